This is an optimization exercise on Yosys and OpenROAD, whose aim is small area, a short achievable clock period and few clock cycles per item, not a production implementation. RTL that was checked went through simulation tests only; none was proved equivalent to the original. Runs are listed by start time; runs that overlapped did not see each other's results, and the first one shown may already differ from the original design. The series may have gaps, and a smaller design here may also do less where the tests do not look. Only the layout flow was run in runs 2 to 7 and 23; the RTL was not checked for function there. Power is estimated from default activity; no workload was simulated.

<file path="flow/config.mk">
export PLATFORM = sky130hd
export DESIGN_NAME = fat_dir_entry_name_decoder_core
export DESIGN_NICKNAME = fat_dir_entry_name_decoder_core
export VERILOG_FILES = /design/flow/design.v
export SDC_FILE = /design/flow/constraint.sdc
export NUM_CORES = 4
export LEC_CHECK = 0
export CAP_MARGIN = 20
export CORE_MARGIN = 2
export CORE_UTILIZATION = 40
export SLEW_MARGIN = 20
</file>
<file path="flow/constraint.sdc">
create_clock -name core_clock -period 6.0 [get_ports {aclk}]
set_input_delay 1.2000 -clock core_clock [delete_from_list [all_inputs] [get_ports {aclk}]]
set_output_delay 1.2000 -clock core_clock [all_outputs]
set_load 0.01 [all_outputs]
</file>
<file path="flow/design.v">
package fdn_pkg;
    localparam int ENTRY_W     = 256;
    localparam int IN_TDATA_W  = 264;
    localparam int NEW_DIR_BIT = 256;
    localparam int OUT_TDATA_W = 88;
    localparam int OUT_PAD_W   = 7;
    localparam int CHAR_W     = 8;
    localparam int CHAR_POS_W = 6;
    localparam int WORD_W     = 32;
    localparam int UNIT_W     = 16;
    localparam int SFN_MAX    = 12;
    localparam int SFN_LEN_W  = 4;
    localparam int LFN_POS_W  = 9;
    localparam int UNIT_IDX_W = 4;
    localparam int SEQ_W      = 5;
    localparam int UNITS_PER_ENTRY = 13;
    localparam logic [UNIT_IDX_W-1:0] UNIT_LAST = UNIT_IDX_W'(UNITS_PER_ENTRY - 1);
    localparam logic [CHAR_W-1:0] BYTE_END       = 8'h00;
    localparam logic [CHAR_W-1:0] BYTE_DELETED   = 8'hE5;
    localparam logic [CHAR_W-1:0] BYTE_DOT       = 8'h2E;
    localparam logic [CHAR_W-1:0] BYTE_SPACE     = 8'h20;
    localparam logic [CHAR_W-1:0] ATTR_LONG      = 8'h0F;
    localparam logic [CHAR_W-1:0] ATTR_VOLUME    = 8'h08;
    localparam logic [CHAR_W-1:0] ATTR_DIRECTORY = 8'h10;
    localparam logic [UNIT_W-1:0] UNIT_EMPTY     = 16'h0000;
    localparam logic [UNIT_W-1:0] UNIT_PAD       = 16'hFFFF;
    localparam logic [UNITS_PER_ENTRY*5-1:0] UNIT_OFFSET = {
        5'd30, 5'd28, 5'd24, 5'd22, 5'd20, 5'd18, 5'd16, 5'd14, 5'd9, 5'd7, 5'd5, 5'd3, 5'd1
    };
    typedef enum logic [2:0] {
        ST_IDLE,
        ST_LFN_WRITE,
        ST_LONG_SCAN,
        ST_SHORT_EMIT,
        ST_END_MARK
    } fsm_state_t;
    typedef struct packed {
        logic [SFN_MAX-1:0][CHAR_W-1:0] chars;
        logic [SFN_LEN_W-1:0]           len;
    } sfn_t;
endpackage
import fdn_pkg::*;
module fdn_short_name (
    input  logic [10:0][7:0] name_bytes,
    output fdn_pkg::sfn_t    sfn
);
    logic [SFN_MAX-1:0][CHAR_W-1:0] padded;
    assign padded = {CHAR_W'(0), name_bytes};
    always_comb begin
        logic [SFN_LEN_W-1:0] stem_len;
        logic [1:0]           ext_len;
        logic                 has_ext;
        logic                 stop;
        logic [SFN_LEN_W-1:0] rel;
        stem_len = SFN_LEN_W'(8);
        stop     = 1'b0;
        for (int k = 0; k < 8; k++) begin
            if (!stop && padded[k] == BYTE_SPACE) begin
                stem_len = SFN_LEN_W'(k);
                stop     = 1'b1;
            end
        end
        has_ext = (padded[8] != BYTE_SPACE);
        ext_len = 2'd3;
        stop    = 1'b0;
        for (int j = 0; j < 3; j++) begin
            if (!stop && padded[8 + j] == BYTE_SPACE) begin
                ext_len = 2'(j);
                stop    = 1'b1;
            end
        end
        for (int k = 0; k < SFN_MAX; k++) begin
            rel = SFN_LEN_W'(k) - stem_len;
            if (SFN_LEN_W'(k) < stem_len) begin
                sfn.chars[k] = padded[k];
            end else if (has_ext && rel == '0) begin
                sfn.chars[k] = BYTE_DOT;
            end else if (has_ext && rel <= {2'b00, ext_len}) begin
                case (rel)
                    4'd1:    sfn.chars[k] = padded[8];
                    4'd2:    sfn.chars[k] = padded[9];
                    4'd3:    sfn.chars[k] = padded[10];
                    default: sfn.chars[k] = '0;
                endcase
            end else begin
                sfn.chars[k] = '0;
            end
        end
        sfn.len = SFN_LEN_W'(SFN_MAX);
        stop    = 1'b0;
        for (int k = 0; k < SFN_MAX; k++) begin
            if (!stop && sfn.chars[k] == '0) begin
                sfn.len = SFN_LEN_W'(k);
                stop    = 1'b1;
            end
        end
    end
endmodule
import fdn_pkg::*;
module fdn_name_ram #(
    parameter int DEPTH = 64,
    localparam int AW = $clog2(DEPTH)
) (
    input  logic          clk,
    input  logic          rst_n,
    input  logic          clear,
    input  logic          wr_en,
    input  logic [AW-1:0] wr_addr,
    input  logic [7:0]    wr_data,
    input  logic [AW-1:0] rd_addr,
    output logic [7:0]    rd_data
);
    logic [CHAR_W-1:0] mem [DEPTH];
    logic [DEPTH-1:0]  valid_reg;
    logic [CHAR_W-1:0] rd_data_reg;
    logic              rd_valid_reg;
    always_ff @(posedge clk) begin
        if (wr_en) begin
            mem[wr_addr] <= wr_data;
        end
        rd_data_reg <= mem[rd_addr];
    end
    always_ff @(posedge clk) begin
        if (!rst_n) begin
            valid_reg    <= '0;
            rd_valid_reg <= 1'b0;
        end else begin
            rd_valid_reg <= valid_reg[rd_addr];
            if (clear) begin
                valid_reg <= '0;
            end else if (wr_en) begin
                valid_reg[wr_addr] <= 1'b1;
            end
        end
    end
    assign rd_data = rd_valid_reg ? rd_data_reg : '0;
endmodule
import fdn_pkg::*;
module fat_dir_entry_name_decoder_core #(
    parameter int NAME_CAPACITY = 64
) (
    input  logic                           aclk,
    input  logic                           aresetn,
    input  logic                           s_tvalid,
    output logic                           s_tready,
    input  logic [fdn_pkg::IN_TDATA_W-1:0] s_tdata,
    output logic                            m_tvalid,
    input  logic                            m_tready,
    output logic [fdn_pkg::OUT_TDATA_W-1:0] m_tdata,
    output logic                            m_tlast
);
    localparam int AW = $clog2(NAME_CAPACITY);
    localparam logic [LFN_POS_W-1:0] POS_LIMIT = LFN_POS_W'(NAME_CAPACITY - 1);
    fdn_pkg::fsm_state_t state_reg, state_next;
    logic [AW-1:0] len_reg, len_next;
    logic          pending_reg, pending_next;
    logic          ended_reg, ended_next;
    logic [ENTRY_W-1:0]    entry_reg;
    logic [LFN_POS_W-1:0]  off_reg;
    logic [UNIT_IDX_W-1:0] unit_reg;
    logic [AW-1:0]         scan_len_reg;
    logic [AW-1:0]         idx_reg;
    logic [CHAR_W-1:0]     held_reg;
    logic                  have_held_reg, have_held_next;
    fdn_pkg::sfn_t                  sfn_reg;
    logic [SFN_LEN_W-1:0]  sidx_reg;
    logic                  from_long_reg;
    logic                  isdir_reg;
    logic [WORD_W-1:0]     size_reg;
    logic [WORD_W-1:0]     clus_reg;
    logic                   m_valid_reg, m_valid_next;
    logic [OUT_TDATA_W-1:0] m_data_reg;
    logic                   m_last_reg;
    logic              s_fire;
    logic              new_dir;
    logic [CHAR_W-1:0] b0;
    logic [CHAR_W-1:0] attr;
    logic [SEQ_W-1:0]  lfn_seq;
    logic              ended_eff;
    logic              pending_eff;
    logic [AW-1:0]     len_eff;
    logic              is_end, is_del, is_lfn, is_skip, is_vis;
    fdn_pkg::sfn_t              sfn;
    assign s_tready    = (state_reg == ST_IDLE);
    assign s_fire      = s_tvalid & s_tready;
    assign new_dir     = s_tdata[NEW_DIR_BIT];
    assign b0          = s_tdata[7:0];
    assign attr        = s_tdata[95:88];
    assign lfn_seq     = b0[SEQ_W-1:0];
    assign ended_eff   = ended_reg & ~new_dir;
    assign pending_eff = pending_reg & ~new_dir;
    assign len_eff     = new_dir ? '0 : len_reg;
    assign is_end  = (b0 == BYTE_END);
    assign is_del  = !is_end && (b0 == BYTE_DELETED);
    assign is_lfn  = !is_end && !is_del && (attr == ATTR_LONG);
    assign is_skip = !is_end && !is_del && !is_lfn &&
                     (((attr & ATTR_VOLUME) != '0) || (b0 == BYTE_DOT));
    assign is_vis  = !is_end && !is_del && !is_lfn && !is_skip;
    fdn_short_name u_short_name (
        .name_bytes (s_tdata[87:0]),
        .sfn        (sfn)
    );
    logic [31:0][CHAR_W-1:0] entry_bytes;
    logic [4:0]              unit_ofs;
    logic [UNIT_W-1:0]       unit_val;
    logic [LFN_POS_W-1:0]    lfn_pos;
    logic                    lfn_stop;
    logic                    store_last;
    assign entry_bytes = entry_reg;
    assign unit_ofs    = fdn_pkg::UNIT_OFFSET[unit_reg*5 +: 5];
    assign unit_val    = {entry_bytes[5'(unit_ofs + 5'd1)], entry_bytes[unit_ofs]};
    assign lfn_pos     = off_reg + LFN_POS_W'(unit_reg);
    assign lfn_stop    = (lfn_pos >= POS_LIMIT) || (unit_val == UNIT_EMPTY) ||
                         (unit_val == UNIT_PAD);
    assign store_last  = lfn_stop || (unit_reg == UNIT_LAST);
    logic              ram_we;
    logic [AW-1:0]     rd_addr;
    logic [CHAR_W-1:0] ram_rdata;
    fdn_name_ram #(
        .DEPTH (NAME_CAPACITY)
    ) u_name_ram (
        .clk     (aclk),
        .rst_n   (aresetn),
        .clear   (s_fire & new_dir),
        .wr_en   (ram_we),
        .wr_addr (lfn_pos[AW-1:0]),
        .wr_data (unit_val[CHAR_W-1:0]),
        .rd_addr (rd_addr),
        .rd_data (ram_rdata)
    );
    logic scan_end;
    logic scan_adv;
    logic slot_free;
    logic short_last;
    assign scan_end   = (idx_reg >= scan_len_reg) || (ram_rdata == '0);
    assign slot_free  = ~m_valid_reg | m_tready;
    assign short_last = (sfn_reg.len == '0) || (SFN_LEN_W'(sidx_reg + 1'b1) == sfn_reg.len);
    logic                  out_load;
    logic [CHAR_W-1:0]     o_char;
    logic [CHAR_POS_W-1:0] o_pos;
    logic                  o_eod;
    logic                  o_last;
    always_comb begin
        out_load = 1'b0;
        o_char   = '0;
        o_pos    = '0;
        o_eod    = 1'b0;
        o_last   = 1'b0;
        ram_we   = 1'b0;
        scan_adv = 1'b0;
        rd_addr  = '0;
        case (state_reg)
            ST_IDLE: begin
                rd_addr = '0;
            end
            ST_LFN_WRITE: begin
                ram_we = ~lfn_stop;
            end
            ST_LONG_SCAN: begin
                if (!have_held_reg) begin
                    scan_adv = ~scan_end;
                    out_load = scan_end & slot_free;
                    o_last   = 1'b1;
                end else if (slot_free) begin
                    out_load = 1'b1;
                    o_char   = held_reg;
                    o_pos    = CHAR_POS_W'(idx_reg - 1'b1);
                    o_last   = scan_end;
                    scan_adv = ~scan_end;
                end
                rd_addr = scan_adv ? AW'(idx_reg + 1'b1) : idx_reg;
            end
            ST_SHORT_EMIT: begin
                out_load = slot_free;
                o_char   = (sfn_reg.len == '0) ? '0 : sfn_reg.chars[sidx_reg];
                o_pos    = CHAR_POS_W'(sidx_reg);
                o_last   = short_last;
            end
            ST_END_MARK: begin
                out_load = slot_free;
                o_eod    = 1'b1;
                o_last   = 1'b1;
            end
            default: begin
                out_load = 1'b0;
            end
        endcase
    end
    always_comb begin
        state_next = state_reg;
        case (state_reg)
            ST_IDLE: begin
                if (s_fire && !ended_eff) begin
                    if (is_end) begin
                        state_next = ST_END_MARK;
                    end else if (is_lfn && lfn_seq != '0) begin
                        state_next = ST_LFN_WRITE;
                    end else if (is_vis) begin
                        state_next = pending_eff ? ST_LONG_SCAN : ST_SHORT_EMIT;
                    end
                end
            end
            ST_LFN_WRITE: begin
                if (store_last) begin
                    state_next = ST_IDLE;
                end
            end
            ST_LONG_SCAN, ST_SHORT_EMIT: begin
                if (out_load && o_last) begin
                    state_next = ST_IDLE;
                end
            end
            ST_END_MARK: begin
                if (out_load) begin
                    state_next = ST_IDLE;
                end
            end
            default: begin
                state_next = ST_IDLE;
            end
        endcase
    end
    always_comb begin
        len_next       = len_reg;
        pending_next   = pending_reg;
        ended_next     = ended_reg;
        have_held_next = have_held_reg;
        if (s_fire) begin
            len_next       = len_eff;
            pending_next   = pending_eff;
            ended_next     = ended_eff;
            have_held_next = 1'b0;
            if (!ended_eff) begin
                if (is_lfn) begin
                    pending_next = 1'b1;
                end else begin
                    pending_next = 1'b0;
                    len_next     = '0;
                    if (is_end) begin
                        ended_next = 1'b1;
                    end
                end
            end
        end
        if (ram_we && ((lfn_pos + 1'b1) > LFN_POS_W'(len_reg))) begin
            len_next = AW'(lfn_pos + 1'b1);
        end
        if (state_reg == ST_LONG_SCAN && scan_adv) begin
            have_held_next = 1'b1;
        end
    end
    assign m_valid_next = out_load | (m_valid_reg & ~m_tready);
    always_ff @(posedge aclk) begin
        if (!aresetn) begin
            state_reg     <= ST_IDLE;
            len_reg       <= '0;
            pending_reg   <= 1'b0;
            ended_reg     <= 1'b0;
            have_held_reg <= 1'b0;
            m_valid_reg   <= 1'b0;
        end else begin
            state_reg     <= state_next;
            len_reg       <= len_next;
            pending_reg   <= pending_next;
            ended_reg     <= ended_next;
            have_held_reg <= have_held_next;
            m_valid_reg   <= m_valid_next;
        end
    end
    always_ff @(posedge aclk) begin
        if (s_fire) begin
            entry_reg     <= s_tdata[ENTRY_W-1:0];
            off_reg       <= LFN_POS_W'(lfn_seq - 1'b1) * LFN_POS_W'(UNITS_PER_ENTRY);
            unit_reg      <= '0;
            scan_len_reg  <= len_eff;
            idx_reg       <= '0;
            sfn_reg       <= sfn;
            sidx_reg      <= '0;
            from_long_reg <= pending_eff;
            isdir_reg     <= (attr & ATTR_DIRECTORY) != '0;
            size_reg      <= s_tdata[255:224];
            clus_reg      <= {s_tdata[175:160], s_tdata[223:208]};
        end else begin
            if (state_reg == ST_LFN_WRITE) begin
                unit_reg <= UNIT_IDX_W'(unit_reg + 1'b1);
            end
            if (state_reg == ST_LONG_SCAN) begin
                idx_reg <= rd_addr;
                if (scan_adv) begin
                    held_reg <= ram_rdata;
                end
            end
            if (state_reg == ST_SHORT_EMIT && out_load && !o_last) begin
                sidx_reg <= SFN_LEN_W'(sidx_reg + 1'b1);
            end
        end
        if (out_load) begin
            m_last_reg <= o_last;
            if (o_eod) begin
                m_data_reg <= {OUT_PAD_W'(0), 1'b1, WORD_W'(0), WORD_W'(0), 1'b0, 1'b0,
                               o_pos, o_char};
            end else begin
                m_data_reg <= {OUT_PAD_W'(0), 1'b0, clus_reg, size_reg, isdir_reg,
                               from_long_reg, o_pos, o_char};
            end
        end
    end
    assign m_tvalid = m_valid_reg;
    assign m_tdata  = m_data_reg;
    assign m_tlast  = m_last_reg;
endmodule
</file>
<file path="flow/run.sh">
#!/bin/bash
# synth_recipe.tcl (not shown) runs the flow's synth.tcl, then flattens the netlist and writes it again
# the make line also repeats each setting of config.mk as NAME=value (left out here)
make -C /OpenROAD-flow-scripts/flow DESIGN_CONFIG=/design/flow/config.mk WORK_HOME=/design/flow/orfs CLKGATE_MAP_FILE= SYNTH_SCRIPT=/design/flow/synth_recipe.tcl finish
</file>
==> impl_metrics.yaml, run 1 <==
run_status:
  outcome: "complete, no violations"
sta:
  fin_skew_ns: 0.0321
  setup_viol: 0
  setup_slack_ns: 0.217
  min_period_ns: 5.78
  max_freq_ghz: 0.173
  max_slew_margin: 0.272
  drv_slew: 0
  hold_violations: 0
  worst_slew_pin_slew_ns: 1.09
  fin_crit_sh: 0.964
critical_path:
  rr_startpoint: "unit_reg[0]$_SDFFE_PP0P_"
  path_class: "input pin to register"
  reg2reg_slack_ns: 0.25
  r2r-end: "u_name_ram.mem[38][2]$_DFFE_PP_"
  critPathLaunchType: "input pin"
  crit_arrival_ns: 6.37
  crit_required_ns: 6.59
  critPathLaunch: "s_tdata[16]"
  reg2regPathDepth: 17
  endpoint_kind: "register"
  critPathMaxFanout: 6
clocking:
  clk_pin_slew_worst_paths_ns: 0.06
  htreeDepth: 3
  cts_tree: "built"
  cts_setup_buffers: 0
  clock_sinks: 1074
  cts_hold_buf: 0
  cts_root_buffer: "clkbuf_16"
  numCtsBuffers: 113
  clock_path_buffers: 3
  clk_latency_ns: 0.75
logic_synthesis:
  yosysWarnings: 3
  ys_types: 103
  syn_area_mm2: 0.0517
  synth_edf_count: 974
  ys_async_sr_fraction: 0
  ys_seq_area_frac: 0.604
  ys_seq_elements: 1074
  synth_ff_type: "edfxtp_1"
  syn_area_per_cell_um2: 11.7
  synthCells: 4419
detailed_routing:
  drt_iter0_markers: 5025
  ant_nets: 0
  top_layer: "met5"
  met1_length_um: 75100
  drtPass1Iterations: 7
  wire_per_inst_um: 26.8
  route.met2.wl_um: 85500
  wl_um: 186000
  vias_per_cell: 5.87
  met3_length_um: 16700
  route.detailed.drc: 0
  vias: 40800
power:
  power_density_mw_per_mm2: 379
  power_mw: 24.5
  p_leak_nw: 23.0
  peakVddDrop_uv: 442
cells_and_area:
  syn_to_final_growth_pct: 25.1
  fill_cells: 11200
  register_area_mm2: 0.0313
  fin_nets: 5448
  largest_reg_flops: 512
  final_cell_area_mm2: 0.0647
  drive_gt1_frac: 0.175
  multi_input_area_mm2: 0.0194
placed_design:
  dp_hpwl_um: 134000
  place_area_mm2: 0.0607
  place_ws_ns: -0.504
  gp_congestion: 1.00
  io_buffers: 344
floorplan:
  dieArea_mm2: 0.132
  row_count: 131
  die_w_um: 364
  start_util: 0.404
  design.core.area_mm2: 0.128
  ios: 359
  die_height_um: 364
global_routing:
  grt_pass1_vias: 39100
  grt_max_degree: 140
  grt_usage: 0.278
  grt_pass1_wl_um: 268000
  grt_overflow_total: 0
  antenna_found_initial: 26
job:
  cap_violations: 0
hold_path:
  holdCritStartpoint: "u_name_ram.valid_reg[30]$_SDFFE_PP0P_"
  hold_path_class: "register to register"
  holdPathEnd: "u_name_ram.valid_reg[30]$_SDFFE_PP0P_"
  holdPathStages: 2
-- cells by family after synthesis --
logic type,count (synthesis),synth area share
fa+ha+maj,65,0.0166
other cells,1,0.0000725
simple gates,1872,0.170
flops,1074,0.604
xor+xnor,59,0.0107
compound gates,742,0.0985
buf+inv,373,0.0308
mux,233,0.0688
-- where the power goes --
group          switching (mW)  internal [mW]  total (mW)
Combinational            4.42           2.25        6.67
Sequential              0.560           9.99        10.6
Clock                    3.05           4.23        7.28
-- placed cells by master, fill, tap and decap left out, types with 93 or more instances in the layout --
cell             synthesis  final
nor2b_1                 93     93
clkdlybuf4s50_1          0    344
buf_4                   18    497
clkbuf_16                0    115
mux2i_1                109    105
a21oi_1                137    134
and3_1                 103    103
nor2_1                 188    185
nand2_1                883    882
o21ai_0                128    127
edfxtp_1               974    974
dfxtp_1                100     97
nand3_1                240    240
-- layer usage --
| metal | up-vias | GRT usage |
|---|---|---|
| li1 | 18100 | - |
| met1 | 20300 | 0.376 |
| met2 | 2023 | 0.436 |
| met3 | 400 | 0.0507 |
| met4 | 8 | 0.127 |
| met5 | - | 0 |
-- critical path, cell delays in order --
cell and delay, ns:
clkdlybuf4s50_1 0.42, or4_1 0.66, or4_4 0.58, a21oi_1 0.16, o22ai_1 0.12, a21oi_1 0.27
inv_1 0.11, ha_1 0.32, ha_1 0.31, nor2b_1 0.13, o2bb2ai_1 0.13, o311ai_1 0.21
buf_4 0.22, or4_1 0.49, o2bb2ai_1 0.20, nand4bb_1 0.16, buf_4 0.15, or3b_1 0.35
a21oi_1 0.17
-- stage by stage --
stage,hold slack [ns],setup TNS [ns],cells,util
2_1_floorplan,0.419,-35.57,4433,-
3_3_place_gp,0.431,-1.71,6728,0.474
3_5_place_dp,0.437,-1.82,6728,0.474
4_1_cts,0.445,0,6940,0.505
5_1_grt,0.470,-0.0227,6950,0.505
6_report,0.448,0,6954,0.505
-- area by class of cell --
class / instances / share of cell area
Timing Repair Buffer: 866 / 0.119
Clock inverter: 72 / 0.0132
Sequential cell: 1074 / 0.483
Clock buffer: 140 / 0.0461
Inverter: 74 / 0.00429
Tap cell: 1729 / 0.0334
Antenna cell: 13 / 0.000503
Multi-Input combinational cell: 2986 / 0.301
-- how the worst max path moves through the flow --
stage	cells past startpoint	slack [ns]	endpoint
after detailed placement	20	-0.50	sfn_reg[2]$_SDFFCE_PP0P_
after floorplan	24	-0.21	u_name_ram.mem[26][0]$_DFFE_PP_
after global placement	19	-0.46	sfn_reg[2]$_SDFFCE_PP0P_
after global routing	20	-0.02	sfn_reg[2]$_SDFFCE_PP0P_
final	19	0.22	sfn_reg[2]$_SDFFCE_PP0P_
after CTS	17	0.05	u_name_ram.mem[38][2]$_DFFE_PP_
-- cell usage after synthesis, types with 29 or more instances --
cell type | number | area, um2
buf_2 | 45 | 225
dfxtp_1 | 100 | 2000
a31oi_1 | 54 | 338
nand3_1 | 240 | 1200
nor3_1 | 86 | 430
inv_1 | 69 | 259
edfxtp_1 | 974 | 29200
o21a_1 | 38 | 285
o21ai_1 | 29 | 145
buf_1 | 49 | 184
ha_1 | 59 | 738
and3_1 | 103 | 644
a21oi_1 | 137 | 686
clkbuf_1 | 178 | 668
o21ai_0 | 128 | 641
xnor2_1 | 38 | 333
nor2_1 | 188 | 706
mux2i_1 | 109 | 1090
nand2_1 | 883 | 3310
nor2b_1 | 93 | 582
o22ai_1 | 34 | 213
nand4_1 | 40 | 250
a211oi_1 | 29 | 218
a311oi_1 | 49 | 429
mux4_2 | 92 | 2070
nor4_1 | 76 | 475
-- timing repair --
action	CTS	global route
endpoints found under the hold margin	0	0
gates cloned	0	0
gates resized for setup	3	6
setup endpoints to repair	20	155
Testbench counts, summed over its fixed seeds: cycles 28,697, entries 2,409.
==> inputs of run 2 (changes only) <==
==> flow/design.v (replaced) <==
package fdn_pkg;
    localparam int ENTRY_W     = 256;
    localparam int IN_TDATA_W  = 264;
    localparam int NEW_DIR_BIT = 256;
    localparam int OUT_TDATA_W = 88;
    localparam int SLOTS = 63;
    localparam int UNITS_PER_ENTRY = 13;
    localparam logic [7:0] BYTE_END     = 8'h00;
    localparam logic [7:0] BYTE_DELETED = 8'hE5;
    localparam logic [7:0] BYTE_DOT     = 8'h2E;
    localparam logic [7:0] BYTE_SPACE   = 8'h20;
    localparam logic [7:0] ATTR_LONG    = 8'h0F;
    localparam logic [UNITS_PER_ENTRY*5-1:0] UNIT_OFFSET = {
        5'd30, 5'd28, 5'd24, 5'd22, 5'd20, 5'd18, 5'd16, 5'd14, 5'd9, 5'd7, 5'd5, 5'd3, 5'd1
    };
endpackage
import fdn_pkg::*;
module fdn_short_name (
    input  logic             clk,
    input  logic             load,         
    input  logic [10:0][7:0] name_bytes,
    input  logic             step,         
    output logic [7:0]       first_char,   
    output logic             first_last,   
    output logic [7:0]       next_char,    
    output logic             next_last     
);
    logic [6:0][7:0] stem_reg;     
    logic [2:0][7:0] ext_reg;      
    logic            has_ext_reg;
    logic            in_ext_reg;   
    logic has_ext;
    assign has_ext = (name_bytes[8] != BYTE_SPACE);
    always_comb begin
        if (name_bytes[0] != BYTE_SPACE) begin
            first_char = name_bytes[0];
            first_last = (name_bytes[1] != BYTE_SPACE) ? (name_bytes[1] == 8'h00) : !has_ext;
        end else begin
            first_char = has_ext ? BYTE_DOT : 8'h00;
            first_last = !has_ext || (name_bytes[8] == 8'h00);
        end
    end
    always_comb begin
        if (!in_ext_reg) begin
            if (stem_reg[0] != BYTE_SPACE) begin
                next_char = stem_reg[0];
                next_last = (stem_reg[1] != BYTE_SPACE) ? (stem_reg[1] == 8'h00) : !has_ext_reg;
            end else begin
                next_char = BYTE_DOT;
                next_last = (ext_reg[0] == 8'h00);
            end
        end else begin
            next_char = ext_reg[0];
            next_last = (ext_reg[1] == BYTE_SPACE) || (ext_reg[1] == 8'h00);
        end
    end
    always_ff @(posedge clk) begin
        if (load) begin
            stem_reg    <= name_bytes[7:1];
            ext_reg     <= name_bytes[10:8];
            has_ext_reg <= has_ext;
            in_ext_reg  <= (name_bytes[0] == BYTE_SPACE);
        end else if (step) begin
            if (!in_ext_reg) begin
                if (stem_reg[0] == BYTE_SPACE) begin
                    in_ext_reg <= 1'b1;
                end else begin
                    stem_reg <= {BYTE_SPACE, stem_reg[6:1]};
                end
            end else begin
                ext_reg <= {BYTE_SPACE, ext_reg[2:1]};
            end
        end
    end
endmodule
import fdn_pkg::*;
module fdn_name_ram (
    input  logic                clk,
    input  logic                clear,
    input  logic [SLOTS-1:0]    wr_en,
    input  logic [12:0][7:0]    wr_unit,      
    input  logic [5:0]          rd_addr,
    output logic [7:0]          rd_ahead,     
    output logic [7:0]          slot0,
    output logic [7:0]          slot1
);
    logic [SLOTS-1:0][7:0] mem;
    logic [12:0][7:0]      wr_data;
    always_comb begin
        for (int u = 0; u < UNITS_PER_ENTRY; u++) begin
            wr_data[u] = clear ? 8'h00 : wr_unit[u];
        end
    end
    always_ff @(posedge clk) begin
        for (int p = 0; p < SLOTS; p++) begin
            if (wr_en[p] || clear) begin
                mem[p] <= wr_data[p % UNITS_PER_ENTRY];
            end
        end
    end
    logic [63:0][7:0] mem_ahead;
    assign mem_ahead = {24'h000000, mem[SLOTS-1:2]};
    assign rd_ahead  = mem_ahead[rd_addr];
    assign slot0     = mem[0];
    assign slot1     = mem[1];
endmodule
import fdn_pkg::*;
module fat_dir_entry_name_decoder_core #(
    parameter int NAME_CAPACITY = 64
) (
    input  logic                           aclk,
    input  logic                           aresetn,
    input  logic                           s_tvalid,
    output logic                           s_tready,
    input  logic [fdn_pkg::IN_TDATA_W-1:0] s_tdata,
    output logic                            m_tvalid,
    input  logic                            m_tready,
    output logic [fdn_pkg::OUT_TDATA_W-1:0] m_tdata,
    output logic                            m_tlast
);
    logic [5:0] len_reg;
    logic [3:0] nu_reg;           
    logic [2:0] nseq_reg;         
    logic       pending_reg;
    logic       ended_reg;
    logic       pre_done_reg;     
    logic       peek_reg;         
    logic        ob_valid_reg;
    logic        long_reg;        
    logic        eod_reg;
    logic [5:0]  pos_reg;
    logic [5:0]  lim2_reg;        
    logic [7:0]  char_reg;        
    logic        last_reg;        
    logic [7:0]  nxt_reg;         
    logic        isdir_reg;
    logic [31:0] size_reg;
    logic [31:0] clus_reg;
    logic [31:0][7:0] b;
    logic             new_dir;
    logic [7:0]       b0;
    logic [7:0]       attr;
    logic [4:0]       seq;
    logic             is_end, is_del, is_lfn, is_skip, is_vis;
    logic             drop;
    logic             pending_eff;
    assign b       = s_tdata[ENTRY_W-1:0];
    assign new_dir = s_tdata[NEW_DIR_BIT];
    assign b0      = b[0];
    assign attr    = b[11];
    assign seq     = b0[4:0];
    assign is_end  = (b0 == BYTE_END);
    assign is_del  = !is_end && (b0 == BYTE_DELETED);
    assign is_lfn  = !is_end && !is_del && (attr == ATTR_LONG);
    assign is_skip = !is_end && !is_del && !is_lfn && (attr[3] || (b0 == BYTE_DOT));
    assign is_vis  = !is_end && !is_del && !is_lfn && !is_skip;
    assign drop        = ended_reg & ~new_dir;
    assign pending_eff = pending_reg & ~new_dir;
    logic [12:0][7:0] unit_lo;
    logic [12:0]      unit_ok;      
    logic [3:0]       n_units;      
    logic             seq_in;       
    assign seq_in = (seq != 5'd0) && (seq <= 5'd5);
    always_comb begin
        logic        run;
        logic [15:0] u16;
        run = 1'b1;
        n_units = '0;
        for (int u = 0; u < UNITS_PER_ENTRY; u++) begin
            u16 = {b[UNIT_OFFSET[u*5 +: 5] + 1], b[UNIT_OFFSET[u*5 +: 5]]};
            unit_lo[u] = u16[7:0];
            if (u16 == 16'h0000 || u16 == 16'hFFFF) run = 1'b0;
            if (u >= 11 && seq == 5'd5) run = 1'b0;
            unit_ok[u] = run;
            if (run) n_units = 4'(u + 1);
        end
    end
    logic [5:0] nbase;
    logic [5:0] nlen;
    logic [5:0] len_cur;
    always_comb begin
        case (nseq_reg)
            3'd1:    nbase = 6'd0;
            3'd2:    nbase = 6'd13;
            3'd3:    nbase = 6'd26;
            3'd4:    nbase = 6'd39;
            default: nbase = 6'd52;
        endcase
        nlen    = (nseq_reg != 3'd0 && nu_reg != 4'd0) ? nbase + 6'(nu_reg) : 6'd0;
        len_cur = (nlen > len_reg) ? nlen : len_reg;
    end
    logic       take, adv, fin, player_free;
    logic       long_busy;
    assign take        = ob_valid_reg & m_tready;
    assign adv         = take & ~last_reg;
    assign fin         = take & last_reg;
    assign player_free = ~ob_valid_reg | fin;
    assign long_busy   = ob_valid_reg & long_reg & ~last_reg;
    logic lfn_safe;
    logic harmless;
    always_comb begin
        lfn_safe = 1'b1;
        if (long_busy) begin
            case (seq)
                5'd1: lfn_safe = (pos_reg >= 6'd13);
                5'd2: lfn_safe = (pos_reg >= 6'd26) || (lim2_reg < 6'd12);
                5'd3: lfn_safe = (pos_reg >= 6'd39) || (lim2_reg < 6'd25);
                5'd4: lfn_safe = (pos_reg >= 6'd52) || (lim2_reg < 6'd38);
                5'd5: lfn_safe = (lim2_reg < 6'd51);
                default: lfn_safe = 1'b1;
            endcase
        end
        harmless = !new_dir && (drop || is_del || is_skip || (is_lfn && lfn_safe));
    end
    assign s_tready = (player_free & (~new_dir | pre_done_reg)) | peek_reg;
    logic s_fire;
    logic act;        
    logic load;       
    logic clear;
    assign s_fire = s_tvalid & s_tready;
    assign act    = s_fire & ~drop;
    assign load   = act & (is_end | is_vis);
    assign clear  = ~aresetn | (s_tvalid & new_dir & ~pre_done_reg & ~long_busy);
    logic [SLOTS-1:0] wr_en;
    logic [7:0]       rd_ahead;
    logic [7:0]       slot0;
    logic [7:0]       slot1;
    always_comb begin
        for (int p = 0; p < SLOTS; p++) begin
            wr_en[p] = act && is_lfn && (seq == 5'(p / UNITS_PER_ENTRY + 1)) &&
                       unit_ok[p % UNITS_PER_ENTRY];
        end
    end
    fdn_name_ram u_name_ram (
        .clk      (aclk),
        .clear    (clear),
        .wr_en    (wr_en),
        .wr_unit  (unit_lo),
        .rd_addr  (pos_reg),
        .rd_ahead (rd_ahead),
        .slot0    (slot0),
        .slot1    (slot1)
    );
    logic [7:0] sn_first;
    logic       sn_first_last;
    logic [7:0] sn_next;
    logic       sn_next_last;
    fdn_short_name u_short_name (
        .clk        (aclk),
        .load       (load),
        .name_bytes (b[10:0]),
        .step       (adv & ~long_reg),
        .first_char (sn_first),
        .first_last (sn_first_last),
        .next_char  (sn_next),
        .next_last  (sn_next_last)
    );
    always_ff @(posedge aclk) begin
        if (!aresetn) begin
            len_reg      <= '0;
            nu_reg       <= '0;
            nseq_reg     <= '0;
            pending_reg  <= 1'b0;
            ended_reg    <= 1'b0;
            ob_valid_reg <= 1'b0;
            pre_done_reg <= 1'b0;
            peek_reg     <= 1'b0;
        end else begin
            if (act) begin
                if (is_lfn) begin
                    pending_reg <= 1'b1;
                    len_reg     <= new_dir ? 6'd0 : len_cur;
                    nu_reg      <= n_units;
                    nseq_reg    <= seq_in ? seq[2:0] : 3'd0;
                    ended_reg   <= 1'b0;
                end else begin
                    pending_reg <= 1'b0;
                    len_reg     <= '0;
                    nu_reg      <= '0;
                    nseq_reg    <= '0;
                    ended_reg   <= is_end;
                end
            end
            ob_valid_reg <= load | (ob_valid_reg & ~fin);
            pre_done_reg <= (pre_done_reg | (s_tvalid & new_dir & ~long_busy)) & ~s_fire;
            peek_reg     <= s_tvalid & ~s_fire & harmless;
        end
    end
    always_ff @(posedge aclk) begin
        if (load) begin
            pos_reg   <= '0;
            long_reg  <= is_vis & pending_eff;
            eod_reg   <= is_end;
            lim2_reg  <= len_cur - 6'd2;
            nxt_reg   <= slot1;
            isdir_reg <= is_vis & attr[4];
            size_reg  <= is_vis ? {b[31], b[30], b[29], b[28]} : 32'd0;
            clus_reg  <= is_vis ? {b[21], b[20], b[27], b[26]} : 32'd0;
            if (is_end) begin
                char_reg <= 8'h00;
                last_reg <= 1'b1;
            end else if (pending_eff) begin
                char_reg <= (len_cur == 6'd0) ? 8'h00 : slot0;
                last_reg <= (len_cur <= 6'd1) || (slot0 == 8'h00) || (slot1 == 8'h00);
            end else begin
                char_reg <= sn_first;
                last_reg <= sn_first_last;
            end
        end else if (adv) begin
            pos_reg <= pos_reg + 6'd1;
            if (long_reg) begin
                char_reg <= nxt_reg;
                nxt_reg  <= rd_ahead;
                last_reg <= (pos_reg == lim2_reg) || (rd_ahead == 8'h00);
            end else begin
                char_reg <= sn_next;
                last_reg <= sn_next_last;
            end
        end
    end
    assign m_tvalid = ob_valid_reg;
    assign m_tlast  = last_reg;
    assign m_tdata  = {7'd0, eod_reg, clus_reg, size_reg, isdir_reg, long_reg, pos_reg, char_reg};
endmodule
--- a/flow/config.mk
+++ b/flow/config.mk
@@ -8,4 +8,5 @@
 export CAP_MARGIN = 20
 export CORE_MARGIN = 2
 export CORE_UTILIZATION = 40
+export SETUP_SLACK_MARGIN = 0.3
 export SLEW_MARGIN = 20
==> run 2 against run 1 <==
Clock-buffer cell count is 43 lower. Synthesized cell count down 52%. Final cell count shrank 49%. Sequential share of layout area increased by 6.4 points. Synthesized area shrank 40%. Still clean on timing, DRC and antenna. Largest cell class unchanged.
==> impl_metrics.yaml, run 2 <==
clocking:
  clk_latency_ns: 0.63
  cts_setup_buffers: 0
  clk_pin_slew_worst_paths_ns: 0.06
  cts_hold_buf: 0
  numCtsBuffers: 77
  clock_path_buffers: 3
  clock_sinks: 700
  cts_root_buffer: "clkbuf_16"
  htreeDepth: 3
  cts_tree: "built"
  post_cts_resize_count: 0
critical_path:
  reg2regPathDepth: 17
  crit_path_frequent_cell: "buf_4"
  r2r-end: "char_reg[4]$_DFFE_PP_"
  critPathLaunchType: "input pin"
  endpoint_kind: "register"
  crit_required_ns: 6.25
  cp_cell_sequence: "clkdlybuf4s50_1, nand4_1, nor4_1, nor3_1, nand4b_1, nor2_1, buf_4, nand2_1, o21ai_1, buf_4, nor2b_1"
  slowest_delay_ns: 0.89
  path_class: "input pin to register"
  crit_arrival_ns: 5.22
  cp_slowest_cell: "nor3_1"
  reg2reg_slack_ns: 1.19
  rr_startpoint: "nseq_reg[2]$_SDFFE_PN0P_"
  critPathMaxFanout: 10
cells_and_area:
  syn_to_final_growth_pct: 23.2
  fin_nets: 2735
  utilization: 0.499
  largest_reg_flops: 504
  final_common_cell: "edfxtp_1"
  final_cells: 3543
  final_cell_mix: "676 x edfxtp_1, 328 x clkdlybuf4s50_1, 250 x nand2_1, 127 x and2_1, 115 x mux4_2"
  drive_gt1_frac: 0.131
  final_cell_area_mm2: 0.0380
global_routing:
  grt_usage: 0.266
  antenna_found_initial: 1
  grt_pass1_wl_um: 149000
  grt_pass1_vias: 20600
  grt_max_degree: 81
  grt_overflow_total: 0
detailed_routing:
  ant_nets: 0
  drtPass1Iterations: 6
  vias_per_cell: 5.96
  route.detailed.drc: 0
  wl_um: 106000
  drt_iter0_markers: 2689
  vias: 21100
  wire_per_inst_um: 30.0
logic_synthesis:
  syn_area_mm2: 0.0309
  syn_area_per_cell_um2: 14.7
  synthTopCellsByCount: "676 x edfxtp_1, 250 x nand2_1, 128 x and2_1"
  ys_async_sr_fraction: 0
  synth_largest_area_cell: "edfxtp_1"
  synth_ff_type: "edfxtp_1"
  ys_types: 93
  ys_seq_elements: 700
  synth.most_common_cell: "edfxtp_1"
  synth_edf_count: 676
  yosysWarnings: 3
  synthCells: 2107
  synth_area_leaders: "edfxtp_1 66%, mux4_2 8.4%, nand2_1 3.0%, and2_1 2.6%, dfxtp_1 1.6%"
  ys_seq_area_frac: 0.673
  yosysTopAreaCellShare: 0.657
sta:
  setup_viol: 0
  rsz0062_at_grt: "no"
  fin_crit_sh: 0.828
  fin_skew_ns: 0.0248
  setup_slack_ns: 1.03
  tns_ns: 0
  hold_violations: 0
  whs_ns: 0.497
  worst_slew_pin_slew_ns: 1.19
  max_freq_ghz: 0.201
  max_slew_margin: 0.207
  drv_slew: 0
  min_period_ns: 4.97
floorplan:
  dieArea_mm2: 0.0794
  design.core.area_mm2: 0.0762
  start_util: 0.405
  die_w_um: 282
  ios: 359
  die_height_um: 282
  row_count: 101
run_status:
  outcome: "complete, no violations"
power:
  peakVddDrop_uv: 213
  power_mw: 12.2
  power_density_mw_per_mm2: 320
  p_leak_nw: 13.5
hold_path:
  holdCritStartpoint: "pending_reg$_SDFFE_PN0P_"
  hold_path_class: "register to register"
  holdPathStages: 2
  holdPathEnd: "pending_reg$_SDFFE_PN0P_"
placed_design:
  io_buffers: 328
  place_ws_ns: 0.436
  gp_congestion: 0.989
  place_area_mm2: 0.0354
  dp_hpwl_um: 76500
  dpl.cell_count: 3403
job:
  cap_violations: 0
[run 2: cell count changes after synthesis, moves of 83 or more]
cell      delta
nor2_1      -87
and2_1     +102
edfxtp_1   -298
a21oi_1     -92
nand2_1    -633
o21ai_0     -83
nand3_1    -223
clkbuf_1   -126
[run 2: cell families (layout without fill, tap and decap cells)]
kind of cell | Yosys count | count (layout) | share of synthesized area
other | 1 | 8 | 0.000121
AOI/OAI and AO/OA | 232 | 232 | 0.0524
adders and majority gates | 15 | 15 | 0.00632
and+or+nand+nor | 814 | 814 | 0.138
muxes | 165 | 165 | 0.101
DFF | 700 | 700 | 0.673
xor gates and xnor gates | 16 | 16 | 0.00454
buffers and inverters | 164 | 563 | 0.0246
[run 2: worst max-delay path by stage]
stage | startpoint | endpoint | slack, ns | cells past startpoint
final | s_tdata[61] | u_name_ram.mem[497]$_DFFE_PP_ | 1.03 | 11
after global routing | nseq_reg[2]$_SDFFE_PN0P_ | char_reg[4]$_DFFE_PP_ | 0.85 | 17
after CTS | s_tdata[61] | u_name_ram.mem[497]$_DFFE_PP_ | 1.09 | 11
after detailed placement | s_tdata[61] | u_name_ram.mem[500]$_DFFE_PP_ | 0.44 | 11
after global placement | s_tdata[61] | u_name_ram.mem[500]$_DFFE_PP_ | 0.57 | 11
after floorplan | m_tready | u_short_name.stem_reg[0]$_DFFE_PP_ | 1.07 | 2
[run 2: critical path: cells and delay by family]
family | cells | cell delay, ns
compound gates | 1 | 0.23
buf+inv | 3 | 1.04
simple gates | 7 | 2.73
[run 2: cell type report]
cell class | count | area [um2]
antenna | 1 | 2.50
timing repair buffer | 384 | 3770
clock buffer | 97 | 2110
clock inverter | 42 | 499
sequential | 700 | 20800
multi-input combinational | 1249 | 9420
fill | 6464 | 38200
tap | 1030 | 1290
inverter | 40 | 155
[run 2: power by group]
part | switching (mW) | total, mW | leakage, nW | internal, mW
logic | 0.758 | 1.31 | 5.18 | 0.549
clock network | 1.97 | 4.94 | 1.26 | 2.96
registers | 0.165 | 5.94 | 7.08 | 5.78
[run 2: routing by layer]
| layer | wire (um) | up-vias | global-route usage |
|---|---|---|---|
| li1 | - | 8908 | - |
| met1 | 41000 | 10800 | 0.358 |
| met2 | 51300 | 1252 | 0.430 |
| met3 | 9490 | 181 | 0.0438 |
| met4 | 4360 | 0 | 0.106 |
| met5 | 0 | - | 0 |
==> inputs of run 3 (changes only) <==
--- a/flow/config.mk
+++ b/flow/config.mk
@@ -5,8 +5,9 @@
 export SDC_FILE = /design/flow/constraint.sdc
 export NUM_CORES = 4
 export LEC_CHECK = 0
+export ABC_CLOCK_PERIOD_IN_PS = 3500
 export CAP_MARGIN = 20
 export CORE_MARGIN = 2
 export CORE_UTILIZATION = 40
-export SETUP_SLACK_MARGIN = 0.3
+export SETUP_SLACK_MARGIN = 2.5
 export SLEW_MARGIN = 20
==> run 3 against run 2 <==
Clock-buffer cell count shrank 6. Clock power decreased by 6.3%. Synthesized area is the same. Hold slack got worse by 0.013 ns. Register-to-register slack improved by 0.65 ns. Highest routed layer is now met5. Clock skew grew 0.0013 ns. Design area is 3.5% higher. Critical path depth up 6. Power shrank 1.9%. Sequential share of layout area down 1.8 points. Worst setup slack gained 0.81 ns. Combinational power increased by 5%.
==> impl_metrics.yaml, run 3 <==
run_status:
  outcome: "complete, no violations"
global_routing:
  grt_overflow_total: 0
  antenna_found_initial: 5
  grt_pass1_vias: 21100
  grt_max_degree: 75
  grt_pass1_wl_um: 153000
  grt_usage: 0.274
placed_design:
  io_buffers: 328
  dpl.cell_count: 3403
  place_ws_ns: 0.950
  gp_congestion: 0.914
  dp_hpwl_um: 77300
  place_area_mm2: 0.0355
sta:
  worst_slew_pin_slew_ns: 0.999
  drv_slew: 0
  setup_viol: 0
  setup_slack_ns: 1.84
  rsz0062_at_grt: "yes"
  tns_ns: 0
  fin_skew_ns: 0.0262
  min_period_ns: 4.16
  max_slew_margin: 0.331
  hold_violations: 0
  fin_crit_sh: 0.693
  max_freq_ghz: 0.240
cells_and_area:
  largest_reg_flops: 504
  final_cells: 3608
  final_cell_mix: "676 x edfxtp_1, 300 x clkdlybuf4s50_1, 244 x nand2_1, 127 x and2_1, 115 x mux4_2"
  final_common_cell: "edfxtp_1"
  final_cell_area_mm2: 0.0394
  syn_to_final_growth_pct: 27.5
  drive_gt1_frac: 0.203
  fin_nets: 2803
critical_path:
  reg2regPathDepth: 17
  critPathLaunch: "nseq_reg[2]$_SDFFE_PN0P_"
  rr_startpoint: "nseq_reg[2]$_SDFFE_PN0P_"
  path_class: "register to register"
  crit_end: "char_reg[4]$_DFFE_PP_"
  critPathMaxFanout: 7
  crit_required_ns: 6.39
  critPathLaunchType: "register"
  crit_arrival_ns: 4.54
  r2r-end: "char_reg[4]$_DFFE_PP_"
  reg2reg_slack_ns: 1.84
  endpoint_kind: "register"
logic_synthesis:
  yosysWarnings: 3
  synthTopCellsByCount: "676 x edfxtp_1, 250 x nand2_1, 128 x and2_1"
  synthCells: 2107
  synth_area_leaders: "edfxtp_1 66%, mux4_2 8.4%, nand2_1 3.0%, and2_1 2.6%, dfxtp_1 1.6%"
  syn_area_per_cell_um2: 14.7
  synth_ff_type: "edfxtp_1"
  ys_async_sr_fraction: 0
  syn_area_mm2: 0.0309
  synth_largest_area_cell: "edfxtp_1"
  ys_seq_area_frac: 0.673
  ys_types: 93
  ys_seq_elements: 700
  synth.most_common_cell: "edfxtp_1"
  yosysTopAreaCellShare: 0.657
  synth_edf_count: 676
clocking:
  clk_latency_ns: 0.64
  clk_pin_slew_worst_paths_ns: 0.06
  numCtsBuffers: 76
  clock_sinks: 700
  cts_hold_buf: 0
  cts_root_buffer: "clkbuf_16"
  clock_path_buffers: 3
  cts_tree: "built"
  htreeDepth: 3
detailed_routing:
  ant_nets: 0
  vias: 21700
  drtPass1Iterations: 6
  route.detailed.drc: 0
  wl_um: 110000
  vias_per_cell: 6.01
  drt_iter0_markers: 2563
  wire_per_inst_um: 30.5
power:
  p_leak_nw: 14.2
  power_density_mw_per_mm2: 304
  power_mw: 12.0
  peakVddDrop_uv: 182
job:
  cap_violations: 0
floorplan:
  die_height_um: 282
  dieArea_mm2: 0.0794
  ios: 359
  design.core.area_mm2: 0.0762
  start_util: 0.405
  row_count: 101
  die_w_um: 282
hold_path:
  hold_path_class: "register to register"
-- run 3: cell count changes in the layout (fill, tap and decap cells not counted), sizes merged, moves of 4 or more --
cell / change
clkdlybuf4s50: -28
clkinvlp: +6
buf: +67
clkbuf: -4
dlymetal6s2s: +14
bufinv: -6
dlygate4sd2: +11
-- run 3: how the worst min path moves through the flow --
stage,from,to,cells after the start
after floorplan,pending_reg$_SDFFE_PN0P_,pending_reg$_SDFFE_PN0P_,2
after global placement,pending_reg$_SDFFE_PN0P_,pending_reg$_SDFFE_PN0P_,2
after CTS,pending_reg$_SDFFE_PN0P_,pending_reg$_SDFFE_PN0P_,2
after global routing,pending_reg$_SDFFE_PN0P_,pending_reg$_SDFFE_PN0P_,2
after detailed placement,pending_reg$_SDFFE_PN0P_,pending_reg$_SDFFE_PN0P_,2
final,pending_reg$_SDFFE_PN0P_,pending_reg$_SDFFE_PN0P_,2
-- run 3: critical path, cell delays in order (launching register included) --
cell and delay (ns):
dfxtp_4 0.37, buf_4 0.16, nand2_2 0.08, nand2_2 0.08
ha_1 0.29, a21o_1 0.17, a21oi_2 0.16, xor2_2 0.23
nor2_1 0.09, ha_1 0.35, a21oi_2 0.20, nor2b_4 0.07
o31a_4 0.39, o211ai_4 0.26, a32oi_4 0.19, a211oi_4 0.27
a31oi_4 0.18, a221o_1 0.34
-- run 3: through the flow --
step | hold WS (ns) | util
after floorplan | 0.452 | -
after global placement | 0.471 | 0.466
after detailed placement | 0.479 | 0.466
after CTS | 0.484 | 0.509
after global routing | 0.522 | 0.517
final | 0.484 | 0.517
-- run 3: kinds of logic after synthesis --
logic type,after synthesis,synth area share
AOI/OAI and AO/OA,232,0.0524
xor gates and xnor gates,16,0.00454
adders and majority gates,15,0.00632
buffers and inverters,164,0.0246
DFF,700,0.673
muxes,165,0.101
other,1,0.000121
and+or+nand+nor,814,0.138
-- run 3: layout make-up --
type / count / area (um2)
Fill cell: 6295 / 36800
Clock buffer: 91 / 1990
Inverter: 40 / 174
Multi-Input combinational cell: 1250 / 10200
Antenna cell: 2 / 5.00
Clock inverter: 43 / 425
Tap cell: 1030 / 1290
Sequential cell: 700 / 20800
Timing Repair Buffer: 452 / 4480
-- run 3: metal layers --
layer / vias to the layer above / share of wire / global-route usage
li1: 9055 / - / -
met1: 11100 / 0.38 / 0.360
met2: 1281 / 0.49 / 0.451
met3: 226 / 0.086 / 0.0445
met4: 2 / 0.048 / 0.115
met5: - / 0.00012 / 0
-- run 3: power by group --
part           total [mW]  leakage, nW  switching (mW)  internal (mW)
combinational        1.38         5.95           0.799          0.581
sequential           5.94         7.08           0.161           5.78
clock                4.63         1.17            2.02           2.61
-- run 3: what timing repair did --
item | in CTS | in global routing
resized for setup | 133 | 75
pin swaps | 28 | 29
gates cloned | 1 | 1
setup buffers | 35 | 32
setup endpoints to repair | 795 | 436
==> inputs of run 4 (changes only) <==
--- a/flow/design.v
+++ b/flow/design.v
@@ -119,8 +119,7 @@
     output logic                            m_tlast
 );
     logic [5:0] len_reg;
-    logic [3:0] nu_reg;           
-    logic [2:0] nseq_reg;         
+    logic [5:0] nlen_reg;         
     logic       pending_reg;
     logic       ended_reg;
     logic       pre_done_reg;     
@@ -129,7 +128,7 @@
     logic        long_reg;        
     logic        eod_reg;
     logic [5:0]  pos_reg;
-    logic [5:0]  lim2_reg;        
+    logic [5:0]  lim_reg;         
     logic [7:0]  char_reg;        
     logic        last_reg;        
     logic [7:0]  nxt_reg;         
@@ -159,8 +158,7 @@
     logic [12:0][7:0] unit_lo;
     logic [12:0]      unit_ok;      
     logic [3:0]       n_units;      
-    logic             seq_in;       
-    assign seq_in = (seq != 5'd0) && (seq <= 5'd5);
+    logic [5:0]       end_in;       
     always_comb begin
         logic        run;
         logic [15:0] u16;
@@ -174,21 +172,25 @@
             unit_ok[u] = run;
             if (run) n_units = 4'(u + 1);
         end
+        if (n_units == 4'd0) begin
+            end_in = 6'd0;
+        end else begin
+            case (seq)
+                5'd1:    end_in = 6'(n_units);
+                5'd2:    end_in = 6'd13 + 6'(n_units);
+                5'd3:    end_in = 6'd26 + 6'(n_units);
+                5'd4:    end_in = 6'd39 + 6'(n_units);
+                5'd5:    end_in = 6'd52 + 6'(n_units);
+                default: end_in = 6'd0;
+            endcase
+        end
     end
-    logic [5:0] nbase;
-    logic [5:0] nlen;
     logic [5:0] len_cur;
-    always_comb begin
-        case (nseq_reg)
-            3'd1:    nbase = 6'd0;
-            3'd2:    nbase = 6'd13;
-            3'd3:    nbase = 6'd26;
-            3'd4:    nbase = 6'd39;
-            default: nbase = 6'd52;
-        endcase
-        nlen    = (nseq_reg != 3'd0 && nu_reg != 4'd0) ? nbase + 6'(nu_reg) : 6'd0;
-        len_cur = (nlen > len_reg) ? nlen : len_reg;
-    end
+    logic       len_zero;
+    logic       len_le1;
+    assign len_cur  = (nlen_reg > len_reg) ? nlen_reg : len_reg;
+    assign len_zero = (len_reg == 6'd0) && (nlen_reg == 6'd0);
+    assign len_le1  = (len_reg <= 6'd1) && (nlen_reg <= 6'd1);
     logic       take, adv, fin, player_free;
     logic       long_busy;
     assign take        = ob_valid_reg & m_tready;
@@ -203,10 +205,10 @@
         if (long_busy) begin
             case (seq)
                 5'd1: lfn_safe = (pos_reg >= 6'd13);
-                5'd2: lfn_safe = (pos_reg >= 6'd26) || (lim2_reg < 6'd12);
-                5'd3: lfn_safe = (pos_reg >= 6'd39) || (lim2_reg < 6'd25);
-                5'd4: lfn_safe = (pos_reg >= 6'd52) || (lim2_reg < 6'd38);
-                5'd5: lfn_safe = (lim2_reg < 6'd51);
+                5'd2: lfn_safe = (pos_reg >= 6'd26) || (lim_reg <= 6'd13);
+                5'd3: lfn_safe = (pos_reg >= 6'd39) || (lim_reg <= 6'd26);
+                5'd4: lfn_safe = (pos_reg >= 6'd52) || (lim_reg <= 6'd39);
+                5'd5: lfn_safe = (lim_reg <= 6'd52);
                 default: lfn_safe = 1'b1;
             endcase
         end
@@ -258,8 +260,7 @@
     always_ff @(posedge aclk) begin
         if (!aresetn) begin
             len_reg      <= '0;
-            nu_reg       <= '0;
-            nseq_reg     <= '0;
+            nlen_reg     <= '0;
             pending_reg  <= 1'b0;
             ended_reg    <= 1'b0;
             ob_valid_reg <= 1'b0;
@@ -270,14 +271,12 @@
                 if (is_lfn) begin
                     pending_reg <= 1'b1;
                     len_reg     <= new_dir ? 6'd0 : len_cur;
-                    nu_reg      <= n_units;
-                    nseq_reg    <= seq_in ? seq[2:0] : 3'd0;
+                    nlen_reg    <= end_in;
                     ended_reg   <= 1'b0;
                 end else begin
                     pending_reg <= 1'b0;
                     len_reg     <= '0;
-                    nu_reg      <= '0;
-                    nseq_reg    <= '0;
+                    nlen_reg    <= '0;
                     ended_reg   <= is_end;
                 end
             end
@@ -291,7 +290,7 @@
             pos_reg   <= '0;
             long_reg  <= is_vis & pending_eff;
             eod_reg   <= is_end;
-            lim2_reg  <= len_cur - 6'd2;
+            lim_reg   <= len_cur;
             nxt_reg   <= slot1;
             isdir_reg <= is_vis & attr[4];
             size_reg  <= is_vis ? {b[31], b[30], b[29], b[28]} : 32'd0;
@@ -300,8 +299,8 @@
                 char_reg <= 8'h00;
                 last_reg <= 1'b1;
             end else if (pending_eff) begin
-                char_reg <= (len_cur == 6'd0) ? 8'h00 : slot0;
-                last_reg <= (len_cur <= 6'd1) || (slot0 == 8'h00) || (slot1 == 8'h00);
+                char_reg <= len_zero ? 8'h00 : slot0;
+                last_reg <= len_le1 || (slot0 == 8'h00) || (slot1 == 8'h00);
             end else begin
                 char_reg <= sn_first;
                 last_reg <= sn_first_last;
@@ -311,7 +310,7 @@
             if (long_reg) begin
                 char_reg <= nxt_reg;
                 nxt_reg  <= rd_ahead;
-                last_reg <= (pos_reg == lim2_reg) || (rd_ahead == 8'h00);
+                last_reg <= (pos_reg + 6'd2 == lim_reg) || (rd_ahead == 8'h00);
             end else begin
                 char_reg <= sn_next;
                 last_reg <= sn_next_last;
--- a/flow/config.mk
+++ b/flow/config.mk
@@ -5,9 +5,9 @@
 export SDC_FILE = /design/flow/constraint.sdc
 export NUM_CORES = 4
 export LEC_CHECK = 0
-export ABC_CLOCK_PERIOD_IN_PS = 3500
+export ABC_CLOCK_PERIOD_IN_PS = 3300
 export CAP_MARGIN = 20
 export CORE_MARGIN = 2
 export CORE_UTILIZATION = 40
-export SETUP_SLACK_MARGIN = 2.5
+export SETUP_SLACK_MARGIN = 2.7
 export SLEW_MARGIN = 20
==> run 4 against run 3 <==
Synthesized area decreased by 1.1%. Synthesized cell count decreased by 1.6%. Still clean on timing, DRC and antenna. Sequential share of layout area decreased by 0.15 points.
==> impl_metrics.yaml, run 4 <==
job:
  cap_violations: 0
logic_synthesis:
  synthAdderAreaFrac: 0.0102
  synth.most_common_cell: "edfxtp_1"
  synth_area_leaders: "edfxtp_1 66%, mux4_2 8.9%, nand2_1 3.5%, and2_1 2.6%, a22oi_1 1.6%"
  yosysTopAreaCellShare: 0.665
  synthTopCellsByCount: "676 x edfxtp_1, 284 x nand2_1, 125 x and2_1"
  synthSimpleGateAreaFrac: 0.132
  ys_types: 78
  synth-compound-area-share: 0.0591
  synth_ff_type: "edfxtp_1"
  synth_comb_area_leader: "simple AND/OR/NAND/NOR gates"
  synth_largest_area_cell: "edfxtp_1"
  yosysWarnings: 3
  muxShareOfSynthArea: 0.0924
  ys_async_sr_fraction: 0
  syn_area_mm2: 0.0305
  ys_seq_area_frac: 0.680
  synth_xor_area_frac: 0.00258
  synth_edf_count: 676
  syn_area_per_cell_um2: 14.7
  ys_seq_elements: 699
  synthCells: 2073
critical_path:
  crit_path_frequent_cell: "buf_4"
  critPathMaxFanout: 4
  cp_slowest_cell: "and4_2"
  path_class: "input pin to register"
  crit_required_ns: 6.48
  endpoint_kind: "register"
  crit_arrival_ns: 4.06
  cp_cell_sequence: "dlygate4sd2_1, nor4_1, and4_2, buf_6, a211oi_2, buf_4, o2111ai_4, o211ai_1, o21ba_4, buf_4, ha_4, inv_1, a21oi_2, o22ai_1, a221o_1, a31oi_1, nor3_1"
  slowest_delay_ns: 0.32
  critPathLaunchType: "input pin"
placed_design:
  gp_congestion: 0.907
  io_buffers: 328
  dpl.cell_count: 3305
  dp_hpwl_um: 71500
  place_ws_ns: 0.736
sta:
  min_period_ns: 3.58
  max_slew_margin: 0.185
  hold_violations: 0
  rsz0062_at_grt: "yes"
  tns_ns: 0
  setup_viol: 0
  setup_slack_ns: 2.42
  max_freq_ghz: 0.280
  drv_slew: 0
  fin_crit_sh: 0.596
  fin_skew_ns: 0.0339
  worst_slew_pin_slew_ns: 1.22
cells_and_area:
  largest_reg_flops: 504
  final_cells: 3533
  diodes: 0
  final_cell_mix: "676 x edfxtp_1, 274 x nand2_1, 146 x clkdlybuf4s50_1, 130 x dlygate4sd2_1, 124 x and2_1"
  drive_gt1_frac: 0.238
  final_common_cell: "edfxtp_1"
  syn_to_final_growth_pct: 29.1
  fill_cells: 6248
  fin_nets: 2792
clocking:
  cts_root_buffer: "clkbuf_16"
  clock_sinks: 699
  clk_pin_slew_worst_paths_ns: 0.06
  htreeDepth: 3
  clk_latency_ns: 0.63
  cts_tree: "built"
  clock_path_buffers: 3
  numCtsBuffers: 74
detailed_routing:
  wl_um: 102000
  drtPass1Iterations: 6
  drt_iter0_markers: 2447
  wire_per_inst_um: 28.9
  vias_per_cell: 5.92
  route.detailed.drc: 0
  ant_nets: 0
  vias: 20900
global_routing:
  grt_max_degree: 92
  grt_pass1_vias: 20500
  grt_usage: 0.253
  grt_pass1_wl_um: 143000
  grt_overflow_total: 0
  antenna_found_initial: 2
floorplan:
  ios: 359
  die_height_um: 280
  design.core.area_mm2: 0.0757
  die_w_um: 280
  row_count: 101
  dieArea_mm2: 0.0786
  start_util: 0.403
run_status:
  outcome: "complete, no violations"
power:
  power_density_mw_per_mm2: 306
  p_leak_nw: 14.5
  peakVddDrop_uv: 181
hold_path:
  hold_path_class: "register to register"
run 4: cell types whose count changed after synthesis, sizes merged, moves of 11 or more:
cell and change:
clkbuf +28, mux2i -29, nor2 -30, nand2 +35, a22oi +59, buf -29
a21oi +22, ha +11
run 4: cells by family (layout without fill, tap and decap cells):
kind of cell,after synthesis,count (layout)
and+or+nand+nor,782,782
xor gates and xnor gates,9,9
other,1,7
DFF,699,699
muxes,131,131
AOI/OAI and AO/OA,273,273
adders and majority gates,25,25
buffers and inverters,153,629
run 4: report_power, final:
group	internal (mW)	switching (mW)
sequential	5.78	0.127
combinational	0.611	0.868
clock	2.76	1.91
run 4: final timing paths:
kind	cells after the start	startpoint	endpoint	slack, ns
max	17	s_tdata[131]	nlen_reg[4]$_SDFFE_PN0P_	2.42
min	2	nlen_reg[2]$_SDFFE_PN0P_	nlen_reg[2]$_SDFFE_PN0P_	0.50
max reg2reg	10	pos_reg[0]$_SDFFE_PP0P_	last_reg$_DFFE_PP_	2.76
min reg2reg	2	nlen_reg[2]$_SDFFE_PN0P_	nlen_reg[2]$_SDFFE_PN0P_	0.50
run 4: cell type report:
| cell class | count | area (um2) | area share |
|---|---|---|---|
| timing repair inverter | 2 | 17.5 | 0.000444 |
| sequential | 699 | 20800 | 0.527 |
| multi-input combinational | 1227 | 10300 | 0.262 |
| timing repair buffer | 465 | 4500 | 0.114 |
| clock inverter | 46 | 508 | 0.0129 |
| inverter | 30 | 129 | 0.00327 |
| clock buffer | 86 | 1950 | 0.0495 |
| tap | 978 | 1220 | 0.0310 |
run 4: repair_timing:
item	in CTS	in global routing
setup buffers	50	37
pin swaps	62	43
hold buffers	0	0
setup endpoints to repair	1003	440
endpoints found under the hold margin	0	0
resized for setup	440	87
cloned	2	6
run 4: critical path: cells and delay by family:
kind,cells,cell delay [ns]
adders and majority gates,1,0.13
AOI/OAI and AO/OA,8,1.37
buffers and inverters,5,0.74
and+or+nand+nor,3,0.61
run 4: routing by layer:
layer	vias to the layer above	global-route usage	routed length (um)
met2	1057	0.428	51500
met3	163	0.0386	7610
met1	10700	0.337	39700
met4	0	0.0795	3100
li1	8981	-	-
met5	-	0	0
run 4: per-stage QoR:
stage | util | cell area, um2 | power [mW] | hold slack (ns)
4_1_cts | 0.511 | 38700 | 12.0 | 0.501
3_5_place_dp | 0.465 | 35200 | 7.35 | 0.487
2_1_floorplan | - | 30900 | 6.65 | 0.452
3_3_place_gp | 0.465 | 35200 | 7.32 | 0.473
6_report | 0.521 | 39400 | 12.1 | 0.499
5_1_grt | 0.521 | 39400 | 12.4 | 0.538
==> inputs of run 5 (changes only) <==
--- a/flow/config.mk
+++ b/flow/config.mk
@@ -5,9 +5,9 @@
 export SDC_FILE = /design/flow/constraint.sdc
 export NUM_CORES = 4
 export LEC_CHECK = 0
-export ABC_CLOCK_PERIOD_IN_PS = 3300
+export ABC_CLOCK_PERIOD_IN_PS = 2800
 export CAP_MARGIN = 20
 export CORE_MARGIN = 2
 export CORE_UTILIZATION = 40
-export SETUP_SLACK_MARGIN = 2.7
+export SETUP_SLACK_MARGIN = 3.2
 export SLEW_MARGIN = 20
==> run 5 against run 4 <==
Still clean. Routed wire length increased by 4.9%. Register-to-register slack improved by 0.21 ns. Global-route usage increased by 1.4 points. Sequential share of layout area decreased by 2.1 points. Utilization increased by 2.2 points. Power decreased by 0.34%. Worst setup slack got worse by 0.0086 ns. First-iteration DRC count decreased by 0.61%. Design area increased by 4.3%. Final cell count increased by 2.8%. Flip-flop and latch count unchanged. Largest cell class unchanged. Largest power group unchanged.
==> impl_metrics.yaml, run 5 <==
run_status:
  outcome: "complete, no violations"
hold_path:
  hold_path_class: "register to register"
  holdPathEnd: "ended_reg$_SDFFE_PN0P_"
  holdPathStages: 2
  holdCritStartpoint: "ended_reg$_SDFFE_PN0P_"
power:
  p_int_mw: 9.00
  p_leak_nw: 15.2
  p_sw_mw: 3.01
  power_density_mw_per_mm2: 292
  power_mw: 12.0
  peakVddDrop_uv: 183
  swShare: 0.251
  comb_power_share: 0.139
  p_seq_frac: 0.491
  p_clk_frac: 0.370
cells_and_area:
  drive_gt1_frac: 0.317
  largest_reg_flops: 504
  fin_nets: 2889
  syn_to_final_growth_pct: 34.6
  final_cells: 3632
  utilization: 0.543
  final_cell_area_mm2: 0.0411
  final_cell_mix: "676 x edfxtp_1, 269 x nand2_1, 134 x buf_4, 120 x mux4_2, 117 x dlygate4sd2_1"
  final_common_cell: "edfxtp_1"
floorplan:
  die_w_um: 280
  start_util: 0.403
  ios: 359
  design.core.area_mm2: 0.0757
  row_count: 101
  dieArea_mm2: 0.0786
  die_height_um: 280
sta:
  min_period_ns: 3.58
  whs_ns: 0.509
  rsz0062_at_grt: "yes"
  max_slew_margin: 0.372
  worst_slew_pin_slew_ns: 0.938
  fin_crit_sh: 0.597
  tns_ns: 0
  max_freq_ghz: 0.279
  setup_slack_ns: 2.42
  setup_viol: 0
  hold_violations: 0
  fin_skew_ns: 0.0180
  drv_slew: 0
logic_synthesis:
  synth.most_common_cell: "edfxtp_1"
  yosysTopAreaCellShare: 0.665
  syn_area_mm2: 0.0305
  synth_area_leaders: "edfxtp_1 66%, mux4_2 8.9%, nand2_1 3.5%, and2_1 2.6%, a22oi_1 1.6%"
  yosysWarnings: 3
  synth_largest_area_cell: "edfxtp_1"
  synthCells: 2073
  ys_async_sr_fraction: 0
  ys_seq_area_frac: 0.680
  synth_ff_type: "edfxtp_1"
  ys_seq_elements: 699
  synth_edf_count: 676
  syn_area_per_cell_um2: 14.7
  ys_types: 78
  synthTopCellsByCount: "676 x edfxtp_1, 284 x nand2_1, 125 x and2_1"
clocking:
  htreeDepth: 3
  clk_pin_slew_worst_paths_ns: 0.06
  clock_sinks: 699
  cts_root_buffer: "clkbuf_16"
  clk_latency_ns: 0.62
  numCtsBuffers: 74
  cts_tree: "built"
  clock_path_buffers: 3
  cts_hold_buf: 0
global_routing:
  grt_max_degree: 68
  grt_pass1_vias: 21400
  grt_usage: 0.267
  grt_pass1_wl_um: 150000
  antenna_found_initial: 4
  grt_overflow_total: 0
detailed_routing:
  route.detailed.drc: 0
  ant_nets: 0
  drt_iter0_markers: 2432
  vias_per_cell: 5.98
  wire_per_inst_um: 29.4
  wl_um: 107000
  vias: 21700
  drtPass1Iterations: 7
critical_path:
  crit_arrival_ns: 4.12
  rr_startpoint: "pos_reg[0]$_SDFFE_PP0P_"
  r2r-end: "last_reg$_DFFE_PP_"
  crit_required_ns: 6.54
  reg2regPathDepth: 11
  critPathLaunchType: "input pin"
  reg2reg_slack_ns: 2.97
  endpoint_kind: "register"
  path_class: "input pin to register"
  critPathMaxFanout: 3
placed_design:
  dpl.cell_count: 3302
  dp_hpwl_um: 70600
  place_area_mm2: 0.0352
  place_ws_ns: 0.805
  io_buffers: 328
  gp_congestion: 0.897
job:
  cap_violations: 0
run 5: per-layer routing:
| metal | wire length (um) | GRT usage |
|---|---|---|
| met1 | 41300 | 0.349 |
| met2 | 53400 | 0.451 |
| met3 | 8330 | 0.0453 |
| met4 | 3980 | 0.0899 |
| met5 | 0 | 0 |
run 5: power by group through the flow:
stage,Clock [mW],Combinational [mW],Sequential [mW]
2_1_floorplan,0,0.713,5.94
3_3_place_gp,0,1.32,6.00
3_5_place_dp,0,1.34,6.01
4_1_cts,4.48,1.56,5.89
5_1_grt,4.68,1.74,5.92
6_report,4.45,1.67,5.89
run 5: worst max-delay path by stage:
stage                       startpoint                             to  slack, ns  cells past startpoint
after global placement     s_tdata[66]       nlen_reg[3]$_SDFFE_PN0P_       0.93                     15
after CTS                 s_tdata[147]       nlen_reg[3]$_SDFFE_PN0P_       2.49                     15
after global routing      s_tdata[229]       nlen_reg[3]$_SDFFE_PN0P_       2.35                     17
final                      s_tdata[54]       nlen_reg[3]$_SDFFE_PN0P_       2.42                     18
after floorplan            s_tdata[66]       nlen_reg[3]$_SDFFE_PN0P_       2.02                     12
after detailed placement    s_tdata[1]  u_name_ram.mem[348]$_DFFE_PP_       0.81                     10
run 5: area by class of cell:
type	count	area [um2]
timing repair inverter	1	8.76
inverter	30	163
sequential	699	20800
antenna	1	2.50
tap	978	1220
clock inverter	39	305
multi-input combinational	1228	10900
clock buffer	94	2000
timing repair buffer	562	5700
fill	6029	34600
run 5: worst max-delay path, cell delays in order:
cell             delay [ns]
clkdlybuf4s15_1        0.25
nand4_1                0.19
nor4_4                 0.37
nor2_4                 0.11
buf_4                  0.16
nand3b_1               0.13
o211ai_1               0.13
buf_4                  0.16
buf_4                  0.12
buf_4                  0.12
buf_4                  0.12
buf_4                  0.12
buf_4                  0.12
buf_4                  0.12
buf_4                  0.12
a311o_1                0.34
o22a_1                 0.17
o31ai_1                0.06
run 5: logic make-up (layout without fill, tap and decap cells):
kind of cell,count (synthesis),count (layout),synth area share
muxes,131,131,0.0924
other,1,8,0.000123
and+or+nand+nor,782,783,0.132
AOI/OAI and AO/OA,273,273,0.0591
adders and majority gates,25,25,0.0102
xor gates and xnor gates,9,9,0.00258
buffers and inverters,153,726,0.0232
DFF,699,699,0.680
run 5: what timing repair did:
action | in CTS | in global routing
endpoints found under the hold margin | 0 | 0
endpoints found under the setup margin | 1371 | 1209
pin swaps | 116 | 81
gates cloned | 15 | 2
gates resized for setup | 724 | 177
setup buffers | 127 | 52
==> inputs of run 6 (changes only) <==
--- a/flow/design.v
+++ b/flow/design.v
@@ -119,7 +119,8 @@
     output logic                            m_tlast
 );
     logic [5:0] len_reg;
-    logic [5:0] nlen_reg;         
+    logic [3:0] nu_reg;           
+    logic [2:0] nseq_reg;         
     logic       pending_reg;
     logic       ended_reg;
     logic       pre_done_reg;     
@@ -158,7 +159,8 @@
     logic [12:0][7:0] unit_lo;
     logic [12:0]      unit_ok;      
     logic [3:0]       n_units;      
-    logic [5:0]       end_in;       
+    logic             seq_in;       
+    assign seq_in = (seq != 5'd0) && (seq <= 5'd5);
     always_comb begin
         logic        run;
         logic [15:0] u16;
@@ -172,25 +174,27 @@
             unit_ok[u] = run;
             if (run) n_units = 4'(u + 1);
         end
-        if (n_units == 4'd0) begin
-            end_in = 6'd0;
-        end else begin
-            case (seq)
-                5'd1:    end_in = 6'(n_units);
-                5'd2:    end_in = 6'd13 + 6'(n_units);
-                5'd3:    end_in = 6'd26 + 6'(n_units);
-                5'd4:    end_in = 6'd39 + 6'(n_units);
-                5'd5:    end_in = 6'd52 + 6'(n_units);
-                default: end_in = 6'd0;
-            endcase
-        end
     end
+    logic [5:0] nbase;
+    logic [5:0] nlen;
+    logic       nlen_zero;
     logic [5:0] len_cur;
     logic       len_zero;
     logic       len_le1;
-    assign len_cur  = (nlen_reg > len_reg) ? nlen_reg : len_reg;
-    assign len_zero = (len_reg == 6'd0) && (nlen_reg == 6'd0);
-    assign len_le1  = (len_reg <= 6'd1) && (nlen_reg <= 6'd1);
+    always_comb begin
+        case (nseq_reg)
+            3'd1:    nbase = 6'd0;
+            3'd2:    nbase = 6'd13;
+            3'd3:    nbase = 6'd26;
+            3'd4:    nbase = 6'd39;
+            default: nbase = 6'd52;
+        endcase
+    end
+    assign nlen_zero = (nseq_reg == 3'd0) || (nu_reg == 4'd0);
+    assign nlen      = nlen_zero ? 6'd0 : nbase + 6'(nu_reg);
+    assign len_cur   = (nlen > len_reg) ? nlen : len_reg;
+    assign len_zero  = (len_reg == 6'd0) && nlen_zero;
+    assign len_le1   = (len_reg <= 6'd1) && (nlen_zero || (nseq_reg == 3'd1 && nu_reg == 4'd1));
     logic       take, adv, fin, player_free;
     logic       long_busy;
     assign take        = ob_valid_reg & m_tready;
@@ -260,7 +264,8 @@
     always_ff @(posedge aclk) begin
         if (!aresetn) begin
             len_reg      <= '0;
-            nlen_reg     <= '0;
+            nu_reg       <= '0;
+            nseq_reg     <= '0;
             pending_reg  <= 1'b0;
             ended_reg    <= 1'b0;
             ob_valid_reg <= 1'b0;
@@ -271,12 +276,14 @@
                 if (is_lfn) begin
                     pending_reg <= 1'b1;
                     len_reg     <= new_dir ? 6'd0 : len_cur;
-                    nlen_reg    <= end_in;
+                    nu_reg      <= n_units;
+                    nseq_reg    <= seq_in ? seq[2:0] : 3'd0;
                     ended_reg   <= 1'b0;
                 end else begin
                     pending_reg <= 1'b0;
                     len_reg     <= '0;
-                    nlen_reg    <= '0;
+                    nu_reg      <= '0;
+                    nseq_reg    <= '0;
                     ended_reg   <= is_end;
                 end
             end
--- a/flow/config.mk
+++ b/flow/config.mk
@@ -5,9 +5,9 @@
 export SDC_FILE = /design/flow/constraint.sdc
 export NUM_CORES = 4
 export LEC_CHECK = 0
-export ABC_CLOCK_PERIOD_IN_PS = 2800
+export ABC_CLOCK_PERIOD_IN_PS = 3300
 export CAP_MARGIN = 20
 export CORE_MARGIN = 2
 export CORE_UTILIZATION = 40
-export SETUP_SLACK_MARGIN = 3.2
+export SETUP_SLACK_MARGIN = 2.7
 export SLEW_MARGIN = 20
==> run 6 against run 5 <==
Still clean. First-iteration DRC count fell by 2.4%. Synthesized area fell by 0.36%. Fmax rose by 3.7%. Die area fell by 0.35%. Utilization fell by 2.6 points. Largest power group unchanged.
==> impl_metrics.yaml, run 6 <==
sta:
  drv_slew: 0
  worst_slew_pin_slew_ns: 1.10
  whs_ns: 0.490
  setup_viol: 0
  fin_crit_sh: 0.576
  rsz0062_at_grt: "yes"
  max_freq_ghz: 0.289
  min_period_ns: 3.46
  tns_ns: 0
  max_slew_margin: 0.263
  fin_skew_ns: 0.0270
  hold_violations: 0
clocking:
  clock_sinks: 700
  htreeDepth: 3
  cts_root_buffer: "clkbuf_16"
  clock_path_buffers: 3
  clk_pin_slew_worst_paths_ns: 0.05
  cts_hold_buf: 0
  clk_latency_ns: 0.63
  cts_tree: "built"
  numCtsBuffers: 74
power:
  peakVddDrop_uv: 179
  p_leak_nw: 14.5
  power_mw: 12.0
  power_density_mw_per_mm2: 306
detailed_routing:
  wl_um: 106000
  vias_per_cell: 6.02
  drt_iter0_markers: 2373
  drtPass1Iterations: 6
  vias: 20900
  wire_per_inst_um: 30.6
  ant_nets: 0
  route.detailed.drc: 0
global_routing:
  grt_util_met3: 0.0464
  grt_pass1_wl_um: 148000
  gr-usage-met1: 0.358
  grt_max_degree: 80
  grt_usage: 0.267
  busiest_layer: "met2"
  grt_overflow_total: 0
  grt_pass1_vias: 20300
  met2_usage: 0.446
  antenna_found_initial: 4
critical_path:
  path_delay_family: "adder cells"
  critPathMaxFanout: 6
  critPathLaunchType: "register"
  rr_startpoint: "nseq_reg[1]$_SDFFE_PN0P_"
  cp_slowest_cell: "dfxtp_4"
  path_depth: 20
  slowest_delay_ns: 0.35
  reg2reg_slack_ns: 2.54
  path_class: "register to register"
  endpoint_kind: "register"
  cp_cell_sequence: "nand2b_4, nor2b_4, nor2_1, ha_2, inv_2, fa_2, inv_1, a21o_1, a21oi_2, xnor2_1, nor2_1, ha_1, and3_4, a221oi_4, a41oi_2, buf_6, buf_6, mux2i_4, a22oi_1, nor2b_1"
  cp_num_buf_inv: 4
  r2r-end: "len_reg[0]$_SDFFE_PN0P_"
  crit_required_ns: 6.50
  crit_arrival_ns: 3.96
  critPathLaunch: "nseq_reg[1]$_SDFFE_PN0P_"
  crit_end: "len_reg[0]$_SDFFE_PN0P_"
  reg2regPathDepth: 20
logic_synthesis:
  yosysTopAreaCellShare: 0.667
  synth_ff_type: "edfxtp_1"
  synth_area_leaders: "edfxtp_1 67%, mux4_2 8.2%, nand2_1 3.1%, and2_1 2.5%, dfxtp_1 1.6%"
  syn_area_per_cell_um2: 15.0
  synth_largest_area_cell: "edfxtp_1"
  ys_seq_area_frac: 0.683
  ys_async_sr_fraction: 0
  ys_seq_elements: 700
  synthTopCellsByCount: "676 x edfxtp_1, 250 x nand2_1, 124 x and2_1"
  synthCells: 2034
  synth.most_common_cell: "edfxtp_1"
  syn_area_mm2: 0.0304
  synth_edf_count: 676
  ys_types: 73
  yosysWarnings: 3
floorplan:
  start_util: 0.403
  dieArea_mm2: 0.0783
  ios: 359
  die_height_um: 280
  die_w_um: 280
  row_count: 101
  design.core.area_mm2: 0.0756
cells_and_area:
  final_cell_mix: "676 x edfxtp_1, 240 x nand2_1, 200 x clkdlybuf4s50_1, 123 x and2_1, 112 x mux4_2"
  final_cells: 3467
  diodes: 0
  syn_to_final_growth_pct: 28.4
  final_common_cell: "edfxtp_1"
  drive_gt1_frac: 0.204
  largest_reg_flops: 504
  fin_nets: 2719
  utilization: 0.517
run_status:
  outcome: "complete, no violations"
placed_design:
  dp_hpwl_um: 73900
  gp_congestion: 0.925
  dpl.cell_count: 3258
  io_buffers: 328
hold_path:
  hold_path_class: "register to register"
job:
  cap_violations: 0
==> run 6: worst reg2reg max path, cell delays in order, from the launching register on <==
cell and delay, ns:
dfxtp_4 0.35, nand2b_4 0.14, nor2b_4 0.12, nor2_1 0.10
ha_2 0.20, inv_2 0.04, fa_2 0.33, inv_1 0.06
a21o_1 0.12, a21oi_2 0.06, xnor2_1 0.19, nor2_1 0.09
ha_1 0.32, and3_4 0.22, a221oi_4 0.28, a41oi_2 0.06
buf_6 0.15, buf_6 0.12, mux2i_4 0.17, a22oi_1 0.15
nor2b_1 0.07
==> run 6: through the flow <==
| stage | cell area (um2) | setup slack, ns |
|---|---|---|
| global placement | 35200 | 1.05 |
| finish | 39100 | 2.54 |
| floorplan | 31000 | 2.37 |
| CTS | 38700 | 2.62 |
| global route | 39100 | 2.38 |
| detailed placement | 35200 | 1.01 |
==> run 6: how the worst min path moves through the flow <==
stage / start / end / slack, ns / depth (start not counted)
4_1_cts: pending_reg$_SDFFE_PN0P_ / pending_reg$_SDFFE_PN0P_ / 0.49 / 2
5_1_grt: pending_reg$_SDFFE_PN0P_ / pending_reg$_SDFFE_PN0P_ / 0.53 / 2
6_report: pending_reg$_SDFFE_PN0P_ / pending_reg$_SDFFE_PN0P_ / 0.49 / 2
2_1_floorplan: pending_reg$_SDFFE_PN0P_ / pending_reg$_SDFFE_PN0P_ / 0.45 / 2
3_3_place_gp: pending_reg$_SDFFE_PN0P_ / pending_reg$_SDFFE_PN0P_ / 0.47 / 2
3_5_place_dp: pending_reg$_SDFFE_PN0P_ / pending_reg$_SDFFE_PN0P_ / 0.49 / 2
==> run 6: layout make-up <==
type                       instances  area, um2
fill                            6205      36500
sequential                       700      20800
multi-input combinational       1191      10000
timing repair buffer             444       4530
clock buffer                     100       2060
tap                              978       1220
clock inverter                    31        347
inverter                          23        103
==> run 6: logic make-up after synthesis <==
group                    count (synthesis)  synth area share
AO/OA/AOI/OAI                          271            0.0569
XOR/XNOR                                12           0.00345
adder cells (fa/ha/maj)                 17           0.00724
buffers and inverters                  150            0.0234
flip-flops                             700             0.683
multiplexers                           133            0.0944
other                                    1          0.000123
AND/OR/NAND/NOR                        750             0.131
==> run 6: where the power goes <==
part	switching [mW]	internal, mW	total, mW
Clock	1.91	2.71	4.62
Sequential	0.133	5.78	5.91
Combinational	0.848	0.574	1.42
Total	2.89	9.06	12.0
==> run 6: repair_timing <==
item	4_1_cts	5_1_grt
setup buffers	62	14
gates cloned	2	0
gates resized for setup	179	144
pin swaps	46	38
endpoints found under the setup margin	1205	447
==> run 6: metal layers <==
layer  up-vias  wire length, um  part of all wire
met2      1154            52000              0.49
met3       152             9530             0.090
li1       8807                -                 -
met4         2             3360             0.032
met5         -               13           0.00012
met1     10800            41100              0.39
==> inputs of run 7 (changes only) <==
==> flow/flow/run.sh (new file) <==
#!/bin/bash
# The standard layout, with the port buffers that buffer_ports inserts made
# plain buffers (sky130_fd_sc_hd__buf_2) instead of the cell it picks by itself.
# Everything else is the standard flow, run through standard.sh.
set -euo pipefail
export BUFFER_PORTS_ARGS="-buffer_cell sky130_fd_sc_hd__buf_2"
bash standard.sh > standard_flow.log 2>&1
==> flow/standard.sh (new file) <==
#!/bin/bash
# synth_recipe.tcl (not shown) runs the flow's synth.tcl, then flattens the netlist and writes it again
# the make line also repeats each setting of config.mk as NAME=value (left out here)
make -C /OpenROAD-flow-scripts/flow DESIGN_CONFIG=/design/flow/config.mk WORK_HOME=/design/flow/orfs CLKGATE_MAP_FILE= SYNTH_SCRIPT=/design/flow/synth_recipe.tcl "${@:-finish}"
removed: flow/run.sh
==> run 7 against run 6 <==
Still clean on timing, DRC and antenna. Critical path depth decreased by 1. Utilization decreased by 2.8 points. First-iteration DRC count increased by 2.0%. Flip-flop and latch count unchanged. Final cell count decreased by 0.84%. Hold slack improved by 0.026 ns. Power decreased by 2.7%. Die area unchanged. Largest cell class unchanged. Largest power group unchanged.
==> impl_metrics.yaml, run 7 <==
run_status:
  outcome: "complete, no violations"
detailed_routing:
  drtPass1Iterations: 5
  wire_per_inst_um: 30.0
  route.detailed.drc: 0
  vias_per_cell: 5.98
  ant_nets: 0
  wl_um: 103000
  vias: 20600
  drt_iter0_markers: 2421
sta:
  max_slew_margin: 0.306
  setup_slack_ns: 2.60
  rsz0062_at_grt: "yes"
  whs_ns: 0.516
  drv_slew: 0
  hold_violations: 0
  max_freq_ghz: 0.294
  min_period_ns: 3.40
  tns_ns: 0
  worst_slew_pin_slew_ns: 1.03
  fin_skew_ns: 0.0314
  setup_viol: 0
  fin_crit_sh: 0.566
critical_path:
  path_class: "register to register"
  cp_num_buf_inv: 3
  slowest_delay_ns: 0.36
  crit_required_ns: 6.52
  critPathMaxFanout: 6
  path_delay_family: "simple AND/OR/NAND/NOR gates"
  rr_startpoint: "nseq_reg[1]$_SDFFE_PN0P_"
  critPathLaunch: "nseq_reg[1]$_SDFFE_PN0P_"
  critPathLaunchType: "register"
  crit_arrival_ns: 3.92
  cp_cell_sequence: "nand2b_4, nor2b_4, nor2_1, ha_2, inv_2, fa_2, inv_2, a21o_1, a21oi_2, xnor2_2, nor2_2, ha_4, and3_4, a221oi_2, a41oi_2, buf_6, mux2_4, a22oi_2, nor2b_1"
  cp_slowest_cell: "dfxtp_4"
  endpoint_kind: "register"
  crit_path_frequent_cell: "inv_2"
cells_and_area:
  final_cell_area_mm2: 0.0370
  largest_reg_flops: 504
  syn_to_final_growth_pct: 21.5
  register_area_mm2: 0.0208
  fill_cells: 6373
  fin_nets: 2691
  multi_input_area_mm2: 0.00995
  final_common_cell: "edfxtp_1"
  utilization: 0.489
  drive_gt1_frac: 0.319
  final_cell_mix: "676 x edfxtp_1, 327 x buf_2, 242 x nand2_1, 123 x and2_1, 111 x mux4_2"
  diodes: 0
  final_cells: 3438
logic_synthesis:
  ys_types: 73
  ys_async_sr_fraction: 0
  synthAdderAreaFrac: 0.00724
  syn_area_per_cell_um2: 15.0
  synth-compound-area-share: 0.0569
  synth.most_common_cell: "edfxtp_1"
  synth_ff_type: "edfxtp_1"
  synth_area_leaders: "edfxtp_1 67%, mux4_2 8.2%, nand2_1 3.1%, and2_1 2.5%, dfxtp_1 1.6%"
  synth_xor_area_frac: 0.00345
  synth_comb_area_leader: "simple AND/OR/NAND/NOR gates"
  synthSimpleGateAreaFrac: 0.131
  synth_edf_count: 676
  muxShareOfSynthArea: 0.0944
  syn_area_mm2: 0.0304
  synth_largest_area_cell: "edfxtp_1"
  synthCells: 2034
  ys_seq_area_frac: 0.683
  yosysTopAreaCellShare: 0.667
  synthTopCellsByCount: "676 x edfxtp_1, 250 x nand2_1, 124 x and2_1"
  ys_seq_elements: 700
  yosysWarnings: 3
clocking:
  cts_tree: "built"
  numCtsBuffers: 74
  clock_path_buffers: 3
  cts_hold_buf: 0
  clock_sinks: 700
  clk_pin_slew_worst_paths_ns: 0.06
  clk_latency_ns: 0.64
  cts_root_buffer: "clkbuf_16"
  htreeDepth: 3
floorplan:
  dieArea_mm2: 0.0783
  design.core.area_mm2: 0.0756
  start_util: 0.403
  ios: 359
  die_w_um: 280
  die_height_um: 280
  row_count: 101
power:
  power_mw: 11.6
  p_leak_nw: 13.6
  power_density_mw_per_mm2: 314
  peakVddDrop_uv: 179
global_routing:
  grt_pass1_vias: 20000
  grt_usage: 0.259
  grt_overflow_total: 0
  antenna_found_initial: 5
  grt_max_degree: 114
  grt_pass1_wl_um: 143000
placed_design:
  dp_hpwl_um: 72300
  io_buffers: 328
  gp_congestion: 0.917
  place_area_mm2: 0.0335
  place_ws_ns: 1.10
  dpl.cell_count: 3248
hold_path:
  holdCritStartpoint: "pending_reg$_SDFFE_PN0P_"
  hold_path_class: "register to register"
job:
  cap_violations: 0
-- run 7: layout make-up --
class	instances	share of cell area
timing repair buffer	416	0.0703
clock buffer	86	0.0519
inverter	23	0.00264
tap	978	0.0331
clock inverter	44	0.0100
multi-input combinational	1191	0.269
sequential	700	0.563
-- run 7: metal layers --
metal / vias up / GRT usage / part of all wire
met2: 1133 / 0.431 / 0.49
met1: 10500 / 0.349 / 0.39
li1: 8768 / - / -
met3: 168 / 0.0462 / 0.085
met5: - / 0 / 0.00013
met4: 2 / 0.0757 / 0.033
-- run 7: kinds of logic after synthesis --
| family | Yosys count |
|---|---|
| AO/OA/AOI/OAI | 271 |
| XOR/XNOR | 12 |
| adder cells (fa/ha/maj) | 17 |
| buffers and inverters | 150 |
| flip-flops | 700 |
| multiplexers | 133 |
| other | 1 |
| AND/OR/NAND/NOR | 750 |
-- run 7: worst paths after layout --
| path | endpoint | slack [ns] | cells after the start |
|---|---|---|---|
| worst max register to register | len_reg[3]$_SDFFE_PN0P_ | 2.60 | 19 |
| worst min register to register | pending_reg$_SDFFE_PN0P_ | 0.52 | 2 |
| worst min-delay path | pending_reg$_SDFFE_PN0P_ | 0.52 | 2 |
| worst max-delay path | len_reg[3]$_SDFFE_PN0P_ | 2.60 | 19 |
-- run 7: power by group --
part / switching (mW) / internal (mW)
clock: 1.91 / 2.47
combinational: 0.836 / 0.489
sequential: 0.134 / 5.78
-- run 7: worst register-to-register path, stage by stage (launching register included) --
cell and delay, ns:
dfxtp_4 0.36, nand2b_4 0.15, nor2b_4 0.12, nor2_1 0.09, ha_2 0.20, inv_2 0.04
fa_2 0.34, inv_2 0.05, a21o_1 0.12, a21oi_2 0.07, xnor2_2 0.14, nor2_2 0.17
ha_4 0.23, and3_4 0.18, a221oi_2 0.28, a41oi_2 0.06, buf_6 0.16, mux2_4 0.32
a22oi_2 0.12, nor2b_1 0.08
-- run 7: timing repair --
item                                    in CTS  in global routing
setup buffers                               38                 20
pin swaps                                   21                 10
endpoints found under the setup margin     537                453
cloned                                       0                  2
gates resized for setup                     82                 32
==> inputs of run 8 (changes only) <==
--- a/flow/design.v
+++ b/flow/design.v
@@ -119,6 +119,7 @@
     output logic                            m_tlast
 );
     logic [5:0] len_reg;
+    logic [5:0] nlen_reg;
     logic [3:0] nu_reg;           
     logic [2:0] nseq_reg;         
     logic       pending_reg;
@@ -129,7 +130,8 @@
     logic        long_reg;        
     logic        eod_reg;
     logic [5:0]  pos_reg;
-    logic [5:0]  lim_reg;         
+    logic [5:0]  lima_reg;        
+    logic [5:0]  limb_reg;
     logic [7:0]  char_reg;        
     logic        last_reg;        
     logic [7:0]  nxt_reg;         
@@ -178,7 +180,7 @@
     logic [5:0] nbase;
     logic [5:0] nlen;
     logic       nlen_zero;
-    logic [5:0] len_cur;
+    logic [5:0] len_fold;
     logic       len_zero;
     logic       len_le1;
     always_comb begin
@@ -192,9 +194,10 @@
     end
     assign nlen_zero = (nseq_reg == 3'd0) || (nu_reg == 4'd0);
     assign nlen      = nlen_zero ? 6'd0 : nbase + 6'(nu_reg);
-    assign len_cur   = (nlen > len_reg) ? nlen : len_reg;
-    assign len_zero  = (len_reg == 6'd0) && nlen_zero;
-    assign len_le1   = (len_reg <= 6'd1) && (nlen_zero || (nseq_reg == 3'd1 && nu_reg == 4'd1));
+    assign len_fold  = (nlen_reg > len_reg) ? nlen_reg : len_reg;
+    assign len_zero  = (len_reg == 6'd0) && (nlen_reg == 6'd0) && nlen_zero;
+    assign len_le1   = (len_reg <= 6'd1) && (nlen_reg <= 6'd1) &&
+                       (nlen_zero || (nseq_reg == 3'd1 && nu_reg == 4'd1));
     logic       take, adv, fin, player_free;
     logic       long_busy;
     assign take        = ob_valid_reg & m_tready;
@@ -209,10 +212,10 @@
         if (long_busy) begin
             case (seq)
                 5'd1: lfn_safe = (pos_reg >= 6'd13);
-                5'd2: lfn_safe = (pos_reg >= 6'd26) || (lim_reg <= 6'd13);
-                5'd3: lfn_safe = (pos_reg >= 6'd39) || (lim_reg <= 6'd26);
-                5'd4: lfn_safe = (pos_reg >= 6'd52) || (lim_reg <= 6'd39);
-                5'd5: lfn_safe = (lim_reg <= 6'd52);
+                5'd2: lfn_safe = (pos_reg >= 6'd26) || (lima_reg <= 6'd13 && limb_reg <= 6'd13);
+                5'd3: lfn_safe = (pos_reg >= 6'd39) || (lima_reg <= 6'd26 && limb_reg <= 6'd26);
+                5'd4: lfn_safe = (pos_reg >= 6'd52) || (lima_reg <= 6'd39 && limb_reg <= 6'd39);
+                5'd5: lfn_safe = (lima_reg <= 6'd52 && limb_reg <= 6'd52);
                 default: lfn_safe = 1'b1;
             endcase
         end
@@ -264,6 +267,7 @@
     always_ff @(posedge aclk) begin
         if (!aresetn) begin
             len_reg      <= '0;
+            nlen_reg     <= '0;
             nu_reg       <= '0;
             nseq_reg     <= '0;
             pending_reg  <= 1'b0;
@@ -275,17 +279,22 @@
             if (act) begin
                 if (is_lfn) begin
                     pending_reg <= 1'b1;
-                    len_reg     <= new_dir ? 6'd0 : len_cur;
+                    len_reg     <= new_dir ? 6'd0 : len_fold;
+                    nlen_reg    <= new_dir ? 6'd0 : nlen;
                     nu_reg      <= n_units;
                     nseq_reg    <= seq_in ? seq[2:0] : 3'd0;
                     ended_reg   <= 1'b0;
                 end else begin
                     pending_reg <= 1'b0;
                     len_reg     <= '0;
+                    nlen_reg    <= '0;
                     nu_reg      <= '0;
                     nseq_reg    <= '0;
                     ended_reg   <= is_end;
                 end
+            end else begin
+                len_reg  <= len_fold;
+                nlen_reg <= nlen;
             end
             ob_valid_reg <= load | (ob_valid_reg & ~fin);
             pre_done_reg <= (pre_done_reg | (s_tvalid & new_dir & ~long_busy)) & ~s_fire;
@@ -297,7 +306,8 @@
             pos_reg   <= '0;
             long_reg  <= is_vis & pending_eff;
             eod_reg   <= is_end;
-            lim_reg   <= len_cur;
+            lima_reg  <= len_fold;
+            limb_reg  <= nlen;
             nxt_reg   <= slot1;
             isdir_reg <= is_vis & attr[4];
             size_reg  <= is_vis ? {b[31], b[30], b[29], b[28]} : 32'd0;
@@ -317,7 +327,8 @@
             if (long_reg) begin
                 char_reg <= nxt_reg;
                 nxt_reg  <= rd_ahead;
-                last_reg <= (pos_reg + 6'd2 == lim_reg) || (rd_ahead == 8'h00);
+                last_reg <= ((7'(pos_reg) + 7'd2 >= 7'(lima_reg)) &&
+                             (7'(pos_reg) + 7'd2 >= 7'(limb_reg))) || (rd_ahead == 8'h00);
             end else begin
                 char_reg <= sn_next;
                 last_reg <= sn_next_last;
==> flow/flow/run.sh (replaced) <==
#!/bin/bash
# The standard layout, with the port buffers that buffer_ports inserts made
# plain buffers (sky130_fd_sc_hd__buf_1) instead of the cell it picks by itself.
# Everything else is the standard flow, run through standard.sh.
set -euo pipefail
export BUFFER_PORTS_ARGS="-buffer_cell sky130_fd_sc_hd__buf_1"
bash standard.sh > standard_flow.log 2>&1
==> run 8 against run 7 <==
Still clean. Hold slack lost 0.029 ns. Sequential share of layout area hardly changed. Design area grew 1.4%. Final cell count up 2.9%. Utilization up 0.28 points. Clock-buffer cell count rose by 2. Critical path depth decreased by 10. Synthesized cell count rose by 2.8%. Non-clock buffer count is 21 lower. Largest cell class unchanged. Largest power group unchanged. Highest routed layer is now met4.
==> impl_metrics.yaml, run 8 <==
clocking:
  cts_hold_buf: 0
  cts_tree: "built"
  clk_latency_ns: 0.63
  clk_pin_slew_worst_paths_ns: 0.06
  clock_path_buffers: 3
  cts_root_buffer: "clkbuf_16"
  htreeDepth: 3
  clock_sinks: 712
  numCtsBuffers: 76
floorplan:
  dieArea_mm2: 0.0794
  row_count: 101
  ios: 359
  start_util: 0.405
  die_height_um: 282
  design.core.area_mm2: 0.0762
  die_w_um: 282
detailed_routing:
  vias: 20700
  route.detailed.drc: 0
  ant_nets: 0
  wl_um: 102000
  drtPass1Iterations: 6
  wire_per_inst_um: 29.0
  vias_per_cell: 5.87
  drt_iter0_markers: 2281
placed_design:
  dp_hpwl_um: 70800
  place_area_mm2: 0.0337
  gp_congestion: 0.929
  io_buffers: 328
logic_synthesis:
  synth.most_common_cell: "edfxtp_1"
  synth_area_leaders: "edfxtp_1 66%, mux4_2 8.5%, nand2_1 3.3%, and2_1 2.5%, dfxtp_1 1.9%"
  ys_types: 67
  ys_seq_area_frac: 0.683
  yosysWarnings: 3
  synthTopCellsByCount: "682 x edfxtp_1, 269 x nand2_1, 122 x and2_1"
  yosysTopAreaCellShare: 0.663
  synth_largest_area_cell: "edfxtp_1"
  synth_edf_count: 682
  syn_area_mm2: 0.0309
  ys_seq_elements: 712
  synth_ff_type: "edfxtp_1"
  ys_async_sr_fraction: 0
  synthCells: 2090
  syn_area_per_cell_um2: 14.8
sta:
  max_slew_margin: 0.369
  fin_crit_sh: 0.548
  rsz0062_at_grt: "yes"
  worst_slew_pin_slew_ns: 0.938
  hold_violations: 0
  fin_skew_ns: 0.0207
  whs_ns: 0.487
  tns_ns: 0
  max_freq_ghz: 0.304
  drv_slew: 0
  min_period_ns: 3.29
  setup_viol: 0
cells_and_area:
  utilization: 0.492
  drive_gt1_frac: 0.211
  fill_cells: 6454
  syn_to_final_growth_pct: 21.4
  fin_nets: 2737
  largest_reg_flops: 504
  final_common_cell: "edfxtp_1"
  final_cell_mix: "682 x edfxtp_1, 265 x nand2_1, 236 x buf_1, 120 x and2_1, 116 x mux4_2"
  final_cell_area_mm2: 0.0375
critical_path:
  critPathLaunchType: "input pin"
  path_class: "input pin to register"
  crit_required_ns: 6.30
  critPathLaunch: "s_tdata[21]"
  crit_arrival_ns: 3.59
  rr_startpoint: "pos_reg[2]$_SDFFE_PP0P_"
  critPathMaxFanout: 8
  endpoint_kind: "register"
global_routing:
  grt_pass1_wl_um: 143000
  antenna_found_initial: 6
  grt_util_met3: 0.0457
  gr-usage-met1: 0.347
  grt_max_degree: 96
  met2_usage: 0.406
  grt_overflow_total: 0
  grt_pass1_vias: 20200
  grt_usage: 0.254
  busiest_layer: "met2"
hold_path:
  holdCritStartpoint: "pending_reg$_SDFFE_PN0P_"
  hold_path_class: "register to register"
power:
  peakVddDrop_uv: 227
  p_leak_nw: 13.4
  power_density_mw_per_mm2: 326
job:
  cap_violations: 0
run_status:
  outcome: "complete, no violations"
==> run 8: changes by cell type in the layout (fill, tap and decap cells not counted), moves of 11 or more <==
cell	change
nor2_1	-13
clkbuf_2	+45
ha_1	+14
buf_4	-12
buf_1	+236
nand2_1	+23
buf_6	+21
a21oi_1	+11
a211oi_1	+14
inv_1	+15
buf_2	-316
==> run 8: cell families (layout without fill, tap and decap cells) <==
group,count (synthesis),in the layout,share of synthesized area
simple gates,737,737,0.126
flops,712,712,0.683
compound gates,296,297,0.0606
buf+inv,164,568,0.0223
mux,140,140,0.0928
fa+ha+maj,29,29,0.0120
xor+xnor,11,11,0.00312
other cells,1,12,0.000121
==> run 8: critical path, cell delays in order <==
cell and delay, ns:
buf_6 0.10, nand4_1 0.12, nor4_2 0.07, a41o_4 0.27, nand4b_4 0.29, or4_4 0.55
nand2b_4 0.18, or3_4 0.49, o21ai_4 0.32
==> run 8: final timing paths <==
check / endpoint / slack [ns] / cells after the start
hold reg to reg: pending_reg$_SDFFE_PN0P_ / 0.49 / 2
setup reg to reg: last_reg$_DFFE_PP_ / 2.77 / 9
setup / recovery: u_name_ram.mem[200]$_DFFE_PP_ / 2.71 / 9
hold / removal: pending_reg$_SDFFE_PN0P_ / 0.49 / 2
==> run 8: cell type report <==
| type | count | area (um2) | share of cell area |
|---|---|---|---|
| clock buffers | 88 | 1990 | 0.0530 |
| diodes | 5 | 12.5 | 0.000334 |
| inverters | 34 | 140 | 0.00374 |
| clock inverters | 51 | 524 | 0.0140 |
| multi-input cells | 1221 | 10100 | 0.269 |
| well taps | 1030 | 1290 | 0.0344 |
| repair buffers | 395 | 2370 | 0.0631 |
| flip-flops and latches | 712 | 21100 | 0.563 |
==> run 8: metrics by stage <==
stage	power, mW	setup WS, ns	instances
after floorplan	6.80	2.35	2096
after global placement	7.38	1.42	3350
after detailed placement	7.40	1.33	3351
after CTS	12.2	2.61	3518
after global routing	12.6	2.61	3533
final	12.2	2.71	3536
==> run 8: report_power, final <==
group | leakage, nW | internal, mW | total [mW] | switching [mW]
clock | 1.25 | 2.78 | 4.76 | 1.99
combinational | 4.95 | 0.543 | 1.43 | 0.886
sequential | 7.19 | 5.87 | 6.01 | 0.140
==> run 8: metal layers <==
metal / part of all wire / vias up
met4: 0.037 / 0
met2: 0.47 / 1122
li1: - / 8893
met5: 0 / -
met3: 0.086 / 178
met1: 0.40 / 10600
==> run 8: repair_timing <==
action	CTS	global route
gates cloned	2	2
endpoints found under the hold margin	0	0
setup endpoints to repair	1000	452
setup buffers	26	11
gates resized for setup	99	158
pin swaps	14	28
Testbench counts for the RTL of run 8, summed over its fixed seeds: cycles 14,449, entries 2,409.
==> inputs of run 9 (changes only) <==
==> flow/flow/run.sh (replaced) <==
#!/bin/bash
# The standard layout, with the port buffers that buffer_ports inserts made
# plain buffers (sky130_fd_sc_hd__buf_2) instead of the cell it picks by itself.
# Everything else is the standard flow, run through standard.sh.
set -euo pipefail
export BUFFER_PORTS_ARGS="-buffer_cell sky130_fd_sc_hd__buf_2"
bash standard.sh > standard_flow.log 2>&1
==> run 9 against run 8 <==
Still clean on timing, DRC and antenna. Global-route usage decreased by 0.069 points. Power decreased by 1.7%. Die area unchanged. Utilization increased by 0.41 points. Clock skew decreased by 0.0067 ns. Clock-buffer cell count decreased by 2. Final cell count increased by 0.54%. Largest power group unchanged. Highest routed layer is now met5.
==> impl_metrics.yaml, run 9 <==
placed_design:
  dpl.cell_count: 3358
  dp_hpwl_um: 71000
  gp_congestion: 0.916
  io_buffers: 328
logic_synthesis:
  synth_ff_type: "edfxtp_1"
  ys_async_sr_fraction: 0
  synth_largest_area_cell: "edfxtp_1"
  ys_seq_elements: 712
  yosysTopAreaCellShare: 0.663
  synth_area_leaders: "edfxtp_1 66%, mux4_2 8.5%, nand2_1 3.3%, and2_1 2.5%, dfxtp_1 1.9%"
  synthTopCellsByCount: "682 x edfxtp_1, 269 x nand2_1, 122 x and2_1"
  synth.most_common_cell: "edfxtp_1"
  synthCells: 2090
  ys_types: 67
  syn_area_mm2: 0.0309
  yosysWarnings: 3
  synth_edf_count: 682
  ys_seq_area_frac: 0.683
  syn_area_per_cell_um2: 14.8
detailed_routing:
  vias_per_cell: 5.90
  route.detailed.drc: 0
  vias: 21000
  drt_iter0_markers: 2664
  ant_nets: 0
  drtPass1Iterations: 7
  wire_per_inst_um: 28.8
  wl_um: 102000
clocking:
  htreeDepth: 3
  clock_sinks: 712
  cts_hold_buf: 0
  clock_path_buffers: 3
  clk_pin_slew_worst_paths_ns: 0.06
  numCtsBuffers: 74
  cts_tree: "built"
  clk_latency_ns: 0.63
  cts_root_buffer: "clkbuf_16"
critical_path:
  critPathLaunchType: "input pin"
  crit_required_ns: 6.30
  path_class: "input pin to register"
  endpoint_kind: "register"
  crit_arrival_ns: 3.62
  critPathMaxFanout: 8
  reg2reg_slack_ns: 2.72
  r2r-end: "last_reg$_DFFE_PP_"
  rr_startpoint: "pos_reg[0]$_SDFFE_PP0P_"
  reg2regPathDepth: 10
global_routing:
  busiest_layer: "met2"
  gr-usage-met1: 0.350
  grt_util_met3: 0.0408
  grt_pass1_wl_um: 142000
  antenna_found_initial: 2
  met2_usage: 0.413
  grt_overflow_total: 0
  grt_max_degree: 101
  grt_usage: 0.253
  grt_pass1_vias: 20200
power:
  p_leak_nw: 14.1
  p_int_mw: 9.02
  p_seq_frac: 0.501
  p_sw_mw: 2.97
  comb_power_share: 0.122
  power_density_mw_per_mm2: 317
  p_clk_frac: 0.377
  peakVddDrop_uv: 209
  swShare: 0.248
sta:
  fin_crit_sh: 0.554
  min_period_ns: 3.32
  hold_violations: 0
  fin_skew_ns: 0.0140
  rsz0062_at_grt: "yes"
  worst_slew_pin_slew_ns: 1.17
  drv_slew: 0
  max_freq_ghz: 0.301
  setup_viol: 0
  max_slew_margin: 0.221
  tns_ns: 0
hold_path:
  holdPathStages: 2
  holdCritStartpoint: "pending_reg$_SDFFE_PN0P_"
  hold_path_class: "register to register"
  holdPathEnd: "pending_reg$_SDFFE_PN0P_"
floorplan:
  design.core.area_mm2: 0.0762
  row_count: 101
  die_height_um: 282
  die_w_um: 282
  dieArea_mm2: 0.0794
  start_util: 0.405
  ios: 359
cells_and_area:
  drive_gt1_frac: 0.307
  syn_to_final_growth_pct: 22.4
  final_common_cell: "edfxtp_1"
  final_cells: 3555
  largest_reg_flops: 504
  fin_nets: 2763
  final_cell_mix: "682 x edfxtp_1, 299 x buf_2, 265 x nand2_1, 120 x and2_1, 116 x mux4_2"
run_status:
  outcome: "complete, no violations"
job:
  cap_violations: 0
==> run 9: worst max-delay path: stages <==
cell	delay [ns]
buf_2	0.12
nand4_1	0.14
nor4_1	0.06
nor2b_1	0.11
buf_4	0.16
nand4_1	0.13
buf_6	0.16
or4_4	0.55
nand2b_4	0.18
or3_4	0.48
o21ai_4	0.31
==> run 9: worst max path at each step <==
| stage | startpoint | to | cells past startpoint |
|---|---|---|---|
| 5_1_grt | s_tdata[163] | u_name_ram.mem[408]$_DFFE_PP_ | 9 |
| 3_5_place_dp | s_tdata[2] | u_short_name.stem_reg[50]$_SDFFCE_PN0P_ | 10 |
| 4_1_cts | s_tdata[8] | u_name_ram.mem[408]$_DFFE_PP_ | 9 |
| 6_report | s_tdata[85] | u_name_ram.mem[408]$_DFFE_PP_ | 11 |
| 3_3_place_gp | s_tdata[2] | u_short_name.stem_reg[50]$_SDFFCE_PN0P_ | 10 |
| 2_1_floorplan | s_tdata[13] | u_name_ram.mem[304]$_DFFE_PP_ | 8 |
==> run 9: power by group through the flow <==
stage | Sequential [mW] | Clock [mW] | Combinational, mW
after floorplan | 6.03 | 0 | 0.767
after global placement | 6.11 | 0 | 1.30
final | 6.00 | 4.52 | 1.47
after detailed placement | 6.12 | 0 | 1.31
after CTS | 6.00 | 4.58 | 1.43
after global routing | 6.02 | 4.75 | 1.54
==> run 9: cell type report <==
cell class | instances | area (um2)
flip-flops and latches | 712 | 21100
clock inverters | 46 | 374
repair buffers | 423 | 2890
well taps | 1030 | 1290
repair inverters | 1 | 11.3
fillers | 6296 | 38400
multi-input cells | 1220 | 9980
clock buffers | 86 | 2000
diodes | 3 | 7.51
inverters | 34 | 154
==> run 9: per-layer routing <==
layer	routed length, um	up-vias
met5	12	-
met3	9530	158
met1	41300	10700
li1	-	8939
met2	48700	1187
met4	2910	2
==> run 9: timing repair <==
action,CTS,global route
setup endpoints to repair,706,351
pin swaps,26,24
gates resized for setup,89,46
cloned,5,1
setup buffers,38,17
==> run 9: cells by family (layout without fill, tap and decap cells) <==
kind of cell,count (synthesis),count (layout),synth area share
compound gates,296,296,0.0606
buf+inv,164,590,0.0223
xor+xnor,11,11,0.00312
simple gates,737,737,0.126
fa+ha+maj,29,29,0.0120
flops,712,712,0.683
other cells,1,10,0.000121
mux,140,140,0.0928
==> run 9: per-stage QoR <==
step           total power [mW]  setup WS, ns  utilization  hold slack [ns]  instance area (um2)
2_1_floorplan              6.80          2.35            -            0.431                31500
3_3_place_gp               7.41          1.22        0.448            0.464                34100
3_5_place_dp               7.44          1.12        0.448            0.461                34100
4_1_cts                    12.0          2.66        0.491            0.470                37400
5_1_grt                    12.3          2.62        0.496            0.500                37800
6_report                   12.0          2.68        0.496            0.474                37800
==> inputs of run 10 (changes only) <==
==> flow/flow/run.sh (replaced) <==
#!/bin/bash
# The standard layout, with the port buffers that buffer_ports inserts made
# plain buffers (sky130_fd_sc_hd__buf_1) instead of the cell it picks by itself.
# Everything else is the standard flow, run through standard.sh.
set -euo pipefail
export BUFFER_PORTS_ARGS="-buffer_cell sky130_fd_sc_hd__buf_1"
bash standard.sh > standard_flow.log 2>&1
--- a/flow/config.mk
+++ b/flow/config.mk
@@ -5,9 +5,9 @@
 export SDC_FILE = /design/flow/constraint.sdc
 export NUM_CORES = 4
 export LEC_CHECK = 0
-export ABC_CLOCK_PERIOD_IN_PS = 3300
+export ABC_CLOCK_PERIOD_IN_PS = 3000
 export CAP_MARGIN = 20
 export CORE_MARGIN = 2
 export CORE_UTILIZATION = 40
-export SETUP_SLACK_MARGIN = 2.7
+export SETUP_SLACK_MARGIN = 3.0
 export SLEW_MARGIN = 20
==> run 10 against run 9 <==
Utilization increased by 0.90 points. Clock-buffer cell count increased by 7. Combinational power increased by 7%. Routed wire length increased by 3.7%. Via count increased by 1.8%. Clock skew increased by 0.0032 ns. Worst setup slack improved by 0.0089 ns. Die area unchanged. Largest power group unchanged. Synthesized cell count unchanged. Power increased by 1.5%.
==> impl_metrics.yaml, run 10 <==
critical_path:
  critPathMaxFanout: 8
  crit_required_ns: 6.31
  crit_arrival_ns: 3.62
  critPathLaunch: "s_tdata[67]"
  endpoint_kind: "register"
  path_class: "input pin to register"
  rr_startpoint: "pos_reg[0]$_SDFFE_PP0P_"
  critPathLaunchType: "input pin"
cells_and_area:
  largest_reg_flops: 504
  fill_cells: 6343
  register_area_mm2: 0.0211
  utilization: 0.505
  syn_to_final_growth_pct: 24.7
  drive_gt1_frac: 0.257
  fin_nets: 2790
  final_common_cell: "edfxtp_1"
  multi_input_area_mm2: 0.0105
  final_cells: 3582
  final_cell_mix: "682 x edfxtp_1, 263 x nand2_1, 220 x buf_1, 116 x mux4_2, 92 x and2_1"
  diodes: 0
placed_design:
  io_buffers: 328
  dp_hpwl_um: 70300
  dpl.cell_count: 3351
  gp_congestion: 0.928
global_routing:
  grt_pass1_vias: 20200
  grt_usage: 0.262
  antenna_found_initial: 6
  grt_max_degree: 96
  grt_overflow_total: 0
  grt_pass1_wl_um: 146000
sta:
  max_slew_margin: 0.506
  setup_viol: 0
  max_freq_ghz: 0.302
  hold_violations: 0
  rsz0062_at_grt: "yes"
  fin_skew_ns: 0.0171
  whs_ns: 0.490
  min_period_ns: 3.31
  tns_ns: 0
  drv_slew: 0
  worst_slew_pin_slew_ns: 0.737
  fin_crit_sh: 0.552
logic_synthesis:
  ys_async_sr_fraction: 0
  synthTopCellsByCount: "682 x edfxtp_1, 269 x nand2_1, 122 x and2_1"
  yosysTopAreaCellShare: 0.663
  syn_area_per_cell_um2: 14.8
  synthCells: 2090
  ys_seq_elements: 712
  ys_types: 67
  synth_edf_count: 682
  ys_seq_area_frac: 0.683
  syn_area_mm2: 0.0309
  synth_ff_type: "edfxtp_1"
  synth_area_leaders: "edfxtp_1 66%, mux4_2 8.5%, nand2_1 3.3%, and2_1 2.5%, dfxtp_1 1.9%"
  yosysWarnings: 3
  synth.most_common_cell: "edfxtp_1"
  synth_largest_area_cell: "edfxtp_1"
power:
  power_density_mw_per_mm2: 316
  p_leak_nw: 13.8
  peakVddDrop_uv: 213
floorplan:
  die_w_um: 282
  ios: 359
  row_count: 101
  design.core.area_mm2: 0.0762
  dieArea_mm2: 0.0794
  die_height_um: 282
  start_util: 0.405
hold_path:
  holdCritStartpoint: "pending_reg$_SDFFE_PN0P_"
  hold_path_class: "register to register"
detailed_routing:
  route.detailed.drc: 0
  wl_um: 106000
  wire_per_inst_um: 29.6
  drt_iter0_markers: 2812
  drtPass1Iterations: 5
  vias_per_cell: 5.96
  ant_nets: 0
  vias: 21400
clocking:
  clk_latency_ns: 0.64
  htreeDepth: 3
  clk_pin_slew_worst_paths_ns: 0.06
  cts_tree: "built"
  clock_sinks: 712
  clock_path_buffers: 3
  cts_root_buffer: "clkbuf_16"
  numCtsBuffers: 75
job:
  cap_violations: 0
run_status:
  outcome: "complete, no violations"
==> run 10: power breakdown <==
part | internal [mW] | leakage, nW | total (mW) | switching, mW
sequential | 5.87 | 7.19 | 6.00 | 0.130
combinational | 0.624 | 5.45 | 1.58 | 0.959
clock | 2.59 | 1.15 | 4.60 | 2.00
==> run 10: worst paths after layout <==
kind                                                      end  slack (ns)  cells past startpoint
worst max-delay path            u_name_ram.mem[207]$_DFFE_PP_        2.69                      9
worst min-delay path                 pending_reg$_SDFFE_PN0P_        0.49                      2
worst max register to register             last_reg$_DFFE_PP_        3.00                     11
worst min register to register       pending_reg$_SDFFE_PN0P_        0.49                      2
==> run 10: cell type report <==
class	instances	share of cell area
Inverter	34	0.00416
Timing Repair inverter	2	0.000455
Sequential cell	712	0.548
Tap cell	1030	0.0335
Timing Repair Buffer	444	0.0784
Clock buffer	93	0.0505
Multi-Input combinational cell	1224	0.273
Clock inverter	43	0.0120
==> run 10: what timing repair did <==
action	in CTS	in global routing
cloned	10	4
resized for setup	217	148
setup buffers	49	32
pin swaps	34	49
hold buffers	0	0
endpoints found under the setup margin	1195	779
hold endpoints to repair	0	0
==> run 10: worst max-delay path, stage by stage <==
cell and delay, ns:
buf_2 0.13, nand4_1 0.13, nor4_2 0.08, a31oi_4 0.25
nand4b_4 0.24, or4_4 0.59, nand2b_4 0.18, or3_4 0.49
o21ai_4 0.32
==> run 10: metrics by stage <==
step / area (um2) / setup WS [ns] / total power [mW]
2_1_floorplan: 31700 / 2.36 / 6.81
3_3_place_gp: 33800 / 1.32 / 7.39
3_5_place_dp: 33800 / 1.24 / 7.41
4_1_cts: 37700 / 2.68 / 12.1
5_1_grt: 38500 / 2.67 / 12.5
6_report: 38500 / 2.69 / 12.2
==> run 10: per-layer routing <==
layer	track usage	up-vias	wire length (um)
met4	0.0757	0	3460
li1	-	9019	-
met3	0.0445	196	11300
met5	0	-	0
met2	0.433	1360	50900
met1	0.357	10800	40600
==> run 10: cell families (layout without fill, tap and decap cells) <==
logic type / Yosys count / after routing / synth area share
flops: 712 / 712 / 0.683
xor+xnor: 11 / 11 / 0.00312
other cells: 1 / 7 / 0.000121
simple gates: 737 / 737 / 0.126
fa+ha+maj: 29 / 29 / 0.0120
compound gates: 296 / 300 / 0.0606
buf+inv: 164 / 616 / 0.0223
mux: 140 / 140 / 0.0928
==> inputs of run 11 (changes only) <==
--- a/flow/config.mk
+++ b/flow/config.mk
@@ -5,9 +5,11 @@
 export SDC_FILE = /design/flow/constraint.sdc
 export NUM_CORES = 4
 export LEC_CHECK = 0
-export ABC_CLOCK_PERIOD_IN_PS = 3000
+export ABC_CLOCK_PERIOD_IN_PS = 3300
 export CAP_MARGIN = 20
 export CORE_MARGIN = 2
 export CORE_UTILIZATION = 40
-export SETUP_SLACK_MARGIN = 3.0
+export CTS_CLUSTER_DIAMETER = 100
+export CTS_CLUSTER_SIZE = 30
+export SETUP_SLACK_MARGIN = 2.8
 export SLEW_MARGIN = 20
==> run 11 against run 10 <==
Still clean. Design area shrank 6.5%. Synthesized area is the same. Critical path depth is the same. Utilization shrank 3.3 points. Clock power shrank 41%. Hold slack gained 0.0029 ns. Combinational power shrank 8%. First-iteration DRC count shrank 10%. Die area is the same. Worst setup slack gained 0.052 ns. Final cell count shrank 3.5%. Sequential power is essentially flat. Critical endpoint is now u_name_ram.mem[414]$_DFFE_PP_.
==> impl_metrics.yaml, run 11 <==
job:
  cap_violations: 0
logic_synthesis:
  synth_edf_count: 682
  synth_area_leaders: "edfxtp_1 66%, mux4_2 8.5%, nand2_1 3.3%, and2_1 2.5%, dfxtp_1 1.9%"
  syn_area_per_cell_um2: 14.8
  ys_seq_elements: 712
  syn_area_mm2: 0.0309
  synth_largest_area_cell: "edfxtp_1"
  synthCells: 2090
  ys_seq_area_frac: 0.683
  synthTopCellsByCount: "682 x edfxtp_1, 269 x nand2_1, 122 x and2_1"
  synth.most_common_cell: "edfxtp_1"
  yosysWarnings: 3
  synth_ff_type: "edfxtp_1"
  ys_types: 67
  yosysTopAreaCellShare: 0.663
  ys_async_sr_fraction: 0
detailed_routing:
  vias: 20600
  route.detailed.drc: 0
  drt_iter0_markers: 2517
  ant_nets: 0
  vias_per_cell: 5.95
  drtPass1Iterations: 5
  wl_um: 102000
  wire_per_inst_um: 29.4
floorplan:
  row_count: 101
  die_height_um: 282
  design.core.area_mm2: 0.0762
  dieArea_mm2: 0.0794
  die_w_um: 282
  ios: 359
  start_util: 0.405
sta:
  whs_ns: 0.493
  worst_slew_pin_slew_ns: 0.938
  fin_crit_sh: 0.543
  max_freq_ghz: 0.307
  drv_slew: 0
  fin_skew_ns: 0.0361
  max_slew_margin: 0.375
  tns_ns: 0
  setup_viol: 0
  rsz0062_at_grt: "yes"
  hold_violations: 0
  setup_slack_ns: 2.74
  min_period_ns: 3.26
cells_and_area:
  syn_to_final_growth_pct: 16.5
  largest_reg_flops: 504
  drive_gt1_frac: 0.188
  final_common_cell: "edfxtp_1"
  fin_nets: 2704
  final_cell_mix: "682 x edfxtp_1, 265 x nand2_1, 247 x buf_1, 116 x mux4_2, 113 x and2_1"
  final_cell_area_mm2: 0.0360
clocking:
  numCtsBuffers: 31
  cts_root_buffer: "clkbuf_16"
  clock_path_buffers: 3
  clk_latency_ns: 0.64
  htreeDepth: 1
  cts_tree: "built"
  clock_sinks: 712
  clk_pin_slew_worst_paths_ns: 0.11
power:
  p_clk_frac: 0.266
  p_sw_mw: 2.65
  swShare: 0.261
  comb_power_share: 0.143
  peakVddDrop_uv: 175
  p_seq_frac: 0.591
  power_mw: 10.1
  p_int_mw: 7.49
  power_density_mw_per_mm2: 282
  p_leak_nw: 12.6
global_routing:
  grt_usage: 0.250
  grt_max_degree: 125
  grt_overflow_total: 0
  antenna_found_initial: 2
  grt_pass1_vias: 19600
  grt_pass1_wl_um: 141000
critical_path:
  path_class: "input pin to register"
  endpoint_kind: "register"
  crit_required_ns: 6.32
  crit_arrival_ns: 3.58
  critPathMaxFanout: 8
  critPathLaunchType: "input pin"
run_status:
  outcome: "complete, no violations"
placed_design:
  gp_congestion: 0.935
  place_area_mm2: 0.0338
  place_ws_ns: 1.37
  io_buffers: 328
  dp_hpwl_um: 70500
hold_path:
  hold_path_class: "register to register"
[run 11: cell counts after synthesis]
No cell type changed its count.
[run 11: cells by family (layout without fill, tap and decap cells)]
group / Yosys count / after routing / synth area share
compound gates: 296 / 298 / 0.0606
simple gates: 737 / 737 / 0.126
fa+ha+maj: 29 / 29 / 0.0120
buf+inv: 164 / 491 / 0.0223
mux: 140 / 140 / 0.0928
xor+xnor: 11 / 11 / 0.00312
other cells: 1 / 8 / 0.000121
flops: 712 / 712 / 0.683
[run 11: power groups by stage]
stage	Clock, mW	Sequential (mW)	Combinational, mW
after floorplan	0	6.03	0.771
after global placement	0	6.12	1.27
after detailed placement	0	6.13	1.28
after CTS	2.72	5.99	1.43
after global routing	2.88	6.01	1.53
final	2.70	5.99	1.45
[run 11: worst max-delay path, cell delays in order]
cell and delay (ns):
buf_2 0.14, nand4_1 0.14, nor4_2 0.08, a31oi_4 0.24, nand4b_4 0.26, or4_4 0.56
nand2b_4 0.17, or3_4 0.47, o21ai_4 0.30
[run 11: area by class of cell]
| cell class | instances | area, um2 |
|---|---|---|
| fillers | 6593 | 40200 |
| flip-flops and latches | 712 | 21100 |
| multi-input cells | 1222 | 10100 |
| repair buffers | 406 | 2310 |
| well taps | 1030 | 1290 |
| clock buffers | 41 | 877 |
| clock inverters | 10 | 153 |
| inverters | 34 | 140 |
| diodes | 1 | 2.50 |
[run 11: layer usage]
metal | GRT usage | vias to the layer above | wire length [um]
li1 | - | 8784 | -
met2 | 0.412 | 1119 | 48800
met3 | 0.0371 | 146 | 9230
met4 | 0.0758 | 2 | 3540
met1 | 0.342 | 10500 | 40100
met5 | 0 | - | 7
[run 11: stage by stage]
stage	instances	util
finish	3456	0.472
global route	3455	0.472
CTS	3444	0.469
detailed placement	3352	0.444
global placement	3351	0.443
floorplan	2096	-
[run 11: what timing repair did]
action / in CTS / in global routing
setup buffers: 39 / 10
hold buffers: 0 / 0
pin swaps: 23 / 15
endpoints found under the setup margin: 934 / 290
gates resized for setup: 145 / 54
cloned: 2 / 1
[run 11: final timing paths]
kind / end / slack [ns] / start / cells past startpoint
setup reg to reg: last_reg$_DFFE_PP_ / 2.83 / pos_reg[0]$_SDFFE_PP0P_ / 10
hold / removal: pending_reg$_SDFFE_PN0P_ / 0.49 / pending_reg$_SDFFE_PN0P_ / 2
hold reg to reg: pending_reg$_SDFFE_PN0P_ / 0.49 / pending_reg$_SDFFE_PN0P_ / 2
setup / recovery: u_name_ram.mem[414]$_DFFE_PP_ / 2.74 / s_tdata[67] / 9
==> inputs of run 12 (changes only) <==
--- a/flow/config.mk
+++ b/flow/config.mk
@@ -8,8 +8,8 @@
 export ABC_CLOCK_PERIOD_IN_PS = 3300
 export CAP_MARGIN = 20
 export CORE_MARGIN = 2
-export CORE_UTILIZATION = 40
-export CTS_CLUSTER_DIAMETER = 100
-export CTS_CLUSTER_SIZE = 30
+export CORE_UTILIZATION = 55
+export CTS_CLUSTER_DIAMETER = 80
+export CTS_CLUSTER_SIZE = 24
 export SETUP_SLACK_MARGIN = 2.8
 export SLEW_MARGIN = 20
==> run 12 against run 11 <==
Synthesized cell count is the same. Fmax shrank 2.1%. Sequential power is essentially flat. Clock skew shrank 0.011 ns. Synthesized area is the same. Register-to-register slack gained 0.03 ns. Design area is essentially flat. Clock-buffer cell count is the same. Highest routed layer is now met4. Critical path depth is the same. First-iteration DRC count grew 17%.
==> impl_metrics.yaml, run 12 <==
run_status:
  outcome: "complete, no violations"
sta:
  max_freq_ghz: 0.300
  max_slew_margin: 0.269
  drv_slew: 0
  fin_skew_ns: 0.0250
  fin_crit_sh: 0.555
  setup_viol: 0
  min_period_ns: 3.33
  worst_slew_pin_slew_ns: 1.09
  tns_ns: 0
  hold_violations: 0
  rsz0062_at_grt: "yes"
  whs_ns: 0.480
critical_path:
  slowest_delay_ns: 0.54
  path_delay_family: "simple AND/OR/NAND/NOR gates"
  cp_cell_sequence: "buf_6, nand4_1, nor4_2, a41o_4, nand4b_4, or4_4, nand2b_4, or3_4, o21ai_4"
  critPathLaunchType: "input pin"
  cp_num_buf_inv: 1
  endpoint_kind: "register"
  cp_slowest_cell: "or4_4"
  crit_required_ns: 6.27
  path_class: "input pin to register"
  crit_arrival_ns: 3.60
  critPathMaxFanout: 8
logic_synthesis:
  synth_ff_type: "edfxtp_1"
  yosysTopAreaCellShare: 0.663
  synth_area_leaders: "edfxtp_1 66%, mux4_2 8.5%, nand2_1 3.3%, and2_1 2.5%, dfxtp_1 1.9%"
  synthCells: 2090
  synth_edf_count: 682
  muxShareOfSynthArea: 0.0928
  synth-compound-area-share: 0.0606
  syn_area_mm2: 0.0309
  synthSimpleGateAreaFrac: 0.126
  ys_types: 67
  synth_comb_area_leader: "simple AND/OR/NAND/NOR gates"
  synth_xor_area_frac: 0.00312
  yosysWarnings: 3
  synth.most_common_cell: "edfxtp_1"
  synthAdderAreaFrac: 0.0120
  ys_seq_area_frac: 0.683
  ys_seq_elements: 712
  synthTopCellsByCount: "682 x edfxtp_1, 269 x nand2_1, 122 x and2_1"
  syn_area_per_cell_um2: 14.8
  ys_async_sr_fraction: 0
  synth_largest_area_cell: "edfxtp_1"
floorplan:
  die_height_um: 241
  row_count: 86
  start_util: 0.558
  dieArea_mm2: 0.0580
  design.core.area_mm2: 0.0553
  die_w_um: 241
  ios: 359
global_routing:
  grt_overflow_total: 0
  grt_max_degree: 125
  antenna_found_initial: 1
  grt_pass1_vias: 19500
  grt_usage: 0.331
  grt_pass1_wl_um: 135000
power:
  p_seq_frac: 0.576
  power_density_mw_per_mm2: 289
  peakVddDrop_uv: 223
  p_int_mw: 7.75
  swShare: 0.255
  p_leak_nw: 12.8
  p_clk_frac: 0.283
  p_sw_mw: 2.65
  comb_power_share: 0.141
detailed_routing:
  vias: 20600
  vias_per_cell: 6.47
  drt_iter0_markers: 2938
  wl_um: 96600
  wire_per_inst_um: 30.3
  route.detailed.drc: 0
  ant_nets: 0
  drtPass1Iterations: 6
cells_and_area:
  final_cell_mix: "682 x edfxtp_1, 264 x nand2_1, 251 x buf_1, 118 x and2_1, 116 x mux4_2"
  fin_nets: 2721
  syn_to_final_growth_pct: 16.5
  final_cells: 3187
  drive_gt1_frac: 0.195
  final_common_cell: "edfxtp_1"
  largest_reg_flops: 504
clocking:
  numCtsBuffers: 39
  htreeDepth: 2
  cts_root_buffer: "clkbuf_16"
  clock_sinks: 712
  cts_tree: "built"
  clk_pin_slew_worst_paths_ns: 0.09
  clk_latency_ns: 0.60
  clock_path_buffers: 3
placed_design:
  gp_congestion: 0.918
  dpl.cell_count: 3067
  dp_hpwl_um: 66300
  io_buffers: 328
job:
  cap_violations: 0
hold_path:
  hold_path_class: "register to register"
==> run 12: cell types whose count changed in the layout (fill, tap and decap cells not counted), sizes merged <==
cell and change:
clkbuf +11, bufbuf -1, inv +4, clkinv -4, diode +1, clkinvlp +1, buf -1, bufinv +2
==> run 12: per-layer routing <==
| layer | up-vias | share of wire | global-route usage |
|---|---|---|---|
| met4 | 0 | 0.038 | 0.116 |
| met3 | 170 | 0.10 | 0.0510 |
| met1 | 10400 | 0.40 | 0.484 |
| li1 | 8820 | - | - |
| met5 | - | 0 | 0 |
| met2 | 1244 | 0.46 | 0.514 |
==> run 12: layout make-up <==
| cell class | count | area [um2] |
|---|---|---|
| antenna | 2 | 5.00 |
| clock buffer | 41 | 1000 |
| clock inverter | 13 | 178 |
| fill | 4077 | 19300 |
| inverter | 34 | 144 |
| multi-input combinational | 1222 | 10100 |
| sequential | 712 | 21100 |
| tap | 748 | 936 |
| timing repair buffer | 415 | 2460 |
==> run 12: kinds of logic (layout without fill, tap and decap cells) <==
logic type               after synthesis  in the layout
XOR/XNOR                              11             11
adder cells (fa/ha/maj)               29             29
other                                  1              9
flip-flops                           712            712
AO/OA/AOI/OAI                        296            298
AND/OR/NAND/NOR                      737            737
multiplexers                         140            140
buffers and inverters                164            503
==> run 12: worst paths after layout <==
check	end	from	slack, ns	cells after the start
worst max-delay path	u_name_ram.mem[97]$_DFFE_PP_	s_tdata[12]	2.67	9
worst min-delay path	pending_reg$_SDFFE_PN0P_	pending_reg$_SDFFE_PN0P_	0.48	2
worst max register to register	u_name_ram.mem[251]$_DFFE_PP_	last_reg$_DFFE_PP_	2.86	6
worst min register to register	pending_reg$_SDFFE_PN0P_	pending_reg$_SDFFE_PN0P_	0.48	2
==> run 12: worst register-to-register path: stages, from the launching register on <==
cell and delay (ns):
edfxtp_1 0.43, nor2b_1 0.41, nand2_1 0.19, nand3_1 0.37, o21a_4 0.44, buf_12 0.43
and2_1 0.60
==> run 12: power groups by stage <==
stage | Clock (mW) | Combinational, mW | Sequential [mW]
finish | 2.94 | 1.47 | 5.99
CTS | 2.97 | 1.42 | 5.98
global placement | 0 | 1.25 | 6.11
global route | 3.13 | 1.54 | 6.01
detailed placement | 0 | 1.26 | 6.12
floorplan | 0 | 0.771 | 6.03
==> run 12: timing repair <==
action,CTS,global route
hold buffers,0,0
setup endpoints to repair,959,412
setup buffers,42,15
endpoints found under the hold margin,0,0
gates resized for setup,133,72
gates cloned,4,3
pin swaps,27,30
==> run 12: per-stage QoR <==
| step | area [um2] | util | worst slack (ns) | power [mW] |
|---|---|---|---|---|
| global placement | 33400 | 0.604 | 1.28 | 7.36 |
| detailed placement | 33400 | 0.604 | 1.20 | 7.38 |
| CTS | 35600 | 0.643 | 2.64 | 10.4 |
| finish | 36000 | 0.650 | 2.67 | 10.4 |
| floorplan | 31600 | - | 2.35 | 6.80 |
| global route | 36000 | 0.650 | 2.62 | 10.7 |
==> inputs of run 13 (changes only) <==
--- a/flow/config.mk
+++ b/flow/config.mk
@@ -8,8 +8,9 @@
 export ABC_CLOCK_PERIOD_IN_PS = 3300
 export CAP_MARGIN = 20
 export CORE_MARGIN = 2
-export CORE_UTILIZATION = 55
-export CTS_CLUSTER_DIAMETER = 80
-export CTS_CLUSTER_SIZE = 24
+export CORE_UTILIZATION = 40
+export CTS_CLUSTER_DIAMETER = 100
+export CTS_CLUSTER_SIZE = 30
+export PLACE_DENSITY = 0.75
 export SETUP_SLACK_MARGIN = 2.8
 export SLEW_MARGIN = 20
==> run 13 against run 12 <==
Still clean. Die area increased by 37%. First-iteration DRC count decreased by 9.3%. Sequential power about the same. Highest routed layer is now met5. Final cell count increased by 8.3%. Clock skew increased by 0.048 ns. Via count increased by 1.8%. Sequential share of layout area increased by 0.23 points. Utilization decreased by 18 points. Flip-flop and latch count unchanged.
==> impl_metrics.yaml, run 13 <==
power:
  p_seq_frac: 0.605
  peakVddDrop_uv: 253
  swShare: 0.256
  p_clk_frac: 0.250
  power_density_mw_per_mm2: 277
  comb_power_share: 0.145
  power_mw: 9.92
  p_sw_mw: 2.54
  p_int_mw: 7.38
  p_leak_nw: 12.5
detailed_routing:
  route.detailed.drc: 0
  vias_per_cell: 6.08
  ant_nets: 0
  wire_per_inst_um: 29.1
  wl_um: 100000
  drt_iter0_markers: 2666
  drtPass1Iterations: 5
  vias: 21000
critical_path:
  endpoint_kind: "register"
  cp_num_buf_inv: 2
  critPathLaunchType: "input pin"
  crit_required_ns: 6.35
  slowest_delay_ns: 0.56
  cp_slowest_cell: "or4_4"
  crit_arrival_ns: 3.64
  path_delay_family: "simple AND/OR/NAND/NOR gates"
  path_class: "input pin to register"
  cp_cell_sequence: "buf_1, nor3_1, a31oi_4, nand4b_4, or4_4, nand2b_4, or3_4, o21ai_4, buf_12"
  critPathMaxFanout: 6
logic_synthesis:
  yosysWarnings: 3
  synthSimpleGateAreaFrac: 0.126
  syn_area_per_cell_um2: 14.8
  synthTopCellsByCount: "682 x edfxtp_1, 269 x nand2_1, 122 x and2_1"
  ys_types: 67
  ys_async_sr_fraction: 0
  muxShareOfSynthArea: 0.0928
  yosysTopAreaCellShare: 0.663
  synth_edf_count: 682
  synth_area_leaders: "edfxtp_1 66%, mux4_2 8.5%, nand2_1 3.3%, and2_1 2.5%, dfxtp_1 1.9%"
  synthCells: 2090
  synth.most_common_cell: "edfxtp_1"
  synth_largest_area_cell: "edfxtp_1"
  synth_comb_area_leader: "simple AND/OR/NAND/NOR gates"
  synth_xor_area_frac: 0.00312
  synthAdderAreaFrac: 0.0120
  ys_seq_elements: 712
  synth-compound-area-share: 0.0606
  synth_ff_type: "edfxtp_1"
  syn_area_mm2: 0.0309
  ys_seq_area_frac: 0.683
cells_and_area:
  largest_reg_flops: 504
  drive_gt1_frac: 0.181
  fin_nets: 2699
  final_cell_mix: "682 x edfxtp_1, 265 x nand2_1, 257 x buf_1, 116 x mux4_2, 114 x and2_1"
  final_common_cell: "edfxtp_1"
  fill_cells: 6465
  syn_to_final_growth_pct: 16.0
sta:
  tns_ns: 0
  fin_crit_sh: 0.548
  min_period_ns: 3.29
  drv_slew: 0
  max_slew_margin: 0.306
  rsz0062_at_grt: "yes"
  setup_viol: 0
  whs_ns: 0.492
  worst_slew_pin_slew_ns: 1.04
  fin_skew_ns: 0.0726
  hold_violations: 0
  max_freq_ghz: 0.304
global_routing:
  grt_overflow_total: 0
  grt_max_degree: 75
  grt_pass1_wl_um: 139000
  grt_usage: 0.244
  grt_pass1_vias: 20100
  antenna_found_initial: 6
floorplan:
  dieArea_mm2: 0.0794
  start_util: 0.405
  ios: 359
  design.core.area_mm2: 0.0762
  die_w_um: 282
  die_height_um: 282
  row_count: 101
clocking:
  clk_pin_slew_worst_paths_ns: 0.11
  cts_root_buffer: "clkbuf_16"
  clock_sinks: 712
  clock_path_buffers: 3
  cts_hold_buf: 0
  clk_latency_ns: 0.66
  numCtsBuffers: 29
  cts_tree: "built"
  htreeDepth: 1
run_status:
  outcome: "complete, no violations"
placed_design:
  gp_congestion: 0.982
  dp_hpwl_um: 69200
  io_buffers: 328
job:
  cap_violations: 0
hold_path:
  hold_path_class: "register to register"
-- run 13: layout make-up --
class	count	area, um2	area share
antenna	4	10.0	0.000279
clock inverter	7	113	0.00314
sequential	712	21100	0.589
timing repair buffer	402	2310	0.0646
timing repair inverter	1	8.76	0.000244
tap	1030	1290	0.0360
inverter	34	140	0.00391
multi-input combinational	1222	10100	0.282
clock buffer	40	767	0.0214
-- run 13: per-layer routing --
| layer | part of all wire | up-vias | GRT usage |
|---|---|---|---|
| met3 | 0.11 | 213 | 0.0350 |
| li1 | - | 8774 | - |
| met5 | 0.00024 | - | 0 |
| met1 | 0.37 | 10500 | 0.324 |
| met2 | 0.48 | 1506 | 0.406 |
| met4 | 0.047 | 4 | 0.0978 |
-- run 13: worst paths after layout --
kind                            start                            end  slack (ns)  depth (start not counted)
min          pending_reg$_SDFFE_PN0P_       pending_reg$_SDFFE_PN0P_        0.49                          2
max reg2reg        last_reg$_DFFE_PP_  u_name_ram.mem[359]$_DFFE_PP_        2.81                          6
min reg2reg  pending_reg$_SDFFE_PN0P_       pending_reg$_SDFFE_PN0P_        0.49                          2
max                       s_tdata[62]  u_name_ram.mem[102]$_DFFE_PP_        2.71                          9
-- run 13: worst register-to-register path, cell delays in order (launching register included) --
cell and delay (ns):
edfxtp_1 0.46, nor2b_1 0.40, nand2_1 0.16, nand3_1 0.39
o21a_4 0.49, buf_12 0.39, and2_1 0.59
-- run 13: through the flow --
stage,utilization,instance area [um2],setup WS (ns),instances
2_1_floorplan,-,31600,2.35,2096
3_3_place_gp,0.444,33800,1.41,3353
3_5_place_dp,0.444,33800,1.30,3353
4_1_cts,0.466,35500,2.72,3438
5_1_grt,0.470,35800,2.68,3449
6_report,0.470,35800,2.71,3452
-- run 13: power groups by stage --
stage               sequential [mW]  clock (mW)  combinational [mW]
global route                   6.02        2.64                1.50
floorplan                      6.03           0               0.771
detailed placement             6.14           0                1.25
CTS                            6.00        2.49                1.37
global placement               6.12           0                1.23
finish                         6.00        2.48                1.44
-- run 13: timing repair --
| item | 4_1_cts | 5_1_grt |
|---|---|---|
| pin swaps | 19 | 20 |
| resized for setup | 115 | 67 |
| gates cloned | 3 | 3 |
| setup buffers | 35 | 6 |
| setup endpoints to repair | 884 | 441 |
-- run 13: cells by family (layout without fill, tap and decap cells) --
| kind of cell | after synthesis | in the layout |
|---|---|---|
| XOR/XNOR | 11 | 11 |
| buffers and inverters | 164 | 484 |
| other | 1 | 11 |
| multiplexers | 140 | 140 |
| flip-flops | 712 | 712 |
| AND/OR/NAND/NOR | 737 | 737 |
| AO/OA/AOI/OAI | 296 | 298 |
| adder cells (fa/ha/maj) | 29 | 29 |
==> inputs of run 14 (changes only) <==
--- a/flow/config.mk
+++ b/flow/config.mk
@@ -5,12 +5,12 @@
 export SDC_FILE = /design/flow/constraint.sdc
 export NUM_CORES = 4
 export LEC_CHECK = 0
+export ABC_AREA = 1
 export ABC_CLOCK_PERIOD_IN_PS = 3300
 export CAP_MARGIN = 20
 export CORE_MARGIN = 2
 export CORE_UTILIZATION = 40
 export CTS_CLUSTER_DIAMETER = 100
 export CTS_CLUSTER_SIZE = 30
-export PLACE_DENSITY = 0.75
 export SETUP_SLACK_MARGIN = 2.8
 export SLEW_MARGIN = 20
==> run 14 against run 13 <==
Flip-flop and latch count did not move. Sequential share of layout area fell by 0.35 points. Power grew 1.3%. Final cell count increased by 29%. Routed wire length hardly changed. Clock skew shrank 0.033 ns. Critical path depth rose by 7.
==> impl_metrics.yaml, run 14 <==
logic_synthesis:
  ys_types: 56
  ys_seq_elements: 712
  synth_ff_type: "edfxtp_1"
  synthTopCellsByCount: "682 x edfxtp_1, 630 x nor2_1, 480 x nand2_1"
  syn_area_per_cell_um2: 10.3
  yosysTopAreaCellShare: 0.640
  syn_area_mm2: 0.0320
  ys_seq_area_frac: 0.659
  synthCells: 3095
  synth_largest_area_cell: "edfxtp_1"
  synth_edf_count: 682
  synth_area_leaders: "edfxtp_1 64%, nor2_1 7.4%, o21ai_0 6.7%, nand2_1 5.6%, inv_1 3.4%"
  ys_async_sr_fraction: 0
  yosysWarnings: 3
  synth.most_common_cell: "edfxtp_1"
detailed_routing:
  drtPass1Iterations: 6
  vias_per_cell: 5.40
  ant_nets: 0
  wl_um: 100000
  vias: 24100
  wire_per_inst_um: 22.5
  route.detailed.drc: 0
  drt_iter0_markers: 2809
critical_path:
  crit_required_ns: 6.41
  endpoint_kind: "register"
  path_delay_family: "simple AND/OR/NAND/NOR gates"
  path_class: "register to register"
  slowest_delay_ns: 0.47
  crit_arrival_ns: 3.63
  cp_num_buf_inv: 2
  critPathMaxFanout: 119
  crit_path_frequent_cell: "nand2_1"
  cp_cell_sequence: "inv_16, buf_4, o21ai_0, o22ai_1, nand2_1, nand2_1, nor2_1, nor2_1, a21oi_1, and2_0, nand2_1, nor2_1, nand2_1, nand2_1, nand2_1, nand2_1"
  critPathLaunchType: "register"
  cp_slowest_cell: "dfxtp_4"
floorplan:
  die_height_um: 287
  row_count: 103
  design.core.area_mm2: 0.0791
  die_w_um: 287
  ios: 359
  start_util: 0.404
  dieArea_mm2: 0.0823
power:
  power_density_mw_per_mm2: 279
  p_clk_frac: 0.258
  power_mw: 10.0
  p_seq_frac: 0.593
  p_leak_nw: 13.9
  peakVddDrop_uv: 220
  comb_power_share: 0.149
  swShare: 0.277
  p_sw_mw: 2.79
  p_int_mw: 7.26
clocking:
  cts_tree: "built"
  clk_latency_ns: 0.64
  cts_root_buffer: "clkbuf_16"
  clock_sinks: 712
  cts_hold_buf: 0
  numCtsBuffers: 30
  htreeDepth: 1
  clk_pin_slew_worst_paths_ns: 0.11
  clock_path_buffers: 3
sta:
  tns_ns: 0
  min_period_ns: 3.23
  max_slew_margin: 0.299
  hold_violations: 0
  fin_crit_sh: 0.538
  max_freq_ghz: 0.310
  worst_slew_pin_slew_ns: 1.04
  rsz0062_at_grt: "yes"
  setup_viol: 0
  fin_skew_ns: 0.0394
  drv_slew: 0
global_routing:
  grt_pass1_wl_um: 145000
  antenna_found_initial: 0
  grt_pass1_vias: 22500
  grt_max_degree: 120
  grt_overflow_total: 0
  grt_usage: 0.237
placed_design:
  io_buffers: 328
  gp_congestion: 0.901
  dp_hpwl_um: 70600
cells_and_area:
  largest_reg_flops: 504
  drive_gt1_frac: 0.0655
  utilization: 0.455
  final_cell_mix: "682 x edfxtp_1, 621 x nor2_1, 471 x nand2_1, 384 x o21ai_0, 323 x buf_1"
  diodes: 0
  fin_nets: 3689
  final_common_cell: "edfxtp_1"
  syn_to_final_growth_pct: 12.6
job:
  cap_violations: 0
hold_path:
  hold_path_class: "register to register"
run_status:
  outcome: "complete, no violations"
## run 14: cell types whose count changed in the layout (fill, tap and decap cells not counted), sizes merged, moves of 56 or more
cell and delta:
nor2 +593, o21ai +354, inv +254, nand2 +213
and2 -116, mux4 -116, and3 -72, o22ai +66
a22oi -56
## run 14: area by class of cell
cell class,instances,area (um2)
Fill cell,7534,43100
Sequential cell,712,21100
Multi-Input combinational cell,1939,9470
Timing Repair Buffer,415,2030
Tap cell,1050,1310
Inverter,294,1180
Clock buffer,40,841
Clock inverter,7,108
## run 14: power by group through the flow
stage | Clock (mW) | Combinational [mW] | Sequential, mW
6_report | 2.60 | 1.50 | 5.95
5_1_grt | 2.79 | 1.62 | 5.99
4_1_cts | 2.63 | 1.45 | 5.96
3_5_place_dp | 0 | 1.39 | 6.09
3_3_place_gp | 0 | 1.38 | 6.08
2_1_floorplan | 0 | 0.800 | 6.03
## run 14: metal layers
metal | part of all wire | track usage
met3 | 0.082 | 0.0273
met4 | 0.031 | 0.0710
met2 | 0.48 | 0.393
met1 | 0.41 | 0.329
met5 | 0 | 0
## run 14: per-stage QoR
| stage | hold WS [ns] | setup WS (ns) | instance area, um2 | instances |
|---|---|---|---|---|
| global placement | 0.481 | 1.40 | 34300 | 4381 |
| detailed placement | 0.481 | 1.26 | 34300 | 4381 |
| CTS | 0.495 | 2.65 | 35600 | 4436 |
| floorplan | 0.447 | 2.61 | 32100 | 3101 |
| global route | 0.501 | 2.65 | 36000 | 4457 |
| finish | 0.496 | 2.77 | 36000 | 4457 |
## run 14: final timing paths
path                      startpoint  slack [ns]  depth (start not counted)                endpoint
max reg2reg  pos_reg[0]$_SDFFE_PP0P_        2.77                         16      last_reg$_DFFE_PP_
max          pos_reg[0]$_SDFFE_PP0P_        2.77                         16      last_reg$_DFFE_PP_
min reg2reg   ended_reg$_SDFFE_PN0P_        0.50                          2  ended_reg$_SDFFE_PN0P_
min           ended_reg$_SDFFE_PN0P_        0.50                          2  ended_reg$_SDFFE_PN0P_
## run 14: cell families after synthesis
| group | synth area share |
|---|---|
| compound gates | 0.0997 |
| xor+xnor | 0.00164 |
| fa+ha+maj | 0.0116 |
| buf+inv | 0.0598 |
| flops | 0.659 |
| other cells | 0.000117 |
| simple gates | 0.169 |
## run 14: worst reg2reg max path: cells and delay by family (launching register included)
kind,cells,cell delay (ns)
and+or+nand+nor,11,1.04
DFF,1,0.47
AOI/OAI and AO/OA,3,0.58
buffers and inverters,2,0.91
## run 14: timing repair
item                                   in CTS  in global routing
resized for setup                          61                 57
pin swaps                                   4                 17
endpoints found under the hold margin       0                  0
setup endpoints to repair                 994                382
cloned                                      0                  1
setup buffers                               8                 20
==> inputs of run 15 (changes only) <==
--- a/flow/design.v
+++ b/flow/design.v
@@ -143,7 +143,7 @@
     logic [7:0]       b0;
     logic [7:0]       attr;
     logic [4:0]       seq;
-    logic             is_end, is_del, is_lfn, is_skip, is_vis;
+    logic             is_end, is_del, is_lfn, is_vis;
     logic             drop;
     logic             pending_eff;
     assign b       = s_tdata[ENTRY_W-1:0];
@@ -152,10 +152,9 @@
     assign attr    = b[11];
     assign seq     = b0[4:0];
     assign is_end  = (b0 == BYTE_END);
-    assign is_del  = !is_end && (b0 == BYTE_DELETED);
+    assign is_del  = (b0 == BYTE_DELETED);
     assign is_lfn  = !is_end && !is_del && (attr == ATTR_LONG);
-    assign is_skip = !is_end && !is_del && !is_lfn && (attr[3] || (b0 == BYTE_DOT));
-    assign is_vis  = !is_end && !is_del && !is_lfn && !is_skip;
+    assign is_vis  = !is_end && !is_del && (b0 != BYTE_DOT) && !attr[3];
     assign drop        = ended_reg & ~new_dir;
     assign pending_eff = pending_reg & ~new_dir;
     logic [12:0][7:0] unit_lo;
@@ -219,7 +218,7 @@
                 default: lfn_safe = 1'b1;
             endcase
         end
-        harmless = !new_dir && (drop || is_del || is_skip || (is_lfn && lfn_safe));
+        harmless = !new_dir && (drop || (!is_end && !is_vis && (!is_lfn || lfn_safe)));
     end
     assign s_tready = (player_free & (~new_dir | pre_done_reg)) | peek_reg;
     logic s_fire;
@@ -304,14 +303,14 @@
     always_ff @(posedge aclk) begin
         if (load) begin
             pos_reg   <= '0;
-            long_reg  <= is_vis & pending_eff;
+            long_reg  <= ~is_end & pending_eff;
             eod_reg   <= is_end;
             lima_reg  <= len_fold;
             limb_reg  <= nlen;
             nxt_reg   <= slot1;
-            isdir_reg <= is_vis & attr[4];
-            size_reg  <= is_vis ? {b[31], b[30], b[29], b[28]} : 32'd0;
-            clus_reg  <= is_vis ? {b[21], b[20], b[27], b[26]} : 32'd0;
+            isdir_reg <= ~is_end & attr[4];
+            size_reg  <= is_end ? 32'd0 : {b[31], b[30], b[29], b[28]};
+            clus_reg  <= is_end ? 32'd0 : {b[21], b[20], b[27], b[26]};
             if (is_end) begin
                 char_reg <= 8'h00;
                 last_reg <= 1'b1;
--- a/flow/config.mk
+++ b/flow/config.mk
@@ -5,7 +5,6 @@
 export SDC_FILE = /design/flow/constraint.sdc
 export NUM_CORES = 4
 export LEC_CHECK = 0
-export ABC_AREA = 1
 export ABC_CLOCK_PERIOD_IN_PS = 3300
 export CAP_MARGIN = 20
 export CORE_MARGIN = 2
==> run 15 against run 14 <==
Routed wire length grew 2.5%. Critical path type is now input pin to register. Synthesized area shrank 2.7%. Combinational power shrank 9%. Highest routed layer unchanged. Clock power is essentially flat. Sequential power grew 0.7%.
==> impl_metrics.yaml, run 15 <==
run_status:
  outcome: "complete, no violations"
logic_synthesis:
  yosysWarnings: 3
  ys_seq_elements: 712
  synthTopCellsByCount: "682 x edfxtp_1, 191 x and2_1, 120 x mux4_2"
  syn_area_per_cell_um2: 16.0
  synth_area_leaders: "edfxtp_1 66%, mux4_2 8.7%, and2_1 3.8%, mux2_4 2.7%, dfxtp_1 1.9%"
  synthCells: 1946
  synth_ff_type: "edfxtp_1"
  syn_area_mm2: 0.0311
  synth.most_common_cell: "edfxtp_1"
  synth_edf_count: 682
  yosysTopAreaCellShare: 0.658
  synth_largest_area_cell: "edfxtp_1"
  ys_types: 73
  ys_seq_area_frac: 0.677
  ys_async_sr_fraction: 0
clocking:
  cts_tree: "built"
  clock_path_buffers: 3
  numCtsBuffers: 30
  clk_latency_ns: 0.64
  cts_root_buffer: "clkbuf_16"
  htreeDepth: 1
  cts_hold_buf: 0
  clock_sinks: 712
  clk_pin_slew_worst_paths_ns: 0.11
cells_and_area:
  diodes: 0
  final_common_cell: "edfxtp_1"
  largest_reg_flops: 504
  syn_to_final_growth_pct: 15.9
  final_cell_mix: "682 x edfxtp_1, 315 x buf_1, 190 x and2_1, 120 x mux4_2, 79 x nand2_1"
  fin_nets: 2591
  fill_cells: 6672
  drive_gt1_frac: 0.213
  final_cell_area_mm2: 0.0361
  multi_input_area_mm2: 0.0102
  register_area_mm2: 0.0211
global_routing:
  grt_max_degree: 70
  grt_pass1_vias: 19200
  grt_usage: 0.247
  grt_overflow_total: 0
  grt_pass1_wl_um: 142000
  antenna_found_initial: 2
placed_design:
  gp_congestion: 0.945
  dp_hpwl_um: 73500
  io_buffers: 328
  place_area_mm2: 0.0338
  place_ws_ns: 1.33
detailed_routing:
  drtPass1Iterations: 5
  wire_per_inst_um: 30.7
  vias: 19800
  wl_um: 103000
  ant_nets: 0
  vias_per_cell: 5.92
  route.detailed.drc: 0
  drt_iter0_markers: 2376
sta:
  worst_slew_pin_slew_ns: 1.15
  setup_viol: 0
  tns_ns: 0
  hold_violations: 0
  rsz0062_at_grt: "yes"
  drv_slew: 0
  fin_skew_ns: 0.0313
  fin_crit_sh: 0.533
  setup_slack_ns: 2.80
  min_period_ns: 3.20
  max_slew_margin: 0.232
  max_freq_ghz: 0.313
floorplan:
  die_w_um: 283
  start_util: 0.403
  die_height_um: 283
  ios: 359
  dieArea_mm2: 0.0801
  design.core.area_mm2: 0.0772
  row_count: 102
critical_path:
  path_class: "input pin to register"
  critPathMaxFanout: 22
  crit_required_ns: 6.38
  crit_arrival_ns: 3.58
  endpoint_kind: "register"
  critPathLaunchType: "input pin"
power:
  p_leak_nw: 12.2
  peakVddDrop_uv: 223
  power_density_mw_per_mm2: 275
job:
  cap_violations: 0
hold_path:
  hold_path_class: "register to register"
## run 15: cell count changes after synthesis, sizes merged, moves of 72 or more
cell,change
nor2,-571
nand2,-383
o21ai,-380
inv,-248
and2,+185
mux4,+120
mux2,+77
o22ai,-74
a22oi,+72
## run 15: metal layers
layer  vias to the layer above  share of wire  GRT usage
li1                       8370              -          -
met1                     10200           0.40      0.345
met2                      1070           0.47      0.404
met3                       179          0.088     0.0355
met4                         0          0.037     0.0717
met5                         -              0          0
## run 15: timing repair
action | 4_1_cts | 5_1_grt
gates cloned | 6 | 5
pin swaps | 19 | 20
setup buffers | 36 | 17
setup endpoints to repair | 784 | 446
resized for setup | 68 | 65
endpoints found under the hold margin | 0 | 0
## run 15: critical path, stage by stage
cell and delay (ns):
buf_2 0.15, or4b_4 0.58, nor2_4 0.12, and4_4 0.23, buf_4 0.11, nor3_2 0.04
nor2_2 0.20, or2_4 0.19, buf_6 0.25, o21ai_1 0.22, o21a_2 0.28
## run 15: path summary, 6_finish.rpt
path / start / to / slack [ns] / cells after the start
setup / recovery: s_tdata[4] / u_short_name.ext_reg[16]$_SDFFCE_PN0P_ / 2.80 / 11
hold / removal: pending_reg$_SDFFE_PN0P_ / pending_reg$_SDFFE_PN0P_ / 0.46 / 2
setup reg to reg: pos_reg[0]$_SDFFE_PP0P_ / last_reg$_DFFE_PP_ / 2.81 / 10
hold reg to reg: pending_reg$_SDFFE_PN0P_ / pending_reg$_SDFFE_PN0P_ / 0.46 / 2
## run 15: power breakdown
group	total (mW)	switching, mW	internal (mW)	leakage (nW)
registers	5.99	0.136	5.85	7.18
logic	1.37	0.837	0.534	4.56
clock network	2.58	1.55	1.03	0.456
## run 15: cells by family (layout without fill, tap and decap cells)
family                     after synthesis  after routing  share of synthesized area
AOI/OAI and AO/OA                      231            234                     0.0481
DFF                                    712            712                      0.677
buffers and inverters                  150            504                     0.0239
other                                    1              7                   0.000120
muxes                                  211            211                      0.126
xor gates and xnor gates                10             10                    0.00281
adders and majority gates               29             29                     0.0119
and+or+nand+nor                        602            602                      0.110
## run 15: final cells by class
class | count | area share
clock buffer | 37 | 0.0221
clock inverter | 10 | 0.00395
inverter | 44 | 0.00572
multi-input combinational | 1093 | 0.283
sequential | 712 | 0.584
tap | 1040 | 0.0361
timing repair buffer | 410 | 0.0640
timing repair inverter | 3 | 0.000867
## run 15: stage by stage
step | instances | hold WS (ns) | util | power (mW)
global placement | 3238 | 0.438 | 0.438 | 7.28
finish | 3349 | 0.457 | 0.467 | 9.94
detailed placement | 3238 | 0.440 | 0.438 | 7.30
CTS | 3327 | 0.454 | 0.461 | 9.90
global route | 3349 | 0.491 | 0.467 | 10.2
floorplan | 1952 | 0.416 | - | 6.74
Testbench counts for the RTL of run 15, summed over its fixed seeds: cycles 14,449, entries 2,409.
==> inputs of run 16 (changes only) <==
--- a/flow/design.v
+++ b/flow/design.v
@@ -61,11 +61,10 @@
             has_ext_reg <= has_ext;
             in_ext_reg  <= (name_bytes[0] == BYTE_SPACE);
         end else if (step) begin
+            stem_reg <= {BYTE_SPACE, stem_reg[6:1]};
             if (!in_ext_reg) begin
                 if (stem_reg[0] == BYTE_SPACE) begin
                     in_ext_reg <= 1'b1;
-                end else begin
-                    stem_reg <= {BYTE_SPACE, stem_reg[6:1]};
                 end
             end else begin
                 ext_reg <= {BYTE_SPACE, ext_reg[2:1]};
==> run 16 against run 15 <==
Register-to-register slack worse by 0.09 ns. Non-clock buffer count is 72 higher. Via count is 5.7% higher. Worst setup slack worse by 0.080 ns. Routed wire length is 2.1% higher. Fmax is 2.5% lower.
==> impl_metrics.yaml, run 16 <==
detailed_routing:
  drt_iter0_markers: 2428
  met1_length_um: 41900
  vias_per_cell: 5.88
  top_layer: "met4"
  wl_um: 105000
  route.detailed.drc: 0
  drtPass1Iterations: 6
  wire_per_inst_um: 29.5
  vias: 20900
  met3_length_um: 9670
  ant_nets: 0
  route.met2.wl_um: 49700
job:
  cap_violations: 0
floorplan:
  dieArea_mm2: 0.0797
  start_util: 0.402
  die_w_um: 282
  die_height_um: 282
  design.core.area_mm2: 0.0771
  row_count: 102
  ios: 359
placed_design:
  dpl.cell_count: 3407
  dp_hpwl_um: 74200
  gp_congestion: 0.925
  io_buffers: 328
cells_and_area:
  fin_nets: 2800
  final_cells: 3562
  final_common_cell: "edfxtp_1"
  drive_gt1_frac: 0.211
  largest_reg_flops: 504
  syn_to_final_growth_pct: 18.0
  final_cell_mix: "682 x edfxtp_1, 269 x nand2_1, 234 x buf_1, 189 x and2_1, 122 x buf_4"
power:
  p_leak_nw: 12.8
  peakVddDrop_uv: 304
  power_mw: 9.97
  power_density_mw_per_mm2: 273
clocking:
  numCtsBuffers: 29
  clock_sinks: 712
  clk_latency_ns: 0.64
  cts_hold_buf: 0
  htreeDepth: 1
  clock_path_buffers: 3
  cts_tree: "built"
  clk_pin_slew_worst_paths_ns: 0.12
  cts_root_buffer: "clkbuf_16"
logic_synthesis:
  synth_ff_type: "edfxtp_1"
  syn_area_mm2: 0.0310
  synthCells: 2098
  ys_seq_elements: 712
  ys_types: 75
  synthTopCellsByCount: "682 x edfxtp_1, 271 x nand2_1, 189 x and2_1"
  synth_edf_count: 682
  syn_area_per_cell_um2: 14.8
  ys_seq_area_frac: 0.680
  yosysTopAreaCellShare: 0.661
  synth_largest_area_cell: "edfxtp_1"
  synth.most_common_cell: "edfxtp_1"
  ys_async_sr_fraction: 0
  synth_area_leaders: "edfxtp_1 66%, mux4_2 7.6%, and2_1 3.8%, nand2_1 3.3%, dfxtp_1 1.9%"
  yosysWarnings: 3
critical_path:
  critPathMaxFanout: 7
  critPathLaunchType: "register"
  crit_arrival_ns: 3.78
  cp_num_buf_inv: 2
  slowest_delay_ns: 0.60
  cp_slowest_cell: "mux4_2"
  path_delay_family: "compound AO/OA/AOI/OAI gates"
  path_class: "register to register"
  cp_cell_sequence: "buf_12, buf_12, mux4_2, a221oi_2, o31ai_2, a32oi_2, nand2_1, or3_4, nor4_4, o21a_1"
  crit_required_ns: 6.50
  crit_path_frequent_cell: "buf_12"
  endpoint_kind: "register"
sta:
  hold_violations: 0
  tns_ns: 0
  min_period_ns: 3.28
  fin_crit_sh: 0.547
  rsz0062_at_grt: "yes"
  fin_skew_ns: 0.0309
  max_freq_ghz: 0.305
  drv_slew: 0
  max_slew_margin: 0.324
  worst_slew_pin_slew_ns: 1.01
  setup_viol: 0
global_routing:
  grt_usage: 0.254
  grt_pass1_vias: 19600
  grt_max_degree: 97
  grt_overflow_total: 0
  grt_pass1_wl_um: 143000
  antenna_found_initial: 2
run_status:
  outcome: "complete, no violations"
hold_path:
  hold_path_class: "register to register"
==> run 16: timing repair <==
item                       CTS  global route
setup endpoints to repair  766           379
pin swaps                   26            39
setup buffers               52            48
cloned                       1             4
resized for setup          118           204
==> run 16: final timing paths <==
kind	from	endpoint	slack (ns)	cells past startpoint
hold / removal	pending_reg$_SDFFE_PN0P_	pending_reg$_SDFFE_PN0P_	0.48	2
setup reg to reg	pos_reg[0]$_SDFFE_PP0P_	last_reg$_DFFE_PP_	2.72	10
hold reg to reg	pending_reg$_SDFFE_PN0P_	pending_reg$_SDFFE_PN0P_	0.48	2
setup / recovery	pos_reg[0]$_SDFFE_PP0P_	last_reg$_DFFE_PP_	2.72	10
==> run 16: per-layer routing <==
| layer | track usage | vias up |
|---|---|---|
| met1 | 0.353 | 10700 |
| met4 | 0.0754 | 0 |
| met2 | 0.411 | 1141 |
| met5 | 0 | - |
| met3 | 0.0452 | 172 |
| li1 | - | 8903 |
==> run 16: metrics by stage <==
| stage | instance area (um2) | util | worst slack [ns] | hold slack, ns |
|---|---|---|---|---|
| global route | 36600 | 0.474 | 2.70 | 0.526 |
| detailed placement | 33700 | 0.437 | 1.07 | 0.461 |
| floorplan | 31300 | - | 2.25 | 0.431 |
| finish | 36600 | 0.474 | 2.72 | 0.484 |
| CTS | 35500 | 0.460 | 2.76 | 0.481 |
| global placement | 33700 | 0.437 | 1.08 | 0.464 |
==> run 16: tightest hold or removal path, stage by stage, from the launching register on <==
cell,delay (ns)
dfxtp_1,0.35
nand2_1,0.06
nand2_1,0.04
==> run 16: report_power, final <==
part / switching (mW) / total (mW) / leakage (nW) / internal, mW
clock: 1.55 / 2.53 / 0.428 / 0.985
combinational: 0.873 / 1.45 / 5.24 / 0.581
sequential: 0.129 / 5.98 / 7.18 / 5.85
total: 2.55 / 9.97 / 12.8 / 7.42
==> run 16: cell type report <==
| cell class | count | area, um2 |
|---|---|---|
| Antenna cell | 3 | 7.51 |
| Tap cell | 1040 | 1300 |
| Clock inverter | 7 | 109 |
| Fill cell | 6770 | 40500 |
| Timing Repair Buffer | 482 | 3170 |
| Inverter | 39 | 166 |
| Clock buffer | 40 | 777 |
| Sequential cell | 712 | 21100 |
| Multi-Input combinational cell | 1239 | 9940 |
==> run 16: cell families after synthesis <==
group,count (synthesis),share of synthesized area
flip-flops,712,0.680
AND/OR/NAND/NOR,800,0.136
buffers and inverters,154,0.0231
AO/OA/AOI/OAI,253,0.0536
other,1,0.000121
multiplexers,139,0.0923
adder cells (fa/ha/maj),29,0.0120
XOR/XNOR,10,0.00283
Testbench counts for the RTL of run 16, summed over its fixed seeds: cycles 14,449, entries 2,409.
==> inputs of run 17 (changes only) <==
--- a/flow/design.v
+++ b/flow/design.v
@@ -61,10 +61,11 @@
             has_ext_reg <= has_ext;
             in_ext_reg  <= (name_bytes[0] == BYTE_SPACE);
         end else if (step) begin
-            stem_reg <= {BYTE_SPACE, stem_reg[6:1]};
             if (!in_ext_reg) begin
                 if (stem_reg[0] == BYTE_SPACE) begin
                     in_ext_reg <= 1'b1;
+                end else begin
+                    stem_reg <= {BYTE_SPACE, stem_reg[6:1]};
                 end
             end else begin
                 ext_reg <= {BYTE_SPACE, ext_reg[2:1]};
--- a/flow/config.mk
+++ b/flow/config.mk
@@ -9,7 +9,7 @@
 export CAP_MARGIN = 20
 export CORE_MARGIN = 2
 export CORE_UTILIZATION = 40
-export CTS_CLUSTER_DIAMETER = 100
-export CTS_CLUSTER_SIZE = 30
+export CTS_CLUSTER_DIAMETER = 90
+export CTS_CLUSTER_SIZE = 25
 export SETUP_SLACK_MARGIN = 2.8
 export SLEW_MARGIN = 20
==> run 17 against run 16 <==
Die area rose by 0.47%. Clock power rose by 8.7%. Design area fell by 1.0%. Via count fell by 5.0%. Fmax rose by 1.7%. Final cell count fell by 6.0%. Largest cell class unchanged. Largest power group unchanged. Highest routed layer is now met5.
==> impl_metrics.yaml, run 17 <==
cells_and_area:
  final_cell_mix: "682 x edfxtp_1, 313 x buf_1, 189 x and2_1, 120 x mux4_2, 76 x nand2_1"
  largest_reg_flops: 504
  fin_nets: 2592
  drive_gt1_frac: 0.217
  syn_to_final_growth_pct: 16.3
  final_common_cell: "edfxtp_1"
critical_path:
  crit_required_ns: 6.37
  cp_cell_sequence: "buf_12, buf_16, mux4_2, a22oi_2, nand2_1, a22oi_1, nand2_1, nor4_2, nand2_1, a311oi_2"
  crit_path_frequent_cell: "nand2_1"
  critPathLaunchType: "register"
  cp_num_buf_inv: 2
  endpoint_kind: "register"
  cp_slowest_cell: "mux4_2"
  path_delay_family: "compound AO/OA/AOI/OAI gates"
  path_class: "register to register"
  crit_arrival_ns: 3.60
  slowest_delay_ns: 0.61
  critPathMaxFanout: 14
floorplan:
  row_count: 102
  dieArea_mm2: 0.0801
  die_height_um: 283
  design.core.area_mm2: 0.0772
  die_w_um: 283
  ios: 359
  start_util: 0.403
power:
  p_leak_nw: 12.2
  peakVddDrop_uv: 239
  power_density_mw_per_mm2: 279
clocking:
  clk_pin_slew_worst_paths_ns: 0.10
  clk_latency_ns: 0.59
  cts_root_buffer: "clkbuf_16"
  clock_path_buffers: 3
  cts_hold_buf: 0
  clock_sinks: 712
  numCtsBuffers: 35
  htreeDepth: 2
  cts_tree: "built"
detailed_routing:
  ant_nets: 0
  drtPass1Iterations: 6
  vias: 19900
  wl_um: 103000
  wire_per_inst_um: 30.7
  drt_iter0_markers: 2542
  vias_per_cell: 5.94
  route.detailed.drc: 0
sta:
  setup_slack_ns: 2.78
  drv_slew: 0
  fin_crit_sh: 0.537
  min_period_ns: 3.22
  max_freq_ghz: 0.310
  worst_slew_pin_slew_ns: 1.18
  max_slew_margin: 0.215
  rsz0062_at_grt: "no"
  tns_ns: 0
  fin_skew_ns: 0.0195
  hold_violations: 0
  setup_viol: 0
logic_synthesis:
  synthCells: 1946
  synth.most_common_cell: "edfxtp_1"
  synth_edf_count: 682
  syn_area_mm2: 0.0311
  syn_area_per_cell_um2: 16.0
  synth_area_leaders: "edfxtp_1 66%, mux4_2 8.7%, and2_1 3.8%, mux2_4 2.7%, dfxtp_1 1.9%"
  synth_largest_area_cell: "edfxtp_1"
  ys_async_sr_fraction: 0
  ys_types: 73
  ys_seq_elements: 712
  synth_ff_type: "edfxtp_1"
  synthTopCellsByCount: "682 x edfxtp_1, 191 x and2_1, 120 x mux4_2"
  yosysTopAreaCellShare: 0.658
  ys_seq_area_frac: 0.677
  yosysWarnings: 3
placed_design:
  gp_congestion: 0.945
  dp_hpwl_um: 73500
  io_buffers: 328
  place_ws_ns: 1.33
global_routing:
  grt_usage: 0.246
  antenna_found_initial: 6
  grt_overflow_total: 0
  grt_pass1_wl_um: 141000
  grt_pass1_vias: 19200
  grt_max_degree: 71
job:
  cap_violations: 0
hold_path:
  hold_path_class: "register to register"
run_status:
  outcome: "complete, no violations"
==> run 17: changes by cell type in the layout (fill, tap and decap cells not counted), sizes merged, moves of 5 or more <==
cell | before | now
mux2 | 6 | 77
clkbuf | 85 | 50
a22oi | 35 | 72
a21oi | 55 | 48
buf | 436 | 398
mux4 | 114 | 120
a221oi | 11 | 5
nor2b | 37 | 22
o22ai | 7 | 2
mux2i | 19 | 14
o31ai | 8 | 3
o21a | 15 | 8
nand2 | 271 | 99
==> run 17: layer usage <==
layer  up-vias  wire length (um)  part of all wire  GRT usage
met5         -                13           0.00013          0
met4         2              3370             0.033     0.0688
met3       157              9760             0.095     0.0430
met2      1138             49200              0.48      0.400
met1     10200             40500              0.39      0.341
li1       8370                 -                 -          -
==> run 17: cell families after synthesis <==
family / synth area share
AO/OA/AOI/OAI: 0.0481
XOR/XNOR: 0.00281
adder cells (fa/ha/maj): 0.0119
buffers and inverters: 0.0239
flip-flops: 0.677
multiplexers: 0.126
other: 0.000120
AND/OR/NAND/NOR: 0.110
==> run 17: layout make-up <==
type	count	area [um2]
flip-flops and latches	712	21100
multi-input cells	1092	10200
repair buffers	409	2340
well taps	1040	1300
clock buffers	42	955
repair inverters	1	8.76
inverters	44	198
fillers	6659	41000
diodes	2	5.00
clock inverters	5	68.8
==> run 17: power breakdown <==
group / switching, mW / leakage [nW] / internal (mW) / total, mW
Sequential: 0.136 / 7.18 / 5.85 / 5.99
Combinational: 0.834 / 4.55 / 0.539 / 1.37
Clock: 1.55 / 0.498 / 1.19 / 2.75
==> run 17: what timing repair did <==
| action | 4_1_cts | 5_1_grt |
|---|---|---|
| setup endpoints to repair | 815 | 743 |
| pin swaps | 20 | 19 |
| gates resized for setup | 76 | 65 |
| setup buffers | 40 | 11 |
| cloned | 5 | 4 |
==> run 17: worst paths after layout <==
kind | from | to | slack (ns) | depth (start not counted)
worst max register to register | pos_reg[0]$_SDFFE_PP0P_ | last_reg$_DFFE_PP_ | 2.78 | 10
worst max-delay path | pos_reg[0]$_SDFFE_PP0P_ | last_reg$_DFFE_PP_ | 2.78 | 10
worst min-delay path | pending_reg$_SDFFE_PN0P_ | pending_reg$_SDFFE_PN0P_ | 0.46 | 2
worst min register to register | pending_reg$_SDFFE_PN0P_ | pending_reg$_SDFFE_PN0P_ | 0.46 | 2
==> run 17: metrics by stage <==
| step | hold slack (ns) | total power [mW] | area [um2] | cells | utilization |
|---|---|---|---|---|---|
| after floorplan | 0.416 | 6.74 | 31700 | 1952 | - |
| after global placement | 0.438 | 7.28 | 33800 | 3238 | 0.438 |
| after CTS | 0.454 | 10.1 | 35800 | 3330 | 0.463 |
| final | 0.457 | 10.1 | 36200 | 3347 | 0.469 |
| after detailed placement | 0.440 | 7.30 | 33800 | 3238 | 0.438 |
| after global routing | 0.491 | 10.4 | 36200 | 3345 | 0.469 |
==> run 17: tightest hold or removal path, stage by stage (launching register included) <==
cell     delay [ns]
dfxtp_1        0.32
nand2_1        0.05
nand2_1        0.04
Testbench counts for the RTL of run 17, summed over its fixed seeds: cycles 14,449, entries 2,409.
==> inputs of run 18 (changes only) <==
--- a/flow/design.v
+++ b/flow/design.v
@@ -61,11 +61,10 @@
             has_ext_reg <= has_ext;
             in_ext_reg  <= (name_bytes[0] == BYTE_SPACE);
         end else if (step) begin
+            stem_reg <= {BYTE_SPACE, stem_reg[6:1]};
             if (!in_ext_reg) begin
                 if (stem_reg[0] == BYTE_SPACE) begin
                     in_ext_reg <= 1'b1;
-                end else begin
-                    stem_reg <= {BYTE_SPACE, stem_reg[6:1]};
                 end
             end else begin
                 ext_reg <= {BYTE_SPACE, ext_reg[2:1]};
==> run 18 against run 17 <==
Still clean. Flip-flop and latch count stayed put. Register-to-register slack hardly changed. Clock-buffer cell count is 1 lower. Global-route usage is 1.1 points higher. Synthesized cell count is 7.8% higher. Non-clock buffer count is 52 higher. Clock skew is 0.0047 ns higher. Routed wire length is 1.2% higher. Synthesized area is 0.47% lower. Via count is 4.1% higher. Design area is 0.26% higher. Largest cell class unchanged. Highest routed layer is now met4.
==> impl_metrics.yaml, run 18 <==
placed_design:
  dp_hpwl_um: 74200
  gp_congestion: 0.925
  dpl.cell_count: 3407
  place_ws_ns: 1.07
  place_area_mm2: 0.0337
  io_buffers: 328
critical_path:
  reg2reg_slack_ns: 2.78
  path_class: "input pin to register"
  crit_required_ns: 6.56
  critPathMaxFanout: 4
  cp_slowest_cell: "nand2_1"
  path_delay_family: "simple AND/OR/NAND/NOR gates"
  cp_cell_sequence: "clkbuf_2, nor4_1, and4_4, nor2_4, buf_4, buf_4, buf_4, buf_4, buf_4, buf_4, buf_4, nand2_1, o21bai_1, a21oi_1, a21o_1"
  slowest_delay_ns: 0.36
  r2r-end: "last_reg$_DFFE_PP_"
  cp_num_buf_inv: 8
  endpoint_kind: "register"
  reg2regPathDepth: 11
  crit_arrival_ns: 3.80
  crit_path_frequent_cell: "buf_4"
  critPathLaunchType: "input pin"
  rr_startpoint: "pos_reg[0]$_SDFFE_PP0P_"
power:
  comb_power_share: 0.134
  p_sw_mw: 2.60
  p_int_mw: 7.54
  swShare: 0.256
  p_clk_frac: 0.276
  p_leak_nw: 12.8
  peakVddDrop_uv: 192
  p_seq_frac: 0.590
  power_mw: 10.1
  power_density_mw_per_mm2: 279
clocking:
  clk_pin_slew_worst_paths_ns: 0.10
  htreeDepth: 2
  cts_root_buffer: "clkbuf_16"
  clk_latency_ns: 0.60
  clock_sinks: 712
  cts_tree: "built"
  clock_path_buffers: 3
  cts_hold_buf: 0
  numCtsBuffers: 37
sta:
  hold_violations: 0
  fin_skew_ns: 0.0242
  rsz0062_at_grt: "yes"
  setup_slack_ns: 2.76
  drv_slew: 0
  whs_ns: 0.480
  fin_crit_sh: 0.539
  max_slew_margin: 0.329
  worst_slew_pin_slew_ns: 1.01
  min_period_ns: 3.24
  tns_ns: 0
  setup_viol: 0
  max_freq_ghz: 0.309
logic_synthesis:
  yosysTopAreaCellShare: 0.661
  synthSimpleGateAreaFrac: 0.136
  muxShareOfSynthArea: 0.0923
  synthAdderAreaFrac: 0.0120
  ys_seq_elements: 712
  synth_largest_area_cell: "edfxtp_1"
  synth_comb_area_leader: "simple AND/OR/NAND/NOR gates"
  synth_ff_type: "edfxtp_1"
  synth_xor_area_frac: 0.00283
  yosysWarnings: 3
  syn_area_per_cell_um2: 14.8
  synth_edf_count: 682
  synthTopCellsByCount: "682 x edfxtp_1, 271 x nand2_1, 189 x and2_1"
  synthCells: 2098
  syn_area_mm2: 0.0310
  synth.most_common_cell: "edfxtp_1"
  ys_seq_area_frac: 0.680
  synth-compound-area-share: 0.0536
  ys_types: 75
  synth_area_leaders: "edfxtp_1 66%, mux4_2 7.6%, and2_1 3.8%, nand2_1 3.3%, dfxtp_1 1.9%"
  ys_async_sr_fraction: 0
detailed_routing:
  top_layer: "met4"
  wire_per_inst_um: 29.3
  met1_length_um: 40700
  route.met2.wl_um: 49000
  vias: 20700
  vias_per_cell: 5.84
  drtPass1Iterations: 8
  drt_iter0_markers: 2640
  ant_nets: 0
  wl_um: 104000
  route.detailed.drc: 0
  met3_length_um: 10200
global_routing:
  antenna_found_initial: 2
  grt_usage: 0.258
  grt_pass1_vias: 19800
  grt_overflow_total: 0
  grt_max_degree: 98
  grt_pass1_wl_um: 144000
floorplan:
  start_util: 0.402
  row_count: 102
  dieArea_mm2: 0.0797
  ios: 359
  design.core.area_mm2: 0.0771
  die_w_um: 282
  die_height_um: 282
cells_and_area:
  utilization: 0.471
  final_cells: 3545
  final_common_cell: "edfxtp_1"
  largest_reg_flops: 504
  final_cell_area_mm2: 0.0363
  syn_to_final_growth_pct: 17.1
  drive_gt1_frac: 0.202
  fin_nets: 2787
  final_cell_mix: "682 x edfxtp_1, 269 x nand2_1, 229 x buf_1, 189 x and2_1, 116 x buf_4"
hold_path:
  holdPathStages: 2
  holdCritStartpoint: "pending_reg$_SDFFE_PN0P_"
  holdPathEnd: "pending_reg$_SDFFE_PN0P_"
  hold_path_class: "register to register"
run_status:
  outcome: "complete, no violations"
job:
  cap_violations: 0
[run 18: changes by cell type in the layout (fill, tap and decap cells not counted), moves of 16 or more]
cell | before | now
nand2_1 | 76 | 269
buf_1 | 313 | 229
buf_4 | 45 | 116
mux2_4 | 59 | 0
buf_2 | 9 | 39
a21oi_1 | 29 | 54
clkbuf_2 | 6 | 29
a22oi_1 | 52 | 33
buf_6 | 7 | 26
a22oi_2 | 20 | 2
a21oi_4 | 17 | 1
nand2_2 | 18 | 2
[run 18: area by class of cell]
| cell class | instances | area (um2) |
|---|---|---|
| Sequential cell | 712 | 21100 |
| Timing Repair Buffer | 461 | 2800 |
| Fill cell | 6802 | 40800 |
| Tap cell | 1040 | 1300 |
| Inverter | 39 | 170 |
| Multi-Input combinational cell | 1239 | 9860 |
| Antenna cell | 2 | 5.00 |
| Clock buffer | 41 | 941 |
| Clock inverter | 11 | 123 |
[run 18: metal layers]
metal,track usage,vias up
li1,-,8870
met5,0,-
met2,0.411,1146
met3,0.0521,193
met1,0.351,10500
met4,0.0937,0
[run 18: worst max-delay path by stage]
stage	start	end	slack, ns	cells after the start
global route	s_tdata[152]	u_name_ram.mem[474]$_DFFE_PP_	2.71	7
CTS	s_tdata[4]	u_short_name.stem_reg[34]$_DFFE_PP_	2.75	9
finish	s_tdata[134]	nu_reg[2]$_SDFFE_PN0P_	2.76	15
global placement	s_tdata[0]	u_short_name.stem_reg[49]$_SDFFCE_PN0P_	1.08	8
detailed placement	s_tdata[1]	u_short_name.stem_reg[42]$_DFFE_PP_	1.07	9
floorplan	s_tdata[50]	u_name_ram.mem[200]$_DFFE_PP_	2.25	8
[run 18: logic make-up (layout without fill, tap and decap cells)]
family          Yosys count  after routing
compound gates          253            254
fa+ha+maj                29             29
simple gates            800            800
buf+inv                 154            552
other cells               1              9
xor+xnor                 10             10
mux                     139            139
flops                   712            712
[run 18: tightest hold or removal path, delay by kind of cell (launching register included)]
kind             cells  cell delay, ns
DFF                  1            0.34
and+or+nand+nor      2            0.10
[run 18: timing repair]
| action | 4_1_cts | 5_1_grt |
|---|---|---|
| setup buffers | 53 | 29 |
| resized for setup | 166 | 103 |
| endpoints found under the setup margin | 790 | 381 |
| gates cloned | 2 | 0 |
| pin swaps | 32 | 27 |
[run 18: power groups by stage]
stage               registers (mW)  clock network, mW  logic [mW]
floorplan                     6.03                  0       0.666
global placement              6.10                  0        1.15
detailed placement            6.11                  0        1.17
CTS                           5.98               2.84        1.30
global route                  6.01               2.99        1.42
finish                        5.98               2.80        1.36
Testbench counts for the RTL of run 18, summed over its fixed seeds: cycles 14,449, entries 2,409.
==> inputs of run 19 (changes only) <==
--- a/flow/design.v
+++ b/flow/design.v
@@ -76,7 +76,8 @@
 module fdn_name_ram (
     input  logic                clk,
     input  logic                clear,
-    input  logic [SLOTS-1:0]    wr_en,
+    input  logic [4:0]          wr_grp,       
+    input  logic [12:0]         wr_ok,        
     input  logic [12:0][7:0]    wr_unit,      
     input  logic [5:0]          rd_addr,
     output logic [7:0]          rd_ahead,     
@@ -90,9 +91,13 @@
             wr_data[u] = clear ? 8'h00 : wr_unit[u];
         end
     end
+    logic [4:0]  grp_en;
+    logic [12:0] unit_en;
+    assign grp_en  = wr_grp | {5{clear}};
+    assign unit_en = wr_ok | {13{clear}};
     always_ff @(posedge clk) begin
         for (int p = 0; p < SLOTS; p++) begin
-            if (wr_en[p] || clear) begin
+            if (grp_en[p / UNITS_PER_ENTRY] && unit_en[p % UNITS_PER_ENTRY]) begin
                 mem[p] <= wr_data[p % UNITS_PER_ENTRY];
             end
         end
@@ -170,7 +175,6 @@
             u16 = {b[UNIT_OFFSET[u*5 +: 5] + 1], b[UNIT_OFFSET[u*5 +: 5]]};
             unit_lo[u] = u16[7:0];
             if (u16 == 16'h0000 || u16 == 16'hFFFF) run = 1'b0;
-            if (u >= 11 && seq == 5'd5) run = 1'b0;
             unit_ok[u] = run;
             if (run) n_units = 4'(u + 1);
         end
@@ -191,7 +195,8 @@
         endcase
     end
     assign nlen_zero = (nseq_reg == 3'd0) || (nu_reg == 4'd0);
-    assign nlen      = nlen_zero ? 6'd0 : nbase + 6'(nu_reg);
+    assign nlen      = nlen_zero ? 6'd0 :
+                       (nseq_reg == 3'd5 && nu_reg > 4'd11) ? 6'd63 : nbase + 6'(nu_reg);
     assign len_fold  = (nlen_reg > len_reg) ? nlen_reg : len_reg;
     assign len_zero  = (len_reg == 6'd0) && (nlen_reg == 6'd0) && nlen_zero;
     assign len_le1   = (len_reg <= 6'd1) && (nlen_reg <= 6'd1) &&
@@ -228,20 +233,20 @@
     assign act    = s_fire & ~drop;
     assign load   = act & (is_end | is_vis);
     assign clear  = ~aresetn | (s_tvalid & new_dir & ~pre_done_reg & ~long_busy);
-    logic [SLOTS-1:0] wr_en;
+    logic [4:0]       wr_grp;       
     logic [7:0]       rd_ahead;
     logic [7:0]       slot0;
     logic [7:0]       slot1;
     always_comb begin
-        for (int p = 0; p < SLOTS; p++) begin
-            wr_en[p] = act && is_lfn && (seq == 5'(p / UNITS_PER_ENTRY + 1)) &&
-                       unit_ok[p % UNITS_PER_ENTRY];
+        for (int g = 0; g < 5; g++) begin
+            wr_grp[g] = act && is_lfn && (seq == 5'(g + 1));
         end
     end
     fdn_name_ram u_name_ram (
         .clk      (aclk),
         .clear    (clear),
-        .wr_en    (wr_en),
+        .wr_grp   (wr_grp),
+        .wr_ok    (unit_ok),
         .wr_unit  (unit_lo),
         .rd_addr  (pos_reg),
         .rd_ahead (rd_ahead),
==> run 19 against run 18 <==
Still clean on timing, DRC and antenna. Via count down 0.85%. Synthesized cell count decreased by 1.3%. Register-to-register slack worse by 0.15 ns. Power up 1.9%. Final cell count shrank 1.4%. Sequential share of layout area fell by 0.054 points. Die area decreased by 0.29%. First-iteration DRC count increased by 1.1%. Critical path depth shrank 4. Worst setup slack lost 0.14 ns. Clock skew increased by 0.0011 ns. Fmax is 4.1% lower. Critical path type is now register to register.
==> impl_metrics.yaml, run 19 <==
floorplan:
  ios: 359
  design.core.area_mm2: 0.0762
  row_count: 101
  die_w_um: 282
  die_height_um: 282
  dieArea_mm2: 0.0795
  start_util: 0.405
global_routing:
  grt_max_degree: 123
  grt_usage: 0.253
  grt_overflow_total: 0
  grt_pass1_wl_um: 142000
  grt_pass1_vias: 19700
  antenna_found_initial: 3
logic_synthesis:
  synth.most_common_cell: "edfxtp_1"
  synth_area_leaders: "edfxtp_1 66%, mux4_2 7.9%, and2_1 3.9%, nand2_1 2.5%, dfxtp_1 1.9%"
  syn_area_mm2: 0.0309
  ys_types: 67
  yosysTopAreaCellShare: 0.663
  syn_area_per_cell_um2: 14.9
  ys_seq_area_frac: 0.682
  synthTopCellsByCount: "682 x edfxtp_1, 202 x nand2_1, 191 x and2_1"
  ys_async_sr_fraction: 0
  synth_edf_count: 682
  yosysWarnings: 3
  synth_largest_area_cell: "edfxtp_1"
  synthCells: 2071
  ys_seq_elements: 712
  synth_ff_type: "edfxtp_1"
sta:
  fin_skew_ns: 0.0253
  hold_violations: 0
  rsz0062_at_grt: "yes"
  whs_ns: 0.513
  setup_viol: 0
  min_period_ns: 3.37
  tns_ns: 0
  max_slew_margin: 0.224
  max_freq_ghz: 0.296
  worst_slew_pin_slew_ns: 1.16
  setup_slack_ns: 2.63
  fin_crit_sh: 0.562
  drv_slew: 0
clocking:
  cts_hold_buf: 0
  clock_sinks: 712
  clk_pin_slew_worst_paths_ns: 0.10
  numCtsBuffers: 37
  cts_root_buffer: "clkbuf_16"
  clk_latency_ns: 0.60
  cts_tree: "built"
  htreeDepth: 2
  clock_path_buffers: 3
critical_path:
  cp_cell_sequence: "buf_12, buf_4, buf_16, buf_4, mux4_2, a22oi_1, a21oi_1, a211o_1, nand2b_1, or4_4, a31oi_2"
  crit_arrival_ns: 3.79
  path_class: "register to register"
  crit_required_ns: 6.42
  cp_slowest_cell: "mux4_2"
  slowest_delay_ns: 0.55
  crit_path_frequent_cell: "buf_4"
  critPathMaxFanout: 16
  endpoint_kind: "register"
  critPathLaunchType: "register"
cells_and_area:
  largest_reg_flops: 504
  final_cell_area_mm2: 0.0363
  diodes: 0
  syn_to_final_growth_pct: 17.6
  utilization: 0.477
  final_common_cell: "edfxtp_1"
  drive_gt1_frac: 0.185
  final_cell_mix: "682 x edfxtp_1, 313 x buf_1, 198 x nand2_1, 188 x and2_1, 112 x mux4_2"
  fin_nets: 2745
  final_cells: 3496
detailed_routing:
  route.detailed.drc: 0
  drtPass1Iterations: 8
  ant_nets: 0
  wl_um: 103000
  drt_iter0_markers: 2670
  wire_per_inst_um: 29.4
  vias_per_cell: 5.87
  vias: 20500
placed_design:
  io_buffers: 328
  place_area_mm2: 0.0335
  place_ws_ns: 1.26
  gp_congestion: 0.947
  dp_hpwl_um: 72700
  dpl.cell_count: 3349
job:
  cap_violations: 0
run_status:
  outcome: "complete, no violations"
hold_path:
  hold_path_class: "register to register"
power:
  power_mw: 10.3
  peakVddDrop_uv: 183
  p_leak_nw: 12.5
  power_density_mw_per_mm2: 285
[run 19: power by group]
group	leakage (nW)	switching [mW]	internal, mW
clock	0.583	1.62	1.35
sequential	7.18	0.126	5.85
combinational	4.69	0.863	0.520
total	12.5	2.61	7.72
[run 19: timing repair]
| item | 4_1_cts | 5_1_grt |
|---|---|---|
| endpoints found under the hold margin | 0 | 0 |
| pin swaps | 13 | 18 |
| cloned | 2 | 5 |
| gates resized for setup | 82 | 86 |
| setup endpoints to repair | 1169 | 589 |
| setup buffers | 25 | 58 |
[run 19: worst paths after layout]
kind,start,to,slack [ns],depth (start not counted)
worst max-delay path,pos_reg[0]$_SDFFE_PP0P_,last_reg$_DFFE_PP_,2.63,11
worst min-delay path,peek_reg$_SDFF_PN0_,peek_reg$_SDFF_PN0_,0.51,2
worst max register to register,pos_reg[0]$_SDFFE_PP0P_,last_reg$_DFFE_PP_,2.63,11
worst min register to register,peek_reg$_SDFF_PN0_,peek_reg$_SDFF_PN0_,0.51,2
[run 19: final cells by class]
class | count | area (um2)
Clock buffer | 44 | 995
Tap cell | 1030 | 1290
Fill cell | 6556 | 39900
Clock inverter | 13 | 196
Sequential cell | 712 | 21100
Inverter | 37 | 165
Timing Repair Buffer | 446 | 2650
Timing Repair inverter | 1 | 11.3
Multi-Input combinational cell | 1213 | 9920
[run 19: cells by family after synthesis]
logic type / share of synthesized area
compound gates: 0.0494
mux: 0.0987
other cells: 0.000121
simple gates: 0.130
xor+xnor: 0.00340
buf+inv: 0.0241
flops: 0.682
fa+ha+maj: 0.0120
[run 19: layer usage]
| layer | vias up | GRT usage | part of all wire |
|---|---|---|---|
| li1 | 8753 | - | - |
| met1 | 10500 | 0.345 | 0.39 |
| met2 | 1087 | 0.411 | 0.48 |
| met3 | 184 | 0.0448 | 0.094 |
| met4 | 0 | 0.0813 | 0.039 |
| met5 | - | 0 | 0 |
[run 19: worst max-delay path, delay by kind of cell (launching register included)]
family / cells / cell delay [ns]
flops: 1 / 0.37
compound gates: 4 / 0.90
simple gates: 2 / 0.69
mux: 1 / 0.55
buf+inv: 4 / 0.67
Testbench counts for the RTL of run 19, summed over its fixed seeds: cycles 14,449, entries 2,409.
==> inputs of run 20 (changes only) <==
--- a/flow/config.mk
+++ b/flow/config.mk
@@ -5,11 +5,11 @@
 export SDC_FILE = /design/flow/constraint.sdc
 export NUM_CORES = 4
 export LEC_CHECK = 0
-export ABC_CLOCK_PERIOD_IN_PS = 3300
+export ABC_CLOCK_PERIOD_IN_PS = 3100
 export CAP_MARGIN = 20
 export CORE_MARGIN = 2
 export CORE_UTILIZATION = 40
 export CTS_CLUSTER_DIAMETER = 90
 export CTS_CLUSTER_SIZE = 25
-export SETUP_SLACK_MARGIN = 2.8
+export SETUP_SLACK_MARGIN = 2.9
 export SLEW_MARGIN = 20
==> run 20 against run 19 <==
Largest cell class unchanged. Non-clock buffer count decreased by 5. Via count decreased by 1.2%. Clock-buffer cell count decreased by 1. First-iteration DRC count decreased by 1.9%. Clock skew increased by 0.0088 ns. Routed wire length decreased by 0.86%. Largest power group unchanged.
==> impl_metrics.yaml, run 20 <==
floorplan:
  row_count: 101
  ios: 359
  start_util: 0.405
  die_w_um: 282
  design.core.area_mm2: 0.0762
  dieArea_mm2: 0.0795
  die_height_um: 282
clocking:
  cts_hold_buf: 0
  numCtsBuffers: 36
  clk_pin_slew_worst_paths_ns: 0.10
  clk_latency_ns: 0.62
  htreeDepth: 2
  clock_path_buffers: 3
  cts_root_buffer: "clkbuf_16"
  cts_tree: "built"
  clock_sinks: 712
critical_path:
  cp_slowest_cell: "mux4_2"
  critPathMaxFanout: 17
  crit_required_ns: 6.42
  critPathLaunch: "pos_reg[0]$_SDFFE_PP0P_"
  rr_startpoint: "pos_reg[0]$_SDFFE_PP0P_"
  path_class: "register to register"
  slowest_delay_ns: 0.56
  cp_cell_sequence: "buf_12, buf_16, buf_4, mux4_2, mux2i_1, o21ai_0, o21ai_0, o221a_2, or3b_1, or4_4, a31oi_4"
  endpoint_kind: "register"
  critPathLaunchType: "register"
  crit_arrival_ns: 3.73
  crit_path_frequent_cell: "o21ai_0"
cells_and_area:
  drive_gt1_frac: 0.204
  fill_cells: 6537
  final_cell_mix: "682 x edfxtp_1, 302 x buf_1, 198 x nand2_1, 171 x and2_1, 114 x mux4_2"
  largest_reg_flops: 504
  utilization: 0.477
  final_common_cell: "edfxtp_1"
  fin_nets: 2739
  final_cells: 3486
  multi_input_area_mm2: 0.0101
  register_area_mm2: 0.0211
  syn_to_final_growth_pct: 17.6
  final_cell_area_mm2: 0.0363
placed_design:
  place_ws_ns: 1.43
  dpl.cell_count: 3347
  dp_hpwl_um: 72500
  place_area_mm2: 0.0336
  gp_congestion: 0.943
  io_buffers: 328
sta:
  whs_ns: 0.521
  hold_violations: 0
  tns_ns: 0
  setup_slack_ns: 2.70
  min_period_ns: 3.30
  rsz0062_at_grt: "yes"
  worst_slew_pin_slew_ns: 1.10
  max_freq_ghz: 0.303
  fin_skew_ns: 0.0341
  fin_crit_sh: 0.551
  setup_viol: 0
  max_slew_margin: 0.262
  drv_slew: 0
logic_synthesis:
  synthTopCellsByCount: "682 x edfxtp_1, 202 x nand2_1, 191 x and2_1"
  synthCells: 2071
  syn_area_mm2: 0.0309
  ys_async_sr_fraction: 0
  ys_seq_elements: 712
  synth_largest_area_cell: "edfxtp_1"
  synth.most_common_cell: "edfxtp_1"
  ys_types: 67
  syn_area_per_cell_um2: 14.9
  ys_seq_area_frac: 0.682
  yosysWarnings: 3
  synth_edf_count: 682
  yosysTopAreaCellShare: 0.663
  synth_area_leaders: "edfxtp_1 66%, mux4_2 7.9%, and2_1 3.9%, nand2_1 2.5%, dfxtp_1 1.9%"
  synth_ff_type: "edfxtp_1"
global_routing:
  grt_max_degree: 90
  grt_pass1_wl_um: 142000
  gr-usage-met1: 0.346
  busiest_layer: "met2"
  met2_usage: 0.413
  grt_usage: 0.253
  grt_util_met3: 0.0494
  antenna_found_initial: 1
  grt_pass1_vias: 19800
  grt_overflow_total: 0
detailed_routing:
  wire_per_inst_um: 29.2
  wl_um: 102000
  drtPass1Iterations: 6
  ant_nets: 0
  vias_per_cell: 5.82
  vias: 20300
  route.detailed.drc: 0
  drt_iter0_markers: 2619
hold_path:
  hold_path_class: "register to register"
  holdCritStartpoint: "u_short_name.ext_reg[20]$_SDFFCE_PN0P_"
job:
  cap_violations: 0
run_status:
  outcome: "complete, no violations"
power:
  power_density_mw_per_mm2: 281
  power_mw: 10.2
  peakVddDrop_uv: 172
  p_leak_nw: 12.4
==> run 20: per-layer routing <==
| metal | wire (um) | vias up | share of wire |
|---|---|---|---|
| met5 | 0 | - | 0 |
| met4 | 3540 | 0 | 0.035 |
| met3 | 10100 | 160 | 0.099 |
| met2 | 48500 | 1130 | 0.48 |
| met1 | 39700 | 10300 | 0.39 |
| li1 | - | 8720 | - |
==> run 20: worst paths after layout <==
kind                                              to  slack (ns)  depth (start not counted)
setup / recovery                  last_reg$_DFFE_PP_        2.70                         11
hold / removal    u_short_name.ext_reg[12]$_DFFE_PP_        0.52                          2
setup reg to reg                  last_reg$_DFFE_PP_        2.70                         11
hold reg to reg   u_short_name.ext_reg[12]$_DFFE_PP_        0.52                          2
==> run 20: logic make-up after synthesis <==
logic type	synth area share
other	0.000121
multiplexers	0.0987
flip-flops	0.682
buffers and inverters	0.0241
AO/OA/AOI/OAI	0.0494
adder cells (fa/ha/maj)	0.0120
XOR/XNOR	0.00340
AND/OR/NAND/NOR	0.130
==> run 20: critical path, delay by kind of cell (launching register included) <==
family	cells	cell delay [ns]
muxes	2	0.74
DFF	1	0.39
and+or+nand+nor	2	0.81
buffers and inverters	3	0.44
AOI/OAI and AO/OA	4	0.72
==> run 20: timing repair <==
action | 4_1_cts | 5_1_grt
pin swaps | 29 | 24
gates cloned | 7 | 1
setup buffers | 46 | 33
gates resized for setup | 116 | 75
setup endpoints to repair | 1119 | 542
==> run 20: cell type report <==
cell class / instances / share of cell area
antenna: 1 / 0.0000689
clock buffer: 43 / 0.0267
clock inverter: 8 / 0.00331
inverter: 37 / 0.00427
multi-input combinational: 1214 / 0.278
sequential: 712 / 0.581
tap: 1030 / 0.0355
timing repair buffer: 441 / 0.0714
==> run 20: report_power, final <==
part	switching, mW	internal, mW	total [mW]
combinational	0.858	0.539	1.40
sequential	0.130	5.85	5.98
clock	1.60	1.23	2.82
==> inputs of run 21 (changes only) <==
--- a/flow/config.mk
+++ b/flow/config.mk
@@ -5,11 +5,12 @@
 export SDC_FILE = /design/flow/constraint.sdc
 export NUM_CORES = 4
 export LEC_CHECK = 0
-export ABC_CLOCK_PERIOD_IN_PS = 3100
+export ABC_CLOCK_PERIOD_IN_PS = 3300
 export CAP_MARGIN = 20
 export CORE_MARGIN = 2
 export CORE_UTILIZATION = 40
 export CTS_CLUSTER_DIAMETER = 90
 export CTS_CLUSTER_SIZE = 25
-export SETUP_SLACK_MARGIN = 2.9
+export PLACE_DENSITY = 0.7
+export SETUP_SLACK_MARGIN = 2.8
 export SLEW_MARGIN = 20
==> run 21 against run 20 <==
Design area down 0.40%. Critical path depth is the same. Combinational power fell by 3%. Clock-buffer cell count grew 1. First-iteration DRC count rose by 15%. Via count is 2.1% higher. Hold slack worse by 0.021 ns. Clock power rose by 2%. Flip-flop and latch count stayed put. Fmax shrank 1.5%. Utilization shrank 0.19 points. Worst setup slack worse by 0.049 ns. Critical path type unchanged. Largest power group unchanged. Highest routed layer is now met5.
==> impl_metrics.yaml, run 21 <==
detailed_routing:
  drtPass1Iterations: 6
  wl_um: 102000
  wire_per_inst_um: 29.2
  vias_per_cell: 5.96
  drt_iter0_markers: 3000
  route.detailed.drc: 0
  vias: 20700
  ant_nets: 0
clocking:
  cts_root_buffer: "clkbuf_16"
  numCtsBuffers: 38
  clk_pin_slew_worst_paths_ns: 0.10
  htreeDepth: 2
  clock_sinks: 712
  clk_latency_ns: 0.62
  clock_path_buffers: 3
  cts_tree: "built"
  cts_hold_buf: 0
cells_and_area:
  largest_reg_flops: 504
  fin_nets: 2729
  syn_to_final_growth_pct: 17.1
  drive_gt1_frac: 0.175
  final_cells: 3479
  final_common_cell: "edfxtp_1"
  final_cell_mix: "682 x edfxtp_1, 317 x buf_1, 198 x nand2_1, 189 x and2_1, 110 x mux4_2"
  utilization: 0.475
  final_cell_area_mm2: 0.0362
logic_synthesis:
  yosysWarnings: 3
  synth_edf_count: 682
  synth_largest_area_cell: "edfxtp_1"
  ys_seq_area_frac: 0.682
  ys_types: 67
  synth_ff_type: "edfxtp_1"
  synth_area_leaders: "edfxtp_1 66%, mux4_2 7.9%, and2_1 3.9%, nand2_1 2.5%, dfxtp_1 1.9%"
  ys_async_sr_fraction: 0
  synth.most_common_cell: "edfxtp_1"
  synthTopCellsByCount: "682 x edfxtp_1, 202 x nand2_1, 191 x and2_1"
  syn_area_per_cell_um2: 14.9
  ys_seq_elements: 712
  syn_area_mm2: 0.0309
  yosysTopAreaCellShare: 0.663
  synthCells: 2071
sta:
  rsz0062_at_grt: "yes"
  max_freq_ghz: 0.298
  tns_ns: 0
  min_period_ns: 3.35
  setup_viol: 0
  hold_violations: 0
  fin_crit_sh: 0.559
  worst_slew_pin_slew_ns: 1.08
  fin_skew_ns: 0.0482
  max_slew_margin: 0.275
  drv_slew: 0
global_routing:
  grt_usage: 0.250
  grt_max_degree: 101
  antenna_found_initial: 2
  grt_pass1_vias: 20100
  grt_overflow_total: 0
  grt_pass1_wl_um: 141000
hold_path:
  holdPathEnd: "u_short_name.stem_reg[32]$_DFFE_PP_"
  holdCritStartpoint: "u_short_name.stem_reg[40]$_DFFE_PP_"
  holdPathStages: 2
  hold_path_class: "register to register"
placed_design:
  place_area_mm2: 0.0335
  dp_hpwl_um: 71600
  gp_congestion: 0.987
  dpl.cell_count: 3352
  io_buffers: 328
critical_path:
  rr_startpoint: "pos_reg[0]$_SDFFE_PP0P_"
  critPathLaunchType: "register"
  reg2regPathDepth: 11
  crit_arrival_ns: 3.81
  slowest_delay_ns: 0.60
  path_class: "register to register"
  r2r-end: "last_reg$_DFFE_PP_"
  cp_slowest_cell: "mux4_2"
  path_delay_family: "simple AND/OR/NAND/NOR gates"
  cp_num_buf_inv: 3
  crit_required_ns: 6.46
  critPathLaunch: "pos_reg[0]$_SDFFE_PP0P_"
  cp_cell_sequence: "buf_12, buf_12, buf_8, mux4_2, a22oi_2, a21oi_1, nor3_2, a21oi_1, or3b_1, or4_4, a31oi_4"
  reg2reg_slack_ns: 2.65
  critPathMaxFanout: 9
  endpoint_kind: "register"
run_status:
  outcome: "complete, no violations"
power:
  peakVddDrop_uv: 206
  power_density_mw_per_mm2: 283
  p_leak_nw: 12.3
floorplan:
  ios: 359
  die_w_um: 282
  die_height_um: 282
  design.core.area_mm2: 0.0762
  dieArea_mm2: 0.0795
  row_count: 101
  start_util: 0.405
job:
  cap_violations: 0
run 21: cell counts after synthesis:
No cell type changed its count.
run 21: worst max path at each step:
stage / endpoint / slack [ns] / cells past startpoint
finish: last_reg$_DFFE_PP_ / 2.65 / 11
global route: last_reg$_DFFE_PP_ / 2.65 / 9
CTS: last_reg$_DFFE_PP_ / 2.66 / 9
detailed placement: u_name_ram.mem[412]$_DFFE_PP_ / 1.18 / 9
global placement: u_name_ram.mem[412]$_DFFE_PP_ / 1.19 / 9
floorplan: u_short_name.ext_reg[0]$_DFFE_PP_ / 2.50 / 9
run 21: area by class of cell:
cell class | count | area, um2
fillers | 6476 | 40000
flip-flops and latches | 712 | 21100
multi-input cells | 1213 | 9950
repair buffers | 430 | 2560
well taps | 1030 | 1290
clock buffers | 44 | 995
inverters | 37 | 155
clock inverters | 11 | 143
diodes | 2 | 5.00
run 21: logic make-up after synthesis:
logic type               Yosys count  synth area share
buffers and inverters            153            0.0241
adder cells (fa/ha/maj)           29            0.0120
multiplexers                     151            0.0987
AND/OR/NAND/NOR                  775             0.130
flip-flops                       712             0.682
AO/OA/AOI/OAI                    238            0.0494
XOR/XNOR                          12           0.00340
other                              1          0.000121
run 21: metal layers:
metal  wire (um)  track usage
met4        4690        0.102
met5          11            0
met1       36300        0.319
met2       49300        0.410
met3       11300       0.0579
run 21: worst register-to-register path, stage by stage (launching register included):
cell	delay (ns)
dfxtp_4	0.40
buf_12	0.12
buf_12	0.10
buf_8	0.16
mux4_2	0.60
a22oi_2	0.31
a21oi_1	0.13
nor3_2	0.17
a21oi_1	0.14
or3b_1	0.38
or4_4	0.44
a31oi_4	0.23
run 21: stage by stage:
step | hold slack, ns | power, mW | setup WS [ns]
floorplan | 0.466 | 6.70 | 2.50
global placement | 0.498 | 7.22 | 1.19
detailed placement | 0.499 | 7.25 | 1.18
CTS | 0.503 | 10.2 | 2.66
global route | 0.520 | 10.5 | 2.65
finish | 0.500 | 10.2 | 2.65
run 21: where the power goes:
part | switching (mW) | leakage, nW | internal [mW]
registers | 0.139 | 7.18 | 5.85
clock network | 1.64 | 0.547 | 1.24
logic | 0.848 | 4.62 | 0.510
run 21: repair_timing:
| item | in CTS | in global routing |
|---|---|---|
| setup buffers | 46 | 16 |
| pin swaps | 18 | 15 |
| setup endpoints to repair | 1046 | 514 |
| resized for setup | 79 | 58 |
| cloned | 4 | 4 |
==> inputs of run 22 (changes only) <==
--- a/flow/design.v
+++ b/flow/design.v
@@ -61,10 +61,11 @@
             has_ext_reg <= has_ext;
             in_ext_reg  <= (name_bytes[0] == BYTE_SPACE);
         end else if (step) begin
-            stem_reg <= {BYTE_SPACE, stem_reg[6:1]};
             if (!in_ext_reg) begin
                 if (stem_reg[0] == BYTE_SPACE) begin
                     in_ext_reg <= 1'b1;
+                end else begin
+                    stem_reg <= {BYTE_SPACE, stem_reg[6:1]};
                 end
             end else begin
                 ext_reg <= {BYTE_SPACE, ext_reg[2:1]};
@@ -76,13 +77,13 @@
 module fdn_name_ram (
     input  logic                clk,
     input  logic                clear,
-    input  logic [4:0]          wr_grp,       
-    input  logic [12:0]         wr_ok,        
+    input  logic [SLOTS-1:0]    wr_en,
     input  logic [12:0][7:0]    wr_unit,      
     input  logic [5:0]          rd_addr,
     output logic [7:0]          rd_ahead,     
     output logic [7:0]          slot0,
-    output logic [7:0]          slot1
+    output logic [7:0]          slot1,
+    output logic [7:0]          slot2
 );
     logic [SLOTS-1:0][7:0] mem;
     logic [12:0][7:0]      wr_data;
@@ -91,22 +92,19 @@
             wr_data[u] = clear ? 8'h00 : wr_unit[u];
         end
     end
-    logic [4:0]  grp_en;
-    logic [12:0] unit_en;
-    assign grp_en  = wr_grp | {5{clear}};
-    assign unit_en = wr_ok | {13{clear}};
     always_ff @(posedge clk) begin
         for (int p = 0; p < SLOTS; p++) begin
-            if (grp_en[p / UNITS_PER_ENTRY] && unit_en[p % UNITS_PER_ENTRY]) begin
+            if (wr_en[p] || clear) begin
                 mem[p] <= wr_data[p % UNITS_PER_ENTRY];
             end
         end
     end
     logic [63:0][7:0] mem_ahead;
-    assign mem_ahead = {24'h000000, mem[SLOTS-1:2]};
+    assign mem_ahead = {32'h00000000, mem[SLOTS-1:3]};
     assign rd_ahead  = mem_ahead[rd_addr];
     assign slot0     = mem[0];
     assign slot1     = mem[1];
+    assign slot2     = mem[2];
 endmodule
 import fdn_pkg::*;
 module fat_dir_entry_name_decoder_core #(
@@ -139,6 +137,7 @@
     logic [7:0]  char_reg;        
     logic        last_reg;        
     logic [7:0]  nxt_reg;         
+    logic [7:0]  nxt2_reg;        
     logic        isdir_reg;
     logic [31:0] size_reg;
     logic [31:0] clus_reg;
@@ -175,6 +174,7 @@
             u16 = {b[UNIT_OFFSET[u*5 +: 5] + 1], b[UNIT_OFFSET[u*5 +: 5]]};
             unit_lo[u] = u16[7:0];
             if (u16 == 16'h0000 || u16 == 16'hFFFF) run = 1'b0;
+            if (u >= 11 && seq == 5'd5) run = 1'b0;
             unit_ok[u] = run;
             if (run) n_units = 4'(u + 1);
         end
@@ -195,8 +195,7 @@
         endcase
     end
     assign nlen_zero = (nseq_reg == 3'd0) || (nu_reg == 4'd0);
-    assign nlen      = nlen_zero ? 6'd0 :
-                       (nseq_reg == 3'd5 && nu_reg > 4'd11) ? 6'd63 : nbase + 6'(nu_reg);
+    assign nlen      = nlen_zero ? 6'd0 : nbase + 6'(nu_reg);
     assign len_fold  = (nlen_reg > len_reg) ? nlen_reg : len_reg;
     assign len_zero  = (len_reg == 6'd0) && (nlen_reg == 6'd0) && nlen_zero;
     assign len_le1   = (len_reg <= 6'd1) && (nlen_reg <= 6'd1) &&
@@ -233,25 +232,27 @@
     assign act    = s_fire & ~drop;
     assign load   = act & (is_end | is_vis);
     assign clear  = ~aresetn | (s_tvalid & new_dir & ~pre_done_reg & ~long_busy);
-    logic [4:0]       wr_grp;       
+    logic [SLOTS-1:0] wr_en;
     logic [7:0]       rd_ahead;
     logic [7:0]       slot0;
     logic [7:0]       slot1;
+    logic [7:0]       slot2;
     always_comb begin
-        for (int g = 0; g < 5; g++) begin
-            wr_grp[g] = act && is_lfn && (seq == 5'(g + 1));
+        for (int p = 0; p < SLOTS; p++) begin
+            wr_en[p] = act && is_lfn && (seq == 5'(p / UNITS_PER_ENTRY + 1)) &&
+                       unit_ok[p % UNITS_PER_ENTRY];
         end
     end
     fdn_name_ram u_name_ram (
         .clk      (aclk),
         .clear    (clear),
-        .wr_grp   (wr_grp),
-        .wr_ok    (unit_ok),
+        .wr_en    (wr_en),
         .wr_unit  (unit_lo),
         .rd_addr  (pos_reg),
         .rd_ahead (rd_ahead),
         .slot0    (slot0),
-        .slot1    (slot1)
+        .slot1    (slot1),
+        .slot2    (slot2)
     );
     logic [7:0] sn_first;
     logic       sn_first_last;
@@ -312,6 +313,7 @@
             lima_reg  <= len_fold;
             limb_reg  <= nlen;
             nxt_reg   <= slot1;
+            nxt2_reg  <= slot2;
             isdir_reg <= ~is_end & attr[4];
             size_reg  <= is_end ? 32'd0 : {b[31], b[30], b[29], b[28]};
             clus_reg  <= is_end ? 32'd0 : {b[21], b[20], b[27], b[26]};
@@ -329,9 +331,10 @@
             pos_reg <= pos_reg + 6'd1;
             if (long_reg) begin
                 char_reg <= nxt_reg;
-                nxt_reg  <= rd_ahead;
+                nxt_reg  <= nxt2_reg;
+                nxt2_reg <= rd_ahead;
                 last_reg <= ((7'(pos_reg) + 7'd2 >= 7'(lima_reg)) &&
-                             (7'(pos_reg) + 7'd2 >= 7'(limb_reg))) || (rd_ahead == 8'h00);
+                             (7'(pos_reg) + 7'd2 >= 7'(limb_reg))) || (nxt2_reg == 8'h00);
             end else begin
                 char_reg <= sn_next;
                 last_reg <= sn_next_last;
--- a/flow/config.mk
+++ b/flow/config.mk
@@ -11,6 +11,5 @@
 export CORE_UTILIZATION = 40
 export CTS_CLUSTER_DIAMETER = 90
 export CTS_CLUSTER_SIZE = 25
-export PLACE_DENSITY = 0.7
 export SETUP_SLACK_MARGIN = 2.8
 export SLEW_MARGIN = 20
==> run 22 against run 21 <==
Hold slack better by 0.022 ns. Largest power group unchanged. Sequential power is 0.8% higher. Synthesized cell count fell by 1.4%. Final cell count is 1.5% lower. Design area decreased by 0.63%. Clock power fell by 5%. First-iteration DRC count down 9.2%. Still clean. Critical path depth down 2. Critical endpoint is now u_name_ram.mem[202]$_DFFE_PP_. Register-to-register slack better by 0.24 ns. Utilization down 1.1 points. Sequential share of layout area up 1.0 points. Fmax is 3.6% higher.
==> impl_metrics.yaml, run 22 <==
cells_and_area:
  largest_reg_flops: 504
  final_cell_area_mm2: 0.0360
  syn_to_final_growth_pct: 14.8
  utilization: 0.464
  final_cell_mix: "690 x edfxtp_1, 307 x buf_1, 255 x nand2_1, 187 x and2_1, 144 x mux4_2"
  multi_input_area_mm2: 0.0101
  fill_cells: 6752
  fin_nets: 2672
  final_common_cell: "edfxtp_1"
  drive_gt1_frac: 0.177
  register_area_mm2: 0.0213
  final_cells: 3427
detailed_routing:
  drt_iter0_markers: 2725
  vias: 20100
  route.detailed.drc: 0
  wire_per_inst_um: 28.6
  ant_nets: 0
  wl_um: 98200
  vias_per_cell: 5.87
  drtPass1Iterations: 5
sta:
  fin_crit_sh: 0.539
  setup_slack_ns: 2.76
  tns_ns: 0
  setup_viol: 0
  hold_violations: 0
  fin_skew_ns: 0.0167
  max_freq_ghz: 0.309
  whs_ns: 0.522
  rsz0062_at_grt: "yes"
  min_period_ns: 3.24
  worst_slew_pin_slew_ns: 1.16
  drv_slew: 0
  max_slew_margin: 0.226
power:
  power_mw: 10.1
  p_leak_nw: 12.2
  power_density_mw_per_mm2: 281
  comb_power_share: 0.130
  swShare: 0.250
  p_int_mw: 7.57
  p_seq_frac: 0.599
  p_sw_mw: 2.52
  peakVddDrop_uv: 170
  p_clk_frac: 0.271
floorplan:
  ios: 359
  start_util: 0.404
  die_height_um: 284
  row_count: 102
  dieArea_mm2: 0.0805
  die_w_um: 284
  design.core.area_mm2: 0.0775
logic_synthesis:
  yosysTopAreaCellShare: 0.662
  ys_seq_area_frac: 0.681
  ys_async_sr_fraction: 0
  syn_area_per_cell_um2: 15.3
  synthCells: 2041
  synth_edf_count: 690
  synth_largest_area_cell: "edfxtp_1"
  synthTopCellsByCount: "690 x edfxtp_1, 261 x nand2_1, 188 x and2_1"
  syn_area_mm2: 0.0313
  yosysWarnings: 3
  synth.most_common_cell: "edfxtp_1"
  ys_seq_elements: 720
  ys_types: 69
  synth_area_leaders: "edfxtp_1 66%, mux4_2 10%, and2_1 3.8%, nand2_1 3.1%, dfxtp_1 1.9%"
  synth_ff_type: "edfxtp_1"
critical_path:
  crit_arrival_ns: 3.55
  rr_startpoint: "last_reg$_DFFE_PP_"
  endpoint_kind: "register"
  reg2reg_slack_ns: 2.89
  critPathMaxFanout: 7
  path_delay_family: "simple AND/OR/NAND/NOR gates"
  slowest_delay_ns: 0.64
  r2r-end: "u_name_ram.mem[31]$_DFFE_PP_"
  cp_num_buf_inv: 2
  crit_required_ns: 6.31
  critPathLaunchType: "input pin"
  cp_slowest_cell: "or4b_4"
  reg2regPathDepth: 5
  cp_cell_sequence: "buf_1, or4_1, nor3_2, a31oi_2, nand4_4, or4b_4, nand2b_4, o21ai_4, buf_12"
  path_class: "input pin to register"
  path_depth: 9
global_routing:
  grt_usage: 0.241
  antenna_found_initial: 8
  grt_pass1_wl_um: 140000
  grt_pass1_vias: 20100
  grt_overflow_total: 0
  grt_max_degree: 75
placed_design:
  place_ws_ns: 1.28
  dpl.cell_count: 3325
  place_area_mm2: 0.0339
  gp_congestion: 0.916
  io_buffers: 328
  dp_hpwl_um: 70500
clocking:
  clock_path_buffers: 3
  numCtsBuffers: 36
  clock_sinks: 720
  clk_pin_slew_worst_paths_ns: 0.10
  cts_tree: "built"
  cts_hold_buf: 0
  clk_latency_ns: 0.59
  htreeDepth: 2
  cts_root_buffer: "clkbuf_16"
hold_path:
  holdCritStartpoint: "pending_reg$_SDFFE_PN0P_"
  hold_path_class: "register to register"
  holdPathEnd: "pending_reg$_SDFFE_PN0P_"
  holdPathStages: 1
run_status:
  outcome: "complete, no violations"
job:
  cap_violations: 0
run 22: worst max-delay path by stage:
stage            startpoint                                 end  slack (ns)
6_report        s_tdata[63]       u_name_ram.mem[202]$_DFFE_PP_        2.76
5_1_grt        s_tdata[130]       u_name_ram.mem[202]$_DFFE_PP_        2.72
4_1_cts         s_tdata[63]       u_name_ram.mem[202]$_DFFE_PP_        2.80
3_5_place_dp     s_tdata[2]               nxt2_reg[6]$_DFFE_PP_        1.28
3_3_place_gp     s_tdata[2]               nxt2_reg[6]$_DFFE_PP_        1.37
2_1_floorplan      m_tready  u_short_name.stem_reg[0]$_DFFE_PP_        2.38
run 22: cell type report:
cell class / instances / area share
diodes: 2 / 0.000139
clock buffers: 41 / 0.0262
clock inverters: 7 / 0.00191
inverters: 33 / 0.00404
multi-input cells: 1184 / 0.282
flip-flops and latches: 720 / 0.593
well taps: 1040 / 0.0362
repair buffers: 400 / 0.0569
run 22: power groups by stage:
stage	logic (mW)	registers (mW)	clock network (mW)
floorplan	0.713	6.10	0
global placement	1.16	6.17	0
detailed placement	1.17	6.18	0
CTS	1.29	6.04	2.77
global route	1.38	6.07	2.91
finish	1.31	6.04	2.74
run 22: repair_timing:
| action | CTS | global route |
|---|---|---|
| endpoints found under the setup margin | 917 | 393 |
| cloned | 5 | 0 |
| gates resized for setup | 94 | 30 |
| pin swaps | 22 | 8 |
| setup buffers | 40 | 7 |
run 22: kinds of logic after synthesis:
group                    Yosys count  synth area share
buffers and inverters            147            0.0220
XOR/XNOR                          10           0.00280
AND/OR/NAND/NOR                  779             0.132
AO/OA/AOI/OAI                    183            0.0374
other                              1          0.000120
flip-flops                       720             0.681
adder cells (fa/ha/maj)           29            0.0118
multiplexers                     172             0.113
run 22: layer usage:
| layer | track usage | share of wire |
|---|---|---|
| met1 | 0.329 | 0.40 |
| met2 | 0.386 | 0.48 |
| met3 | 0.0509 | 0.099 |
| met4 | 0.0759 | 0.030 |
| met5 | 0 | 0.00041 |
Testbench counts for the RTL of run 22, summed over its fixed seeds: cycles 14,449, entries 2,409.
==> inputs of run 23 (changes only) <==
--- a/flow/design.v
+++ b/flow/design.v
@@ -230,7 +230,7 @@
     logic clear;
     assign s_fire = s_tvalid & s_tready;
     assign act    = s_fire & ~drop;
-    assign load   = act & (is_end | is_vis);
+    assign load   = s_tvalid & (is_end | is_vis) & ~drop & (~new_dir | pre_done_reg) & player_free;
     assign clear  = ~aresetn | (s_tvalid & new_dir & ~pre_done_reg & ~long_busy);
     logic [SLOTS-1:0] wr_en;
     logic [7:0]       rd_ahead;
==> run 23 against run 22 <==
Highest routed layer is now met4. Via count increased by 1.3%. First-iteration DRC count decreased by 13%. Register-to-register slack about the same. Utilization increased by 0.85 points. Critical path type unchanged. Final cell count increased by 1.5%.
==> impl_metrics.yaml, run 23 <==
run_status:
  outcome: "complete, no violations"
floorplan:
  design.core.area_mm2: 0.0775
  row_count: 102
  ios: 359
  start_util: 0.404
  dieArea_mm2: 0.0805
  die_height_um: 284
  die_w_um: 284
critical_path:
  path_class: "input pin to register"
  endpoint_kind: "register"
  reg2reg_slack_ns: 2.90
  critPathMaxFanout: 8
  slowest_delay_ns: 0.53
  cp_cell_sequence: "buf_12, or4_4, a211o_1, or4_4, or3_4, o21ai_4"
  rr_startpoint: "pos_reg[1]$_SDFFE_PP0P_"
  crit_arrival_ns: 3.49
  critPathLaunch: "s_tdata[92]"
  cp_slowest_cell: "or4_4"
  crit_end: "u_name_ram.mem[415]$_DFFE_PP_"
  critPathLaunchType: "input pin"
  crit_path_frequent_cell: "or4_4"
  r2r-end: "nxt2_reg[1]$_DFFE_PP_"
  reg2regPathDepth: 6
  crit_required_ns: 6.27
sta:
  fin_skew_ns: 0.0406
  fin_crit_sh: 0.537
  worst_slew_pin_slew_ns: 1.09
  max_slew_margin: 0.270
  setup_viol: 0
  hold_violations: 0
  max_freq_ghz: 0.310
  setup_slack_ns: 2.78
  rsz0062_at_grt: "yes"
  drv_slew: 0
  min_period_ns: 3.22
  tns_ns: 0
  whs_ns: 0.470
clocking:
  numCtsBuffers: 38
  clk_latency_ns: 0.62
  cts_root_buffer: "clkbuf_16"
  cts_hold_buf: 0
  htreeDepth: 2
  cts_tree: "built"
  clock_path_buffers: 3
  clock_sinks: 720
  clk_pin_slew_worst_paths_ns: 0.10
hold_path:
  hold_path_class: "register to register"
global_routing:
  antenna_found_initial: 6
  grt_max_degree: 75
  grt_overflow_total: 0
  grt_pass1_wl_um: 140000
  grt_usage: 0.241
  grt_pass1_vias: 20300
logic_synthesis:
  synth_ff_type: "edfxtp_1"
  synthTopCellsByCount: "690 x edfxtp_1, 266 x nand2_1, 186 x and2_1"
  ys_seq_area_frac: 0.681
  ys_async_sr_fraction: 0
  syn_area_mm2: 0.0313
  synthCells: 2061
  synth_comb_area_leader: "simple AND/OR/NAND/NOR gates"
  synth-compound-area-share: 0.0381
  synth_xor_area_frac: 0.00280
  muxShareOfSynthArea: 0.113
  synthAdderAreaFrac: 0.0118
  ys_seq_elements: 720
  syn_area_per_cell_um2: 15.2
  yosysTopAreaCellShare: 0.662
  synth_area_leaders: "edfxtp_1 66%, mux4_2 10%, and2_1 3.7%, nand2_1 3.2%, dfxtp_1 1.9%"
  ys_types: 72
  yosysWarnings: 3
  synth_largest_area_cell: "edfxtp_1"
  synth_edf_count: 690
  synth.most_common_cell: "edfxtp_1"
  synthSimpleGateAreaFrac: 0.131
detailed_routing:
  wire_per_inst_um: 28.7
  drtPass1Iterations: 7
  wl_um: 99900
  drt_iter0_markers: 2382
  vias_per_cell: 5.85
  route.detailed.drc: 0
  vias: 20400
  ant_nets: 0
cells_and_area:
  fin_nets: 2713
  final_common_cell: "edfxtp_1"
  syn_to_final_growth_pct: 16.9
  largest_reg_flops: 504
  drive_gt1_frac: 0.179
  final_cell_mix: "690 x edfxtp_1, 322 x buf_1, 258 x nand2_1, 186 x and2_1, 144 x mux4_2"
power:
  peakVddDrop_uv: 174
  p_leak_nw: 12.4
  power_mw: 10.3
  power_density_mw_per_mm2: 282
placed_design:
  gp_congestion: 0.926
  io_buffers: 328
  dp_hpwl_um: 70600
  place_ws_ns: 1.13
job:
  cap_violations: 0
run 23: cell count changes in the layout (fill, tap and decap cells not counted), sizes merged, moves of 8 or more:
cell	before	now
mux2i	14	22
buf	389	414
o22ai	13	5
a211oi	4	14
or4	15	7
a21oi	41	49
mux2	14	6
run 23: critical path: cells and delay by family:
kind / cells / cell delay (ns)
buffers and inverters: 1 / 0.12
AOI/OAI and AO/OA: 2 / 0.64
and+or+nand+nor: 3 / 1.52
run 23: how the worst min path moves through the flow:
stage	start	end	slack, ns	cells past startpoint
floorplan	pending_reg$_SDFFE_PN0P_	pending_reg$_SDFFE_PN0P_	0.43	2
global placement	pending_reg$_SDFFE_PN0P_	pending_reg$_SDFFE_PN0P_	0.45	2
detailed placement	pending_reg$_SDFFE_PN0P_	pending_reg$_SDFFE_PN0P_	0.46	2
CTS	pending_reg$_SDFFE_PN0P_	pending_reg$_SDFFE_PN0P_	0.47	2
global route	pending_reg$_SDFFE_PN0P_	pending_reg$_SDFFE_PN0P_	0.50	2
finish	pending_reg$_SDFFE_PN0P_	pending_reg$_SDFFE_PN0P_	0.47	2
run 23: stage by stage:
step            util  instances  area, um2
2_1_floorplan      -       2067      31600
3_3_place_gp   0.436       3350      33800
3_5_place_dp   0.437       3350      33800
4_1_cts        0.468       3462      36300
5_1_grt        0.473       3476      36600
6_report       0.473       3477      36600
run 23: layout make-up:
cell class	instances	area (um2)
inverters	38	179
multi-input cells	1197	10200
flip-flops and latches	720	21300
clock buffers	49	1020
repair buffers	419	2440
fillers	6780	40800
repair inverters	2	17.5
well taps	1040	1300
clock inverters	11	145
diodes	1	2.50
run 23: metal layers:
layer / routed length, um / up-vias / global-route usage
met5: 0 / - / 0
li1: - / 8652 / -
met4: 4030 / 0 / 0.0798
met1: 38600 / 10500 / 0.319
met2: 48200 / 1044 / 0.400
met3: 9100 / 177 / 0.0461
run 23: repair_timing:
action,in CTS,in global routing
endpoints found under the setup margin,801,602
pin swaps,37,18
gates resized for setup,129,38
setup buffers,45,11
cloned,7,3
run 23: cell families after synthesis:
logic type      after synthesis
other cells                   1
fa+ha+maj                    29
compound gates              195
simple gates                781
xor+xnor                     10
flops                       720
mux                         172
buf+inv                     153
run 23: where the power goes:
| group | switching [mW] | leakage, nW | internal [mW] |
|---|---|---|---|
| Combinational | 0.814 | 4.60 | 0.533 |
| Clock | 1.68 | 0.558 | 1.26 |
| Sequential | 0.127 | 7.26 | 5.91 |
| Total | 2.63 | 12.4 | 7.70 |
==> inputs of run 24 (changes only) <==
==> flow/design.v: back to that of run 15 <==
--- a/flow/config.mk
+++ b/flow/config.mk
@@ -11,5 +11,6 @@
 export CORE_UTILIZATION = 40
 export CTS_CLUSTER_DIAMETER = 90
 export CTS_CLUSTER_SIZE = 25
+export PLACE_DENSITY = 0.7
 export SETUP_SLACK_MARGIN = 2.8
 export SLEW_MARGIN = 20
==> run 24 against run 23 <==
Clock power decreased by 8.5%. Final cell count fell by 3.9%. Fmax up 1.1%. Hold slack better by 0.0063 ns. Routed wire length is 3.9% lower. Sequential power decreased by 0.8%. Largest cell class unchanged. Power is 3.3% lower.
==> impl_metrics.yaml, run 24 <==
run_status:
  outcome: "complete, no violations"
sta:
  tns_ns: 0
  setup_viol: 0
  max_freq_ghz: 0.314
  setup_slack_ns: 2.81
  fin_skew_ns: 0.0262
  min_period_ns: 3.19
  worst_slew_pin_slew_ns: 1.08
  rsz0062_at_grt: "yes"
  max_slew_margin: 0.277
  hold_violations: 0
  drv_slew: 0
  fin_crit_sh: 0.531
critical_path:
  crit_required_ns: 6.29
  critPathLaunchType: "input pin"
  reg2reg_slack_ns: 2.91
  reg2regPathDepth: 10
  critPathMaxFanout: 8
  path_class: "input pin to register"
  endpoint_kind: "register"
  crit_arrival_ns: 3.47
logic_synthesis:
  yosysTopAreaCellShare: 0.658
  synth_area_leaders: "edfxtp_1 66%, mux4_2 8.7%, and2_1 3.8%, mux2_4 2.7%, dfxtp_1 1.9%"
  synth_edf_count: 682
  ys_seq_area_frac: 0.677
  synth_largest_area_cell: "edfxtp_1"
  synthTopCellsByCount: "682 x edfxtp_1, 191 x and2_1, 120 x mux4_2"
  synth_ff_type: "edfxtp_1"
  ys_seq_elements: 712
  syn_area_per_cell_um2: 16.0
  ys_types: 73
  synthCells: 1946
  syn_area_mm2: 0.0311
  ys_async_sr_fraction: 0
  synth.most_common_cell: "edfxtp_1"
  yosysWarnings: 3
global_routing:
  grt_pass1_vias: 19200
  grt_max_degree: 70
  grt_usage: 0.233
  antenna_found_initial: 2
  grt_pass1_wl_um: 136000
  grt_overflow_total: 0
detailed_routing:
  vias: 19900
  ant_nets: 0
  route.detailed.drc: 0
  vias_per_cell: 5.94
  wire_per_inst_um: 28.7
  drt_iter0_markers: 2864
  drtPass1Iterations: 5
  wl_um: 96000
power:
  p_leak_nw: 12.1
  peakVddDrop_uv: 219
  power_density_mw_per_mm2: 278
cells_and_area:
  drive_gt1_frac: 0.196
  largest_reg_flops: 504
  utilization: 0.465
  final_common_cell: "edfxtp_1"
  diodes: 0
  final_cell_mix: "682 x edfxtp_1, 323 x buf_1, 191 x and2_1, 120 x mux4_2, 83 x nand2_1"
  multi_input_area_mm2: 0.0102
  fin_nets: 2586
  syn_to_final_growth_pct: 15.2
  register_area_mm2: 0.0211
  fill_cells: 6603
floorplan:
  design.core.area_mm2: 0.0772
  die_height_um: 283
  die_w_um: 283
  row_count: 102
  ios: 359
  dieArea_mm2: 0.0801
  start_util: 0.403
placed_design:
  gp_congestion: 0.990
  dp_hpwl_um: 69400
  io_buffers: 328
  place_ws_ns: 1.45
clocking:
  clock_sinks: 712
  htreeDepth: 2
  clk_pin_slew_worst_paths_ns: 0.10
  cts_root_buffer: "clkbuf_16"
  clk_latency_ns: 0.60
  cts_tree: "built"
  clock_path_buffers: 3
  cts_hold_buf: 0
  numCtsBuffers: 34
hold_path:
  hold_path_class: "register to register"
  holdPathStages: 2
job:
  cap_violations: 0
-- run 24: cell count changes after synthesis, moves of 11 or more --
cell / previous run / this run
nand2_1: 266 / 99
a22oi_1: 3 / 72
mux2_4: 0 / 56
mux4_2: 144 / 120
buf_2: 29 / 8
o21ai_0: 69 / 49
mux2_2: 6 / 21
buf_6: 3 / 15
a211oi_1: 14 / 3
-- run 24: per-layer routing --
metal	share of wire	GRT usage	wire length (um)	vias to the layer above
li1	-	-	-	8340
met1	0.37	0.312	35600	10100
met2	0.49	0.389	46700	1269
met3	0.10	0.0362	9970	176
met4	0.039	0.0790	3710	0
met5	0	0	0	-
-- run 24: stage by stage --
stage,power (mW),std cells,hold slack [ns],instance area (um2)
finish,9.98,3343,0.476,35900
global route,10.2,3343,0.490,35900
CTS,9.93,3323,0.466,35500
detailed placement,7.27,3236,0.448,33800
global placement,7.24,3236,0.437,33800
floorplan,6.74,1952,0.416,31700
-- run 24: report_power, final --
part | switching (mW) | internal, mW
registers | 0.130 | 5.85
clock network | 1.51 | 1.18
logic | 0.801 | 0.507
-- run 24: kinds of logic after synthesis --
family,after synthesis,share of synthesized area
XOR/XNOR,10,0.00281
buffers and inverters,150,0.0239
other,1,0.000120
flip-flops,712,0.677
multiplexers,211,0.126
adder cells (fa/ha/maj),29,0.0119
AO/OA/AOI/OAI,231,0.0481
AND/OR/NAND/NOR,602,0.110
-- run 24: critical path, cell delays in order --
cell	delay, ns
buf_1	0.10
or4_4	0.55
nor4_4	0.27
buf_4	0.19
a31oi_1	0.11
nand4b_1	0.19
nand2b_4	0.18
inv_4	0.09
a21oi_4	0.29
inv_1	0.27
-- run 24: cell type report --
type / instances / area share
clock buffers: 47 / 0.0269
clock inverters: 3 / 0.00122
inverters: 44 / 0.00551
multi-input cells: 1093 / 0.283
flip-flops and latches: 712 / 0.588
well taps: 1040 / 0.0363
repair buffers: 403 / 0.0586
repair inverters: 1 / 0.000453
-- run 24: repair_timing --
item                                    4_1_cts  5_1_grt
cloned                                        3        3
endpoints found under the setup margin      842      530
pin swaps                                    19       15
gates resized for setup                      54       45
setup buffers                                34       17
-- run 24: worst paths after layout --
| check | start | to |
|---|---|---|
| worst min-delay path | pending_reg$_SDFFE_PN0P_ | pending_reg$_SDFFE_PN0P_ |
| worst max register to register | pos_reg[0]$_SDFFE_PP0P_ | last_reg$_DFFE_PP_ |
| worst min register to register | pending_reg$_SDFFE_PN0P_ | pending_reg$_SDFFE_PN0P_ |
| worst max-delay path | s_tdata[66] | u_name_ram.mem[457]$_DFFE_PP_ |
Testbench counts for the RTL of run 24, summed over its fixed seeds: cycles 14,449, entries 2,409.

==> port drivers added, routing unchanged <==
The flow's constraints put no driver on any port. The routed layouts listed below were extracted and timed again, unchanged, in two steps.
Step 1, drivers: a clkbuf_16 drives aclk and a buf_2 each remaining input, both assumed.
Step 2 times the ports against the registers' clock, not the clock port: input delays grow and output delays shrink by t, the midpoint of the rising clock arrivals with the driver on.
a / b / c = ideal / step 1 / step 2; a / b = the first two.
run | shift t [ns] | slack for setup (ns) | worst register clock-pin slew, ns | worst slew at a driven data input, ns
run 1 | 0.812 | 0.217 / 0.246 / -0.539 | 0.07 / 0.07 | 0.17
run 2 | 0.681 | 1.030 / 1.045 / 0.364 | 0.06 / 0.06 | 0.06
run 3 | 0.690 | 1.841 / 1.841 / 1.776 | 0.07 / 0.07 | 0.10
run 4 | 0.676 | 2.424 / 2.455 / 1.779 | 0.07 / 0.07 | 0.07
run 5 | 0.682 | 2.416 / 2.429 / 1.747 | 0.07 / 0.07 | 0.07
run 6 | 0.679 | 2.543 / 2.543 / 2.048 | 0.07 / 0.07 | 0.06
run 7 | 0.688 | 2.601 / 2.601 / 2.106 | 0.06 / 0.06 | 0.06
run 8 | 0.681 | 2.713 / 2.724 / 2.042 | 0.07 / 0.07 | 0.07
run 9 | 0.684 | 2.679 / 2.658 / 1.974 | 0.07 / 0.07 | 0.08
run 10 | 0.689 | 2.688 / 2.711 / 2.022 | 0.07 / 0.07 | 0.07
run 11 | 0.690 | 2.739 / 2.708 / 2.018 | 0.12 / 0.12 | 0.10
run 12 | 0.652 | 2.670 / 2.700 / 2.048 | 0.10 / 0.10 | 0.06
run 13 | 0.696 | 2.709 / 2.727 / 2.031 | 0.11 / 0.11 | 0.08
run 14 | 0.693 | 2.773 / 2.773 / 2.147 | 0.12 / 0.12 | 0.07
run 15 | 0.692 | 2.801 / 2.806 / 2.136 | 0.12 / 0.12 | 0.09
run 16 | 0.704 | 2.721 / 2.721 / 2.124 | 0.12 / 0.12 | 0.07
run 17 | 0.645 | 2.776 / 2.776 / 2.191 | 0.10 / 0.10 | 0.09
run 18 | 0.661 | 2.763 / 2.782 / 2.141 | 0.11 / 0.11 | 0.08
run 19 | 0.651 | 2.626 / 2.626 / 2.112 | 0.10 / 0.10 | 0.07
run 20 | 0.665 | 2.696 / 2.696 / 2.270 | 0.10 / 0.10 | 0.09
run 21 | 0.660 | 2.648 / 2.648 / 2.125 | 0.11 / 0.11 | 0.06
run 22 | 0.649 | 2.763 / 2.789 / 2.140 | 0.10 / 0.10 | 0.11
run 23 | 0.651 | 2.776 / 2.788 / 2.137 | 0.11 / 0.11 | 0.06
run 24 | 0.651 | 2.812 / 2.845 / 2.194 | 0.11 / 0.11 | 0.11
With both steps, setup timing fails in run 1, where it was met with ideal ports. For run 1, which loses most, drivers alone change the setup slack by +0.029 ns; drivers and shift together by -0.756 ns.
